This is an optimization exercise on Yosys and OpenROAD, whose aim is small area, a short achievable clock period and few clock cycles per item, not a production implementation. RTL that was checked went through simulation tests only; none was proved equivalent to the original. Runs are listed by start time; runs that overlapped did not see each other's results, and the first one shown may already differ from the original design. The series may have gaps, and a smaller design here may also do less where the tests do not look. Function not checked in runs 2 to 4: the RTL went through the layout flow alone.

--- flow/design.v ---
package lb_pkg;
  typedef logic [32-1:0] lb_addr_t;
  typedef logic [32-1:0] lb_data_t;
endpackage
package capture_pkg;
  typedef logic [32-1:0] event_t;
  typedef logic [8-1:0]  port_t;
  typedef logic [8-1:0] mem_addr_t;
  typedef logic [8:0]   sample_count_t;
  typedef enum logic [1:0] {
    mode_nibbles    = 2'd0,
    mode_side_ad    = 2'd1,
    mode_side_eh    = 2'd2,
    mode_test_count = 2'd3
  } event_mode_t;
  typedef enum logic [1:0] {
    st_idle    = 2'd0,
    st_armed   = 2'd1,
    st_capture = 2'd2,
    st_done    = 2'd3
  } capture_state_t;
endpackage
module event_select (
  input  logic                 clk_200m,
  input  logic                 reset_200m,
  input  capture_pkg::port_t   port_a,
  input  capture_pkg::port_t   port_b,
  input  capture_pkg::port_t   port_c,
  input  capture_pkg::port_t   port_d,
  input  capture_pkg::port_t   port_e,
  input  capture_pkg::port_t   port_f,
  input  capture_pkg::port_t   port_g,
  input  capture_pkg::port_t   port_h,
  input  capture_pkg::event_mode_t mode,
  output capture_pkg::event_t  events
);
  capture_pkg::port_t  pin_a;
  capture_pkg::port_t  pin_b;
  capture_pkg::port_t  pin_c;
  capture_pkg::port_t  pin_d;
  capture_pkg::port_t  pin_e;
  capture_pkg::port_t  pin_f;
  capture_pkg::port_t  pin_g;
  capture_pkg::port_t  pin_h;
  capture_pkg::event_t test_cnt;
  always_ff @(posedge clk_200m) begin
    pin_a <= port_a;
    pin_b <= port_b;
    pin_c <= port_c;
    pin_d <= port_d;
    pin_e <= port_e;
    pin_f <= port_f;
    pin_g <= port_g;
    pin_h <= port_h;
  end
  always_ff @(posedge clk_200m) begin
    if (reset_200m) begin
      test_cnt <= '0;
    end else begin
      test_cnt <= test_cnt + 1'b1;
    end
  end
  always_ff @(posedge clk_200m) begin
    case (mode)
      capture_pkg::mode_nibbles: begin
        events <= {pin_h[3:0], pin_g[3:0], pin_f[3:0], pin_e[3:0],
                   pin_d[3:0], pin_c[3:0], pin_b[3:0], pin_a[3:0]};
      end
      capture_pkg::mode_side_ad: begin
        events <= {pin_d, pin_c, pin_b, pin_a};
      end
      capture_pkg::mode_side_eh: begin
        events <= {pin_h, pin_g, pin_f, pin_e};
      end
      default: begin
        events <= test_cnt;
      end
    endcase
  end
endmodule
module capture_ctrl (
  input  logic                          clk_200m,
  input  logic                          reset_200m,
  input  capture_pkg::event_t           events,
  input  logic                          arm,
  input  capture_pkg::event_t           trig_mask,
  input  lb_pkg::lb_data_t              window,
  output logic                          cap_we,
  output capture_pkg::mem_addr_t        cap_addr,
  output capture_pkg::event_t           cap_data,
  output capture_pkg::capture_state_t   state,
  output capture_pkg::sample_count_t    stored_count
);
  capture_pkg::event_t        prev_events;
  capture_pkg::sample_count_t next_count;
  lb_pkg::lb_data_t           cyc_cnt;
  logic                       trig_hit;
  logic                       store_en;
  logic                       last_cycle;
  assign trig_hit   = (trig_mask == '0) || ((events & trig_mask) != '0);
  assign store_en   = ((state == capture_pkg::st_armed) && trig_hit) ||
                      ((state == capture_pkg::st_capture) && (events != prev_events));
  assign next_count = stored_count + store_en;
  assign last_cycle = (cyc_cnt + 1'b1) >= window;
  always_ff @(posedge clk_200m) begin
    if (reset_200m) begin
      state        <= capture_pkg::st_idle;
      stored_count <= '0;
      cyc_cnt      <= '0;
      cap_we       <= 1'b0;
    end else begin
      cap_we <= store_en;
      case (state)
        capture_pkg::st_armed: begin
          if (trig_hit) begin
            stored_count <= next_count;
            cyc_cnt      <= 1;
            state        <= (window > 1) ? capture_pkg::st_capture : capture_pkg::st_done;
          end
        end
        capture_pkg::st_capture: begin
          stored_count <= next_count;
          cyc_cnt      <= cyc_cnt + 1'b1;
          if (last_cycle || next_count[8]) begin
            state <= capture_pkg::st_done;
          end
        end
        default: begin
          if (arm) begin
            state        <= capture_pkg::st_armed;
            stored_count <= '0;
          end
        end
      endcase
    end
  end
  always_ff @(posedge clk_200m) begin
    prev_events <= events;
    if (store_en) begin
      cap_addr <= stored_count[8-1:0];
      cap_data <= events;
    end
  end
endmodule
module lb_regs (
  input  logic                         clk_200m,
  input  logic                         reset_200m,
  input  logic                         lb_wr,
  input  logic                         lb_rd,
  input  lb_pkg::lb_addr_t             lb_addr,
  input  lb_pkg::lb_data_t             lb_wr_d,
  output lb_pkg::lb_data_t             lb_rd_d,
  output logic                         lb_rd_rdy,
  output capture_pkg::event_mode_t     mode,
  output logic                         arm,
  output capture_pkg::event_t          trig_mask,
  output lb_pkg::lb_data_t             window,
  input  capture_pkg::capture_state_t  state,
  input  capture_pkg::sample_count_t   stored_count,
  output logic                         host_req,
  output logic                         host_we,
  output capture_pkg::mem_addr_t       host_addr,
  output capture_pkg::event_t          host_wr_d,
  input  logic                         host_done,
  input  capture_pkg::event_t          host_rd_d
);
  capture_pkg::mem_addr_t mem_addr;
  lb_pkg::lb_data_t       reg_rd_mux;
  lb_pkg::lb_data_t       status_word;
  logic                   mem_sel;
  logic                   mem_start;
  logic                   rd_pend;
  logic                   rd_done;
  assign mem_sel   = (lb_addr[7:0] == 8'hA0);
  assign mem_start = (lb_wr || lb_rd) && mem_sel;
  assign rd_done   = host_done && rd_pend;
  always_comb begin
    status_word                   = '0;
    status_word[1:0]              = state;
    status_word[4] = host_req;
    status_word[31:16]            = 16'(stored_count);
    case (lb_addr[7:0])
      8'h90:      reg_rd_mux = lb_pkg::lb_data_t'(mode);
      8'h94: reg_rd_mux = lb_pkg::lb_data_t'(trig_mask);
      8'h98:    reg_rd_mux = window;
      8'h9C:  reg_rd_mux = lb_pkg::lb_data_t'(mem_addr);
      8'hA4:    reg_rd_mux = status_word;
      default:        reg_rd_mux = '0;
    endcase
  end
  always_ff @(posedge clk_200m) begin
    if (reset_200m) begin
      mode      <= capture_pkg::mode_nibbles;
      arm       <= 1'b0;
      trig_mask <= '0;
      window    <= '0;
      mem_addr  <= '0;
      host_req  <= 1'b0;
      rd_pend   <= 1'b0;
      lb_rd_rdy <= 1'b0;
    end else begin
      arm       <= 1'b0;
      lb_rd_rdy <= rd_done || (lb_rd && !mem_sel);
      if (lb_wr) begin
        case (lb_addr[7:0])
          8'h90: begin
            mode <= capture_pkg::event_mode_t'(lb_wr_d[1:0]);
            arm  <= lb_wr_d[4];
          end
          8'h94: trig_mask <= capture_pkg::event_t'(lb_wr_d);
          8'h98:    window    <= lb_wr_d;
          8'h9C:  mem_addr  <= capture_pkg::mem_addr_t'(lb_wr_d);
          default:        ;
        endcase
      end
      if (host_done) begin
        host_req <= 1'b0;
        rd_pend  <= 1'b0;
      end
      if (mem_start) begin
        host_req <= 1'b1;
        rd_pend  <= lb_rd;
      end
    end
  end
  always_ff @(posedge clk_200m) begin
    if (mem_start) begin
      host_we   <= lb_wr;
      host_addr <= mem_addr;
      host_wr_d <= capture_pkg::event_t'(lb_wr_d);
    end
    if (rd_done) begin
      lb_rd_d <= lb_pkg::lb_data_t'(host_rd_d);
    end else if (lb_rd && !mem_sel) begin
      lb_rd_d <= reg_rd_mux;
    end
  end
endmodule
module mem_arbiter (
  input  logic                    clk_200m,
  input  logic                    reset_200m,
  input  logic                    cap_we,
  input  capture_pkg::mem_addr_t  cap_addr,
  input  capture_pkg::event_t     cap_data,
  input  logic                    host_req,
  input  logic                    host_we,
  input  capture_pkg::mem_addr_t  host_addr,
  input  capture_pkg::event_t     host_wr_d,
  output logic                    host_done,
  output capture_pkg::event_t     host_rd_d,
  output logic                    ram_we,
  output capture_pkg::mem_addr_t  ram_addr,
  output capture_pkg::event_t     ram_wr_d,
  input  capture_pkg::event_t     ram_rd_d
);
  logic host_grant;
  logic in_flight;
  assign host_grant = host_req && !cap_we && !in_flight;
  assign ram_we   = cap_we || (host_grant && host_we);
  assign ram_addr = cap_we ? cap_addr : host_addr;
  assign ram_wr_d = cap_we ? cap_data : host_wr_d;
  always_ff @(posedge clk_200m) begin
    if (reset_200m) begin
      in_flight <= 1'b0;
    end else begin
      in_flight <= host_grant;
    end
  end
  assign host_done = in_flight;
  assign host_rd_d = ram_rd_d;
endmodule
module sample_ram (
  input  logic                    clk_200m,
  input  logic                    ram_we,
  input  capture_pkg::mem_addr_t  ram_addr,
  input  capture_pkg::event_t     ram_wr_d,
  output capture_pkg::event_t     ram_rd_d
);
  capture_pkg::event_t mem [2**8];
  always_ff @(posedge clk_200m) begin
    if (ram_we) begin
      mem[ram_addr] <= ram_wr_d;
    end
    ram_rd_d <= mem[ram_addr];
  end
endmodule
module logic_capture_top (
  input  logic                clk_200m,
  input  logic                reset_200m,
  input  capture_pkg::port_t  port_a,
  input  capture_pkg::port_t  port_b,
  input  capture_pkg::port_t  port_c,
  input  capture_pkg::port_t  port_d,
  input  capture_pkg::port_t  port_e,
  input  capture_pkg::port_t  port_f,
  input  capture_pkg::port_t  port_g,
  input  capture_pkg::port_t  port_h,
  input  logic                lb_wr,
  input  logic                lb_rd,
  input  lb_pkg::lb_addr_t    lb_addr,
  input  lb_pkg::lb_data_t    lb_wr_d,
  output lb_pkg::lb_data_t    lb_rd_d,
  output logic                lb_rd_rdy
);
  capture_pkg::event_mode_t    mode;
  capture_pkg::event_t         events;
  capture_pkg::event_t         trig_mask;
  lb_pkg::lb_data_t            window;
  logic                        arm;
  capture_pkg::capture_state_t state;
  capture_pkg::sample_count_t  stored_count;
  logic                        cap_we;
  capture_pkg::mem_addr_t      cap_addr;
  capture_pkg::event_t         cap_data;
  logic                        host_req;
  logic                        host_we;
  capture_pkg::mem_addr_t      host_addr;
  capture_pkg::event_t         host_wr_d;
  logic                        host_done;
  capture_pkg::event_t         host_rd_d;
  logic                        ram_we;
  capture_pkg::mem_addr_t      ram_addr;
  capture_pkg::event_t         ram_wr_d;
  capture_pkg::event_t         ram_rd_d;
  event_select u_event_select (
    .clk_200m   (clk_200m),
    .reset_200m (reset_200m),
    .port_a     (port_a),
    .port_b     (port_b),
    .port_c     (port_c),
    .port_d     (port_d),
    .port_e     (port_e),
    .port_f     (port_f),
    .port_g     (port_g),
    .port_h     (port_h),
    .mode       (mode),
    .events     (events)
  );
  capture_ctrl u_capture_ctrl (
    .clk_200m     (clk_200m),
    .reset_200m   (reset_200m),
    .events       (events),
    .arm          (arm),
    .trig_mask    (trig_mask),
    .window       (window),
    .cap_we       (cap_we),
    .cap_addr     (cap_addr),
    .cap_data     (cap_data),
    .state        (state),
    .stored_count (stored_count)
  );
  lb_regs u_lb_regs (
    .clk_200m     (clk_200m),
    .reset_200m   (reset_200m),
    .lb_wr        (lb_wr),
    .lb_rd        (lb_rd),
    .lb_addr      (lb_addr),
    .lb_wr_d      (lb_wr_d),
    .lb_rd_d      (lb_rd_d),
    .lb_rd_rdy    (lb_rd_rdy),
    .mode         (mode),
    .arm          (arm),
    .trig_mask    (trig_mask),
    .window       (window),
    .state        (state),
    .stored_count (stored_count),
    .host_req     (host_req),
    .host_we      (host_we),
    .host_addr    (host_addr),
    .host_wr_d    (host_wr_d),
    .host_done    (host_done),
    .host_rd_d    (host_rd_d)
  );
  mem_arbiter u_mem_arbiter (
    .clk_200m   (clk_200m),
    .reset_200m (reset_200m),
    .cap_we     (cap_we),
    .cap_addr   (cap_addr),
    .cap_data   (cap_data),
    .host_req   (host_req),
    .host_we    (host_we),
    .host_addr  (host_addr),
    .host_wr_d  (host_wr_d),
    .host_done  (host_done),
    .host_rd_d  (host_rd_d),
    .ram_we     (ram_we),
    .ram_addr   (ram_addr),
    .ram_wr_d   (ram_wr_d),
    .ram_rd_d   (ram_rd_d)
  );
  sample_ram u_sample_ram (
    .clk_200m (clk_200m),
    .ram_we   (ram_we),
    .ram_addr (ram_addr),
    .ram_wr_d (ram_wr_d),
    .ram_rd_d (ram_rd_d)
  );
endmodule
--- flow/run.sh ---
#!/bin/bash
# synth_recipe.tcl (not shown) runs the flow's synth.tcl, then flattens the netlist and writes it again
# the make line also repeats each setting of config.mk as NAME=value (left out here)
make -C /OpenROAD-flow-scripts/flow DESIGN_CONFIG=/design/flow/config.mk WORK_HOME=/design/flow/orfs CLKGATE_MAP_FILE= SYNTH_SCRIPT=/design/flow/synth_recipe.tcl finish
--- flow/config.mk ---
export PLATFORM = sky130hd
export DESIGN_NAME = logic_capture_top
export DESIGN_NICKNAME = logic_capture_top
export VERILOG_FILES = /design/flow/design.v
export SDC_FILE = /design/flow/constraint.sdc
export NUM_CORES = 4
export LEC_CHECK = 0
export CAP_MARGIN = 20
export CORE_MARGIN = 2
export CORE_UTILIZATION = 40
export SLEW_MARGIN = 20
export SYNTH_MEMORY_MAX_BITS = 16384
--- flow/constraint.sdc ---
create_clock -name core_clock -period 6.0 [get_ports {clk_200m}]
set_input_delay 1.2000 -clock core_clock [delete_from_list [all_inputs] [get_ports {clk_200m}]]
set_output_delay 1.2000 -clock core_clock [all_outputs]
set_load 0.01 [all_outputs]
==> reports/qor.csv, run 1 <==
stage,metric,value,unit
sta,rsz0062_at_grt,no,
sta,tightest_slew,1.28,ns
synth,yosys.area.top_type,edfxtp_1,
synth,synth-xor-area-share,0.244,%
drt,vias_per_cell,6.03,
critical_path,cp-start-kind,flop,
global_routing,antenna_found_initial,41,
sta,drv_slew,0,
synth,synth-compound-area-share,3.91,%
run_status,outcome,timing/DRC/antenna clean,
clocking,clkLatencyLatePin,1.22,ns
floorplanning,num_rows,331,
clocking,cts_max_level,6,
synth,synthDistinctLibCells,63,
clocking,numCtsBuffers,842,
place,place_congestion,0.874,
clocking,cts_buffer_depth,4,
place,dp_hpwl,572000,µm
clocking,root_buffer,clkbuf_16,
synth,synthSimpleGateAreaFrac,1.75,%
synth,synth-seq-cells,8620,
clocking,post_cts_resized,0,
synth,synth_top_area_share,76.5,%
synth,post-synth-top-count-cell,edfxtp_1,
floorplanning,num_io_pins,165,
drt,via_count,169000,
critical_path,slowest_delay,1.00,ns
clocking,path_clk_slew,0.07,ns
hold_path,hold_path_class,flop to flop,
drt,ant_nets,0,
critical_path,path_max_fanout,44,
drt,drc_errors,0,
sta,setup_tns,0,ns
sta,slew_headroom,14.8,%
synth,syn_inst,15400,
critical_path,cp_slowest_cell,mux2_8,
synth,ys_warn_count,5,
critical_path,path_class,flop to flop,
synth,synth_comb_area_leader,multiplexers,
synth,ys_top_cells_by_count,"edfxtp_1 (8305), mux4_2 (1672), mux2i_1 (825), nand2_1 (694), a22oi_1 (561)",
drt,drt_wl_total,985000,µm
global_routing,grt_overflow,0,
sta,post-route-period-util,96.2,%
synth,synth_mux_area_share,14.2,%
synth,syn-num-nets,15600,
synth,async_flop_share,0,%
global_routing,grt_use_total,23.2,%
critical_path,end_kind,flop,
floorplanning,core-area,0.813,mm²
drt,first_pass_iters,10,
clocking,cts_setup_buffers,0,
sta,fin_skew,0.0922,ns
floorplanning,dieArea,0.822,mm²
critical_path,cp.required,7.06,ns
clocking,cts_tree,built,
clocking,postCtsHoldBufs,0,
layout,syn2layout_area_growth,15.7,%
synth,synth_ff_type,edfxtp_1,
sta,finalHoldViolCount,0,
layout,final_layout_size_suffix_gt1_share,24.5,%
global_routing,grt_max_degree,179,
floorplanning,die_w,907,µm
flow_run,maxCapViolCount,0,
synth,syn-cell-area,0.326,mm²
synth,avgSynthCellArea,21.2,µm²
sta,period_needed,5.77,ns
synth,synth-edff-count,8305,
layout,nets,16600,
synth,synthAdderAreaFrac,0.146,%
drt,wl_per_cell,35.1,µm
clocking,numClockSinks,8620,
synth,netlist_top_cells_area,"edfxtp_1 (76%), mux4_2 (12%), mux2i_1 (2.5%), dfxtp_1 (1.9%), a22oi_1 (1.3%)",
global_routing,grt_pass1_vias,164000,
global_routing,grt_pass1_wl,1350000,µm
place,io_buffers,140,
floorplanning,die_h,907,µm
sta,setup_violations,0,
critical_path,cp.arrival,6.83,ns
sta,fmax,173,MHz
critical_path,critPathMostFrequentCell,buf_4,
critical_path,cp_cell_sequence,"mux2_8, buf_12, buf_4, mux4_2, nand2_1, o221ai_1, a211oi_1, o22ai_1, buf_4, o21ai_1, buf_4, nand4_1",
synth,ys_seq_area_share,78.4,%
drt,drt_iter0_drc,25700,
floorplanning,initial_core_util,40.1,%
[registers in the layout, indices dropped and copies added, names as in the netlist, 9 cells and up]
register / flops
u_sample_ram.mem: 8192
u_capture_ctrl.cap_data: 32
u_capture_ctrl.cyc_cnt: 32
u_capture_ctrl.prev_events: 32
u_event_select.events: 32
u_event_select.test_cnt: 32
u_lb_regs.host_wr_d: 32
u_lb_regs.lb_rd_d: 32
u_lb_regs.trig_mask: 32
u_lb_regs.window: 32
u_sample_ram.ram_rd_d: 32
u_capture_ctrl.stored_count: 9
[worst max-delay path, delay by kind of cell (launching register included)]
kind            cells  cell delay, ns
simple gates        2            0.19
mux                 2            1.54
compound gates      4            1.81
buf+inv             4            1.19
flops               1            0.64
[stage by stage]
stage	hold slack [ns]	util, %	instances	setup WS (ns)	cell area, µm²
after floorplan	0.372	-	15400	1.71	326000
after global placement	0.430	43.1	26400	0.555	350000
after detailed placement	0.422	43.1	26400	0.486	350000
after CTS	0.368	46.4	28000	0.469	377000
after global routing	0.408	46.4	28000	0.253	377000
final	0.426	46.4	28000	0.231	377000
[metal layers]
metal / wire (µm) / GRT usage, %
met5: 25 / 0
met4: 42800 / 8.57
met3: 104000 / 4.99
met2: 452000 / 36.0
met1: 386000 / 32.6
[cell usage in the layout, fill, tap and decap left out, drive strengths merged, types with 13 or more instances in the layout]
| cell | n |
|---|---|
| diode | 19 |
| a21oi | 401 |
| nor2 | 369 |
| nor2b | 15 |
| nor3 | 20 |
| clkbuf | 1064 |
| clkinvlp | 23 |
| inv | 73 |
| o41ai | 32 |
| mux2i | 825 |
| ha | 38 |
| clkinv | 370 |
| and3 | 14 |
| buf | 964 |
| nand4 | 63 |
| a41oi | 68 |
| clkdlybuf4s50 | 139 |
| xor2 | 65 |
| a22oi | 561 |
| nand2 | 694 |
| bufinv | 70 |
| nand3 | 29 |
| o21ai | 80 |
| o221ai | 164 |
| and2 | 13 |
| mux4 | 1672 |
| a211oi | 164 |
| o22ai | 323 |
| xnor2 | 26 |
| edfxtp | 8305 |
| a21o | 16 |
| mux2 | 35 |
| dfxtp | 315 |
| nor4 | 92 |
[cell type report]
cell class | instances | area [µm²]
multi-input combinational | 5858 | 69400
antenna | 19 | 47.5
clock inverter | 491 | 4860
sequential | 8620 | 256000
fill | 66900 | 435000
timing repair buffer | 1103 | 11400
tap | 10800 | 13500
clock buffer | 1064 | 22200
inverter | 45 | 169
[kinds of logic after synthesis]
kind of cell | Yosys count
flip-flops | 8620
XOR/XNOR | 91
buffers and inverters | 936
AND/OR/NAND/NOR | 1338
multiplexers | 2532
AO/OA/AOI/OAI | 1859
adder cells (fa/ha/maj) | 38
[worst paths after layout]
path                                   from                        endpoint  slack [ns]  cells after the start
setup reg to reg      u_capture_ctrl.cap_we       u_sample_ram.ram_rd_d[18]        0.23                     12
setup / recovery      u_capture_ctrl.cap_we       u_sample_ram.ram_rd_d[18]        0.23                     12
hold / removal    u_event_select.events[30]  u_capture_ctrl.prev_events[30]        0.43                      0
hold reg to reg   u_event_select.events[30]  u_capture_ctrl.prev_events[30]        0.43                      0
Testbench counts, summed over its fixed seeds: cycles 34,948, words 8,696.
Power of run 1 is not shown: the default activity estimate is doubtful for this run.
==> run 2, diff against run 1 <==
--- a/flow/design.v
+++ b/flow/design.v
@@ -86,41 +86,33 @@
   input  capture_pkg::event_t           trig_mask,
   input  lb_pkg::lb_data_t              window,
-  output logic                          cap_we,
-  output capture_pkg::mem_addr_t        cap_addr,
-  output capture_pkg::event_t           cap_data,
+  output logic                          store_en,
   output capture_pkg::capture_state_t   state,
   output capture_pkg::sample_count_t    stored_count
 );
   capture_pkg::event_t        prev_events;
-  capture_pkg::sample_count_t next_count;
-  lb_pkg::lb_data_t           cyc_cnt;
+  lb_pkg::lb_data_t           cyc_p1;
   logic                       trig_hit;
-  logic                       store_en;
   logic                       last_cycle;
+  logic                       full;
   assign trig_hit   = (trig_mask == '0) || ((events & trig_mask) != '0);
   assign store_en   = ((state == capture_pkg::st_armed) && trig_hit) ||
                       ((state == capture_pkg::st_capture) && (events != prev_events));
-  assign next_count = stored_count + store_en;
-  assign last_cycle = (cyc_cnt + 1'b1) >= window;
+  assign last_cycle = cyc_p1 >= window;
+  assign full       = (stored_count[8-1:0] == '1) && store_en;
   always_ff @(posedge clk_200m) begin
     if (reset_200m) begin
       state        <= capture_pkg::st_idle;
       stored_count <= '0;
-      cyc_cnt      <= '0;
-      cap_we       <= 1'b0;
     end else begin
-      cap_we <= store_en;
       case (state)
         capture_pkg::st_armed: begin
           if (trig_hit) begin
-            stored_count <= next_count;
-            cyc_cnt      <= 1;
+            stored_count <= 1;
             state        <= (window > 1) ? capture_pkg::st_capture : capture_pkg::st_done;
           end
         end
         capture_pkg::st_capture: begin
-          stored_count <= next_count;
-          cyc_cnt      <= cyc_cnt + 1'b1;
-          if (last_cycle || next_count[8]) begin
+          stored_count <= stored_count + store_en;
+          if (last_cycle || full) begin
             state <= capture_pkg::st_done;
           end
@@ -137,7 +129,8 @@
   always_ff @(posedge clk_200m) begin
     prev_events <= events;
-    if (store_en) begin
-      cap_addr <= stored_count[8-1:0];
-      cap_data <= events;
+    if (state == capture_pkg::st_armed) begin
+      cyc_p1 <= 2;
+    end else begin
+      cyc_p1 <= cyc_p1 + 1'b1;
     end
   end
@@ -158,31 +151,27 @@
   input  capture_pkg::capture_state_t  state,
   input  capture_pkg::sample_count_t   stored_count,
-  output logic                         host_req,
   output logic                         host_we,
-  output capture_pkg::mem_addr_t       host_addr,
-  output capture_pkg::event_t          host_wr_d,
-  input  logic                         host_done,
-  input  capture_pkg::event_t          host_rd_d
+  output logic [15:0]                  addr_lo,
+  output logic [15:0]                  addr_hi,
+  input  logic                         host_pend,
+  input  capture_pkg::event_t          mem_rd_d
 );
   capture_pkg::mem_addr_t mem_addr;
   lb_pkg::lb_data_t       reg_rd_mux;
   lb_pkg::lb_data_t       status_word;
-  logic                   mem_sel;
-  logic                   mem_start;
-  logic                   rd_pend;
-  logic                   rd_done;
-  assign mem_sel   = (lb_addr[7:0] == 8'hA0);
-  assign mem_start = (lb_wr || lb_rd) && mem_sel;
-  assign rd_done   = host_done && rd_pend;
+  logic [7:0]             a;
+  assign a       = lb_addr[7:0];
+  assign host_we = lb_wr && (a == 8'hA0);
   always_comb begin
     status_word                   = '0;
     status_word[1:0]              = state;
-    status_word[4] = host_req;
+    status_word[4] = host_pend;
     status_word[31:16]            = 16'(stored_count);
-    case (lb_addr[7:0])
+    case (a)
       8'h90:      reg_rd_mux = lb_pkg::lb_data_t'(mode);
       8'h94: reg_rd_mux = lb_pkg::lb_data_t'(trig_mask);
       8'h98:    reg_rd_mux = window;
       8'h9C:  reg_rd_mux = lb_pkg::lb_data_t'(mem_addr);
+      8'hA0:  reg_rd_mux = lb_pkg::lb_data_t'(mem_rd_d);
       8'hA4:    reg_rd_mux = status_word;
       default:        reg_rd_mux = '0;
@@ -196,12 +185,12 @@
       window    <= '0;
       mem_addr  <= '0;
-      host_req  <= 1'b0;
-      rd_pend   <= 1'b0;
+      addr_lo   <= 16'd1;
+      addr_hi   <= 16'd1;
       lb_rd_rdy <= 1'b0;
     end else begin
       arm       <= 1'b0;
-      lb_rd_rdy <= rd_done || (lb_rd && !mem_sel);
+      lb_rd_rdy <= lb_rd;
       if (lb_wr) begin
-        case (lb_addr[7:0])
+        case (a)
           8'h90: begin
             mode <= capture_pkg::event_mode_t'(lb_wr_d[1:0]);
@@ -210,29 +199,16 @@
           8'h94: trig_mask <= capture_pkg::event_t'(lb_wr_d);
           8'h98:    window    <= lb_wr_d;
-          8'h9C:  mem_addr  <= capture_pkg::mem_addr_t'(lb_wr_d);
+          8'h9C: begin
+            mem_addr <= capture_pkg::mem_addr_t'(lb_wr_d);
+            addr_lo  <= 16'd1 << lb_wr_d[3:0];
+            addr_hi  <= 16'd1 << lb_wr_d[7:4];
+          end
           default:        ;
         endcase
       end
-      if (host_done) begin
-        host_req <= 1'b0;
-        rd_pend  <= 1'b0;
-      end
-      if (mem_start) begin
-        host_req <= 1'b1;
-        rd_pend  <= lb_rd;
-      end
     end
   end
   always_ff @(posedge clk_200m) begin
-    if (mem_start) begin
-      host_we   <= lb_wr;
-      host_addr <= mem_addr;
-      host_wr_d <= capture_pkg::event_t'(lb_wr_d);
-    end
-    if (rd_done) begin
-      lb_rd_d <= lb_pkg::lb_data_t'(host_rd_d);
-    end else if (lb_rd && !mem_sel) begin
-      lb_rd_d <= reg_rd_mux;
-    end
+    lb_rd_d <= reg_rd_mux;
   end
 endmodule
@@ -243,44 +219,60 @@
   input  capture_pkg::mem_addr_t  cap_addr,
   input  capture_pkg::event_t     cap_data,
-  input  logic                    host_req,
   input  logic                    host_we,
-  input  capture_pkg::mem_addr_t  host_addr,
+  input  logic [15:0]             host_lo,
+  input  logic [15:0]             host_hi,
   input  capture_pkg::event_t     host_wr_d,
-  output logic                    host_done,
-  output capture_pkg::event_t     host_rd_d,
+  output logic                    host_pend,
   output logic                    ram_we,
-  output capture_pkg::mem_addr_t  ram_addr,
-  output capture_pkg::event_t     ram_wr_d,
-  input  capture_pkg::event_t     ram_rd_d
+  output logic [15:0]             ram_lo,
+  output logic [15:0]             ram_hi,
+  output capture_pkg::event_t     ram_wr_d
 );
-  logic host_grant;
-  logic in_flight;
-  assign host_grant = host_req && !cap_we && !in_flight;
-  assign ram_we   = cap_we || (host_grant && host_we);
-  assign ram_addr = cap_we ? cap_addr : host_addr;
-  assign ram_wr_d = cap_we ? cap_data : host_wr_d;
   always_ff @(posedge clk_200m) begin
     if (reset_200m) begin
-      in_flight <= 1'b0;
+      ram_we    <= 1'b0;
+      host_pend <= 1'b0;
     end else begin
-      in_flight <= host_grant;
+      ram_we    <= cap_we || host_we;
+      host_pend <= host_we;
+    end
+  end
+  always_ff @(posedge clk_200m) begin
+    if (cap_we) begin
+      ram_lo   <= 16'd1 << cap_addr[3:0];
+      ram_hi   <= 16'd1 << cap_addr[7:4];
+      ram_wr_d <= cap_data;
+    end else begin
+      ram_lo   <= host_lo;
+      ram_hi   <= host_hi;
+      ram_wr_d <= host_wr_d;
     end
   end
-  assign host_done = in_flight;
-  assign host_rd_d = ram_rd_d;
 endmodule
 module sample_ram (
   input  logic                    clk_200m,
   input  logic                    ram_we,
-  input  capture_pkg::mem_addr_t  ram_addr,
+  input  logic [15:0]             wr_lo,
+  input  logic [15:0]             wr_hi,
   input  capture_pkg::event_t     ram_wr_d,
+  input  logic [15:0]             rd_lo,
+  input  logic [15:0]             rd_hi,
   output capture_pkg::event_t     ram_rd_d
 );
-  capture_pkg::event_t mem [2**8];
-  always_ff @(posedge clk_200m) begin
-    if (ram_we) begin
-      mem[ram_addr] <= ram_wr_d;
+  capture_pkg::event_t masked [2**8];
+  for (genvar w = 0; w < 2**8; w++) begin : g_word
+    capture_pkg::event_t q;
+    always_ff @(posedge clk_200m) begin
+      if (ram_we && wr_hi[w/16] && wr_lo[w%16]) begin
+        q <= ram_wr_d;
+      end
+    end
+    assign masked[w] = q & {32{rd_hi[w/16] && rd_lo[w%16]}};
+  end
+  always_comb begin
+    ram_rd_d = '0;
+    for (int w = 0; w < 2**8; w++) begin
+      ram_rd_d = ram_rd_d | masked[w];
     end
-    ram_rd_d <= mem[ram_addr];
   end
 endmodule
@@ -310,15 +302,12 @@
   capture_pkg::capture_state_t state;
   capture_pkg::sample_count_t  stored_count;
-  logic                        cap_we;
-  capture_pkg::mem_addr_t      cap_addr;
-  capture_pkg::event_t         cap_data;
-  logic                        host_req;
+  logic                        store_en;
   logic                        host_we;
-  capture_pkg::mem_addr_t      host_addr;
-  capture_pkg::event_t         host_wr_d;
-  logic                        host_done;
-  capture_pkg::event_t         host_rd_d;
+  logic [15:0]                 addr_lo;
+  logic [15:0]                 addr_hi;
+  logic                        host_pend;
   logic                        ram_we;
-  capture_pkg::mem_addr_t      ram_addr;
+  logic [15:0]                 ram_lo;
+  logic [15:0]                 ram_hi;
   capture_pkg::event_t         ram_wr_d;
   capture_pkg::event_t         ram_rd_d;
@@ -344,7 +333,5 @@
     .trig_mask    (trig_mask),
     .window       (window),
-    .cap_we       (cap_we),
-    .cap_addr     (cap_addr),
-    .cap_data     (cap_data),
+    .store_en     (store_en),
     .state        (state),
     .stored_count (stored_count)
@@ -365,33 +352,34 @@
     .state        (state),
     .stored_count (stored_count),
-    .host_req     (host_req),
     .host_we      (host_we),
-    .host_addr    (host_addr),
-    .host_wr_d    (host_wr_d),
-    .host_done    (host_done),
-    .host_rd_d    (host_rd_d)
+    .addr_lo      (addr_lo),
+    .addr_hi      (addr_hi),
+    .host_pend    (host_pend),
+    .mem_rd_d     (ram_rd_d)
   );
   mem_arbiter u_mem_arbiter (
     .clk_200m   (clk_200m),
     .reset_200m (reset_200m),
-    .cap_we     (cap_we),
-    .cap_addr   (cap_addr),
-    .cap_data   (cap_data),
-    .host_req   (host_req),
+    .cap_we     (store_en),
+    .cap_addr   (stored_count[8-1:0]),
+    .cap_data   (events),
     .host_we    (host_we),
-    .host_addr  (host_addr),
-    .host_wr_d  (host_wr_d),
-    .host_done  (host_done),
-    .host_rd_d  (host_rd_d),
+    .host_lo    (addr_lo),
+    .host_hi    (addr_hi),
+    .host_wr_d  (lb_wr_d),
+    .host_pend  (host_pend),
     .ram_we     (ram_we),
-    .ram_addr   (ram_addr),
-    .ram_wr_d   (ram_wr_d),
-    .ram_rd_d   (ram_rd_d)
+    .ram_lo     (ram_lo),
+    .ram_hi     (ram_hi),
+    .ram_wr_d   (ram_wr_d)
   );
   sample_ram u_sample_ram (
     .clk_200m (clk_200m),
     .ram_we   (ram_we),
-    .ram_addr (ram_addr),
+    .wr_lo    (ram_lo),
+    .wr_hi    (ram_hi),
     .ram_wr_d (ram_wr_d),
+    .rd_lo    (addr_lo),
+    .rd_hi    (addr_hi),
     .ram_rd_d (ram_rd_d)
   );
--- a/flow/config.mk
+++ b/flow/config.mk
@@ -6,7 +6,8 @@
 export NUM_CORES = 4
 export LEC_CHECK = 0
+export ABC_CLOCK_PERIOD_IN_PS = 3000
 export CAP_MARGIN = 20
 export CORE_MARGIN = 2
-export CORE_UTILIZATION = 40
+export CORE_UTILIZATION = 55
+export SETUP_SLACK_MARGIN = 2.5
 export SLEW_MARGIN = 20
-export SYNTH_MEMORY_MAX_BITS = 16384
==> run 2 against run 1 <==
Against the previous run: the flow now stops in global routing (5_1_grt); area after synthesis down 4.0%; synthesized cell count rose by 13%.
==> reports/qor.csv, run 2 <==
stage,metric,value,unit,change
run_status,outcome,stopped before the end,,was timing/DRC/antenna clean
run_status,stop_stage,global routing (5_1_grt),,
run_status,error,[ERROR GRT-0116] Global routing finished with congestion. Check the congestion regions in the DRC Viewer.,,
global_routing,grt_pass1_vias,262000,,
synth,synth-edff-count,8192,,was 8305
place,placed_cells,25600,,was 26.4k
place,io_buffers,140,,unchanged
synth,syn_inst,17500,,was 15.4k
synth,syn-cell-area,0.313,mm²,was 0.326 mm²
place,place_congestion,1.18,,was 0.874
synth,post-synth-top-count-cell,edfxtp_1,,unchanged
synth,ys_top_cells_by_count,"edfxtp_1 (8192), a22oi_1 (2080), clkbuf_1 (860), a22o_1 (767), a221oi_1 (611)",,"was edfxtp_1 (8305), mux4_2 (1672), mux2i_1 (825), nand2_1 (694), a22oi_1 (561)"
synth,ys_seq_area_share,81.2,%,was 78.4%
place,dpl_worst_slack,0.0525,ns,was 0.486 ns
synth,async_flop_share,0,%,unchanged
place,dp_hpwl,1530000,µm,was 572000 µm
synth,synthDistinctLibCells,69,,was 63
clocking,cts_buffer_depth,4,,unchanged
clocking,root_buffer,clkbuf_16,,unchanged
global_routing,grt_max_degree,212,,
floorplanning,die_w,759,µm,was 907 µm
global_routing,grt_overflow,653,,
floorplanning,initial_core_util,55.1,%,was 40.1%
synth,syn-num-nets,17600,,was 15.6k
synth,synth_top_area_share,78.6,%,was 76.5%
floorplanning,die_h,759,µm,was 907 µm
synth,synth-seq-cells,8601,,was 8620
clocking,numCtsBuffers,844,,was 842
global_routing,grt_use_total,89.7,%,
clocking,cts_max_level,6,,unchanged
floorplanning,num_io_pins,165,,unchanged
synth,avgSynthCellArea,17.9,µm²,was 21.2 µm²
synth,yosys.area.top_type,edfxtp_1,,unchanged
global_routing,grt_pass1_wl,3280000,µm,
floorplanning,num_rows,277,,was 331
synth,netlist_top_cells_area,"edfxtp_1 (79%), a22oi_1 (5.0%), dfxtp_1 (2.6%), a22o_1 (2.1%), a221oi_1 (1.7%)",,"was edfxtp_1 (76%), mux4_2 (12%), mux2i_1 (2.5%), dfxtp_1 (1.9%), a22oi_1 (1.3%)"
synth,synth_ff_type,edfxtp_1,,unchanged
synth,ys_warn_count,6,,was 5
clocking,numClockSinks,8601,,was 8620
## run 2: logic make-up after synthesis
group	Yosys count	synth area share [%]
buf+inv	1308	1.63
xor+xnor	92	0.257
simple gates	2770	4.93
mux	78	0.382
fa+ha+maj	38	0.152
flops	8601	81.2
compound gates	4563	11.5
## run 2: per-stage QoR
stage | utilization, % | area, µm²
after floorplan | - | 313000
after global placement | 59.5 | 338000
after detailed placement | 59.6 | 339000
after CTS | 66.6 | 378000
## run 2: repair_timing
| item | CTS |
|---|---|
| setup endpoints to repair | 37 |
| hold buffers | 0 |
| pin swaps | 342 |
| setup buffers | 626 |
| cloned | 31 |
| resized for setup | 1214 |
## run 2: worst max path at each step
stage | startpoint | to | cells after the start
after CTS | u_lb_regs.addr_hi[15] | u_lb_regs.lb_rd_d[0] | 12
after detailed placement | u_lb_regs.addr_lo[5] | u_lb_regs.lb_rd_d[0] | 12
after global placement | u_lb_regs.addr_hi[5] | u_lb_regs.lb_rd_d[15] | 11
after floorplan | u_lb_regs.trig_mask[25] | u_capture_ctrl.stored_count[8] | 13
## run 2: routing by layer
metal | overflow | global-route usage, %
met5 | 7 | 77.4
met4 | 254 | 85.6
met3 | 67 | 86.0
met2 | 274 | 94.6
met1 | 51 | 90.6
==> run 3, diff against run 2 <==
--- a/flow/design.v
+++ b/flow/design.v
@@ -152,10 +152,8 @@
   input  capture_pkg::sample_count_t   stored_count,
   output logic                         host_we,
-  output logic [15:0]                  addr_lo,
-  output logic [15:0]                  addr_hi,
+  output capture_pkg::mem_addr_t       mem_addr,
   input  logic                         host_pend,
   input  capture_pkg::event_t          mem_rd_d
 );
-  capture_pkg::mem_addr_t mem_addr;
   lb_pkg::lb_data_t       reg_rd_mux;
   lb_pkg::lb_data_t       status_word;
@@ -185,6 +183,4 @@
       window    <= '0;
       mem_addr  <= '0;
-      addr_lo   <= 16'd1;
-      addr_hi   <= 16'd1;
       lb_rd_rdy <= 1'b0;
     end else begin
@@ -199,9 +195,5 @@
           8'h94: trig_mask <= capture_pkg::event_t'(lb_wr_d);
           8'h98:    window    <= lb_wr_d;
-          8'h9C: begin
-            mem_addr <= capture_pkg::mem_addr_t'(lb_wr_d);
-            addr_lo  <= 16'd1 << lb_wr_d[3:0];
-            addr_hi  <= 16'd1 << lb_wr_d[7:4];
-          end
+          8'h9C:  mem_addr  <= capture_pkg::mem_addr_t'(lb_wr_d);
           default:        ;
         endcase
@@ -220,11 +212,9 @@
   input  capture_pkg::event_t     cap_data,
   input  logic                    host_we,
-  input  logic [15:0]             host_lo,
-  input  logic [15:0]             host_hi,
+  input  capture_pkg::mem_addr_t  host_addr,
   input  capture_pkg::event_t     host_wr_d,
   output logic                    host_pend,
   output logic                    ram_we,
-  output logic [15:0]             ram_lo,
-  output logic [15:0]             ram_hi,
+  output capture_pkg::mem_addr_t  ram_addr,
   output capture_pkg::event_t     ram_wr_d
 );
@@ -240,10 +230,8 @@
   always_ff @(posedge clk_200m) begin
     if (cap_we) begin
-      ram_lo   <= 16'd1 << cap_addr[3:0];
-      ram_hi   <= 16'd1 << cap_addr[7:4];
+      ram_addr <= cap_addr;
       ram_wr_d <= cap_data;
     end else begin
-      ram_lo   <= host_lo;
-      ram_hi   <= host_hi;
+      ram_addr <= host_addr;
       ram_wr_d <= host_wr_d;
     end
@@ -253,27 +241,28 @@
   input  logic                    clk_200m,
   input  logic                    ram_we,
-  input  logic [15:0]             wr_lo,
-  input  logic [15:0]             wr_hi,
+  input  capture_pkg::mem_addr_t  wr_addr,
   input  capture_pkg::event_t     ram_wr_d,
-  input  logic [15:0]             rd_lo,
-  input  logic [15:0]             rd_hi,
+  input  capture_pkg::mem_addr_t  rd_addr,
   output capture_pkg::event_t     ram_rd_d
 );
-  capture_pkg::event_t masked [2**8];
+  capture_pkg::event_t words [2**8];
   for (genvar w = 0; w < 2**8; w++) begin : g_word
     capture_pkg::event_t q;
     always_ff @(posedge clk_200m) begin
-      if (ram_we && wr_hi[w/16] && wr_lo[w%16]) begin
+      if (ram_we && (wr_addr == w)) begin
         q <= ram_wr_d;
       end
     end
-    assign masked[w] = q & {32{rd_hi[w/16] && rd_lo[w%16]}};
+    assign words[w] = q;
   end
-  always_comb begin
-    ram_rd_d = '0;
-    for (int w = 0; w < 2**8; w++) begin
-      ram_rd_d = ram_rd_d | masked[w];
-    end
+  capture_pkg::event_t tree [2**(8+1)-1];
+  for (genvar w = 0; w < 2**8; w++) begin : g_leaf
+    assign tree[2**8-1+w] = words[w];
+  end
+  for (genvar n = 0; n < 2**8-1; n++) begin : g_node
+    localparam int DEPTH = $clog2(n+2) - 1;
+    assign tree[n] = rd_addr[8-1-DEPTH] ? tree[2*n+2] : tree[2*n+1];
   end
+  assign ram_rd_d = tree[0];
 endmodule
 module logic_capture_top (
@@ -304,10 +293,8 @@
   logic                        store_en;
   logic                        host_we;
-  logic [15:0]                 addr_lo;
-  logic [15:0]                 addr_hi;
+  capture_pkg::mem_addr_t      mem_addr;
   logic                        host_pend;
   logic                        ram_we;
-  logic [15:0]                 ram_lo;
-  logic [15:0]                 ram_hi;
+  capture_pkg::mem_addr_t      ram_addr;
   capture_pkg::event_t         ram_wr_d;
   capture_pkg::event_t         ram_rd_d;
@@ -353,6 +340,5 @@
     .stored_count (stored_count),
     .host_we      (host_we),
-    .addr_lo      (addr_lo),
-    .addr_hi      (addr_hi),
+    .mem_addr     (mem_addr),
     .host_pend    (host_pend),
     .mem_rd_d     (ram_rd_d)
@@ -365,11 +351,9 @@
     .cap_data   (events),
     .host_we    (host_we),
-    .host_lo    (addr_lo),
-    .host_hi    (addr_hi),
+    .host_addr  (mem_addr),
     .host_wr_d  (lb_wr_d),
     .host_pend  (host_pend),
     .ram_we     (ram_we),
-    .ram_lo     (ram_lo),
-    .ram_hi     (ram_hi),
+    .ram_addr   (ram_addr),
     .ram_wr_d   (ram_wr_d)
   );
@@ -377,9 +361,7 @@
     .clk_200m (clk_200m),
     .ram_we   (ram_we),
-    .wr_lo    (ram_lo),
-    .wr_hi    (ram_hi),
+    .wr_addr  (ram_addr),
     .ram_wr_d (ram_wr_d),
-    .rd_lo    (addr_lo),
-    .rd_hi    (addr_hi),
+    .rd_addr  (mem_addr),
     .ram_rd_d (ram_rd_d)
   );
--- a/flow/config.mk
+++ b/flow/config.mk
@@ -9,5 +9,5 @@
 export CAP_MARGIN = 20
 export CORE_MARGIN = 2
-export CORE_UTILIZATION = 55
-export SETUP_SLACK_MARGIN = 2.5
+export CORE_UTILIZATION = 45
+export SETUP_SLACK_MARGIN = 3.0
 export SLEW_MARGIN = 20
==> run 3 against run 2 <==
Against the previous run: now clean on timing, DRC and antenna; synthesized cell count shrank 16%; area after synthesis grew 3.6%.
==> reports/qor.csv, run 3 <==
stage,metric,value,unit,change
critical_path,path_class,flop to flop,,
sta,slew_headroom,8.06,%,
drt,drt_iter0_drc,31000,,
synth,synth-edff-count,8192,,unchanged
clocking,cts_buffer_depth,4,,unchanged
synth,syn-num-nets,14900,,was 17.6k
floorplanning,core-area,0.718,mm²,
critical_path,cp.required,7.13,ns,
synth,netlist_top_cells_area,"edfxtp_1 (76%), mux4_2 (14%), dfxtp_1 (2.2%), mux2i_1 (1.1%), a22oi_1 (0.77%)",,"was edfxtp_1 (79%), a22oi_1 (5.0%), dfxtp_1 (2.6%), a22o_1 (2.1%), a221oi_1 (1.7%)"
synth,synth_ff_type,edfxtp_1,,unchanged
synth,syn_inst,14700,,was 17.5k
layout,final_cell_mix,"edfxtp_1 (8192), mux4_2 (1996), buf_4 (1138)",,
drt,wl_per_cell,40.5,µm,
layout,final_layout_size_suffix_gt1_share,34.3,%,
place,io_buffers,140,,unchanged
sta,setup_violations,0,,
flow_run,maxCapViolCount,0,,
sta,setup_tns,0,ns,
sta,fmax,268,MHz,
global_routing,grt_max_degree,200,,
drt,vias_per_cell,6.52,,
layout,syn2layout_area_growth,19.8,%,
global_routing,antenna_found_initial,100,,
synth,avgSynthCellArea,22.0,µm²,was 17.9 µm²
layout,largest_register_ffs,8192,,
synth,synthDistinctLibCells,84,,was 69
place,dp_hpwl,614000,µm,was 1530000 µm
hold_path,hold_path_class,flop to flop,,
floorplanning,num_io_pins,165,,unchanged
floorplanning,die_w,853,µm,was 759 µm
critical_path,end_kind,flop,,
sta,rsz0062_at_grt,yes,,
synth,post-synth-top-count-cell,edfxtp_1,,unchanged
floorplanning,num_rows,311,,was 277
global_routing,gr-usage-met2,43.2,%,
drt,first_pass_iters,8,,
global_routing,grt_most_used_layer,met2,,
global_routing,grt_use_total,29.2,%,
layout,nets,16900,,
global_routing,gr-usage-met3,8.26,%,
floorplanning,dieArea,0.728,mm²,
clocking,numCtsBuffers,840,,was 844
synth,ys_warn_count,7,,was 6
sta,holdWs,0.426,ns,
drt,drc_errors,0,,
global_routing,grt_pass1_wl,1450000,µm,
synth,ys_top_cells_by_count,"edfxtp_1 (8192), mux4_2 (1996), nor2_1 (419), nand2_1 (407), mux2i_1 (368)",,"was edfxtp_1 (8192), a22oi_1 (2080), clkbuf_1 (860), a22o_1 (767), a221oi_1 (611)"
synth,async_flop_share,0,%,unchanged
drt,via_count,176000,,
floorplanning,initial_core_util,45.2,%,was 55.1%
sta,drv_slew,0,,
run_status,outcome,timing/DRC/antenna clean,,was stopped before the end
layout,regMostFlops,u_sample_ram.g_word.q,,
clocking,path_clk_slew,0.06,ns,
clocking,cts_max_level,6,,unchanged
drt,ant_nets,0,,
clocking,clkLatencyLatePin,1.24,ns,
clocking,root_buffer,clkbuf_16,,unchanged
global_routing,grt_pass1_vias,164000,,
clocking,cts_tree,built,,
global_routing,grt_overflow,0,,
clocking,numClockSinks,8545,,was 8601
critical_path,cp-start-kind,flop,,
synth,synth_top_area_share,75.8,%,was 78.6%
synth,syn-cell-area,0.324,mm²,was 0.313 mm²
drt,drt_wl_total,1090000,µm,
synth,synth-seq-cells,8545,,was 8601
sta,fin_skew,0.102,ns,
sta,finalHoldViolCount,0,,
sta,post-route-period-util,62.2,%,
layout,final_common_cell,edfxtp_1,,
synth,yosys.area.top_type,edfxtp_1,,unchanged
critical_path,path_max_fanout,13,,
sta,tightest_slew,1.37,ns,
place,place_congestion,0.912,,was 1.18
global_routing,grt_use_met1,40.7,%,
synth,ys_seq_area_share,78.0,%,was 81.2%
sta,period_needed,3.73,ns,
critical_path,cp.arrival,4.86,ns,
floorplanning,die_h,853,µm,was 759 µm
## run 3: routing by layer
metal	vias up	wire length, µm
met5	-	303
met4	44	57300
met3	2030	143000
met2	12500	487000
met1	94600	405000
li1	66700	-
## run 3: cells by family after synthesis
| group | after synthesis | synth area share [%] |
|---|---|---|
| AOI/OAI and AO/OA | 1453 | 3.21 |
| xor gates and xnor gates | 88 | 0.238 |
| adders and majority gates | 38 | 0.147 |
| buffers and inverters | 885 | 1.38 |
| DFF | 8545 | 78.0 |
| muxes | 2417 | 15.2 |
| and+or+nand+nor | 1292 | 1.81 |
## run 3: cell type report
| cell class | instances | area, µm² |
|---|---|---|
| fill | 54000 | 329000 |
| timing repair buffer | 1931 | 23100 |
| clock inverter | 451 | 4050 |
| timing repair inverter | 2 | 17.5 |
| inverter | 47 | 201 |
| clock buffer | 1084 | 22200 |
| sequential | 8545 | 253000 |
| tap | 9546 | 11900 |
| multi-input combinational | 5322 | 73700 |
| antenna | 41 | 103 |
## run 3: what timing repair did
item                       in CTS  in global routing
hold buffers                    0                  0
setup buffers                 597                258
resized for setup            1120                437
setup endpoints to repair    6364               1319
pin swaps                     247                169
gates cloned                  105                 28
## run 3: worst paths after layout
check | startpoint | end | slack [ns] | cells after the start
worst min register to register | u_event_select.events[13] | u_capture_ctrl.prev_events[13] | 0.43 | 0
worst min-delay path | u_event_select.events[13] | u_capture_ctrl.prev_events[13] | 0.43 | 0
worst max register to register | u_lb_regs.mem_addr[7] | u_lb_regs.lb_rd_d[9] | 2.27 | 11
worst max-delay path | u_lb_regs.mem_addr[7] | u_lb_regs.lb_rd_d[9] | 2.27 | 11
## run 3: worst max-delay path, cell delays in order, from the launching register on
cell	delay (ns)
dfxtp_4	0.46
buf_16	0.28
nor2b_4	0.18
buf_12	0.18
buf_4	0.38
nand2_1	0.35
a211oi_2	0.53
a311oi_2	0.17
a32oi_4	0.43
buf_6	0.16
nand4_1	0.19
a41o_1	0.30
## run 3: through the flow
| step | utilization, % | std cells | instance area (µm²) | setup slack (ns) |
|---|---|---|---|---|
| finish | 54.2 | 27000 | 389000 | 2.27 |
| global route | 54.1 | 26900 | 389000 | 2.28 |
| detailed placement | 47.9 | 24400 | 344000 | 0.0940 |
| global placement | 47.9 | 24400 | 343000 | -0.00765 |
| floorplan | - | 14700 | 324000 | 2.75 |
| CTS | 53.4 | 26600 | 383000 | 2.32 |
Power of run 3 is not shown: the default activity estimate is doubtful for this run.
==> run 4, diff against run 3 <==
--- a/flow/design.v
+++ b/flow/design.v
@@ -33,5 +33,8 @@
   input  capture_pkg::port_t   port_h,
   input  capture_pkg::event_mode_t mode,
-  output capture_pkg::event_t  events
+  input  capture_pkg::event_t  trig_mask_next,
+  output capture_pkg::event_t  events,
+  output logic                 changed,
+  output logic                 trig_hit
 );
   capture_pkg::port_t  pin_a;
@@ -44,4 +47,5 @@
   capture_pkg::port_t  pin_h;
   capture_pkg::event_t test_cnt;
+  capture_pkg::event_t ev_next;
   always_ff @(posedge clk_200m) begin
     pin_a <= port_a;
@@ -61,28 +65,33 @@
     end
   end
-  always_ff @(posedge clk_200m) begin
+  always_comb begin
     case (mode)
       capture_pkg::mode_nibbles: begin
-        events <= {pin_h[3:0], pin_g[3:0], pin_f[3:0], pin_e[3:0],
+        ev_next = {pin_h[3:0], pin_g[3:0], pin_f[3:0], pin_e[3:0],
                    pin_d[3:0], pin_c[3:0], pin_b[3:0], pin_a[3:0]};
       end
       capture_pkg::mode_side_ad: begin
-        events <= {pin_d, pin_c, pin_b, pin_a};
+        ev_next = {pin_d, pin_c, pin_b, pin_a};
       end
       capture_pkg::mode_side_eh: begin
-        events <= {pin_h, pin_g, pin_f, pin_e};
+        ev_next = {pin_h, pin_g, pin_f, pin_e};
       end
       default: begin
-        events <= test_cnt;
+        ev_next = test_cnt;
       end
     endcase
   end
+  always_ff @(posedge clk_200m) begin
+    events   <= ev_next;
+    changed  <= ev_next != events;
+    trig_hit <= (trig_mask_next == '0) || ((ev_next & trig_mask_next) != '0);
+  end
 endmodule
 module capture_ctrl (
   input  logic                          clk_200m,
   input  logic                          reset_200m,
-  input  capture_pkg::event_t           events,
+  input  logic                          changed,
+  input  logic                          trig_hit,
   input  logic                          arm,
-  input  capture_pkg::event_t           trig_mask,
   input  lb_pkg::lb_data_t              window,
   output logic                          store_en,
@@ -90,12 +99,9 @@
   output capture_pkg::sample_count_t    stored_count
 );
-  capture_pkg::event_t        prev_events;
   lb_pkg::lb_data_t           cyc_p1;
-  logic                       trig_hit;
   logic                       last_cycle;
   logic                       full;
-  assign trig_hit   = (trig_mask == '0) || ((events & trig_mask) != '0);
   assign store_en   = ((state == capture_pkg::st_armed) && trig_hit) ||
-                      ((state == capture_pkg::st_capture) && (events != prev_events));
+                      ((state == capture_pkg::st_capture) && changed);
   assign last_cycle = cyc_p1 >= window;
   assign full       = (stored_count[8-1:0] == '1) && store_en;
@@ -128,5 +134,4 @@
   end
   always_ff @(posedge clk_200m) begin
-    prev_events <= events;
     if (state == capture_pkg::st_armed) begin
       cyc_p1 <= 2;
@@ -147,5 +152,5 @@
   output capture_pkg::event_mode_t     mode,
   output logic                         arm,
-  output capture_pkg::event_t          trig_mask,
+  output capture_pkg::event_t          trig_mask_next,
   output lb_pkg::lb_data_t             window,
   input  capture_pkg::capture_state_t  state,
@@ -153,16 +158,23 @@
   output logic                         host_we,
   output capture_pkg::mem_addr_t       mem_addr,
-  input  logic                         host_pend,
+  output logic [3:0]                   rd_lo_sel,
   input  capture_pkg::event_t          mem_rd_d
 );
+  capture_pkg::event_t    trig_mask;
   lb_pkg::lb_data_t       reg_rd_mux;
   lb_pkg::lb_data_t       status_word;
   logic [7:0]             a;
+  logic                   mem_sel;
+  logic                   grp_stale;
+  logic                   mem_rd_wait;
   assign a       = lb_addr[7:0];
-  assign host_we = lb_wr && (a == 8'hA0);
+  assign mem_sel = (a == 8'hA0);
+  assign host_we = lb_wr && mem_sel;
+  assign trig_mask_next = (lb_wr && (a == 8'h94)) ? capture_pkg::event_t'(lb_wr_d) : trig_mask;
+  assign rd_lo_sel = lb_wr ? lb_wr_d[3:0] : mem_addr[3:0];
   always_comb begin
     status_word                   = '0;
     status_word[1:0]              = state;
-    status_word[4] = host_pend;
+    status_word[4] = 1'b0;
     status_word[31:16]            = 16'(stored_count);
     case (a)
@@ -171,5 +183,4 @@
       8'h98:    reg_rd_mux = window;
       8'h9C:  reg_rd_mux = lb_pkg::lb_data_t'(mem_addr);
-      8'hA0:  reg_rd_mux = lb_pkg::lb_data_t'(mem_rd_d);
       8'hA4:    reg_rd_mux = status_word;
       default:        reg_rd_mux = '0;
@@ -178,13 +189,18 @@
   always_ff @(posedge clk_200m) begin
     if (reset_200m) begin
-      mode      <= capture_pkg::mode_nibbles;
-      arm       <= 1'b0;
-      trig_mask <= '0;
-      window    <= '0;
-      mem_addr  <= '0;
-      lb_rd_rdy <= 1'b0;
+      mode        <= capture_pkg::mode_nibbles;
+      arm         <= 1'b0;
+      trig_mask   <= '0;
+      window      <= '0;
+      mem_addr    <= '0;
+      lb_rd_rdy   <= 1'b0;
+      grp_stale   <= 1'b0;
+      mem_rd_wait <= 1'b0;
     end else begin
-      arm       <= 1'b0;
-      lb_rd_rdy <= lb_rd;
+      arm         <= 1'b0;
+      trig_mask   <= trig_mask_next;
+      grp_stale   <= lb_wr && (a != 8'h9C);
+      mem_rd_wait <= lb_rd && mem_sel && grp_stale;
+      lb_rd_rdy   <= (lb_rd && !(mem_sel && grp_stale)) || mem_rd_wait;
       if (lb_wr) begin
         case (a)
@@ -193,8 +209,7 @@
             arm  <= lb_wr_d[4];
           end
-          8'h94: trig_mask <= capture_pkg::event_t'(lb_wr_d);
-          8'h98:    window    <= lb_wr_d;
-          8'h9C:  mem_addr  <= capture_pkg::mem_addr_t'(lb_wr_d);
-          default:        ;
+          8'h98:   window   <= lb_wr_d;
+          8'h9C: mem_addr <= capture_pkg::mem_addr_t'(lb_wr_d);
+          default:       ;
         endcase
       end
@@ -202,10 +217,9 @@
   end
   always_ff @(posedge clk_200m) begin
-    lb_rd_d <= reg_rd_mux;
+    lb_rd_d <= (mem_sel || mem_rd_wait) ? lb_pkg::lb_data_t'(mem_rd_d) : reg_rd_mux;
   end
 endmodule
 module mem_arbiter (
-  input  logic                    clk_200m,
-  input  logic                    reset_200m,
+  input  capture_pkg::capture_state_t state,
   input  logic                    cap_we,
   input  capture_pkg::mem_addr_t  cap_addr,
@@ -214,41 +228,28 @@
   input  capture_pkg::mem_addr_t  host_addr,
   input  capture_pkg::event_t     host_wr_d,
-  output logic                    host_pend,
-  output logic                    ram_we,
-  output capture_pkg::mem_addr_t  ram_addr,
+  output logic [2**8-1:0] ram_we,
   output capture_pkg::event_t     ram_wr_d
 );
-  always_ff @(posedge clk_200m) begin
-    if (reset_200m) begin
-      ram_we    <= 1'b0;
-      host_pend <= 1'b0;
-    end else begin
-      ram_we    <= cap_we || host_we;
-      host_pend <= host_we;
-    end
-  end
-  always_ff @(posedge clk_200m) begin
-    if (cap_we) begin
-      ram_addr <= cap_addr;
-      ram_wr_d <= cap_data;
-    end else begin
-      ram_addr <= host_addr;
-      ram_wr_d <= host_wr_d;
-    end
+  logic capturing;
+  assign capturing = (state == capture_pkg::st_armed) || (state == capture_pkg::st_capture);
+  for (genvar w = 0; w < 2**8; w++) begin : g_we
+    assign ram_we[w] = capturing ? (cap_we && (cap_addr == w)) : (host_we && (host_addr == w));
   end
+  assign ram_wr_d = capturing ? cap_data : host_wr_d;
 endmodule
 module sample_ram (
   input  logic                    clk_200m,
-  input  logic                    ram_we,
-  input  capture_pkg::mem_addr_t  wr_addr,
+  input  logic [2**8-1:0] ram_we,
   input  capture_pkg::event_t     ram_wr_d,
-  input  capture_pkg::mem_addr_t  rd_addr,
+  input  logic [3:0]              rd_lo_next,
+  input  logic [3:0]              rd_hi,
   output capture_pkg::event_t     ram_rd_d
 );
-  capture_pkg::event_t words [2**8];
+  logic [2**8-1:0][32-1:0] words;
+  logic [15:0][32-1:0]               part;
   for (genvar w = 0; w < 2**8; w++) begin : g_word
     capture_pkg::event_t q;
     always_ff @(posedge clk_200m) begin
-      if (ram_we && (wr_addr == w)) begin
+      if (ram_we[w]) begin
         q <= ram_wr_d;
       end
@@ -256,13 +257,10 @@
     assign words[w] = q;
   end
-  capture_pkg::event_t tree [2**(8+1)-1];
-  for (genvar w = 0; w < 2**8; w++) begin : g_leaf
-    assign tree[2**8-1+w] = words[w];
-  end
-  for (genvar n = 0; n < 2**8-1; n++) begin : g_node
-    localparam int DEPTH = $clog2(n+2) - 1;
-    assign tree[n] = rd_addr[8-1-DEPTH] ? tree[2*n+2] : tree[2*n+1];
+  always_ff @(posedge clk_200m) begin
+    for (int g = 0; g < 16; g++) begin
+      part[g] <= words[{g[3:0], rd_lo_next}];
+    end
   end
-  assign ram_rd_d = tree[0];
+  assign ram_rd_d = part[rd_hi];
 endmodule
 module logic_capture_top (
@@ -286,5 +284,4 @@
   capture_pkg::event_mode_t    mode;
   capture_pkg::event_t         events;
-  capture_pkg::event_t         trig_mask;
   lb_pkg::lb_data_t            window;
   logic                        arm;
@@ -292,9 +289,11 @@
   capture_pkg::sample_count_t  stored_count;
   logic                        store_en;
+  logic                        changed;
   logic                        host_we;
   capture_pkg::mem_addr_t      mem_addr;
-  logic                        host_pend;
-  logic                        ram_we;
-  capture_pkg::mem_addr_t      ram_addr;
+  logic [3:0]                  rd_lo_sel;
+  capture_pkg::event_t         trig_mask_next;
+  logic                        trig_hit;
+  logic [2**8-1:0]   ram_we;
   capture_pkg::event_t         ram_wr_d;
   capture_pkg::event_t         ram_rd_d;
@@ -311,12 +310,15 @@
     .port_h     (port_h),
     .mode       (mode),
-    .events     (events)
+    .trig_mask_next (trig_mask_next),
+    .events     (events),
+    .changed    (changed),
+    .trig_hit   (trig_hit)
   );
   capture_ctrl u_capture_ctrl (
     .clk_200m     (clk_200m),
     .reset_200m   (reset_200m),
-    .events       (events),
+    .changed      (changed),
+    .trig_hit     (trig_hit),
     .arm          (arm),
-    .trig_mask    (trig_mask),
     .window       (window),
     .store_en     (store_en),
@@ -335,5 +337,5 @@
     .mode         (mode),
     .arm          (arm),
-    .trig_mask    (trig_mask),
+    .trig_mask_next (trig_mask_next),
     .window       (window),
     .state        (state),
@@ -341,10 +343,9 @@
     .host_we      (host_we),
     .mem_addr     (mem_addr),
-    .host_pend    (host_pend),
+    .rd_lo_sel    (rd_lo_sel),
     .mem_rd_d     (ram_rd_d)
   );
   mem_arbiter u_mem_arbiter (
-    .clk_200m   (clk_200m),
-    .reset_200m (reset_200m),
+    .state      (state),
     .cap_we     (store_en),
     .cap_addr   (stored_count[8-1:0]),
@@ -353,7 +354,5 @@
     .host_addr  (mem_addr),
     .host_wr_d  (lb_wr_d),
-    .host_pend  (host_pend),
     .ram_we     (ram_we),
-    .ram_addr   (ram_addr),
     .ram_wr_d   (ram_wr_d)
   );
@@ -361,7 +360,7 @@
     .clk_200m (clk_200m),
     .ram_we   (ram_we),
-    .wr_addr  (ram_addr),
     .ram_wr_d (ram_wr_d),
-    .rd_addr  (mem_addr),
+    .rd_lo_next (rd_lo_sel),
+    .rd_hi    (mem_addr[7:4]),
     .ram_rd_d (ram_rd_d)
   );
--- a/flow/config.mk
+++ b/flow/config.mk
@@ -6,8 +6,11 @@
 export NUM_CORES = 4
 export LEC_CHECK = 0
-export ABC_CLOCK_PERIOD_IN_PS = 3000
+export ABC_CLOCK_PERIOD_IN_PS = 2500
 export CAP_MARGIN = 20
 export CORE_MARGIN = 2
 export CORE_UTILIZATION = 45
-export SETUP_SLACK_MARGIN = 3.0
+export CTS_CLUSTER_DIAMETER = 80
+export CTS_CLUSTER_SIZE = 25
+export SETUP_SLACK_MARGIN = 3.1
 export SLEW_MARGIN = 20
+export TNS_END_PERCENT = 10
==> run 4 against run 3 <==
Against the previous run: critical path type is now primary input to flop; flip-flop and latch count up 442; count of clock-buffer cells in the layout down 415; maximum frequency up 16%; final cell count up 2.1%; hold slack better by 0.012 ns; sequential share of layout area up 3.4 points; clock skew down 0.043 ns; area after synthesis up 4.5%; via count down 1.5%; die area up 4.4%; non-clock buffer count down 713.
==> reports/qor.csv, run 4 <==
stage,metric,value,unit,change
clocking,cts_buffer_depth,4,,unchanged
drt,drt_iter0_drc,25100,,was 31.0k
place,io_buffers,140,,unchanged
critical_path,critPathMostFrequentCell,nand4_1,,
global_routing,grt_overflow,0,,unchanged
floorplanning,dieArea,0.760,mm²,was 0.728 mm²
synth,avgSynthCellArea,20.5,µm²,was 22.0 µm²
critical_path,cp_top_family,simple AND/OR/NAND/NOR gates,,was compound AO/OA/AOI/OAI gates
clocking,cts_max_level,5,,was 6
sta,finalHoldViolCount,0,,unchanged
synth,netlist_top_cells_area,"edfxtp_1 (73%), mux4_2 (15%), dfxtp_1 (4.7%), nand2_1 (2.5%), and3_1 (0.97%)",,"was edfxtp_1 (76%), mux4_2 (14%), dfxtp_1 (2.2%), mux2i_1 (1.1%), a22oi_1 (0.77%)"
sta,setup_tns,0,ns,unchanged
critical_path,cp_cell_sequence,"clkdlybuf4s50_1, nor4_1, nand4_1, or4_1, o21ai_0, nand4_1, o311ai_2",,"was buf_16, nor2b_4, buf_12, buf_4, nand2_1, a211oi_2, a311oi_2, a32oi_4, buf_6, nand4_1, a41o_1"
global_routing,grt_pass1_wl,1390000,µm,was 1450000 µm
critical_path,path_buf_inv,1,,was 4
global_routing,antenna_found_initial,106,,was 100
sta,post-route-period-util,53.9,%,was 62.2%
sta,period_needed,3.23,ns,was 3.73 ns
place,place_congestion,0.881,,was 0.912
sta,fmax,309,MHz,was 268 MHz
global_routing,grt_use_total,26.2,%,was 29.2%
synth,syn-cell-area,0.339,mm²,was 0.324 mm²
critical_path,cp.required,7.02,ns,was 7.13 ns
synth,async_flop_share,0,%,unchanged
critical_path,reg2reg_depth,9,,was 11
synth,synthDistinctLibCells,58,,was 84
critical_path,end_kind,flop,,unchanged
sta,tightest_slew,1.18,ns,was 1.37 ns
global_routing,grt_max_degree,135,,was 200
layout,nets,17400,,was 16.9k
synth,ys_seq_area_share,77.3,%,was 78.0%
place,dpl_worst_slack,0.681,ns,was 0.0940 ns
sta,fin_skew,0.0588,ns,was 0.102 ns
drt,drt_wl_total,1030000,µm,was 1090000 µm
synth,syn-num-nets,16700,,was 14.9k
critical_path,path_max_fanout,6,,was 13
floorplanning,die_h,872,µm,was 853 µm
drt,via_count,173000,,was 176k
layout,final_cell_mix,"edfxtp_1 (8192), mux4_2 (2236), nand2_1 (2185)",,"was edfxtp_1 (8192), mux4_2 (1996), buf_4 (1138)"
drt,wl_per_cell,37.2,µm,was 40.5 µm
floorplanning,num_io_pins,165,,unchanged
sta,holdWs,0.438,ns,was 0.426 ns
layout,largest_register_ffs,8192,,unchanged
layout,regMostFlops,u_sample_ram.g_word.q,,unchanged
layout,final_common_cell,edfxtp_1,,unchanged
hold_path,hold_path_class,primary input to flop,,was flop to flop
critical_path,cp.arrival,4.25,ns,was 4.86 ns
synth,synth_ff_type,edfxtp_1,,unchanged
clocking,path_clk_slew,0.11,ns,was 0.06 ns
synth,post-synth-top-count-cell,edfxtp_1,,unchanged
floorplanning,initial_core_util,45.2,%,about the same
floorplanning,core-area,0.750,mm²,was 0.718 mm²
sta,drv_slew,0,,unchanged
synth,yosys.area.top_type,edfxtp_1,,unchanged
global_routing,grt_pass1_vias,165000,,was 164k
layout,final_cells,27500,,was 27.0k
critical_path,path_class,primary input to flop,,was flop to flop
run_status,outcome,timing/DRC/antenna clean,,unchanged
synth,ys_warn_count,4,,was 7
sta,setup_violations,0,,unchanged
synth,syn_inst,16500,,was 14.7k
layout,syn2layout_area_growth,12.7,%,was 19.8%
drt,first_pass_iters,12,,was 8
sta,final.setup.worst_slack,2.77,ns,was 2.27 ns
flow_run,maxCapViolCount,0,,unchanged
critical_path,worst-path-stages,7,,was 11
clocking,clkLatencyLatePin,1.17,ns,was 1.24 ns
floorplanning,num_rows,318,,was 311
place,dp_hpwl,571000,µm,was 614000 µm
sta,rsz0062_at_grt,yes,,unchanged
layout,final_layout_size_suffix_gt1_share,24.9,%,was 34.3%
sta,slew_headroom,21.2,%,was 8.06%
hold_path,hold_path_depth,3,,was 0
synth,ys_top_cells_by_count,"edfxtp_1 (8192), mux4_2 (2236), nand2_1 (2230), dfxtp_1 (795), and3_1 (524)",,"was edfxtp_1 (8192), mux4_2 (1996), nor2_1 (419), nand2_1 (407), mux2i_1 (368)"
synth,synth-seq-cells,8987,,was 8545
drt,ant_nets,0,,unchanged
synth,synth-edff-count,8192,,unchanged
floorplanning,die_w,872,µm,was 853 µm
critical_path,cp_slowest_cell,clkdlybuf4s50_1,,was a211oi_2
place,placed_cells,26500,,was 24.4k
critical_path,slowest_delay,0.96,ns,was 0.53 ns
drt,vias_per_cell,6.29,,was 6.52
synth,synth_top_area_share,72.6,%,was 75.8%
drt,drc_errors,0,,unchanged
clocking,numClockSinks,8987,,was 8545
clocking,cts_tree,built,,unchanged
clocking,root_buffer,clkbuf_16,,unchanged
layout,reg.largest.list,"u_sample_ram.g_word.q (8192), u_sample_ram.part (512)",,
critical_path,cp-start-kind,primary input,,was flop
clocking,numCtsBuffers,424,,was 840
[run 4: repair_timing]
action                                  in CTS  in global routing
resized for setup                          292                144
endpoints found under the setup margin   15900               9300
pin swaps                                   19                 10
gates cloned                                57                 22
hold buffers                                 0                  0
setup buffers                              116                 40
[run 4: cell type report]
| type | count | area, µm² |
|---|---|---|
| well taps | 9920 | 12400 |
| flip-flops and latches | 8987 | 262000 |
| multi-input cells | 6519 | 77300 |
| inverters | 51 | 191 |
| diodes | 55 | 138 |
| clock inverters | 121 | 1480 |
| fillers | 59000 | 368000 |
| repair buffers | 1218 | 16500 |
| clock buffers | 669 | 11900 |
[run 4: cell families (layout without fill, tap and decap cells)]
| group | count (synthesis) | count (layout) | synth area share, % |
|---|---|---|---|
| DFF | 8987 | 8987 | 77.3 |
| AOI/OAI and AO/OA | 953 | 953 | 1.77 |
| adders and majority gates | 38 | 38 | 0.140 |
| muxes | 2325 | 2353 | 15.1 |
| xor gates and xnor gates | 83 | 83 | 0.215 |
| and+or+nand+nor | 3092 | 3092 | 3.96 |
| other | 0 | 55 | 0 |
| buffers and inverters | 1023 | 2059 | 1.46 |
[run 4: final timing paths]
check	slack [ns]	start	end
max	2.77	lb_wr_d[17]	u_event_select.trig_hit
max reg2reg	2.81	u_lb_regs.mem_addr[4]	u_sample_ram.g_word[200].q[13]
min reg2reg	0.48	u_event_select.test_cnt[0]	u_event_select.test_cnt[0]
min	0.44	lb_wr	u_lb_regs.grp_stale
[run 4: per-layer routing]
layer  up-vias  wire length (µm)  track usage [%]
met5         -               109                0
met4        18             47400             9.90
met3      1373            111000             5.97
met2      9043            469000             40.0
met1     94300            398000             37.2
li1      68500                 -                -
[run 4: worst reg2reg max path: cells and delay by family, from the launching register on]
kind,cells,cell delay (ns)
buffers and inverters,6,1.46
AND/OR/NAND/NOR,2,0.57
AO/OA/AOI/OAI,1,0.42
flip-flops,1,0.37
[run 4: metrics by stage]
stage               util, %  cell area [µm²]
finish                 50.9           382000
CTS                    50.7           380000
detailed placement     48.4           363000
floorplan                 -           342000
global placement       48.4           363000
global route           50.9           382000
Power of run 4 is not shown: the default activity estimate is doubtful for this run.
==> run 5, diff against run 4 <==
--- a/flow/design.v
+++ b/flow/design.v
@@ -97,6 +97,10 @@
   output logic                          store_en,
   output capture_pkg::capture_state_t   state,
-  output capture_pkg::sample_count_t    stored_count
+  output capture_pkg::sample_count_t    stored_count,
+  output logic [15:0]                   count_lo_hot,
+  output logic [15:0]                   count_hi_hot
 );
+  capture_pkg::sample_count_t count_next;
+  capture_pkg::capture_state_t state_next;
   lb_pkg::lb_data_t           cyc_p1;
   logic                       last_cycle;
@@ -105,30 +109,40 @@
                       ((state == capture_pkg::st_capture) && changed);
   assign last_cycle = cyc_p1 >= window;
-  assign full       = (stored_count[8-1:0] == '1) && store_en;
+  assign full       = count_lo_hot[15] && count_hi_hot[15] && store_en;
+  always_comb begin
+    state_next = state;
+    count_next = stored_count;
+    case (state)
+      capture_pkg::st_armed: begin
+        if (trig_hit) begin
+          count_next = 1;
+          state_next = (window > 1) ? capture_pkg::st_capture : capture_pkg::st_done;
+        end
+      end
+      capture_pkg::st_capture: begin
+        count_next = stored_count + store_en;
+        if (last_cycle || full) begin
+          state_next = capture_pkg::st_done;
+        end
+      end
+      default: begin
+        if (arm) begin
+          state_next = capture_pkg::st_armed;
+          count_next = '0;
+        end
+      end
+    endcase
+  end
   always_ff @(posedge clk_200m) begin
     if (reset_200m) begin
       state        <= capture_pkg::st_idle;
       stored_count <= '0;
+      count_lo_hot <= 16'd1;
+      count_hi_hot <= 16'd1;
     end else begin
-      case (state)
-        capture_pkg::st_armed: begin
-          if (trig_hit) begin
-            stored_count <= 1;
-            state        <= (window > 1) ? capture_pkg::st_capture : capture_pkg::st_done;
-          end
-        end
-        capture_pkg::st_capture: begin
-          stored_count <= stored_count + store_en;
-          if (last_cycle || full) begin
-            state <= capture_pkg::st_done;
-          end
-        end
-        default: begin
-          if (arm) begin
-            state        <= capture_pkg::st_armed;
-            stored_count <= '0;
-          end
-        end
-      endcase
+      state        <= state_next;
+      stored_count <= count_next;
+      count_lo_hot <= 16'd1 << count_next[3:0];
+      count_hi_hot <= 16'd1 << count_next[7:4];
     end
   end
@@ -159,4 +173,6 @@
   output capture_pkg::mem_addr_t       mem_addr,
   output logic [3:0]                   rd_lo_sel,
+  output logic [15:0]                  mem_lo_hot,
+  output logic [15:0]                  mem_hi_hot,
   input  capture_pkg::event_t          mem_rd_d
 );
@@ -168,8 +184,10 @@
   logic                   grp_stale;
   logic                   mem_rd_wait;
+  logic [15:0]            wr_lo_hot;
   assign a       = lb_addr[7:0];
   assign mem_sel = (a == 8'hA0);
   assign host_we = lb_wr && mem_sel;
   assign trig_mask_next = (lb_wr && (a == 8'h94)) ? capture_pkg::event_t'(lb_wr_d) : trig_mask;
+  assign wr_lo_hot = 16'd1 << lb_wr_d[3:0];
   assign rd_lo_sel = lb_wr ? lb_wr_d[3:0] : mem_addr[3:0];
   always_comb begin
@@ -194,4 +212,6 @@
       window      <= '0;
       mem_addr    <= '0;
+      mem_lo_hot  <= 16'd1;
+      mem_hi_hot  <= 16'd1;
       lb_rd_rdy   <= 1'b0;
       grp_stale   <= 1'b0;
@@ -210,5 +230,9 @@
           end
           8'h98:   window   <= lb_wr_d;
-          8'h9C: mem_addr <= capture_pkg::mem_addr_t'(lb_wr_d);
+          8'h9C: begin
+            mem_addr   <= capture_pkg::mem_addr_t'(lb_wr_d);
+            mem_lo_hot <= wr_lo_hot;
+            mem_hi_hot <= 16'd1 << lb_wr_d[7:4];
+          end
           default:       ;
         endcase
@@ -223,18 +247,24 @@
   input  capture_pkg::capture_state_t state,
   input  logic                    cap_we,
-  input  capture_pkg::mem_addr_t  cap_addr,
+  input  logic [15:0]             cap_lo_hot,
+  input  logic [15:0]             cap_hi_hot,
   input  capture_pkg::event_t     cap_data,
   input  logic                    host_we,
-  input  capture_pkg::mem_addr_t  host_addr,
+  input  logic [15:0]             host_lo_hot,
+  input  logic [15:0]             host_hi_hot,
   input  capture_pkg::event_t     host_wr_d,
   output logic [2**8-1:0] ram_we,
   output capture_pkg::event_t     ram_wr_d
 );
-  logic capturing;
+  logic        capturing;
+  logic [15:0] we_lo;
+  logic [15:0] sel_hi;
   assign capturing = (state == capture_pkg::st_armed) || (state == capture_pkg::st_capture);
+  assign ram_wr_d  = capturing ? cap_data : host_wr_d;
+  assign we_lo  = capturing ? (cap_lo_hot & {16{cap_we}}) : (host_lo_hot & {16{host_we}});
+  assign sel_hi = capturing ? cap_hi_hot : host_hi_hot;
   for (genvar w = 0; w < 2**8; w++) begin : g_we
-    assign ram_we[w] = capturing ? (cap_we && (cap_addr == w)) : (host_we && (host_addr == w));
+    assign ram_we[w] = sel_hi[w/16] && we_lo[w%16];
   end
-  assign ram_wr_d = capturing ? cap_data : host_wr_d;
 endmodule
 module sample_ram (
@@ -293,4 +323,8 @@
   capture_pkg::mem_addr_t      mem_addr;
   logic [3:0]                  rd_lo_sel;
+  logic [15:0]                 mem_lo_hot;
+  logic [15:0]                 mem_hi_hot;
+  logic [15:0]                 count_lo_hot;
+  logic [15:0]                 count_hi_hot;
   capture_pkg::event_t         trig_mask_next;
   logic                        trig_hit;
@@ -324,5 +358,7 @@
     .store_en     (store_en),
     .state        (state),
-    .stored_count (stored_count)
+    .stored_count (stored_count),
+    .count_lo_hot (count_lo_hot),
+    .count_hi_hot (count_hi_hot)
   );
   lb_regs u_lb_regs (
@@ -344,4 +380,6 @@
     .mem_addr     (mem_addr),
     .rd_lo_sel    (rd_lo_sel),
+    .mem_lo_hot   (mem_lo_hot),
+    .mem_hi_hot   (mem_hi_hot),
     .mem_rd_d     (ram_rd_d)
   );
@@ -349,8 +387,10 @@
     .state      (state),
     .cap_we     (store_en),
-    .cap_addr   (stored_count[8-1:0]),
+    .cap_lo_hot (count_lo_hot),
+    .cap_hi_hot (count_hi_hot),
     .cap_data   (events),
     .host_we    (host_we),
-    .host_addr  (mem_addr),
+    .host_lo_hot (mem_lo_hot),
+    .host_hi_hot (mem_hi_hot),
     .host_wr_d  (lb_wr_d),
     .ram_we     (ram_we),
==> flow/flow/run.sh (new file) <==
#!/bin/bash
# The standard layout, with plain buffers (not delay cells) on the ports.
set -euo pipefail
bash standard.sh "BUFFER_PORTS_ARGS=-inputs -outputs -buffer_cell sky130_fd_sc_hd__buf_4" finish > make_finish.log 2>&1
==> flow/standard.sh (new file) <==
#!/bin/bash
# synth_recipe.tcl (not shown) runs the flow's synth.tcl, then flattens the netlist and writes it again
# the make line also repeats each setting of config.mk as NAME=value (left out here)
make -C /OpenROAD-flow-scripts/flow DESIGN_CONFIG=/design/flow/config.mk WORK_HOME=/design/flow/orfs CLKGATE_MAP_FILE= SYNTH_SCRIPT=/design/flow/synth_recipe.tcl "${@:-finish}"
removed: flow/run.sh
==> run 5 against run 4 <==
Against the previous run: still clean; global-route usage fell by 1.5 points; synthesized cell count grew 3.0%; register-to-register slack improved by 0.13 ns; core utilization is 0.94 points lower; critical path type unchanged; critical endpoint is now u_sample_ram.g_word[208].q[9]; largest cell class unchanged.
==> reports/qor.csv, run 5 <==
stage,metric,value,unit,change
run_status,outcome,timing/DRC/antenna clean,,unchanged
drt,drc_errors,0,,unchanged
synth,netlist_top_cells_area,"edfxtp_1 (72%), mux4_2 (14%), dfxtp_1 (5.1%), nand2_1 (2.7%), and3_1 (0.96%)",,"was edfxtp_1 (73%), mux4_2 (15%), dfxtp_1 (4.7%), nand2_1 (2.5%), and3_1 (0.97%)"
drt,ant_nets,0,,unchanged
synth,synthDistinctLibCells,64,,was 58
clocking,cts_tree,built,,unchanged
layout,final_layout_size_suffix_gt1_share,23.2,%,was 24.9%
sta,post-route-period-util,52.6,%,was 53.9%
synth,async_flop_share,0,%,unchanged
layout,final_common_cell,edfxtp_1,,unchanged
floorplanning,die_h,873,µm,was 872 µm
global_routing,grt_pass1_vias,163000,,was 165k
layout,finish.instance_area,0.376,mm²,was 0.382 mm²
synth,ys_top_cells_by_count,"edfxtp_1 (8192), nand2_1 (2461), mux4_2 (2162), dfxtp_1 (859), clkbuf_1 (549)",,"was edfxtp_1 (8192), mux4_2 (2236), nand2_1 (2230), dfxtp_1 (795), and3_1 (524)"
clocking,root_buffer,clkbuf_16,,unchanged
place,dp_hpwl,551000,µm,was 571000 µm
layout,ff_latch_area,0.263,mm²,was 0.262 mm²
layout,final_cell_mix,"edfxtp_1 (8192), nand2_1 (2460), mux4_2 (2162)",,"was edfxtp_1 (8192), mux4_2 (2236), nand2_1 (2185)"
drt,drt_iter0_drc,25400,,was 25.1k
sta,setup_tns,0,ns,unchanged
synth,synth-edff-count,8192,,unchanged
synth,synth-seq-cells,9051,,was 8987
drt,vias_per_cell,6.16,,was 6.29
global_routing,antenna_found_initial,85,,was 106
critical_path,path_class,primary input to flop,,unchanged
layout,regMostFlops,u_sample_ram.g_word.q,,unchanged
hold_path,hold_path_class,primary input to flop,,unchanged
layout,largest_register_ffs,8192,,unchanged
floorplanning,die_w,873,µm,was 872 µm
critical_path,path_max_fanout,32,,was 6
sta,finalHoldViolCount,0,,unchanged
drt,via_count,172000,,was 173k
global_routing,grt_overflow,0,,unchanged
drt,wl_per_cell,34.9,µm,was 37.2 µm
drt,drt_wl_total,972000,µm,was 1030000 µm
sta,slew_headroom,16.2,%,was 21.2%
sta,fmax,317,MHz,was 309 MHz
synth,post-synth-top-count-cell,edfxtp_1,,unchanged
synth,syn-num-nets,17200,,was 16.7k
critical_path,reg2reg_depth,6,,was 9
place,io_buffers,140,,unchanged
sta,period_needed,3.16,ns,was 3.23 ns
global_routing,grt_pass1_wl,1320000,µm,was 1390000 µm
sta,tightest_slew,1.26,ns,was 1.18 ns
synth,ys_seq_area_share,77.5,%,was 77.3%
synth,syn-cell-area,0.340,mm²,was 0.339 mm²
floorplanning,num_rows,319,,was 318
flow_run,maxCapViolCount,0,,unchanged
drt,first_pass_iters,8,,was 12
place,dpl_worst_slack,0.864,ns,was 0.681 ns
sta,rsz0062_at_grt,yes,,unchanged
critical_path,cp.required,6.75,ns,was 7.02 ns
synth,syn_inst,17000,,was 16.5k
critical_path,cp-start-kind,primary input,,unchanged
clocking,cts_max_level,5,,unchanged
layout,multi_input_area,0.0753,mm²,was 0.0773 mm²
clocking,cts_buffer_depth,4,,unchanged
sta,final.setup.worst_slack,2.84,ns,was 2.77 ns
layout,fin_util,50.0,%,was 50.9%
sta,fin_skew,0.0516,ns,was 0.0588 ns
synth,ys_warn_count,4,,unchanged
synth,yosys.area.top_type,edfxtp_1,,unchanged
critical_path,end_kind,flop,,unchanged
clocking,postCtsHoldBufs,0,,unchanged
sta,drv_slew,0,,unchanged
synth,avgSynthCellArea,20.0,µm²,was 20.5 µm²
layout,reg.largest.list,"u_sample_ram.g_word.q (8192), u_sample_ram.part (512)",,unchanged
layout,syn2layout_area_growth,10.9,%,was 12.7%
synth,synth_ff_type,edfxtp_1,,unchanged
hold_path,hold_path_depth,1,,was 3
clocking,path_clk_slew,0.10,ns,was 0.11 ns
floorplanning,core-area,0.753,mm²,was 0.750 mm²
place,place_congestion,0.881,,about the same
floorplanning,dieArea,0.762,mm²,was 0.760 mm²
floorplanning,num_io_pins,165,,unchanged
sta,setup_violations,0,,unchanged
clocking,numCtsBuffers,422,,was 424
synth,synth_top_area_share,72.4,%,was 72.6%
clocking,clkLatencyLatePin,1.10,ns,was 1.17 ns
floorplanning,initial_core_util,45.1,%,was 45.2%
global_routing,grt_use_total,24.7,%,was 26.2%
layout,nets,17700,,was 17.4k
clocking,numClockSinks,9051,,was 8987
critical_path,cp.arrival,3.90,ns,was 4.25 ns
place,place_area,0.360,mm²,was 0.363 mm²
global_routing,grt_max_degree,145,,was 135
layout,n_fill_cell,60200,,was 59.0k
run 5: area by class of cell:
class	count	area share, %
well taps	9951	3.31
repair buffers	1040	3.21
diodes	62	0.0412
flip-flops and latches	9051	69.9
inverters	57	0.0568
clock inverters	99	0.294
clock buffers	676	3.16
multi-input cells	6932	20.0
run 5: metrics by stage:
| step | hold WS [ns] | instances |
|---|---|---|
| 2_1_floorplan | 0.410 | 17000 |
| 3_3_place_gp | 0.424 | 26800 |
| 3_5_place_dp | 0.434 | 26800 |
| 4_1_cts | 0.0968 | 27800 |
| 5_1_grt | 0.153 | 27800 |
| 6_report | 0.186 | 27900 |
run 5: timing repair:
action,CTS,global route
gates resized for setup,110,56
setup buffers,144,23
cloned,15,13
setup endpoints to repair,14400,9864
pin swaps,47,3
run 5: path summary, 6_finish.rpt:
| check | startpoint | to | slack [ns] |
|---|---|---|---|
| setup / recovery | lb_addr[6] | u_sample_ram.g_word[208].q[9] | 2.84 |
| hold / removal | port_d[1] | u_event_select.pin_d[1] | 0.19 |
| setup reg to reg | u_lb_regs.mem_addr[4] | u_lb_regs.lb_rd_d[24] | 2.94 |
| hold reg to reg | u_event_select.test_cnt[0] | u_event_select.test_cnt[0] | 0.46 |
run 5: critical path: stages:
cell      delay (ns)
buf_4           0.12
nor4b_4         0.32
nand3b_1        0.19
nor3_4          0.27
buf_12          0.15
and3_4          0.26
buf_4           0.22
a22oi_2         0.09
buf_12          0.26
nor2_4          0.17
buf_4           0.50
run 5: layer usage:
metal  GRT usage (%)  up-vias  share of wire (%)  wire length (µm)
met1            36.4    93200                 40            392000
met5               0        -             0.0042                41
met3            4.03     1017                9.8             94800
met2            38.5     8481                 46            452000
met4            6.67        6                3.4             32900
li1                -    69100                  -                 -
run 5: kinds of logic (layout without fill, tap and decap cells):
| family | count (synthesis) | in the layout | synth area share [%] |
|---|---|---|---|
| mux | 2250 | 2271 | 14.6 |
| xor+xnor | 90 | 90 | 0.232 |
| simple gates | 3723 | 3725 | 4.68 |
| compound gates | 808 | 808 | 1.56 |
| fa+ha+maj | 38 | 38 | 0.140 |
| buf+inv | 1034 | 1872 | 1.27 |
| other cells | 0 | 62 | 0 |
| flops | 9051 | 9051 | 77.5 |
Testbench counts for the RTL of run 5, summed over its fixed seeds: cycles 17,556, words 8,696.
Power of run 5 is not shown: the default activity estimate is doubtful for this run.
==> run 6, diff against run 5 <==
--- a/flow/design.v
+++ b/flow/design.v
@@ -172,5 +172,5 @@
   output logic                         host_we,
   output capture_pkg::mem_addr_t       mem_addr,
-  output logic [3:0]                   rd_lo_sel,
+  output logic [15:0]                  rd_lo_sel,
   output logic [15:0]                  mem_lo_hot,
   output logic [15:0]                  mem_hi_hot,
@@ -190,5 +190,5 @@
   assign trig_mask_next = (lb_wr && (a == 8'h94)) ? capture_pkg::event_t'(lb_wr_d) : trig_mask;
   assign wr_lo_hot = 16'd1 << lb_wr_d[3:0];
-  assign rd_lo_sel = lb_wr ? lb_wr_d[3:0] : mem_addr[3:0];
+  assign rd_lo_sel = lb_wr ? wr_lo_hot : mem_lo_hot;
   always_comb begin
     status_word                   = '0;
@@ -272,5 +272,5 @@
   input  logic [2**8-1:0] ram_we,
   input  capture_pkg::event_t     ram_wr_d,
-  input  logic [3:0]              rd_lo_next,
+  input  logic [15:0]             rd_lo_next,
   input  logic [3:0]              rd_hi,
   output capture_pkg::event_t     ram_rd_d
@@ -287,9 +287,16 @@
     assign words[w] = q;
   end
-  always_ff @(posedge clk_200m) begin
+  logic [15:0][32-1:0] part_next;
+  always_comb begin
     for (int g = 0; g < 16; g++) begin
-      part[g] <= words[{g[3:0], rd_lo_next}];
+      part_next[g] = '0;
+      for (int i = 0; i < 16; i++) begin
+        part_next[g] = part_next[g] | (words[g*16 + i] & {32{rd_lo_next[i]}});
+      end
     end
   end
+  always_ff @(posedge clk_200m) begin
+    part <= part_next;
+  end
   assign ram_rd_d = part[rd_hi];
 endmodule
@@ -322,5 +329,5 @@
   logic                        host_we;
   capture_pkg::mem_addr_t      mem_addr;
-  logic [3:0]                  rd_lo_sel;
+  logic [15:0]                 rd_lo_sel;
   logic [15:0]                 mem_lo_hot;
   logic [15:0]                 mem_hi_hot;
--- a/flow/config.mk
+++ b/flow/config.mk
@@ -8,8 +8,11 @@
 export ABC_CLOCK_PERIOD_IN_PS = 2500
 export CAP_MARGIN = 20
+export CELL_PAD_IN_SITES_DETAIL_PLACEMENT = 1
+export CELL_PAD_IN_SITES_GLOBAL_PLACEMENT = 1
 export CORE_MARGIN = 2
-export CORE_UTILIZATION = 45
+export CORE_UTILIZATION = 38
 export CTS_CLUSTER_DIAMETER = 80
 export CTS_CLUSTER_SIZE = 25
+export PLACE_DENSITY = 0.45
 export SETUP_SLACK_MARGIN = 3.1
 export SLEW_MARGIN = 20
==> run 6 against run 5 <==
Against the previous run: core utilization down 5.8 points; setup slack worse by 0.088 ns; die area up 11%; critical path depth down 1; area after synthesis down 6.1%; register-to-register slack worse by 0.18 ns; critical path type unchanged; highest routed layer unchanged.
==> reports/qor.csv, run 6 <==
stage,metric,value,unit,change
synth,ys_seq_area_share,82.6,%,was 77.5%
drt,wl_per_cell,46.9,µm,was 34.9 µm
floorplanning,die_w,920,µm,was 873 µm
clocking,cts_tree,built,,unchanged
drt,drc_errors,0,,unchanged
critical_path,cp_top_family,buffers and inverters,,unchanged
sta,post-route-period-util,54.1,%,was 52.6%
drt,ant_nets,0,,unchanged
layout,nets,17400,,was 17.7k
critical_path,path_class,primary input to flop,,unchanged
global_routing,grt_max_degree,131,,was 145
sta,tightest_slew,1.25,ns,was 1.26 ns
clocking,numCtsBuffers,551,,was 422
critical_path,cp-start-kind,primary input,,unchanged
global_routing,grt_pass1_vias,181000,,was 163k
sta,drv_slew,0,,unchanged
critical_path,cp_slowest_cell,buf_16,,was buf_4
drt,first_pass_iters,6,,was 8
place,io_buffers,140,,unchanged
flow_run,maxCapViolCount,0,,unchanged
layout,final_common_cell,edfxtp_1,,unchanged
synth,post-synth-top-count-cell,edfxtp_1,,unchanged
critical_path,r2r-start,u_capture_ctrl.state[0],,was u_lb_regs.mem_addr[4]
sta,fin_skew,0.0605,ns,was 0.0516 ns
global_routing,grt_pass1_wl,1760000,µm,was 1320000 µm
critical_path,cp.required,6.87,ns,was 6.75 ns
clocking,postCtsHoldBufs,0,,unchanged
critical_path,end_kind,flop,,unchanged
critical_path,slowest_delay,0.42,ns,was 0.50 ns
floorplanning,die_h,920,µm,was 873 µm
sta,slew_headroom,16.8,%,was 16.2%
synth,ys_top_cells_by_count,"edfxtp_1 (8192), a221oi_1 (2070), a22o_1 (2050), dfxtp_1 (859), clkbuf_1 (711)",,"was edfxtp_1 (8192), nand2_1 (2461), mux4_2 (2162), dfxtp_1 (859), clkbuf_1 (549)"
global_routing,antenna_found_initial,192,,was 85
synth,synth-seq-cells,9051,,unchanged
place,placed_cells,27500,,was 26.8k
synth,syn-num-nets,16500,,was 17.2k
layout,final_cells,29000,,was 27.9k
synth,synth_ff_type,edfxtp_1,,unchanged
synth,synthDistinctLibCells,61,,was 64
place,dp_hpwl,739000,µm,was 551000 µm
synth,syn-cell-area,0.319,mm²,was 0.340 mm²
drt,vias_per_cell,6.41,,was 6.16
synth,synth_top_area_share,77.2,%,was 72.4%
place,place_congestion,0.809,,was 0.881
critical_path,critPathMostFrequentCell,buf_16,,was buf_4
synth,yosys.area.top_type,edfxtp_1,,unchanged
run_status,outcome,timing/DRC/antenna clean,,unchanged
sta,rsz0062_at_grt,yes,,unchanged
synth,ys_warn_count,4,,unchanged
drt,via_count,186000,,was 172k
floorplanning,num_rows,336,,was 319
hold_path,hold_path_class,primary input to flop,,unchanged
global_routing,grt_use_total,30.8,%,was 24.7%
sta,setup_tns,0,ns,unchanged
critical_path,cp.arrival,4.11,ns,was 3.90 ns
global_routing,grt_overflow,0,,unchanged
clocking,path_clk_slew,0.09,ns,was 0.10 ns
sta,setup_violations,0,,unchanged
sta,period_needed,3.25,ns,was 3.16 ns
layout,reg.largest.list,"u_sample_ram.g_word.q (8192), u_sample_ram.part (512)",,unchanged
clocking,cts_max_level,6,,was 5
drt,drt_iter0_drc,27100,,was 25.4k
drt,drt_wl_total,1360000,µm,was 972000 µm
synth,avgSynthCellArea,19.6,µm²,was 20.0 µm²
clocking,cts_buffer_depth,4,,unchanged
synth,synth-edff-count,8192,,unchanged
layout,final_layout_size_suffix_gt1_share,17.2,%,was 23.2%
hold_path,hp-start,port_g[4],,was port_d[1]
layout,largest_register_ffs,8192,,unchanged
critical_path,crit_path_start,lb_wr_d[2],,was lb_addr[6]
sta,finalHoldViolCount,0,,unchanged
synth,async_flop_share,0,%,unchanged
layout,syn2layout_area_growth,16.0,%,was 10.9%
layout,final_cell_mix,"edfxtp_1 (8192), a221oi_1 (2049), a22o_1 (2048)",,"was edfxtp_1 (8192), nand2_1 (2460), mux4_2 (2162)"
clocking,clkLatencyLatePin,1.14,ns,was 1.10 ns
critical_path,path_max_fanout,31,,was 32
sta,fmax,308,MHz,was 317 MHz
floorplanning,dieArea,0.846,mm²,was 0.762 mm²
floorplanning,num_io_pins,165,,unchanged
clocking,root_buffer,clkbuf_16,,unchanged
layout,regMostFlops,u_sample_ram.g_word.q,,unchanged
synth,netlist_top_cells_area,"edfxtp_1 (77%), a221oi_1 (5.7%), a22o_1 (5.6%), dfxtp_1 (5.4%), mux4_2 (1.3%)",,"was edfxtp_1 (72%), mux4_2 (14%), dfxtp_1 (5.1%), nand2_1 (2.7%), and3_1 (0.96%)"
floorplanning,initial_core_util,38.1,%,was 45.1%
critical_path,path_buf_inv,4,,was 5
synth,syn_inst,16300,,was 17.0k
floorplanning,core-area,0.837,mm²,was 0.753 mm²
critical_path,cp_cell_sequence,"buf_16, nand2b_4, nor2_2, mux2_8, buf_16, buf_16, buf_12, a22o_1, a221oi_1, nand4_1",,"was buf_4, nor4b_4, nand3b_1, nor3_4, buf_12, and3_4, buf_4, a22oi_2, buf_12, nor2_4, buf_4"
clocking,numClockSinks,9051,,unchanged
==> run 6: kinds of logic (layout without fill, tap and decap cells) <==
kind of cell | Yosys count | in the layout | synth area share, %
flops | 9051 | 9051 | 82.6
compound gates | 4327 | 4327 | 11.7
simple gates | 1369 | 1369 | 2.20
buf+inv | 1124 | 2496 | 1.45
mux | 293 | 334 | 1.69
xor+xnor | 81 | 81 | 0.223
fa+ha+maj | 38 | 38 | 0.149
other cells | 0 | 125 | 0
==> run 6: per-layer routing <==
| layer | up-vias | global-route usage [%] | part of all wire [%] |
|---|---|---|---|
| met2 | 8780 | 49.1 | 46 |
| li1 | 71700 | - | - |
| met4 | 36 | 8.60 | 3.4 |
| met3 | 1427 | 4.85 | 7.9 |
| met5 | - | 0 | 0.018 |
| met1 | 104000 | 44.1 | 42 |
==> run 6: area by class of cell <==
type                            count  area [µm²]
Antenna cell                      125         313
Clock buffer                      647       15000
Clock inverter                    352        4110
Fill cell                       76600      467000
Inverter                           58         218
Multi-Input combinational cell   6149       54900
Sequential cell                  9051      263000
Tap cell                        11200       14000
Timing Repair Buffer             1439       18100
==> run 6: worst paths after layout <==
kind | end | slack (ns) | cells past startpoint
max | u_sample_ram.part[468] | 2.75 | 10
min | u_event_select.pin_g[4] | 0.18 | 1
max reg2reg | u_sample_ram.g_word[175].q[12] | 2.76 | 6
min reg2reg | u_lb_regs.mem_addr[0] | 0.46 | 2
==> run 6: per-stage QoR <==
stage	util (%)	cell area [µm²]	setup WS, ns	hold slack (ns)
floorplan	-	319000	1.59	0.429
global placement	41.1	344000	0.502	0.445
detailed placement	41.1	344000	0.756	0.454
CTS	43.8	367000	2.84	0.0731
global route	44.2	370000	2.81	0.115
finish	44.2	370000	2.75	0.177
==> run 6: repair_timing <==
| action | in CTS | in global routing |
|---|---|---|
| endpoints found under the setup margin | 14800 | 9058 |
| setup buffers | 155 | 138 |
| cloned | 63 | 33 |
| pin swaps | 43 | 42 |
| resized for setup | 168 | 203 |
==> run 6: worst register-to-register path: cells and delay by family, from the launching register on <==
kind	cells	cell delay [ns]
flops	1	0.40
fa+ha+maj	1	0.35
mux	1	0.59
buf+inv	4	1.08
Testbench counts for the RTL of run 6, summed over its fixed seeds: cycles 17,556, words 8,696.
Power of run 6 is not shown: the default activity estimate is doubtful for this run.
==> run 7, diff against run 6 <==
--- a/flow/design.v
+++ b/flow/design.v
@@ -171,4 +171,5 @@
   input  capture_pkg::sample_count_t   stored_count,
   output logic                         host_we,
+  output capture_pkg::event_t          host_wr_d,
   output capture_pkg::mem_addr_t       mem_addr,
   output logic [15:0]                  rd_lo_sel,
@@ -187,5 +188,4 @@
   assign a       = lb_addr[7:0];
   assign mem_sel = (a == 8'hA0);
-  assign host_we = lb_wr && mem_sel;
   assign trig_mask_next = (lb_wr && (a == 8'h94)) ? capture_pkg::event_t'(lb_wr_d) : trig_mask;
   assign wr_lo_hot = 16'd1 << lb_wr_d[3:0];
@@ -194,5 +194,5 @@
     status_word                   = '0;
     status_word[1:0]              = state;
-    status_word[4] = 1'b0;
+    status_word[4] = host_we;
     status_word[31:16]            = 16'(stored_count);
     case (a)
@@ -217,5 +217,7 @@
       grp_stale   <= 1'b0;
       mem_rd_wait <= 1'b0;
+      host_we     <= 1'b0;
     end else begin
+      host_we     <= lb_wr && mem_sel;
       arm         <= 1'b0;
       trig_mask   <= trig_mask_next;
@@ -241,4 +243,5 @@
   end
   always_ff @(posedge clk_200m) begin
+    host_wr_d <= capture_pkg::event_t'(lb_wr_d);
     lb_rd_d <= (mem_sel || mem_rd_wait) ? lb_pkg::lb_data_t'(mem_rd_d) : reg_rd_mux;
   end
@@ -328,4 +331,5 @@
   logic                        changed;
   logic                        host_we;
+  capture_pkg::event_t         host_wr_d;
   capture_pkg::mem_addr_t      mem_addr;
   logic [15:0]                 rd_lo_sel;
@@ -385,4 +389,5 @@
     .stored_count (stored_count),
     .host_we      (host_we),
+    .host_wr_d    (host_wr_d),
     .mem_addr     (mem_addr),
     .rd_lo_sel    (rd_lo_sel),
@@ -400,5 +405,5 @@
     .host_lo_hot (mem_lo_hot),
     .host_hi_hot (mem_hi_hot),
-    .host_wr_d  (lb_wr_d),
+    .host_wr_d  (host_wr_d),
     .ram_we     (ram_we),
     .ram_wr_d   (ram_wr_d)
--- a/flow/config.mk
+++ b/flow/config.mk
@@ -11,8 +11,8 @@
 export CELL_PAD_IN_SITES_GLOBAL_PLACEMENT = 1
 export CORE_MARGIN = 2
-export CORE_UTILIZATION = 38
+export CORE_UTILIZATION = 40
 export CTS_CLUSTER_DIAMETER = 80
 export CTS_CLUSTER_SIZE = 25
-export PLACE_DENSITY = 0.45
+export PLACE_DENSITY = 0.47
 export SETUP_SLACK_MARGIN = 3.1
 export SLEW_MARGIN = 20
==> run 7 against run 6 <==
Against the previous run: setup slack gained 0.0083 ns; register-to-register slack about the same; sequential share of layout area grew 0.65 points; global-route usage grew 0.72 points; synthesized cell count is 0.25% higher; critical path depth down 4; critical endpoint is now u_sample_ram.g_word[165].q[4]; count of clock-buffer cells in the layout grew 12.
==> reports/qor.csv, run 7 <==
stage,metric,value,unit,change
floorplanning,dieArea,0.807,mm²,was 0.846 mm²
synth,ys_warn_count,4,,unchanged
synth,netlist_top_cells_area,"edfxtp_1 (77%), a221oi_1 (5.7%), a22o_1 (5.6%), dfxtp_1 (5.6%), mux4_2 (1.3%)",,"was edfxtp_1 (77%), a221oi_1 (5.7%), a22o_1 (5.6%), dfxtp_1 (5.4%), mux4_2 (1.3%)"
global_routing,antenna_found_initial,187,,was 192
layout,reg.largest.list,"u_sample_ram.g_word.q (8192), u_sample_ram.part (512)",,unchanged
sta,fin_skew,0.0832,ns,was 0.0605 ns
drt,drt_wl_total,1350000,µm,was 1360000 µm
layout,finish.instance_area,0.367,mm²,was 0.370 mm²
global_routing,grt_pass1_vias,182000,,was 181k
drt,via_count,188000,,was 186k
sta,post-route-period-util,54.0,%,was 54.1%
flow_run,maxCapViolCount,0,,unchanged
floorplanning,num_rows,328,,was 336
critical_path,worst-path-stages,6,,was 10
synth,synthDistinctLibCells,68,,was 61
floorplanning,initial_core_util,40.1,%,was 38.1%
synth,ys_seq_area_share,82.5,%,was 82.6%
synth,syn-cell-area,0.320,mm²,was 0.319 mm²
critical_path,path_buf_inv,4,,unchanged
place,io_buffers,140,,unchanged
place,place_congestion,0.824,,was 0.809
critical_path,cp_top_family,buffers and inverters,,unchanged
critical_path,cp-start-kind,flop,,was primary input
floorplanning,die_w,898,µm,was 920 µm
synth,avgSynthCellArea,19.6,µm²,about the same
place,place_area,0.341,mm²,was 0.344 mm²
layout,regMostFlops,u_sample_ram.g_word.q,,unchanged
layout,syn2layout_area_growth,14.9,%,was 16.0%
global_routing,grt_use_total,31.5,%,was 30.8%
layout,largest_register_ffs,8192,,unchanged
sta,setup_violations,0,,unchanged
sta,fmax,309,MHz,was 308 MHz
place,dp_hpwl,706000,µm,was 739000 µm
floorplanning,num_io_pins,165,,unchanged
place,placed_cells,26800,,was 27.5k
clocking,numCtsBuffers,541,,was 551
sta,drv_slew,0,,unchanged
critical_path,cp_cell_sequence,"inv_1, ha_4, buf_4, buf_16, mux2_8, buf_12",,"was buf_16, nand2b_4, nor2_2, mux2_8, buf_16, buf_16, buf_12, a22o_1, a221oi_1, nand4_1"
critical_path,reg2reg_depth,6,,unchanged
sta,finalHoldViolCount,0,,unchanged
global_routing,grt_max_degree,146,,was 131
critical_path,cp.arrival,3.81,ns,was 4.11 ns
drt,vias_per_cell,6.60,,was 6.41
clocking,cts_tree,built,,unchanged
clocking,clkLatencyLatePin,1.20,ns,was 1.14 ns
critical_path,cp.required,6.57,ns,was 6.87 ns
drt,drc_errors,0,,unchanged
layout,final_cell_mix,"edfxtp_1 (8192), a221oi_1 (2067), a22o_1 (2049)",,"was edfxtp_1 (8192), a221oi_1 (2049), a22o_1 (2048)"
drt,drt_iter0_drc,27700,,was 27.1k
drt,ant_nets,0,,unchanged
synth,synth_top_area_share,76.9,%,was 77.2%
sta,rsz0062_at_grt,yes,,unchanged
synth,synth-edff-count,8192,,unchanged
floorplanning,die_h,898,µm,was 920 µm
sta,slew_headroom,10.0,%,was 16.8%
drt,wl_per_cell,47.4,µm,was 46.9 µm
synth,async_flop_share,0,%,unchanged
synth,synth_ff_type,edfxtp_1,,unchanged
hold_path,hold_path_class,primary input to flop,,unchanged
clocking,cts_buffer_depth,4,,unchanged
synth,ys_top_cells_by_count,"edfxtp_1 (8192), a221oi_1 (2067), a22o_1 (2050), dfxtp_1 (892), nand4_1 (538)",,"was edfxtp_1 (8192), a221oi_1 (2070), a22o_1 (2050), dfxtp_1 (859), clkbuf_1 (711)"
global_routing,grt_overflow,0,,unchanged
clocking,root_buffer,clkbuf_16,,unchanged
critical_path,slowest_delay,0.59,ns,was 0.42 ns
layout,n_fill_cell,72300,,was 76.6k
synth,synth-seq-cells,9084,,was 9051
sta,period_needed,3.24,ns,was 3.25 ns
drt,first_pass_iters,8,,was 6
sta,tightest_slew,1.35,ns,was 1.25 ns
critical_path,path_class,flop to flop,,was primary input to flop
run_status,outcome,timing/DRC/antenna clean,,unchanged
synth,syn-num-nets,16500,,about the same
sta,setup_tns,0,ns,unchanged
critical_path,cp_slowest_cell,mux2_8,,was buf_16
synth,yosys.area.top_type,edfxtp_1,,unchanged
layout,final_cells,28500,,was 29.0k
critical_path,path_max_fanout,131,,was 31
layout,final_layout_size_suffix_gt1_share,17.0,%,was 17.2%
layout,final_common_cell,edfxtp_1,,unchanged
global_routing,grt_pass1_wl,1730000,µm,was 1760000 µm
synth,post-synth-top-count-cell,edfxtp_1,,unchanged
floorplanning,core-area,0.797,mm²,was 0.837 mm²
clocking,numClockSinks,9084,,was 9051
clocking,path_clk_slew,0.09,ns,about the same
hold_path,hold_path_depth,1,,unchanged
critical_path,end_kind,flop,,unchanged
layout,nets,17400,,about the same
layout,fin_util,46.1,%,was 44.2%
synth,syn_inst,16300,,about the same
clocking,cts_max_level,6,,unchanged
run 7: cell types whose count changed after synthesis, sizes merged, moves of 5 or more:
cell / change
nor2: -10
nor2b: +7
o22ai: -5
clkbuf: -204
mux2: +5
dfxtp: +33
buf: +206
a21oi: +9
run 7: worst paths after layout:
path | to | startpoint | slack, ns
setup / recovery | u_sample_ram.g_word[165].q[4] | u_capture_ctrl.state[0] | 2.76
hold / removal | u_event_select.pin_d[7] | port_d[7] | 0.09
setup reg to reg | u_sample_ram.g_word[165].q[4] | u_capture_ctrl.state[0] | 2.76
hold reg to reg | u_sample_ram.part[155] | u_sample_ram.g_word[75].q[27] | 0.45
run 7: per-stage QoR:
stage               hold slack, ns  setup WS [ns]
floorplan                    0.430           2.36
global placement             0.457           1.46
detailed placement           0.465           1.46
CTS                         0.0103           2.57
global route                0.0746           2.80
finish                      0.0909           2.76
run 7: cells by family (layout without fill, tap and decap cells):
logic type / count (synthesis) / after routing / synth area share (%)
DFF: 9084 / 9084 / 82.5
buffers and inverters: 1129 / 2472 / 1.56
and+or+nand+nor: 1361 / 1366 / 2.18
other: 0 / 178 / 0
xor gates and xnor gates: 79 / 79 / 0.216
muxes: 294 / 340 / 1.68
adders and majority gates: 38 / 38 / 0.149
AOI/OAI and AO/OA: 4338 / 4338 / 11.7
run 7: metal layers:
| metal | vias to the layer above | part of all wire (%) | GRT usage, % |
|---|---|---|---|
| met5 | - | 0.023 | 0 |
| met4 | 46 | 3.8 | 9.58 |
| met3 | 1628 | 8.3 | 4.91 |
| met2 | 9476 | 47 | 50.8 |
| met1 | 105000 | 41 | 44.4 |
| li1 | 71800 | - | - |
run 7: layout make-up:
type	count	area (µm²)	share of cell area, %
timing repair buffer	1411	16000	4.36
inverter	61	229	0.0623
sequential	9084	264000	71.8
clock inverter	341	3800	1.03
clock buffer	659	14800	4.04
tap	10600	13200	3.60
multi-input combinational	6161	55000	15.0
antenna	178	445	0.121
run 7: worst register-to-register path: cells and delay by family (launching register included):
family / cells / cell delay (ns)
buffers and inverters: 4 / 0.82
adder cells (fa/ha/maj): 1 / 0.30
multiplexers: 1 / 0.61
flip-flops: 1 / 0.36
run 7: what timing repair did:
action,CTS,global route
endpoints found under the setup margin,16800,7740
hold buffers,0,0
gates cloned,32,43
resized for setup,129,201
pin swaps,53,60
setup buffers,201,235
Testbench counts for the RTL of run 7, summed over its fixed seeds: cycles 17,556, words 8,696.
Power of run 7 is not shown: the default activity estimate is doubtful for this run.
==> run 8, diff against run 7 <==
--- a/flow/design.v
+++ b/flow/design.v
@@ -173,5 +173,5 @@
   output capture_pkg::event_t          host_wr_d,
   output capture_pkg::mem_addr_t       mem_addr,
-  output logic [15:0]                  rd_lo_sel,
+  output logic [3:0]                   rd_lo_sel,
   output logic [15:0]                  mem_lo_hot,
   output logic [15:0]                  mem_hi_hot,
@@ -190,5 +190,5 @@
   assign trig_mask_next = (lb_wr && (a == 8'h94)) ? capture_pkg::event_t'(lb_wr_d) : trig_mask;
   assign wr_lo_hot = 16'd1 << lb_wr_d[3:0];
-  assign rd_lo_sel = lb_wr ? wr_lo_hot : mem_lo_hot;
+  assign rd_lo_sel = lb_wr ? lb_wr_d[3:0] : mem_addr[3:0];
   always_comb begin
     status_word                   = '0;
@@ -275,5 +275,5 @@
   input  logic [2**8-1:0] ram_we,
   input  capture_pkg::event_t     ram_wr_d,
-  input  logic [15:0]             rd_lo_next,
+  input  logic [3:0]              rd_lo_next,
   input  logic [3:0]              rd_hi,
   output capture_pkg::event_t     ram_rd_d
@@ -290,16 +290,9 @@
     assign words[w] = q;
   end
-  logic [15:0][32-1:0] part_next;
-  always_comb begin
+  always_ff @(posedge clk_200m) begin
     for (int g = 0; g < 16; g++) begin
-      part_next[g] = '0;
-      for (int i = 0; i < 16; i++) begin
-        part_next[g] = part_next[g] | (words[g*16 + i] & {32{rd_lo_next[i]}});
-      end
+      part[g] <= words[{g[3:0], rd_lo_next}];
     end
   end
-  always_ff @(posedge clk_200m) begin
-    part <= part_next;
-  end
   assign ram_rd_d = part[rd_hi];
 endmodule
@@ -333,5 +326,5 @@
   capture_pkg::event_t         host_wr_d;
   capture_pkg::mem_addr_t      mem_addr;
-  logic [15:0]                 rd_lo_sel;
+  logic [3:0]                  rd_lo_sel;
   logic [15:0]                 mem_lo_hot;
   logic [15:0]                 mem_hi_hot;
--- a/flow/config.mk
+++ b/flow/config.mk
@@ -8,11 +8,8 @@
 export ABC_CLOCK_PERIOD_IN_PS = 2500
 export CAP_MARGIN = 20
-export CELL_PAD_IN_SITES_DETAIL_PLACEMENT = 1
-export CELL_PAD_IN_SITES_GLOBAL_PLACEMENT = 1
 export CORE_MARGIN = 2
-export CORE_UTILIZATION = 40
+export CORE_UTILIZATION = 50
 export CTS_CLUSTER_DIAMETER = 80
 export CTS_CLUSTER_SIZE = 25
-export PLACE_DENSITY = 0.47
 export SETUP_SLACK_MARGIN = 3.1
 export SLEW_MARGIN = 20
==> run 8 against run 7 <==
Against the previous run: first-iteration DRC count shrank 8.7%; die area shrank 15%; critical path depth grew 1.
==> reports/qor.csv, run 8 <==
stage,metric,value,unit,change
clocking,cts_max_level,5,,was 6
synth,yosys.area.top_type,edfxtp_1,,unchanged
synth,netlist_top_cells_area,"edfxtp_1 (72%), mux4_2 (14%), dfxtp_1 (5.2%), nand2_1 (2.6%), and3_1 (0.96%)",,"was edfxtp_1 (77%), a221oi_1 (5.7%), a22o_1 (5.6%), dfxtp_1 (5.6%), mux4_2 (1.3%)"
synth,ys_warn_count,4,,unchanged
floorplanning,die_h,829,µm,was 898 µm
sta,setup_tns,0,ns,unchanged
floorplanning,initial_core_util,50.1,%,was 40.1%
floorplanning,dieArea,0.688,mm²,was 0.807 mm²
layout,final_layout_size_suffix_gt1_share,24.7,%,was 17.0%
floorplanning,die_w,829,µm,was 898 µm
sta,post-route-period-util,54.5,%,was 54.0%
clocking,numCtsBuffers,456,,was 541
critical_path,end_kind,flop,,unchanged
floorplanning,num_io_pins,165,,unchanged
drt,via_count,175000,,was 188k
sta,fmax,306,MHz,was 309 MHz
hold_path,hold_path_class,primary input to flop,,unchanged
synth,ys_top_cells_by_count,"edfxtp_1 (8192), nand2_1 (2404), mux4_2 (2164), dfxtp_1 (892), clkbuf_1 (591)",,"was edfxtp_1 (8192), a221oi_1 (2067), a22o_1 (2050), dfxtp_1 (892), nand4_1 (538)"
floorplanning,core-area,0.680,mm²,was 0.797 mm²
layout,fin_util,55.8,%,was 46.1%
critical_path,cp-start-kind,flop,,unchanged
clocking,numClockSinks,9084,,unchanged
sta,fin_skew,0.0814,ns,was 0.0832 ns
synth,post-synth-top-count-cell,edfxtp_1,,unchanged
synth,synth-seq-cells,9084,,unchanged
global_routing,antenna_found_initial,85,,was 187
synth,ys_seq_area_share,77.5,%,was 82.5%
flow_run,maxCapViolCount,0,,unchanged
layout,regMostFlops,u_sample_ram.g_word.q,,unchanged
global_routing,grt_pass1_vias,165000,,was 182k
synth,synthAdderAreaFrac,0.140,%,was 0.149%
synth,async_flop_share,0,%,unchanged
sta,rsz0062_at_grt,yes,,unchanged
critical_path,reg2reg_depth,7,,was 6
run_status,outcome,timing/DRC/antenna clean,,unchanged
global_routing,grt_use_total,27.8,%,was 31.5%
drt,ant_nets,0,,unchanged
floorplanning,num_rows,303,,was 328
synth,synthSimpleGateAreaFrac,4.64,%,was 2.18%
drt,first_pass_iters,6,,was 8
sta,drv_slew,0,,unchanged
clocking,clkLatencyLatePin,1.14,ns,was 1.20 ns
layout,nets,17900,,was 17.4k
synth,synth-edff-count,8192,,unchanged
layout,final_common_cell,edfxtp_1,,unchanged
global_routing,grt_max_degree,153,,was 146
synth,synth_comb_area_leader,multiplexers,,was compound AO/OA/AOI/OAI gates
layout,largest_register_ffs,8192,,unchanged
drt,drc_errors,0,,unchanged
critical_path,cp.arrival,4.05,ns,was 3.81 ns
synth,syn-cell-area,0.341,mm²,was 0.320 mm²
place,dp_hpwl,554000,µm,was 706000 µm
synth,synth-xor-area-share,0.216,%,about the same
clocking,cts_tree,built,,unchanged
clocking,path_clk_slew,0.10,ns,was 0.09 ns
synth,synthDistinctLibCells,70,,was 68
layout,n_fill_cell,51000,,was 72.3k
layout,reg.largest.list,"u_sample_ram.g_word.q (8192), u_sample_ram.part (512)",,unchanged
place,place_congestion,0.865,,was 0.824
sta,slew_headroom,20.4,%,was 10.0%
place,io_buffers,140,,unchanged
drt,vias_per_cell,6.44,,was 6.60
critical_path,cp.required,6.77,ns,was 6.57 ns
global_routing,grt_overflow,0,,unchanged
drt,drt_iter0_drc,25300,,was 27.7k
layout,final_cells,27200,,was 28.5k
synth,synth_mux_area_share,14.6,%,was 1.68%
clocking,cts_buffer_depth,4,,unchanged
sta,period_needed,3.27,ns,was 3.24 ns
sta,finalHoldViolCount,0,,unchanged
drt,drt_wl_total,1000000,µm,was 1350000 µm
synth,avgSynthCellArea,20.0,µm²,was 19.6 µm²
critical_path,path_class,flop to flop,,unchanged
layout,syn2layout_area_growth,11.3,%,was 14.9%
synth,syn_inst,17100,,was 16.3k
synth,synth_ff_type,edfxtp_1,,unchanged
global_routing,grt_pass1_wl,1340000,µm,was 1730000 µm
place,placed_cells,26000,,was 26.8k
synth,synth-compound-area-share,1.67,%,was 11.7%
synth,synth_top_area_share,72.2,%,was 76.9%
sta,tightest_slew,1.19,ns,was 1.35 ns
sta,setup_violations,0,,unchanged
drt,wl_per_cell,36.8,µm,was 47.4 µm
hold_path,hold_path_depth,1,,unchanged
synth,syn-num-nets,17200,,was 16.5k
critical_path,path_max_fanout,123,,was 131
layout,final_cell_mix,"edfxtp_1 (8192), nand2_1 (2404), mux4_2 (2164)",,"was edfxtp_1 (8192), a221oi_1 (2067), a22o_1 (2049)"
clocking,root_buffer,clkbuf_16,,unchanged
[run 8: cell types whose count changed in the layout (fill, tap and decap cells not counted), sizes merged, moves of 50 or more]
cell,delta
nand2,+2220
a221oi,-2067
a22o,-2038
mux4,+1976
a31oi,+516
and3,+509
nand4,-496
buf,-230
diode,-104
nand3,+102
a311oi,+73
inv,-52
clkbuf,-50
[run 8: logic make-up (layout without fill, tap and decap cells)]
| group | after synthesis | after routing |
|---|---|---|
| DFF | 9084 | 9084 |
| buffers and inverters | 1049 | 2085 |
| AOI/OAI and AO/OA | 876 | 876 |
| adders and majority gates | 38 | 38 |
| muxes | 2257 | 2283 |
| and+or+nand+nor | 3676 | 3690 |
| xor gates and xnor gates | 84 | 84 |
| other | 0 | 74 |
[run 8: critical path, stage by stage, from the launching register on]
cell and delay (ns):
dfxtp_2 0.38, inv_1 0.08, ha_4 0.32, buf_4 0.14, buf_16 0.10, buf_12 0.34, mux2_8 0.76, buf_12 0.53
[run 8: area by class of cell]
type / instances / area (µm²) / area share [%]
antenna: 74 / 185 / 0.0489
inverter: 53 / 199 / 0.0525
tap: 8997 / 11300 / 2.97
clock buffer: 607 / 12300 / 3.23
timing repair buffer: 1181 / 12700 / 3.36
sequential: 9084 / 264000 / 69.6
multi-input combinational: 6971 / 75800 / 20.0
clock inverter: 244 / 2700 / 0.712
[run 8: metal layers]
metal	up-vias	track usage (%)	part of all wire, %
li1	69900	-	-
met1	95000	41.1	40
met2	8989	42.1	45
met3	1316	5.71	11
met4	30	8.72	4.1
met5	-	0	0.020
[run 8: final timing paths]
kind	start	to	slack (ns)
setup / recovery	u_capture_ctrl.state[0]	u_sample_ram.g_word[97].q[7]	2.73
hold / removal	port_e[5]	u_event_select.pin_e[5]	0.17
setup reg to reg	u_capture_ctrl.state[0]	u_sample_ram.g_word[97].q[7]	2.73
hold reg to reg	u_lb_regs.grp_stale	u_lb_regs.mem_rd_wait	0.46
[run 8: repair_timing]
item / 4_1_cts / 5_1_grt
endpoints found under the hold margin: 0 / 0
cloned: 23 / 35
setup buffers: 126 / 128
pin swaps: 46 / 19
hold buffers: 0 / 0
gates resized for setup: 141 / 78
endpoints found under the setup margin: 16800 / 10300
[run 8: stage by stage]
stage | setup slack, ns | area (µm²) | hold slack [ns]
after floorplan | 2.21 | 341000 | 0.410
after global placement | 1.27 | 359000 | 0.449
after detailed placement | 1.26 | 360000 | 0.445
after CTS | 2.73 | 377000 | 0.0941
after global routing | 2.76 | 379000 | 0.142
final | 2.73 | 379000 | 0.165
Testbench counts for the RTL of run 8, summed over its fixed seeds: cycles 17,556, words 8,696.
Power of run 8 is not shown: the default activity estimate is doubtful for this run.
==> run 9, diff against run 8 <==
--- a/flow/design.v
+++ b/flow/design.v
@@ -35,4 +35,5 @@
   input  capture_pkg::event_t  trig_mask_next,
   output capture_pkg::event_t  events,
+  output capture_pkg::event_t  ev_next,
   output logic                 changed,
   output logic                 trig_hit
@@ -47,5 +48,4 @@
   capture_pkg::port_t  pin_h;
   capture_pkg::event_t test_cnt;
-  capture_pkg::event_t ev_next;
   always_ff @(posedge clk_200m) begin
     pin_a <= port_a;
@@ -99,5 +99,11 @@
   output capture_pkg::sample_count_t    stored_count,
   output logic [15:0]                   count_lo_hot,
-  output logic [15:0]                   count_hi_hot
+  output logic [15:0]                   count_hi_hot,
+  input  logic [15:0]                   host_lo_hot_next,
+  input  logic [15:0]                   host_hi_hot_next,
+  output logic                          capturing,
+  output logic                          capturing_next,
+  output logic [15:0]                   wsel_lo,
+  output logic [15:0]                   wsel_hi
 );
   capture_pkg::sample_count_t count_next;
@@ -134,4 +140,5 @@
     endcase
   end
+  assign capturing_next = (state_next == capture_pkg::st_armed) || (state_next == capture_pkg::st_capture);
   always_ff @(posedge clk_200m) begin
     if (reset_200m) begin
@@ -140,4 +147,7 @@
       count_lo_hot <= 16'd1;
       count_hi_hot <= 16'd1;
+      capturing    <= 1'b0;
+      wsel_lo      <= 16'd1;
+      wsel_hi      <= 16'd1;
     end else begin
       state        <= state_next;
@@ -145,4 +155,7 @@
       count_lo_hot <= 16'd1 << count_next[3:0];
       count_hi_hot <= 16'd1 << count_next[7:4];
+      capturing    <= capturing_next;
+      wsel_lo      <= capturing_next ? 16'd1 << count_next[3:0] : host_lo_hot_next;
+      wsel_hi      <= capturing_next ? 16'd1 << count_next[7:4] : host_hi_hot_next;
     end
   end
@@ -171,9 +184,10 @@
   input  capture_pkg::sample_count_t   stored_count,
   output logic                         host_we,
-  output capture_pkg::event_t          host_wr_d,
   output capture_pkg::mem_addr_t       mem_addr,
   output logic [3:0]                   rd_lo_sel,
   output logic [15:0]                  mem_lo_hot,
   output logic [15:0]                  mem_hi_hot,
+  output logic [15:0]                  mem_lo_hot_next,
+  output logic [15:0]                  mem_hi_hot_next,
   input  capture_pkg::event_t          mem_rd_d
 );
@@ -190,4 +204,6 @@
   assign trig_mask_next = (lb_wr && (a == 8'h94)) ? capture_pkg::event_t'(lb_wr_d) : trig_mask;
   assign wr_lo_hot = 16'd1 << lb_wr_d[3:0];
+  assign mem_lo_hot_next = (lb_wr && (a == 8'h9C)) ? wr_lo_hot : mem_lo_hot;
+  assign mem_hi_hot_next = (lb_wr && (a == 8'h9C)) ? 16'd1 << lb_wr_d[7:4] : mem_hi_hot;
   assign rd_lo_sel = lb_wr ? lb_wr_d[3:0] : mem_addr[3:0];
   always_comb begin
@@ -222,4 +238,6 @@
       arm         <= 1'b0;
       trig_mask   <= trig_mask_next;
+      mem_lo_hot  <= mem_lo_hot_next;
+      mem_hi_hot  <= mem_hi_hot_next;
       grp_stale   <= lb_wr && (a != 8'h9C);
       mem_rd_wait <= lb_rd && mem_sel && grp_stale;
@@ -234,6 +252,4 @@
           8'h9C: begin
             mem_addr   <= capture_pkg::mem_addr_t'(lb_wr_d);
-            mem_lo_hot <= wr_lo_hot;
-            mem_hi_hot <= 16'd1 << lb_wr_d[7:4];
           end
           default:       ;
@@ -243,30 +259,29 @@
   end
   always_ff @(posedge clk_200m) begin
-    host_wr_d <= capture_pkg::event_t'(lb_wr_d);
     lb_rd_d <= (mem_sel || mem_rd_wait) ? lb_pkg::lb_data_t'(mem_rd_d) : reg_rd_mux;
   end
 endmodule
 module mem_arbiter (
-  input  capture_pkg::capture_state_t state,
+  input  logic                    clk_200m,
+  input  logic                    capturing,
+  input  logic                    capturing_next,
+  input  logic [15:0]             wsel_lo,
+  input  logic [15:0]             wsel_hi,
   input  logic                    cap_we,
-  input  logic [15:0]             cap_lo_hot,
-  input  logic [15:0]             cap_hi_hot,
-  input  capture_pkg::event_t     cap_data,
+  input  capture_pkg::event_t     cap_data_next,
   input  logic                    host_we,
-  input  logic [15:0]             host_lo_hot,
-  input  logic [15:0]             host_hi_hot,
-  input  capture_pkg::event_t     host_wr_d,
+  input  lb_pkg::lb_data_t        lb_wr_d,
   output logic [2**8-1:0] ram_we,
   output capture_pkg::event_t     ram_wr_d
 );
-  logic        capturing;
+  logic        we;
   logic [15:0] we_lo;
-  logic [15:0] sel_hi;
-  assign capturing = (state == capture_pkg::st_armed) || (state == capture_pkg::st_capture);
-  assign ram_wr_d  = capturing ? cap_data : host_wr_d;
-  assign we_lo  = capturing ? (cap_lo_hot & {16{cap_we}}) : (host_lo_hot & {16{host_we}});
-  assign sel_hi = capturing ? cap_hi_hot : host_hi_hot;
+  assign we       = capturing ? cap_we : host_we;
+  always_ff @(posedge clk_200m) begin
+    ram_wr_d <= capturing_next ? cap_data_next : capture_pkg::event_t'(lb_wr_d);
+  end
+  assign we_lo = wsel_lo & {16{we}};
   for (genvar w = 0; w < 2**8; w++) begin : g_we
-    assign ram_we[w] = sel_hi[w/16] && we_lo[w%16];
+    assign ram_we[w] = wsel_hi[w/16] && we_lo[w%16];
   end
 endmodule
@@ -324,5 +339,6 @@
   logic                        changed;
   logic                        host_we;
-  capture_pkg::event_t         host_wr_d;
+  capture_pkg::event_t         ev_next;
+  logic                        capturing_next;
   capture_pkg::mem_addr_t      mem_addr;
   logic [3:0]                  rd_lo_sel;
@@ -331,4 +347,9 @@
   logic [15:0]                 count_lo_hot;
   logic [15:0]                 count_hi_hot;
+  logic [15:0]                 mem_lo_hot_next;
+  logic [15:0]                 mem_hi_hot_next;
+  logic                        capturing;
+  logic [15:0]                 wsel_lo;
+  logic [15:0]                 wsel_hi;
   capture_pkg::event_t         trig_mask_next;
   logic                        trig_hit;
@@ -350,4 +371,5 @@
     .trig_mask_next (trig_mask_next),
     .events     (events),
+    .ev_next    (ev_next),
     .changed    (changed),
     .trig_hit   (trig_hit)
@@ -364,5 +386,11 @@
     .stored_count (stored_count),
     .count_lo_hot (count_lo_hot),
-    .count_hi_hot (count_hi_hot)
+    .count_hi_hot (count_hi_hot),
+    .host_lo_hot_next (mem_lo_hot_next),
+    .host_hi_hot_next (mem_hi_hot_next),
+    .capturing    (capturing),
+    .capturing_next (capturing_next),
+    .wsel_lo      (wsel_lo),
+    .wsel_hi      (wsel_hi)
   );
   lb_regs u_lb_regs (
@@ -382,21 +410,22 @@
     .stored_count (stored_count),
     .host_we      (host_we),
-    .host_wr_d    (host_wr_d),
     .mem_addr     (mem_addr),
     .rd_lo_sel    (rd_lo_sel),
     .mem_lo_hot   (mem_lo_hot),
     .mem_hi_hot   (mem_hi_hot),
+    .mem_lo_hot_next (mem_lo_hot_next),
+    .mem_hi_hot_next (mem_hi_hot_next),
     .mem_rd_d     (ram_rd_d)
   );
   mem_arbiter u_mem_arbiter (
-    .state      (state),
+    .clk_200m   (clk_200m),
+    .capturing  (capturing),
+    .capturing_next (capturing_next),
+    .wsel_lo    (wsel_lo),
+    .wsel_hi    (wsel_hi),
     .cap_we     (store_en),
-    .cap_lo_hot (count_lo_hot),
-    .cap_hi_hot (count_hi_hot),
-    .cap_data   (events),
+    .cap_data_next (ev_next),
     .host_we    (host_we),
-    .host_lo_hot (mem_lo_hot),
-    .host_hi_hot (mem_hi_hot),
-    .host_wr_d  (host_wr_d),
+    .lb_wr_d    (lb_wr_d),
     .ram_we     (ram_we),
     .ram_wr_d   (ram_wr_d)
==> run 9 against run 8 <==
Against the previous run: still clean on timing, DRC and antenna; die area rose by 0.36%; core utilization fell by 1.0 points; via count fell by 2.2%; count of clock-buffer cells in the layout rose by 45; flip-flop and latch count rose by 3; hold slack improved by 0.039 ns; first-iteration DRC count fell by 0.96%; highest routed layer unchanged.
==> reports/qor.csv, run 9 <==
stage,metric,value,unit,change
run_status,outcome,timing/DRC/antenna clean,,unchanged
sta,setup_violations,0,,unchanged
critical_path,reg2reg_depth,3,,was 7
drt,ant_nets,0,,unchanged
sta,rsz0062_at_grt,yes,,unchanged
synth,synth_ff_type,edfxtp_1,,unchanged
layout,final_common_cell,edfxtp_1,,unchanged
sta,drv_slew,0,,unchanged
layout,regMostFlops,u_sample_ram.g_word.q,,unchanged
global_routing,grt_max_degree,176,,was 153
critical_path,ff2ff_setup_slack,2.74,ns,was 2.73 ns
hold_path,hold_end,u_event_select.pin_d[5],,was u_event_select.pin_e[5]
synth,ys_seq_area_share,77.2,%,was 77.5%
floorplanning,initial_core_util,50.2,%,was 50.1%
drt,drt_wl_total,967000,µm,was 1000000 µm
synth,synthDistinctLibCells,68,,was 70
hold_path,hold_path_class,primary input to flop,,unchanged
floorplanning,num_io_pins,165,,unchanged
critical_path,cp.required,6.78,ns,was 6.77 ns
synth,avgSynthCellArea,20.4,µm²,was 20.0 µm²
synth,async_flop_share,0,%,unchanged
clocking,cts_buffer_depth,4,,unchanged
layout,largest_register_ffs,8192,,unchanged
clocking,root_buffer,clkbuf_16,,unchanged
clocking,numClockSinks,9087,,was 9084
layout,n_fill_cell,51800,,was 51.0k
synth,syn-num-nets,16900,,was 17.2k
critical_path,cp-start-kind,flop,,unchanged
synth,post-synth-top-count-cell,edfxtp_1,,unchanged
critical_path,cp_slowest_cell,dfxtp_2,,was mux2_8
flow_run,maxCapViolCount,0,,unchanged
clocking,cts_tree,built,,unchanged
sta,slew_headroom,12.2,%,was 20.4%
sta,period_needed,3.26,ns,was 3.27 ns
global_routing,gr-usage-met2,41.8,%,was 42.1%
synth,synth-xor-area-share,0.225,%,was 0.216%
clocking,cts_max_level,5,,unchanged
synth,yosys.area.top_type,edfxtp_1,,unchanged
drt,wl_per_cell,36.5,µm,was 36.8 µm
global_routing,grt_use_total,27.2,%,was 27.8%
floorplanning,dieArea,0.690,mm²,was 0.688 mm²
sta,tightest_slew,1.32,ns,was 1.19 ns
sta,post-route-period-util,54.3,%,was 54.5%
synth,synthAdderAreaFrac,0.143,%,was 0.140%
critical_path,r2r-start,u_capture_ctrl.wsel_lo[2],,was u_capture_ctrl.state[0]
drt,via_count,171000,,was 175k
critical_path,path_max_fanout,21,,was 123
global_routing,grt_pass1_wl,1310000,µm,was 1340000 µm
layout,final_cell_mix,"edfxtp_1 (8192), mux4_2 (2236), nand2_1 (2188)",,"was edfxtp_1 (8192), nand2_1 (2404), mux4_2 (2164)"
layout,syn2layout_area_growth,9.05,%,was 11.3%
global_routing,grt_most_used_layer,met2,,unchanged
synth,syn_inst,16700,,was 17.1k
synth,synthSimpleGateAreaFrac,4.43,%,was 4.64%
critical_path,path_class,flop to flop,,unchanged
synth,ys_top_cells_by_count,"edfxtp_1 (8192), mux4_2 (2236), nand2_1 (2190), dfxtp_1 (895), and3_1 (791)",,"was edfxtp_1 (8192), nand2_1 (2404), mux4_2 (2164), dfxtp_1 (892), clkbuf_1 (591)"
layout,reg.largest.list,"u_sample_ram.g_word.q (8192), u_sample_ram.part (512)",,unchanged
sta,fin_skew,0.0519,ns,was 0.0814 ns
critical_path,end_kind,flop,,unchanged
global_routing,grt_use_met1,40.5,%,was 41.1%
global_routing,antenna_found_initial,116,,was 85
synth,netlist_top_cells_area,"edfxtp_1 (72%), mux4_2 (15%), dfxtp_1 (5.2%), nand2_1 (2.4%), and3_1 (1.4%)",,"was edfxtp_1 (72%), mux4_2 (14%), dfxtp_1 (5.2%), nand2_1 (2.6%), and3_1 (0.96%)"
drt,drt_iter0_drc,25000,,was 25.3k
layout,nets,17100,,was 17.9k
clocking,clkLatencyLatePin,1.09,ns,was 1.14 ns
critical_path,cp_cell_sequence,"buf_4, and3_2, buf_4",,"was inv_1, ha_4, buf_4, buf_16, buf_12, mux2_8, buf_12"
floorplanning,die_w,831,µm,was 829 µm
place,place_congestion,0.882,,was 0.865
clocking,path_clk_slew,0.10,ns,about the same
synth,synth_comb_area_leader,multiplexers,,unchanged
synth,syn-cell-area,0.342,mm²,was 0.341 mm²
clocking,numCtsBuffers,436,,was 456
synth,synth-seq-cells,9087,,was 9084
place,dp_hpwl,532000,µm,was 554000 µm
drt,drc_errors,0,,unchanged
critical_path,cp.arrival,4.03,ns,was 4.05 ns
drt,vias_per_cell,6.47,,was 6.44
sta,fmax,307,MHz,was 306 MHz
global_routing,grt_overflow,0,,unchanged
synth,synth_top_area_share,72.0,%,was 72.2%
place,io_buffers,140,,unchanged
floorplanning,core-area,0.681,mm²,was 0.680 mm²
drt,first_pass_iters,7,,was 6
global_routing,grt_pass1_vias,162000,,was 165k
critical_path,critPathMostFrequentCell,buf_4,,was buf_12
floorplanning,num_rows,303,,unchanged
synth,synth_mux_area_share,15.2,%,was 14.6%
layout,final_layout_size_suffix_gt1_share,23.4,%,was 24.7%
hold_path,hold_path_depth,1,,unchanged
floorplanning,die_h,831,µm,was 829 µm
synth,ys_warn_count,5,,was 4
critical_path,rr_endpoint,u_sample_ram.g_word[18].q[18],,was u_sample_ram.g_word[97].q[7]
sta,finalHoldViolCount,0,,unchanged
synth,synth-compound-area-share,1.38,%,was 1.67%
synth,synth-edff-count,8192,,unchanged
critical_path,slowest_delay,1.03,ns,was 0.76 ns
sta,setup_tns,0,ns,unchanged
hold_path,hp-start,port_d[5],,was port_e[5]
clocking,postCtsHoldBufs,0,,unchanged
global_routing,gr-usage-met3,4.90,%,was 5.71%
## run 9: cell types whose count changed after synthesis, moves of 28 or more
cell	before	now
a311oi_1	74	1
and3_1	523	791
buf_1	143	55
buf_4	14	172
clkbuf_1	591	492
mux2_4	0	50
mux4_2	2164	2236
nand2_1	2404	2190
nand3_1	133	34
nor2_1	420	184
o21ai_0	22	60
o21ai_1	32	4
## run 9: layout make-up
| cell class | instances | area (µm²) | share of cell area, % |
|---|---|---|---|
| Timing Repair Buffer | 726 | 8040 | 2.16 |
| Clock buffer | 652 | 12100 | 3.24 |
| Tap cell | 8997 | 11300 | 3.02 |
| Inverter | 57 | 214 | 0.0574 |
| Sequential cell | 9087 | 264000 | 70.9 |
| Multi-Input combinational cell | 6646 | 74800 | 20.1 |
| Clock inverter | 164 | 1890 | 0.507 |
| Antenna cell | 146 | 365 | 0.0980 |
## run 9: how the worst max path moves through the flow
stage / end / startpoint / slack (ns) / cells after the start
floorplan: u_event_select.trig_hit / lb_addr[6] / 2.91 / 10
global placement: u_sample_ram.part[82] / lb_wr / 1.44 / 8
detailed placement: u_sample_ram.part[82] / lb_wr / 1.41 / 8
CTS: u_capture_ctrl.wsel_hi[15] / u_lb_regs.window[13] / 2.83 / 11
global route: u_sample_ram.g_word[18].q[2] / u_capture_ctrl.wsel_lo[2] / 2.88 / 3
finish: u_sample_ram.g_word[18].q[18] / u_capture_ctrl.wsel_lo[2] / 2.74 / 3
## run 9: repair_timing
item / 4_1_cts / 5_1_grt
setup buffers: 39 / 24
gates cloned: 29 / 20
pin swaps: 2 / 10
gates resized for setup: 218 / 110
setup endpoints to repair: 8773 / 7272
## run 9: metrics by stage
step                      instances  setup WS, ns  instance area (µm²)  util, %  hold WS [ns]
after floorplan               16700          2.91               342000        -         0.426
after global placement        25400          1.44               356000     52.2         0.447
after detailed placement      25400          1.41               356000     52.2         0.446
after CTS                     26300          2.83               371000     54.5         0.107
after global routing          26300          2.88               372000     54.7         0.162
final                         26500          2.74               373000     54.7         0.204
## run 9: worst max-delay path, delay by kind of cell, from the launching register on
kind | cells | cell delay (ns)
simple gates | 1 | 0.86
buf+inv | 2 | 1.00
flops | 1 | 1.03
## run 9: routing by layer
layer / part of all wire [%] / wire, µm
met5: 0.014 / 136
met4: 3.3 / 31700
met3: 10 / 99200
met2: 46 / 450000
met1: 40 / 386000
## run 9: cells by family after synthesis
kind of cell | count (synthesis)
AO/OA/AOI/OAI | 765
flip-flops | 9087
XOR/XNOR | 88
adder cells (fa/ha/maj) | 39
AND/OR/NAND/NOR | 3368
multiplexers | 2351
buffers and inverters | 1036
Testbench counts for the RTL of run 9, summed over its fixed seeds: cycles 17,556, words 8,696.
Power of run 9 is not shown: the default activity estimate is doubtful for this run.
==> run 10, diff against run 9 <==
--- a/flow/design.v
+++ b/flow/design.v
@@ -185,5 +185,5 @@
   output logic                         host_we,
   output capture_pkg::mem_addr_t       mem_addr,
-  output logic [3:0]                   rd_lo_sel,
+  output logic [15:0]                  rd_lo_sel,
   output logic [15:0]                  mem_lo_hot,
   output logic [15:0]                  mem_hi_hot,
@@ -206,5 +206,5 @@
   assign mem_lo_hot_next = (lb_wr && (a == 8'h9C)) ? wr_lo_hot : mem_lo_hot;
   assign mem_hi_hot_next = (lb_wr && (a == 8'h9C)) ? 16'd1 << lb_wr_d[7:4] : mem_hi_hot;
-  assign rd_lo_sel = lb_wr ? lb_wr_d[3:0] : mem_addr[3:0];
+  assign rd_lo_sel = lb_wr ? wr_lo_hot : mem_lo_hot;
   always_comb begin
     status_word                   = '0;
@@ -290,5 +290,5 @@
   input  logic [2**8-1:0] ram_we,
   input  capture_pkg::event_t     ram_wr_d,
-  input  logic [3:0]              rd_lo_next,
+  input  logic [15:0]             rd_lo_next,
   input  logic [3:0]              rd_hi,
   output capture_pkg::event_t     ram_rd_d
@@ -305,9 +305,16 @@
     assign words[w] = q;
   end
-  always_ff @(posedge clk_200m) begin
+  logic [15:0][32-1:0] part_next;
+  always_comb begin
     for (int g = 0; g < 16; g++) begin
-      part[g] <= words[{g[3:0], rd_lo_next}];
+      part_next[g] = '0;
+      for (int i = 0; i < 16; i++) begin
+        part_next[g] = part_next[g] | (words[g*16 + i] & {32{rd_lo_next[i]}});
+      end
     end
   end
+  always_ff @(posedge clk_200m) begin
+    part <= part_next;
+  end
   assign ram_rd_d = part[rd_hi];
 endmodule
@@ -342,5 +349,5 @@
   logic                        capturing_next;
   capture_pkg::mem_addr_t      mem_addr;
-  logic [3:0]                  rd_lo_sel;
+  logic [15:0]                 rd_lo_sel;
   logic [15:0]                 mem_lo_hot;
   logic [15:0]                 mem_hi_hot;
--- a/flow/config.mk
+++ b/flow/config.mk
@@ -8,8 +8,11 @@
 export ABC_CLOCK_PERIOD_IN_PS = 2500
 export CAP_MARGIN = 20
+export CELL_PAD_IN_SITES_DETAIL_PLACEMENT = 1
+export CELL_PAD_IN_SITES_GLOBAL_PLACEMENT = 1
 export CORE_MARGIN = 2
-export CORE_UTILIZATION = 50
+export CORE_UTILIZATION = 40
 export CTS_CLUSTER_DIAMETER = 80
 export CTS_CLUSTER_SIZE = 25
+export PLACE_DENSITY = 0.47
 export SETUP_SLACK_MARGIN = 3.1
 export SLEW_MARGIN = 20
==> run 10 against run 9 <==
Against the previous run: the layout now fails its checks (slew limit); core utilization decreased by 9.0 points; flip-flop and latch count unchanged; hold slack got worse by 0.061 ns; setup slack got worse by 0.050 ns; wire length increased by 41%; clock skew increased by 0.0056 ns; global-route usage increased by 4.4 points; die area increased by 17%; non-clock buffer count increased by 529; register-to-register slack got worse by 0.05 ns; final cell count increased by 7.6%; maximum frequency decreased by 1.5%.
==> reports/qor.csv, run 10 <==
stage,metric,value,unit,change
run_status,outcome,finished with violations,,was timing/DRC/antenna clean
run_status,violations,slew limit,,
layout,final_layout_size_suffix_gt1_share,16.7,%,was 23.4%
floorplanning,num_rows,328,,was 303
synth,synth_ff_type,edfxtp_1,,unchanged
layout,nets,17400,,was 17.1k
synth,synth_mux_area_share,1.57,%,was 15.2%
floorplanning,die_w,899,µm,was 831 µm
critical_path,cp-start-kind,flop,,unchanged
layout,reg.largest.list,"u_sample_ram.g_word.q (8192), u_sample_ram.part (512)",,unchanged
clocking,root_buffer,clkbuf_16,,unchanged
layout,syn2layout_area_growth,14.1,%,was 9.05%
synth,async_flop_share,0,%,unchanged
clocking,clkLatencyLatePin,1.18,ns,was 1.09 ns
critical_path,end_kind,flop,,unchanged
clocking,path_clk_slew,0.09,ns,was 0.10 ns
synth,synthSimpleGateAreaFrac,2.47,%,was 4.43%
sta,fin_skew,0.0575,ns,was 0.0519 ns
place,io_buffers,140,,unchanged
critical_path,path_class,flop to flop,,unchanged
synth,synth_comb_area_leader,compound AO/OA/AOI/OAI gates,,was multiplexers
clocking,numCtsBuffers,550,,was 436
synth,synth-xor-area-share,0.235,%,was 0.225%
synth,yosys.area.top_type,edfxtp_1,,unchanged
global_routing,antenna_found_initial,192,,was 116
layout,final_cell_mix,"edfxtp_1 (8192), a221oi_1 (2060), a22o_1 (2053)",,"was edfxtp_1 (8192), mux4_2 (2236), nand2_1 (2188)"
drt,ant_nets,0,,unchanged
synth,synthAdderAreaFrac,0.152,%,was 0.143%
synth,ys_warn_count,5,,unchanged
critical_path,cp_cell_sequence,"inv_4, ha_4, buf_12, a22o_4, buf_4, mux2_8, buf_16, and3_2, buf_12",,"was buf_4, and3_2, buf_4"
layout,final_common_cell,edfxtp_1,,unchanged
critical_path,path_max_fanout,75,,was 21
drt,vias_per_cell,6.66,,was 6.47
global_routing,grt_max_degree,175,,was 176
place,place_congestion,0.833,,was 0.882
drt,first_pass_iters,6,,was 7
drt,dr_wl_met2,636000,µm,was 450000 µm
sta,period_needed,3.31,ns,was 3.26 ns
critical_path,cp_slowest_cell,and3_2,,was dfxtp_2
layout,regMostFlops,u_sample_ram.g_word.q,,unchanged
synth,synth-edff-count,8192,,unchanged
critical_path,critPathMostFrequentCell,buf_12,,was buf_4
critical_path,cp_top_family,buffers and inverters,,was flip-flops
synth,avgSynthCellArea,19.4,µm²,was 20.4 µm²
drt,top_layer,met5,,unchanged
layout,largest_register_ffs,8192,,unchanged
sta,tightest_slew,1.52,ns,was 1.32 ns
drt,drt_iter0_drc,28800,,was 25.0k
global_routing,grt_use_total,31.6,%,was 27.2%
drt,wl_met1,560000,µm,was 386000 µm
global_routing,grt_overflow,0,,unchanged
drt,drt_wl_total,1360000,µm,was 967000 µm
hold_path,hold_path_class,primary input to flop,,unchanged
floorplanning,die_h,899,µm,was 831 µm
sta,fmax,302,MHz,was 307 MHz
clocking,cts_tree,built,,unchanged
drt,drc_errors,0,,unchanged
layout,multi_input_area,0.0550,mm²,was 0.0748 mm²
layout,n_fill_cell,72600,,was 51.8k
synth,ys_seq_area_share,82.4,%,was 77.2%
synth,syn-num-nets,16700,,was 16.9k
synth,synth-seq-cells,9087,,unchanged
synth,netlist_top_cells_area,"edfxtp_1 (77%), a221oi_1 (5.7%), a22o_1 (5.6%), dfxtp_1 (5.6%), mux4_2 (1.3%)",,"was edfxtp_1 (72%), mux4_2 (15%), dfxtp_1 (5.2%), nand2_1 (2.4%), and3_1 (1.4%)"
synth,syn_inst,16500,,was 16.7k
flow_run,maxCapViolCount,0,,unchanged
clocking,cts_buffer_depth,4,,unchanged
global_routing,grt_pass1_vias,184000,,was 162k
floorplanning,core-area,0.798,mm²,was 0.681 mm²
floorplanning,num_io_pins,165,,unchanged
place,dp_hpwl,733000,µm,was 532000 µm
layout,ff_latch_area,0.264,mm²,about the same
sta,rsz0062_at_grt,yes,,unchanged
sta,slew_headroom,-1.61,%,was 12.2%
drt,wl_per_cell,47.7,µm,was 36.5 µm
synth,ys_top_cells_by_count,"edfxtp_1 (8192), a221oi_1 (2069), a22o_1 (2054), clkbuf_1 (1010), dfxtp_1 (895)",,"was edfxtp_1 (8192), mux4_2 (2236), nand2_1 (2190), dfxtp_1 (895), and3_1 (791)"
synth,syn-cell-area,0.320,mm²,was 0.342 mm²
clocking,numClockSinks,9087,,unchanged
floorplanning,dieArea,0.808,mm²,was 0.690 mm²
drt,met3_length,116000,µm,was 99200 µm
sta,drv_slew,25,,was 0
sta,setup_tns,0,ns,unchanged
critical_path,slowest_delay,0.79,ns,was 1.03 ns
drt,via_count,190000,,was 171k
critical_path,cp.arrival,4.19,ns,was 4.03 ns
global_routing,grt_pass1_wl,1740000,µm,was 1310000 µm
critical_path,cp.required,6.88,ns,was 6.78 ns
synth,synthDistinctLibCells,60,,was 68
synth,post-synth-top-count-cell,edfxtp_1,,unchanged
synth,synth-compound-area-share,11.8,%,was 1.38%
sta,post-route-period-util,55.1,%,was 54.3%
synth,synth_top_area_share,76.8,%,was 72.0%
sta,finalHoldViolCount,0,,unchanged
sta,setup_violations,0,,unchanged
floorplanning,initial_core_util,40.1,%,was 50.2%
clocking,cts_max_level,6,,was 5
critical_path,path_buf_inv,5,,was 2
==> run 10: cell count changes in the layout (fill, tap and decap cells not counted), sizes merged, moves of 56 or more <==
cell and delta:
a221oi +2059, a22o +2051, buf +522, mux4 -2048
clkinv +64, nand4 +511, inv +60, nand2 -1969
nand3 +56, and3 -488, a31oi -506, diode +73
==> run 10: final timing paths <==
path / from / endpoint / slack, ns / cells after the start
min: port_b[4] / u_event_select.pin_b[4] / 0.14 / 1
max: u_capture_ctrl.state[1] / u_sample_ram.g_word[147].q[9] / 2.69 / 9
max reg2reg: u_capture_ctrl.state[1] / u_sample_ram.g_word[147].q[9] / 2.69 / 9
min reg2reg: u_capture_ctrl.cyc_p1[0] / u_capture_ctrl.cyc_p1[0] / 0.47 / 1
==> run 10: area by class of cell <==
type	instances	share of cell area [%]
flip-flops and latches	9087	72.3
inverters	67	0.0695
well taps	10600	3.62
diodes	219	0.150
clock inverters	345	1.13
clock buffers	648	4.01
repair buffers	1255	3.64
multi-input cells	6308	15.1
==> run 10: stage by stage <==
stage               worst slack, ns  util, %  hold slack (ns)  cells  area, µm²
floorplan                      2.71        -            0.430  16500     320000
global placement               1.39     42.5            0.451  26900     339000
detailed placement             1.33     42.5            0.457  26900     339000
CTS                            2.55     45.3           0.0558  28100     361000
global route                   2.74     45.7            0.113  28300     365000
finish                         2.69     45.8            0.143  28500     365000
==> run 10: timing repair <==
action,CTS,global route
setup buffers,134,159
endpoints found under the hold margin,0,0
pin swaps,45,48
gates cloned,68,48
setup endpoints to repair,8706,3737
resized for setup,385,228
hold buffers,0,0
==> run 10: cell families (layout without fill, tap and decap cells) <==
kind of cell / count (synthesis) / count (layout)
flip-flops: 9087 / 9087
AO/OA/AOI/OAI: 4398 / 4398
AND/OR/NAND/NOR: 1443 / 1504
buffers and inverters: 1175 / 2315
multiplexers: 259 / 281
XOR/XNOR: 86 / 86
adder cells (fa/ha/maj): 39 / 39
other: 0 / 219
==> run 10: metal layers <==
| layer | track usage (%) | vias to the layer above |
|---|---|---|
| li1 | - | 72300 |
| met1 | 44.9 | 106000 |
| met2 | 51.0 | 10300 |
| met3 | 4.66 | 1653 |
| met4 | 9.38 | 32 |
| met5 | 0 | - |
Testbench counts for the RTL of run 10, summed over its fixed seeds: cycles 17,556, words 8,696.
Power of run 10 is not shown: the default activity estimate is doubtful for this run.

afterwards: timing with drivers on the ports:
In the flow no input, the clock included, has a driving cell. The finished layouts below were timed again as built, in two steps.
Step 1 sets driving cells, clkbuf_16 on the clock port and buf_2 on the other inputs (assumed; they add their load-dependent delay and slew).
Step 2 moves the port delays by t, midway between the first and last clock arrival at a register: inputs arrive t later, outputs are due t later. That takes back most of the time a late clock gives input paths.
Slacks: no drivers / after step 1 / after step 2; pairs: no drivers / after step 1.
| run | shift t [ns] | slack for setup (ns) | hold WS [ns] | worst setup path after step 2 |
|---|---|---|---|---|
| run 1 | 1.323 | 0.231 / 0.231 / 0.231 | 0.426 / 0.330 / 0.426 | register to register |
| run 3 | 1.337 | 2.266 / 2.266 / 1.137 | 0.426 / 0.314 / 0.426 | input to register |
| run 4 | 1.249 | 2.769 / 2.811 / 1.597 | 0.438 / 0.366 / 0.480 | input to register |
| run 5 | 1.224 | 2.843 / 2.937 / 1.734 | 0.186 / 0.076 / 0.457 | input to register |
| run 6 | 1.250 | 2.754 / 2.657 / 1.407 | 0.177 / 0.069 / 0.463 | input to register |
| run 7 | 1.328 | 2.763 / 2.763 / 1.664 | 0.091 / -0.043 / 0.450 | input to register |
| run 8 | 1.226 | 2.727 / 2.727 / 1.904 | 0.165 / 0.072 / 0.463 | input to register |
| run 9 | 1.207 | 2.742 / 2.742 / 1.854 | 0.204 / 0.106 / 0.472 | input to register |
| run 10 | 1.305 | 2.692 / 2.692 / 1.447 | 0.143 / 0.010 / 0.470 | input to register |
For run 6, which loses most, drivers alone change the setup slack by -0.097 ns; drivers and shift together by -1.347 ns.
